Source: an optimization exercise on an open RTL-to-GDS flow (aim: a short achievable clock period and few clock cycles). Production flows keep margins and buffers that such runs may drop.
The RTL was checked by simulation tests, not by an equivalence proof against the original design.
Order is by start time. A run may have started before the one above it ended, and the first run may already hold edits.
Some runs may be left out. An edit can pass the tests and still lose a function that they never use.
No activity file was given, so power comes from the tool's default toggle rates.

### flow/config.mk
export PLATFORM = sky130hd
export DESIGN_NAME = mcCpu
export DESIGN_NICKNAME = mcCpu
export VERILOG_FILES = /design/flow/design.v
export SDC_FILE = /design/flow/constraint.sdc
export NUM_CORES = 8
export LEC_CHECK = 0
export CAP_MARGIN = 20
export CORE_MARGIN = 2
export CORE_UTILIZATION = 30
export GPL_ROUTABILITY_DRIVEN = 1
export SLEW_MARGIN = 20
### flow/constraint.sdc
create_clock -name core_clock -period 10.0 [get_ports {clk}]
set_input_delay 2.0000 -clock core_clock [delete_from_list [all_inputs] [get_ports {clk}]]
set_output_delay 2.0000 -clock core_clock [all_outputs]
set_load 0.01 [all_outputs]
### flow/design.v
`timescale 1ns/10ps
`default_nettype none
module alu (
  input  wire [31:0] a,
  input  wire [31:0] b,
  input  wire [2:0]  op,
  output reg  [31:0] result,
  output wire        zero
);
  always @(*) begin
    case (op)
      3'b000:  result = a & b;
      3'b001:  result = a | b;
      3'b010:  result = a + b;
      3'b110:  result = a - b;
      3'b100:  result = ~(a | b);
      3'b111:  result = ($signed(a) < $signed(b)) ? 32'd1 : 32'd0;  
      default: result = 32'd0;
    endcase
  end
  assign zero = (result == 32'd0);
endmodule
`default_nettype wire
`timescale 1ns/10ps
`default_nettype none
module regFile (
  input  wire        clk,
  input  wire        reset,
  input  wire [4:0]  addrA,
  input  wire [4:0]  addrB,
  input  wire [4:0]  writeAddr,
  input  wire [31:0] writeData,
  input  wire        writeEn,
  output wire [31:0] dataA,
  output wire [31:0] dataB
);
  reg [31:0] regs [0:31];
  integer i;
  always @(posedge clk or posedge reset) begin
    if (reset) begin
      for (i = 0; i < 32; i = i + 1) begin
        regs[i] <= 32'd0;
      end
    end else if (writeEn && writeAddr != 5'd0) begin
      regs[writeAddr] <= writeData;  
    end
  end
  assign dataA = (addrA == 5'd0) ? 32'd0 : regs[addrA];
  assign dataB = (addrB == 5'd0) ? 32'd0 : regs[addrB];
endmodule
`default_nettype wire
`timescale 1ns/10ps
`default_nettype none
module dataPath (
  input  wire        clk,
  input  wire        reset,
  input  wire [18:0] ctrl,
  input  wire [31:0] memData,
  input  wire        memReady,
  output wire [31:0] memAddr,
  output wire [31:0] memWdata,
  output wire        memRead,
  output wire        memWrite,
  output reg  [31:0] instr,
  output reg  [31:0] pc
);
  wire        pcWrite       = ctrl[18];
  wire        pcWriteCond   = ctrl[17];
  wire        branchOnEqual = ctrl[16];
  wire        iOrD          = ctrl[15];
  wire        cMemRead      = ctrl[14];
  wire        cMemWrite     = ctrl[13];
  wire        irWrite       = ctrl[12];
  wire        regWrite      = ctrl[11];
  wire        regDst        = ctrl[10];
  wire [1:0]  memToReg      = ctrl[9:8];
  wire [1:0]  pcSource      = ctrl[7:6];
  wire        aluSrcA       = ctrl[5];
  wire [1:0]  aluSrcB       = ctrl[4:3];
  wire [2:0]  aluOp         = ctrl[2:0];
  reg  [31:0] mdr;
  reg  [31:0] aluOut;
  wire [31:0] rsData;
  wire [31:0] rtData;
  wire [31:0] aluA;
  reg  [31:0] aluB;
  wire [31:0] aluResult;
  reg  [31:0] writeData;
  reg  [31:0] nextPc;
  wire        zero;
  wire        pcLoad;
  wire [15:0] imm;
  wire [4:0]  writeAddr;
  assign imm = instr[15:0];
  assign writeAddr = regDst ? instr[15:11] : instr[20:16];  
  regFile u_regFile (
    .clk(clk),
    .reset(reset),
    .addrA(instr[25:21]),
    .addrB(instr[20:16]),
    .writeAddr(writeAddr),
    .writeData(writeData),
    .writeEn(regWrite),
    .dataA(rsData),
    .dataB(rtData)
  );
  assign aluA = aluSrcA ? rsData : pc;
  always @(*) begin
    case (aluSrcB)
      2'd0:    aluB = rtData;
      2'd1:    aluB = 32'd4;
      2'd2:    aluB = {{16{imm[15]}}, imm};
      default: aluB = {{14{imm[15]}}, imm, 2'b00};
    endcase
  end
  alu u_alu (
    .a(aluA),
    .b(aluB),
    .op(aluOp),
    .result(aluResult),
    .zero(zero)
  );
  always @(*) begin
    case (memToReg)
      2'd1:    writeData = mdr;
      2'd2:    writeData = {imm, 16'h0000};
      default: writeData = aluOut;
    endcase
  end
  always @(*) begin
    case (pcSource)
      2'd1:    nextPc = aluOut;
      2'd2:    nextPc = {pc[31:28], instr[25:0], 2'b00};
      default: nextPc = aluResult;
    endcase
  end
  assign pcLoad = (pcWrite && (memReady || !irWrite)) ||
                  (pcWriteCond && (zero == branchOnEqual));
  always @(posedge clk or posedge reset) begin
    if (reset) begin
      pc <= 32'd0;
      instr <= 32'd0;
    end else begin
      if (pcLoad) pc <= nextPc;
      if (irWrite && memReady) instr <= memData;
    end
  end
  always @(posedge clk) begin
    if (cMemRead && memReady) mdr <= memData;
    aluOut <= aluResult;
  end
  assign memAddr  = iOrD ? aluOut : pc;
  assign memWdata = rtData;
  assign memRead  = cMemRead;
  assign memWrite = cMemWrite && !cMemRead;
endmodule
`default_nettype wire
`timescale 1ns/10ps
`default_nettype none
module ctrlFsm (
  input  wire        clk,
  input  wire        reset,
  input  wire [31:0] instr,
  input  wire        memReady,
  output reg  [18:0] ctrl,
  output reg  [4:0]  state
);
  localparam [4:0] FETCH  = 5'd0,  DECODE = 5'd1,  EXR    = 5'd2,  EXMEM  = 5'd3,
                   EXI    = 5'd4,  LUIWB  = 5'd5,  EXBEQ  = 5'd6,  EXBNE  = 5'd7,
                   EXJ    = 5'd10, MEMRD  = 5'd11, MEMWR  = 5'd12, WBR    = 5'd13,
                   WBI    = 5'd14, WBLW   = 5'd15, ERR    = 5'd31;
  localparam [5:0] OP_RTYPE = 6'b000000, OP_J   = 6'b000010, OP_BEQ = 6'b000100,
                   OP_BNE   = 6'b000101, OP_ADDI = 6'b001000, OP_LUI = 6'b001111,
                   OP_LW    = 6'b100011, OP_SW  = 6'b101011;
  localparam [5:0] F_ADD = 6'b100000, F_SUB = 6'b100010, F_AND = 6'b100100,
                   F_OR  = 6'b100101, F_NOR = 6'b100111, F_SLT = 6'b101010;
  localparam [2:0] ALU_AND = 3'b000, ALU_OR = 3'b001, ALU_ADD = 3'b010,
                   ALU_NOR = 3'b100, ALU_SUB = 3'b110, ALU_SLT = 3'b111;
  localparam integer C_PCWRITE = 18, C_PCWRITECOND = 17, C_BEQ = 16, C_IORD = 15,
                     C_MEMREAD = 14, C_MEMWRITE = 13, C_IRWRITE = 12, C_REGWRITE = 11,
                     C_REGDST = 10;
  localparam [1:0] SRCB_REG = 2'd0, SRCB_FOUR = 2'd1, SRCB_IMM = 2'd2, SRCB_OFFSET = 2'd3;
  localparam [1:0] WB_ALU = 2'd0, WB_MEM = 2'd1, WB_UPPER = 2'd2;
  localparam [1:0] PC_ALU = 2'd0, PC_ALUOUT = 2'd1, PC_JUMP = 2'd2;
  localparam [18:0] FETCH_CTRL = (19'd1 << C_PCWRITE) | (19'd1 << C_MEMREAD) |
                                 (19'd1 << C_IRWRITE) | {11'd0, PC_ALU, 6'd0} |
                                 {13'd0, 1'b0, SRCB_FOUR, ALU_ADD};
  wire [5:0] opcode = instr[31:26];
  wire [5:0] funct  = instr[5:0];
  reg [4:0]  nextState;
  reg [18:0] nextCtrl;
  always @(*) begin
    nextState = state;  
    nextCtrl = ctrl;
    case (state)
      FETCH: begin
        if (memReady) begin
          nextState = DECODE;
          nextCtrl = {13'd0, 1'b0, SRCB_OFFSET, ALU_ADD};  
        end
      end
      DECODE: begin
        nextCtrl = {13'd0, 1'b1, SRCB_IMM, ALU_ADD};
        case (opcode)
          OP_RTYPE: begin
            nextState = EXR;
            nextCtrl[4:3] = SRCB_REG;
            case (funct)
              F_ADD: nextCtrl[2:0] = ALU_ADD;
              F_SUB: nextCtrl[2:0] = ALU_SUB;
              F_AND: nextCtrl[2:0] = ALU_AND;
              F_OR:  nextCtrl[2:0] = ALU_OR;
              F_NOR: nextCtrl[2:0] = ALU_NOR;
              F_SLT: nextCtrl[2:0] = ALU_SLT;
              default: begin
                nextState = ERR;  
                nextCtrl = 19'd0;
              end
            endcase
          end
          OP_LW, OP_SW: nextState = EXMEM;
          OP_ADDI: nextState = EXI;
          OP_LUI: begin
            nextState = LUIWB;
            nextCtrl = 19'd0;
            nextCtrl[C_REGWRITE] = 1'b1;
            nextCtrl[C_REGDST] = 1'b0;  
            nextCtrl[9:8] = WB_UPPER;
          end
          OP_BEQ, OP_BNE: begin
            nextState = (opcode == OP_BEQ) ? EXBEQ : EXBNE;
            nextCtrl = {13'd0, 1'b1, SRCB_REG, ALU_SUB};
            nextCtrl[C_PCWRITECOND] = 1'b1;
            nextCtrl[C_BEQ] = (opcode == OP_BEQ);
            nextCtrl[7:6] = PC_ALUOUT;
          end
          OP_J: begin
            nextState = EXJ;
            nextCtrl = 19'd0;
            nextCtrl[C_PCWRITE] = 1'b1;
            nextCtrl[7:6] = PC_JUMP;
          end
          default: begin
            nextState = ERR;
            nextCtrl = 19'd0;
          end
        endcase
      end
      EXMEM: begin
        nextCtrl[C_IORD] = 1'b1;  
        if (opcode == OP_LW) begin
          nextState = MEMRD;
          nextCtrl[C_MEMREAD] = 1'b1;
        end else if (opcode == OP_SW) begin
          nextState = MEMWR;
          nextCtrl[C_MEMWRITE] = 1'b1;
        end else begin
          nextState = ERR;
          nextCtrl = 19'd0;
        end
      end
      EXR, EXI: begin
        nextState = (state == EXR) ? WBR : WBI;
        nextCtrl = 19'd0;
        nextCtrl[C_REGWRITE] = 1'b1;
        nextCtrl[C_REGDST] = (state == EXR);  
        nextCtrl[9:8] = WB_ALU;
      end
      MEMRD: begin
        if (memReady) begin
          nextState = WBLW;
          nextCtrl = 19'd0;
          nextCtrl[C_REGWRITE] = 1'b1;
          nextCtrl[C_REGDST] = 1'b0;
          nextCtrl[9:8] = WB_MEM;
        end
      end
      MEMWR: begin
        if (memReady) begin
          nextState = FETCH;
          nextCtrl = FETCH_CTRL;
        end
      end
      WBR, WBI, WBLW, LUIWB, EXJ, EXBEQ, EXBNE: begin
        nextState = FETCH;
        nextCtrl = FETCH_CTRL;
      end
      ERR: nextCtrl = 19'd0;  
      default: begin
        nextState = ERR;
        nextCtrl = 19'd0;
      end
    endcase
  end
  always @(posedge clk or posedge reset) begin
    if (reset) begin
      state <= FETCH;
      ctrl <= FETCH_CTRL;
    end else begin
      state <= nextState;
      ctrl <= nextCtrl;
    end
  end
endmodule
`default_nettype wire
`timescale 1ns/10ps
`default_nettype none
module mcCpu (
  input  wire        clk,
  input  wire        reset,
  input  wire [31:0] memData,
  input  wire        memReady,
  output wire [31:0] memAddr,
  output wire [31:0] memWdata,
  output wire        memRead,
  output wire        memWrite,
  output wire        halted,
  output wire [31:0] pc
);
  wire [18:0] ctrl;
  wire [31:0] instr;
  wire [4:0]  state;
  ctrlFsm u_ctrlFsm (
    .clk(clk),
    .reset(reset),
    .instr(instr),
    .memReady(memReady),
    .ctrl(ctrl),
    .state(state)
  );
  dataPath u_dataPath (
    .clk(clk),
    .reset(reset),
    .ctrl(ctrl),
    .memData(memData),
    .memReady(memReady),
    .memAddr(memAddr),
    .memWdata(memWdata),
    .memRead(memRead),
    .memWrite(memWrite),
    .instr(instr),
    .pc(pc)
  );
  assign halted = (state == 5'd31);  
endmodule
`default_nettype wire
### flow/run.sh
#!/bin/bash
# synth_recipe.tcl (not shown) runs the flow's synth.tcl, then flattens the netlist and writes it again
# the make line also repeats each setting of config.mk as NAME=value (left out here)
make -C /OpenROAD-flow-scripts/flow DESIGN_CONFIG=/design/flow/config.mk WORK_HOME=/design/flow/orfs CLKGATE_MAP_FILE= SYNTH_SCRIPT=/design/flow/synth_recipe.tcl finish
==> results of run 1 <==
==> metrics by stage <==
stage / setup WS, ns / total power [mW]
CTS: 1.11 / 16.7
global route: 0.487 / 17.4
detailed placement: 1.15 / 11.6
finish: 0.766 / 17.1
floorplan: -6.88 / 8.39
global placement: 1.21 / 11.6
==> registers in the layout, summed over array words and instances (netlist names) <==
| register | cells |
|---|---|
| u_ctrlFsm.ctrl | 18 |
| u_ctrlFsm.state | 5 |
| u_dataPath.aluOut | 32 |
| u_dataPath.instr | 32 |
| u_dataPath.mdr | 32 |
| u_dataPath.pc | 32 |
| u_dataPath.u_regFile.regs | 992 |
==> cell families after synthesis <==
family | after synthesis
muxes | 133
DFF | 1143
buffers and inverters | 766
adders and majority gates | 102
AOI/OAI and AO/OA | 2563
xor gates and xnor gates | 10
and+or+nand+nor | 1944
==> layout make-up <==
type,instances,area [sq um]
timing repair buffer,374,3430
sequential,1143,28600
clock inverter,48,793
antenna,9,22.5
clock buffer,187,3790
inverter,129,488
tap,2640,3300
multi-input combinational,4752,29100
fill,20055,128000
==> how the worst min path moves through the flow <==
stage	from	endpoint	slack, ns	cells after the start
global placement	u_ctrlFsm.ctrl[12]	u_ctrlFsm.ctrl[12]	0.46	2
CTS	u_ctrlFsm.ctrl[12]	u_ctrlFsm.ctrl[12]	0.48	2
floorplan	u_ctrlFsm.ctrl[12]	u_ctrlFsm.ctrl[12]	0.44	2
detailed placement	u_ctrlFsm.ctrl[12]	u_ctrlFsm.ctrl[12]	0.47	2
finish	u_ctrlFsm.ctrl[12]	u_ctrlFsm.ctrl[12]	0.48	2
global route	u_ctrlFsm.ctrl[12]	u_ctrlFsm.ctrl[12]	0.50	2
==> routing by layer <==
layer | global-route usage | up-vias | wire length, um
met2 | 0.439 | 5131 | 132000
met3 | 0.124 | 1699 | 45600
li1 | - | 24272 | -
met5 | 0.00189 | - | 154
met1 | 0.409 | 29520 | 127000
met4 | 0.203 | 13 | 27800
==> worst max-delay path, stage by stage (launching register included) <==
cell and delay, ns:
dfrtp_1 0.59, nand2b_1 0.55, nor2_4 1.11, buf_4 0.38, a21oi_1 0.16, nand4_1 0.16, nor3_1 0.10, a21oi_1 0.26
mux2i_1 0.12, nor2_1 0.23, ha_1 0.36, inv_1 0.11, fa_1 0.47, nand2b_1 0.23, a2111oi_2 0.74, o21ba_2 0.26
nor3_1 0.06, o32ai_1 0.24, o21ai_0 0.19, or4_1 0.53, nor4_1 0.55, and4_1 0.42, a21oi_1 0.15, nor3b_4 0.23
buf_4 0.48, mux2_2 0.40
==> power groups by stage <==
stage	logic, mW	registers (mW)	clock network, mW
floorplan	3.33	5.05	0
global placement	6.25	5.32	0
detailed placement	6.23	5.33	0
CTS	6.25	5.25	5.22
global route	6.75	5.27	5.41
finish	6.62	5.27	5.20
==> cells in the final DEF, fill, tap and decap left out, types with 128 or more instances in the layout <==
cell type        Yosys  final
nand2_1           1217   1205
clkdlybuf4s50_1      0    133
dfrtp_1           1074   1071
a221oi_1           192    192
buf_4                0    220
nand3_1            128    128
a22o_1             188    188
o21ai_0           1075   1075
a21oi_1            240    224
a22oi_1            541    528
nand4_1            140    140
clkbuf_16            0    133
==> flow_metrics.py, run 1 <==
metrics = {
    "job": {
        "cap_violations": 0,
    },
    "power_and_ir_drop": {
        "p_leak_nw": 28.5,
        "p_seq_frac": 0.308,
        "p_clk_frac": 0.304,
        "ir_worst_vdd_mv": 0.179,
        "switching_power_mw": 7.37,
        "powerDensity_nw_per_um2": 246,
        "combinationalPowerShare": 0.387,
        "swShare": 0.431,
        "p_int_mw": 9.72,
    },
    "clocking": {
        "root_buffer": "clkbuf_16",
        "cts_setup_buffers": 0,
        "cts_hold_buf": 0,
        "clock_path_buffers": 3,
        "clock_sinks": 1143,
        "clk_pin_slew_worst_paths_ns": 0.06,
        "cts_made_buffers": 130,
        "clk_latency_ns": 0.84,
        "htree_levels": 4,
        "ctsResizeCount": 0,
        "cts_tree": "built",
    },
    "setup_path": {
        "cp-start-kind": "flop",
        "regToRegEndpoint": "u_dataPath.pc[20]",
        "reg2reg_from": "u_dataPath.instr[19]",
        "crit_required_ns": 10.72,
        "critical_path_class": "reg2reg",
        "rrSetupSlack_ns": 0.77,
        "end_kind": "flop",
        "crit_path_start": "u_dataPath.instr[19]",
        "crit_fanout": 28,
        "r2r_cells": 25,
        "arrival_ns": 9.95,
        "crit_path_end": "u_dataPath.pc[20]",
    },
    "global_route": {
        "grt_max_degree": 144,
        "overflow": 0,
        "grt_util_all_layers": 0.317,
        "grt_pass1_vias": 56887,
        "grt_pass1_wl_um": 460000,
        "antenna_found_initial": 14,
    },
    "final_layout": {
        "fin_util": 0.352,
        "area_delta_synth_final_pct": 16.4,
        "final_cells": 9282,
        "final_area_sq_um": 69600,
        "layout.nets": 6667,
        "drive_gt1_frac": 0.111,
    },
    "sta": {
        "rsz0062_at_grt": "no",
        "fin_skew_ns": 0.0457,
        "setup_viol": 0,
        "hold_viol_final": 0,
        "slew_violations": 0,
        "fmax_ghz": 0.108,
        "fin_crit_ns": 9.23,
        "worstMarginPinSlew_ns": 1.30,
        "maxSlewHeadroom": 0.132,
        "setup_tns_ns": 0,
        "timing.hold.ws_ns": 0.477,
        "period_share": 0.923,
    },
    "synthesis": {
        "synth-xor-area-share": 0.00147,
        "synth-simple-area-share": 0.142,
        "synth_top_area_cell": "dfrtp_1",
        "muxShareOfSynthArea": 0.0261,
        "synth_top_flop_cell": "dfrtp_1",
        "synthAdderAreaFrac": 0.0216,
        "seq_area_frac_synth": 0.479,
        "synth_most_common_cell": "nand2_1",
        "netlist_instances": 6661,
        "synth_edf_count": 32,
        "synthDistinctLibCells": 89,
        "ys_ff_latch": 1143,
        "synthTopCellsByCount": "nand2_1 (1217), o21ai_0 (1075), dfrtp_1 (1074)",
        "yosysWarnings": 5,
        "synth_compound_area_frac": 0.281,
        "syn_area_sq_um": 59700,
        "synth.area.top_cells": "dfrtp_1 (45%), o21ai_0 (9.0%), nand2_1 (7.6%), a22oi_1 (6.8%), clkbuf_1 (3.7%)",
        "synth_comb_area_leader": "compound AO/OA/AOI/OAI gates",
        "syn_avg_cell_area_sq_um": 8.97,
        "yosysTopAreaCellShare": 0.450,
        "async_flop_share": 0.944,
    },
    "worst_hold_path": {
        "hold_class": "reg2reg",
    },
    "detailed_routing": {
        "ant_nets": 0,
        "drc": 0,
        "drt_first_pass_iters": 17,
        "num_vias": 60635,
        "drtIter0Drc": 11835,
        "routed_wl_um": 332000,
        "avgViaCountPerCell": 6.53,
        "wl_per_cell_um": 35.8,
    },
    "floorplanning": {
        "ios": 134,
        "die_w_um": 450,
        "core_sq_um": 198000,
        "dieHeight_um": 450,
        "placement_rows": 163,
        "initial_core_util": 0.302,
        "die_area_sq_um": 203000,
    },
    "placement": {
        "dp.cells": 9032,
        "port_buffers": 133,
        "gp_congestion": 1.01,
        "post-dp-hpwl_um": 212000,
        "dpl-instance-area_sq_um": 64700,
    },
    "outcome": {
        "outcome": "timing/DRC/antenna clean",
    },
}
Testbench counts, summed over its fixed seeds: cycles 88,976.
==> inputs of run 2 (changes only) <==
==> flow/design.v (replaced) <==
`timescale 1ns/10ps
`default_nettype none
module alu (
  input  wire [31:0] a,
  input  wire [31:0] b,
  input  wire        opAdd,
  input  wire        opSub,
  input  wire        opAnd,
  input  wire        opOr,
  input  wire        opNor,
  input  wire        opSlt,
  output wire [31:0] sum,
  output wire [31:0] result
);
  wire        subtract = opSub | opSlt;
  wire [31:0] bb = subtract ? ~b : b;
  assign sum = a + bb + {31'd0, subtract};
  wire        lt = (a[31] != b[31]) ? a[31] : sum[31];
  assign result = ({32{opAdd | opSub}} & sum) |
                  ({32{opAnd}} & (a & b)) |
                  ({32{opOr}}  & (a | b)) |
                  ({32{opNor}} & ~(a | b)) |
                  ({31'd0, opSlt & lt});
endmodule
`default_nettype wire
`timescale 1ns/10ps
`default_nettype none
module regFile (
  input  wire        clk,
  input  wire        reset,
  input  wire [4:0]  addrA,
  input  wire [4:0]  addrB,
  input  wire [4:0]  writeAddr,
  input  wire [31:0] writeData,
  input  wire        writeEn,
  output wire [31:0] dataA,
  output wire [31:0] dataB
);
  reg [31:0] regs [1:31];
  integer i;
  always @(posedge clk or posedge reset) begin
    if (reset) begin
      for (i = 1; i < 32; i = i + 1) begin
        regs[i] <= 32'd0;
      end
    end else if (writeEn && writeAddr != 5'd0) begin
      regs[writeAddr] <= writeData;
    end
  end
  assign dataA = (addrA == 5'd0) ? 32'd0 :
                 (writeEn && writeAddr == addrA) ? writeData : regs[addrA];
  assign dataB = (addrB == 5'd0) ? 32'd0 :
                 (writeEn && writeAddr == addrB) ? writeData : regs[addrB];
endmodule
`default_nettype wire
`timescale 1ns/10ps
`default_nettype none
module mcCpu (
  input  wire        clk,
  input  wire        reset,
  input  wire [31:0] memData,
  input  wire        memReady,
  output wire [31:0] memAddr,
  output wire [31:0] memWdata,
  output wire        memRead,
  output wire        memWrite,
  output wire        halted,
  output wire [31:0] pc
);
  localparam integer IW  = 5;            
  localparam integer NE  = 1 << IW;      
  localparam integer TW  = 30 - IW;      
  localparam [29:0]  WIN = 30'd6;        
  reg        mq_rd, mq_wr, mq_d;
  reg [31:0] mq_a, mq_wd;
  reg        fl_v;
  reg [29:0] fl_a;
  reg [31:0] fl_d;
  reg [29:0] pfa;
  reg [29:0] fpc;
  reg        d_v, d_rdone;
  reg [31:0] d_ir;
  reg [29:0] d_pc;
  reg        x_v;
  reg [29:0] x_pc4, x_tgt;
  reg [4:0]  x_rs, x_rt, x_sr, x_rd;
  reg [31:0] x_a, x_b, x_sd;
  reg        x_add, x_sub, x_and, x_or, x_nor, x_slt;
  reg        x_ld, x_st, x_beq, x_bne, x_pred, x_halt;
  reg        m_we, m_fwd, m_ld;
  reg [4:0]  m_rd;
  reg [31:0] m_res;
  reg        w_we;
  reg [4:0]  w_rd;
  reg [31:0] w_val;
  reg        halt_r;
  reg [29:0] hpc;
  reg [NE-1:0] c_v;
  reg [TW-1:0] c_tag [0:NE-1];
  reg [31:0]   c_d   [0:NE-1];
  assign memAddr  = mq_a;
  assign memWdata = mq_wd;
  assign memRead  = mq_rd;
  assign memWrite = mq_wr;
  assign halted   = halt_r;
  assign pc       = {hpc, 2'b00};
  wire stallM = mq_d & ~memReady;
  wire [IW-1:0] fidx  = fpc[IW-1:0];
  wire          hitC  = c_v[fidx] & (c_tag[fidx] == fpc[29:IW]);
  wire          hitF  = fl_v & (fl_a == fpc);
  wire          fhit  = hitC | hitF;
  wire [31:0]   f_ir  = hitF ? fl_d : c_d[fidx];
  wire [5:0]  d_op = d_ir[31:26];
  wire [5:0]  d_fn = d_ir[5:0];
  wire [4:0]  d_rs = d_ir[25:21];
  wire [4:0]  d_rt = d_ir[20:16];
  wire [4:0]  d_rdf = d_ir[15:11];
  wire [15:0] d_imm = d_ir[15:0];
  wire d_isR   = (d_op == 6'b000000);
  wire d_fAdd  = d_isR & (d_fn == 6'b100000);
  wire d_fSub  = d_isR & (d_fn == 6'b100010);
  wire d_fAnd  = d_isR & (d_fn == 6'b100100);
  wire d_fOr   = d_isR & (d_fn == 6'b100101);
  wire d_fNor  = d_isR & (d_fn == 6'b100111);
  wire d_fSlt  = d_isR & (d_fn == 6'b101010);
  wire d_rOk   = d_fAdd | d_fSub | d_fAnd | d_fOr | d_fNor | d_fSlt;
  wire d_addi  = (d_op == 6'b001000);
  wire d_lui   = (d_op == 6'b001111);
  wire d_lw    = (d_op == 6'b100011);
  wire d_sw    = (d_op == 6'b101011);
  wire d_beq   = (d_op == 6'b000100);
  wire d_bne   = (d_op == 6'b000101);
  wire d_j     = (d_op == 6'b000010);
  wire d_legal = d_rOk | d_addi | d_lui | d_lw | d_sw | d_beq | d_bne | d_j;
  wire d_useRs = d_rOk | d_addi | d_lw | d_sw | d_beq | d_bne;
  wire d_useRt = d_rOk | d_sw | d_beq | d_bne;
  wire d_bReg  = d_rOk | d_beq | d_bne;         
  wire [4:0] d_dst = d_rOk ? d_rdf : ((d_addi | d_lui | d_lw) ? d_rt : 5'd0);
  wire [31:0] d_sext = {{16{d_imm[15]}}, d_imm};
  wire [31:0] d_immv = d_lui ? {d_imm, 16'h0000} : d_sext;
  wire [31:0] rfA, rfB;
  regFile u_regFile (
    .clk(clk),
    .reset(reset),
    .addrA(d_rs),
    .addrB(d_rt),
    .writeAddr(w_rd),
    .writeData(w_val),
    .writeEn(w_we),
    .dataA(rfA),
    .dataB(rfB)
  );
  wire d_hz = d_v & x_v & x_ld & (x_rd != 5'd0) &
              ((d_useRs & (d_rs == x_rd)) | (d_useRt & (d_rt == x_rd)));
  wire        d_sameR = (d_rs == d_rt);
  wire        d_predB = (d_bne & ~d_sameR) | (d_beq & (d_sameR | d_imm[15]));
  wire        d_pred  = d_j | d_predB;
  wire [29:0] d_pc4   = d_pc + 30'd1;
  wire [29:0] d_btgt  = d_pc4 + {{14{d_imm[15]}}, d_imm};
  wire [29:0] d_tgt   = d_j ? {d_pc4[29:26], d_ir[25:0]} : d_btgt;
  wire m_fA = m_fwd & (m_rd == x_rs);
  wire w_fA = w_we & (w_rd == x_rs);
  wire m_fB = m_fwd & (m_rd == x_rt);
  wire w_fB = w_we & (w_rd == x_rt);
  wire m_fS = m_fwd & (m_rd == x_sr);
  wire w_fS = w_we & (w_rd == x_sr);
  wire [31:0] fa = m_fA ? m_res : (w_fA ? w_val : x_a);
  wire [31:0] fb = m_fB ? m_res : (w_fB ? w_val : x_b);
  wire [31:0] fs = m_fS ? m_res : (w_fS ? w_val : x_sd);
  wire [31:0] x_sum, x_res;
  alu u_alu (
    .a(fa),
    .b(fb),
    .opAdd(x_add),
    .opSub(x_sub),
    .opAnd(x_and),
    .opOr(x_or),
    .opNor(x_nor),
    .opSlt(x_slt),
    .sum(x_sum),
    .result(x_res)
  );
  wire        x_eq    = (fa == fb);
  wire        x_taken = (x_beq & x_eq) | (x_bne & ~x_eq);
  wire        redirX  = x_v & (x_beq | x_bne) & (x_taken ^ x_pred);
  wire [29:0] tX      = x_taken ? x_tgt : x_pc4;
  wire        haltX   = x_v & x_halt;
  wire        flushX  = redirX | haltX | halt_r;
  wire        xMem    = x_v & (x_ld | x_st);
  wire redirD = d_v & d_pred & ~d_rdone & ~flushX;
  wire dHold  = d_v & (d_hz | stallM);       
  wire dAcc   = ~dHold;                       
  wire redir  = redirX | redirD;
  wire [29:0] tR = redirX ? tX : d_tgt;
  wire curFetchBusy = mq_rd & ~mq_d & ~memReady;
  wire inFlight     = mq_rd & ~mq_d & (mq_a[31:2] == fpc);
  wire demand       = ~fhit & ~inFlight;
  wire [IW-1:0] pidx  = pfa[IW-1:0];
  wire          pfHit = (c_v[pidx] & (c_tag[pidx] == pfa[29:IW])) | (fl_v & (fl_a == pfa));
  wire [29:0]   ahead = pfa - fpc;
  wire          behind = ahead[29];
  wire          inWin = (ahead < WIN);
  wire          stopF = halt_r | haltX;
  reg        n_rd, n_wr, n_d;
  reg [31:0] n_a, n_wd;
  reg [29:0] n_pfa;
  always @(*) begin
    n_rd  = 1'b0;
    n_wr  = 1'b0;
    n_d   = 1'b0;
    n_a   = mq_a;
    n_wd  = mq_wd;
    n_pfa = pfa;
    if (stallM) begin
      n_rd = mq_rd;
      n_wr = mq_wr;
      n_d  = 1'b1;
      if (redir) n_pfa = tR;
    end else if (xMem) begin
      n_rd = x_ld;
      n_wr = x_st;
      n_d  = 1'b1;
      n_a  = x_sum;
      n_wd = fs;
      if (redirD) n_pfa = d_tgt;
      else if (curFetchBusy) n_pfa = mq_a[31:2];    
    end else if (stopF) begin
      n_pfa = pfa;
    end else if (redir) begin
      n_rd  = 1'b1;
      n_a   = {tR, 2'b00};
      n_pfa = tR + 30'd1;
    end else if (curFetchBusy) begin
      n_rd = 1'b1;
    end else if (demand) begin
      n_rd  = 1'b1;
      n_a   = {fpc, 2'b00};
      n_pfa = fpc + 30'd1;
    end else if (inWin & ~pfHit) begin
      n_rd  = 1'b1;
      n_a   = {pfa, 2'b00};
      n_pfa = pfa + 30'd1;
    end else if (behind) begin
      n_pfa = fpc;
    end else if (inWin) begin
      n_pfa = pfa + 30'd1;
    end
  end
  integer k;
  always @(posedge clk or posedge reset) begin
    if (reset) begin
      mq_rd  <= 1'b1;           
      mq_wr  <= 1'b0;
      mq_d   <= 1'b0;
      mq_a   <= 32'd0;
      pfa    <= 30'd1;
      fpc    <= 30'd0;
      fl_v   <= 1'b0;
      d_v    <= 1'b0;
      d_rdone <= 1'b0;
      x_v    <= 1'b0;
      m_we   <= 1'b0;
      m_fwd  <= 1'b0;
      m_ld   <= 1'b0;
      w_we   <= 1'b0;
      halt_r <= 1'b0;
      hpc    <= 30'd0;
      c_v    <= {NE{1'b0}};
    end else begin
      mq_rd <= n_rd & ~halt_r;
      mq_wr <= n_wr & ~halt_r;
      mq_d  <= n_d & ~halt_r;
      mq_a  <= n_a;
      pfa   <= n_pfa;
      fl_v  <= mq_rd & ~mq_d & memReady;
      if (fl_v) c_v[fl_a[IW-1:0]] <= 1'b1;
      if (mq_wr && (c_tag[mq_a[IW+1:2]] == mq_a[31:IW+2])) c_v[mq_a[IW+1:2]] <= 1'b0;
      if (redir) fpc <= tR;
      else if (dAcc & fhit) fpc <= fpc + 30'd1;
      if (flushX) begin
        d_v <= 1'b0;
      end else if (dHold) begin
        if (redirD) d_rdone <= 1'b1;
      end else begin
        d_v     <= fhit & ~redirD & ~stopF;
        d_rdone <= 1'b0;
      end
      if (!stallM) x_v <= d_v & ~d_hz & ~flushX;
      if (!stallM) begin
        m_we  <= x_v & (x_rd != 5'd0);
        m_fwd <= x_v & (x_rd != 5'd0) & ~x_ld;
        m_ld  <= x_v & x_ld;
      end
      w_we <= m_we & ~stallM;
      if (haltX & ~stallM) begin
        halt_r <= 1'b1;
        hpc    <= x_pc4;
      end
    end
  end
  always @(posedge clk) begin
    mq_wd <= n_wd;
    fl_a  <= mq_a[31:2];
    fl_d  <= memData;
    if (fl_v) begin
      c_tag[fl_a[IW-1:0]] <= fl_a[29:IW];
      c_d[fl_a[IW-1:0]]   <= fl_d;
    end
    if (!dHold) begin
      d_ir <= f_ir;
      d_pc <= fpc;
    end
    if (!stallM) begin
      x_pc4  <= d_pc4;
      x_tgt  <= d_btgt;
      x_rs   <= d_useRs ? d_rs : 5'd0;
      x_rt   <= d_bReg ? d_rt : 5'd0;
      x_sr   <= d_sw ? d_rt : 5'd0;
      x_rd   <= d_legal ? d_dst : 5'd0;
      x_a    <= d_useRs ? rfA : 32'd0;
      x_b    <= d_bReg ? rfB : d_immv;
      x_sd   <= rfB;
      x_add  <= d_fAdd | d_addi | d_lui | d_lw | d_sw;
      x_sub  <= d_fSub;
      x_and  <= d_fAnd;
      x_or   <= d_fOr;
      x_nor  <= d_fNor;
      x_slt  <= d_fSlt;
      x_ld   <= d_lw;
      x_st   <= d_sw;
      x_beq  <= d_beq;
      x_bne  <= d_bne;
      x_pred <= d_predB;
      x_halt <= ~d_legal;
    end else begin
      if (redirX) x_pred <= x_taken;      
      x_a  <= fa;
      x_b  <= fb;
      x_sd <= fs;
    end
    if (!stallM) begin
      m_rd  <= x_rd;
      m_res <= x_res;
    end
    w_rd  <= m_rd;
    w_val <= m_ld ? memData : m_res;
  end
endmodule
`default_nettype wire
==> run 2 against run 1 <==
Global-route usage fell by 8.3 points; critical path type unchanged; synthesized area rose to 2.8 times the previous value; final cell count increased by 110%; critical path depth up 1; register-to-register slack gained 0.23 ns; clock-buffer cell count is 339 higher; largest cell class is now sequential cells; still clean; sequential share of layout area rose by 7.7 points; via count increased by 100%.
==> flow_metrics.py, run 2 <==
metrics = {
    "sta": {
        "slew_violations": 0,
        "hold_viol_final": 0,
        "rsz0062_at_grt": "no",
        "fin_crit_ns": 9.00,
        "worstMarginPinSlew_ns": 1.27,
        "fmax_ghz": 0.111,
        "period_share": 0.900,
        "setup_viol": 0,
        "maxSlewHeadroom": 0.149,
        "fin_skew_ns": 0.164,
    },
    "worst_hold_path": {
        "whs_path_depth": 2,
        "worstHoldEndpoint": "m_we",
        "hold_class": "reg2reg",
        "hold_start": "m_we",
    },
    "detailed_routing": {
        "drtIter0Drc": 21302,
        "routed_wl_um": 694000,
        "num_vias": 122086,
        "ant_nets": 0,
        "avgViaCountPerCell": 6.16,
        "drt_first_pass_iters": 10,
        "drc": 0,
        "wl_per_cell_um": 35.0,
    },
    "setup_path": {
        "cp-start-kind": "flop",
        "regToRegEndpoint": "pfa[28]",
        "rrSetupSlack_ns": 1.0,
        "crit_path_start": "w_rd[0]",
        "end_kind": "flop",
        "arrival_ns": 9.97,
        "critical_path_class": "reg2reg",
        "crit_fanout": 19,
        "r2r_cells": 26,
        "crit_required_ns": 10.97,
        "reg2reg_from": "w_rd[0]",
    },
    "final_layout": {
        "regArea_sq_um": 94400,
        "drive_gt1_frac": 0.270,
        "fin_util": 0.344,
        "layout.nets": 12215,
        "final_common_cell": "edfxtp_1",
        "largest_reg_flops": 1024,
        "n_fill_cell": 53736,
        "final_cells": 19831,
        "area_delta_synth_final_pct": 14.3,
        "final_cell_mix": "edfxtp_1 (2047), dfrtp_1 (1143), mux2_2 (1094), mux4_2 (948), a22oi_1 (580)",
        "multi_input_area_sq_um": 70900,
    },
    "placement": {
        "dp.cells": 19113,
        "post-dp-hpwl_um": 418000,
        "port_buffers": 131,
        "gp_congestion": 0.952,
    },
    "power_and_ir_drop": {
        "p_leak_nw": 72.0,
        "p_clk_frac": 0.409,
        "ir_worst_vdd_mv": 0.172,
        "switching_power_mw": 10.1,
        "swShare": 0.284,
        "p_int_mw": 25.4,
        "p_seq_frac": 0.442,
        "combinationalPowerShare": 0.149,
        "powerDensity_nw_per_um2": 184,
    },
    "floorplanning": {
        "die_w_um": 755,
        "placement_rows": 275,
        "die_area_sq_um": 570000,
        "core_sq_um": 561000,
        "initial_core_util": 0.301,
        "ios": 134,
        "dieHeight_um": 755,
    },
    "clocking": {
        "cts_made_buffers": 376,
        "cts_hold_buf": 0,
        "root_buffer": "clkbuf_16",
        "clk_pin_slew_worst_paths_ns": 0.07,
        "clock_sinks": 3400,
        "cts_setup_buffers": 0,
        "cts_tree": "built",
        "clock_path_buffers": 4,
        "clk_latency_ns": 1.07,
        "ctsResizeCount": 0,
        "htree_levels": 5,
    },
    "job": {
        "cap_violations": 0,
    },
    "synthesis": {
        "synth_edf_count": 2047,
        "netlist_instances": 12059,
        "synthDistinctLibCells": 98,
        "synth_top_flop_cell": "edfxtp_1",
        "synthTopCellsByCount": "edfxtp_1 (2047), dfrtp_1 (1156), mux2_2 (1094)",
        "yosysWarnings": 3,
        "seq_area_frac_synth": 0.558,
        "yosysTopAreaCellShare": 0.364,
        "synth_top_area_cell": "edfxtp_1",
        "syn_avg_cell_area_sq_um": 14.0,
        "synth.area.top_cells": "edfxtp_1 (36%), dfrtp_1 (17%), mux4_2 (13%), mux2_2 (7.3%), a22oi_1 (2.6%)",
        "syn_area_sq_um": 169000,
        "async_flop_share": 0.341,
        "ys_ff_latch": 3400,
        "synth_most_common_cell": "edfxtp_1",
    },
    "global_route": {
        "antenna_found_initial": 55,
        "grt_pass1_vias": 117248,
        "grt_pass1_wl_um": 952000,
        "overflow": 0,
        "grt_max_degree": 176,
        "grt_util_all_layers": 0.234,
    },
    "outcome": {
        "outcome": "timing/DRC/antenna clean",
    },
}
[run 2: layer usage]
metal | GRT usage | vias up | share of wire
met1 | 0.299 | 62616 | 0.36
met3 | 0.0839 | 2357 | 0.14
li1 | - | 47727 | -
met5 | 0.00278 | - | 0.00051
met4 | 0.128 | 22 | 0.069
met2 | 0.346 | 9364 | 0.43
[run 2: power groups by stage]
stage	Clock [mW]	Sequential (mW)	Combinational (mW)
after global placement	0	16.0	5.10
after global routing	15.2	15.7	5.46
after floorplan	0	15.8	3.13
after CTS	14.6	15.7	5.12
final	14.5	15.7	5.28
after detailed placement	0	16.0	5.11
[run 2: cell type report]
class,count,share of cell area
clock buffers,526,0.0552
clock inverters,171,0.0111
well taps,7479,0.0484
diodes,19,0.000246
multi-input cells,7468,0.367
inverters,177,0.00355
flip-flops and latches,3400,0.489
repair buffers,591,0.0259
[run 2: per-stage QoR]
| stage | area [sq um] | power [mW] | setup slack (ns) | setup TNS (ns) | hold slack, ns |
|---|---|---|---|---|---|
| floorplan | 169000 | 18.9 | -7.99 | -9239.32 | 0.423 |
| global placement | 180000 | 21.1 | 1.16 | 0 | 0.458 |
| detailed placement | 180000 | 21.1 | 1.10 | 0 | 0.467 |
| CTS | 193000 | 35.4 | 1.20 | 0 | 0.477 |
| global route | 193000 | 36.3 | 0.485 | 0 | 0.501 |
| finish | 193000 | 35.5 | 0.998 | 0 | 0.477 |
[run 2: critical path, stage by stage, from the launching register on]
cell       delay [ns]
dfxtp_1          0.98
xor2_1           0.15
nor4_1           0.40
and3_2           0.63
buf_4            0.31
mux2i_1          0.20
nor2_1           0.06
a21oi_1          0.25
inv_1            0.10
ha_1             0.30
nor4_1           0.53
nand4_1          0.57
o21ai_1          0.61
nand2_1          0.16
mux2i_1          0.17
mux2i_1          0.28
ha_1             0.24
inv_1            0.07
a2111oi_0        0.64
o221ai_1         0.43
a2111oi_2        0.79
nand3_1          0.23
nor2_1           0.30
nand3_1          0.14
xnor2_1          0.17
a21boi_1         0.08
a31oi_1          0.22
[run 2: cell families (layout without fill, tap and decap cells)]
| logic type | count (synthesis) | in the layout | share of synthesized area |
|---|---|---|---|
| AND/OR/NAND/NOR | 2124 | 2124 | 0.0607 |
| adder cells (fa/ha/maj) | 166 | 166 | 0.0124 |
| AO/OA/AOI/OAI | 2365 | 2365 | 0.0984 |
| buffers and inverters | 1192 | 1465 | 0.0287 |
| flip-flops | 3400 | 3400 | 0.558 |
| other | 1 | 21 | 0.0000222 |
| multiplexers | 2389 | 2389 | 0.220 |
| XOR/XNOR | 422 | 422 | 0.0219 |
[run 2: worst max-delay path by stage]
stage	endpoint
finish	pfa[28]
global route	pfa[24]
CTS	pfa[24]
detailed placement	pfa[24]
global placement	pfa[22]
floorplan	c_v[0]
Testbench counts for the RTL of run 2, summed over its fixed seeds: cycles 34,772.
==> inputs of run 3 (changes only) <==
==> flow/design.v (replaced) <==
`timescale 1ns/10ps
`default_nettype none
module ksAdd #(
  parameter integer N = 32,
  parameter integer L = 5               
) (
  input  wire [N-1:0] a,
  input  wire [N-1:0] b,
  input  wire         cin,
  output wire [N-1:0] sum,
  output wire         cout
);
  wire [N-1:0] g [0:L];
  wire [N-1:0] p [0:L];
  wire [N-1:0] h = a ^ b;
  assign g[0] = (a & b) | {{(N-1){1'b0}}, h[0] & cin};
  assign p[0] = h;
  genvar i, j;
  generate
    for (i = 0; i < L; i = i + 1) begin : lvl
      for (j = 0; j < N; j = j + 1) begin : bitj
        if (j >= (1 << i)) begin : comb
          assign g[i+1][j] = g[i][j] | (p[i][j] & g[i][j - (1 << i)]);
          assign p[i+1][j] = p[i][j] & p[i][j - (1 << i)];
        end else begin : pass
          assign g[i+1][j] = g[i][j];
          assign p[i+1][j] = p[i][j];
        end
      end
    end
  endgenerate
  wire [N:0] c = {g[L], cin};
  assign sum  = h ^ c[N-1:0];
  assign cout = c[N];
endmodule
module alu (
  input  wire [31:0] a,
  input  wire [31:0] b,
  input  wire        opAdd,
  input  wire        opSub,
  input  wire        opAnd,
  input  wire        opOr,
  input  wire        opNor,
  input  wire        opSlt,
  output wire [31:0] sum,
  output wire [31:0] result
);
  wire        subtract = opSub | opSlt;
  wire [31:0] bb = subtract ? ~b : b;
  wire        co;
  ksAdd #(.N(32), .L(5)) u_add (.a(a), .b(bb), .cin(subtract), .sum(sum), .cout(co));
  wire        lt = (a[31] != b[31]) ? a[31] : sum[31];
  assign result = ({32{opAdd | opSub}} & sum) |
                  ({32{opAnd}} & (a & b)) |
                  ({32{opOr}}  & (a | b)) |
                  ({32{opNor}} & ~(a | b)) |
                  ({31'd0, opSlt & lt});
endmodule
module brTarget (
  input  wire [29:0] pc4,
  input  wire [15:0] off,
  output wire [29:0] tgt
);
  wire [15:0] lo;
  wire        c16;
  ksAdd #(.N(16), .L(4)) u_lo (.a(pc4[15:0]), .b(off), .cin(1'b0), .sum(lo), .cout(c16));
  wire [13:0] upP = pc4[29:16] + 14'd1;
  wire [13:0] upM = pc4[29:16] - 14'd1;
  assign tgt = {(off[15] == c16) ? pc4[29:16] : (c16 ? upP : upM), lo};
endmodule
`default_nettype wire
`timescale 1ns/10ps
`default_nettype none
module regFile (
  input  wire        clk,
  input  wire        reset,
  input  wire [4:0]  addrA,
  input  wire [4:0]  addrB,
  input  wire [4:0]  writeAddr,
  input  wire [31:0] writeData,
  input  wire        writeEn,
  output wire [31:0] dataA,
  output wire [31:0] dataB
);
  reg [31:0] regs [1:31];
  reg [31:1] written;
  always @(posedge clk or posedge reset) begin
    if (reset) begin
      written <= 31'd0;
    end else if (writeEn && writeAddr != 5'd0) begin
      written[writeAddr] <= 1'b1;
    end
  end
  always @(posedge clk) begin
    if (writeEn && writeAddr != 5'd0) begin
      regs[writeAddr] <= writeData;
    end
  end
  wire [31:0] rA = (addrA == 5'd0) ? 32'd0 : (written[addrA] ? regs[addrA] : 32'd0);
  wire [31:0] rB = (addrB == 5'd0) ? 32'd0 : (written[addrB] ? regs[addrB] : 32'd0);
  assign dataA = (writeEn && writeAddr == addrA && addrA != 5'd0) ? writeData : rA;
  assign dataB = (writeEn && writeAddr == addrB && addrB != 5'd0) ? writeData : rB;
endmodule
`default_nettype wire
`timescale 1ns/10ps
`default_nettype none
module mcCpu (
  input  wire        clk,
  input  wire        reset,
  input  wire [31:0] memData,
  input  wire        memReady,
  output wire [31:0] memAddr,
  output wire [31:0] memWdata,
  output wire        memRead,
  output wire        memWrite,
  output wire        halted,
  output wire [31:0] pc
);
  localparam integer IW  = 6;            
  localparam integer NE  = 1 << IW;      
  localparam integer TW  = 30 - IW;      
  localparam [29:0]  WIN = 30'd40;       
  localparam [29:0]  FAR = 30'd56;       
  integer i;
  reg        mq_rd, mq_wr, mq_d;
  reg [31:0] mq_a, mq_wd;
  reg          fl_v;
  reg [29:0]   fl_a, fl_pc4;
  reg [31:0]   fl_d;
  reg [NE-1:0] fl_oh;
  reg [29:0]   fpc;
  reg [NE-1:0] fpc_oh;
  reg [29:0]   pfa;
  reg [NE-1:0] pfa_oh;
  reg          d_v, d_pred;
  reg [31:0]   d_ir;
  reg [29:0]   d_pc, d_t, d_alt;
  reg [NE-1:0] d_aoh;
  reg          x_v;
  reg [4:0]    x_rd;
  reg [31:0]   x_a, x_b, x_sd;
  reg          x_fAm, x_fBm, x_fSm;
  reg          x_add, x_sub, x_and, x_or, x_nor, x_slt;
  reg          x_ld, x_st, x_beq, x_bne, x_pred, x_halt;
  reg [29:0]   x_pc4;
  reg          x_ralt;                 
  reg [29:0]   x_rpc;                  
  reg [NE-1:0] x_roh;
  reg [31:0]   xa_ir;
  reg [29:0]   xa_pc, xa_t;
  reg          xa_p;
  reg          m_we, m_fwd, m_ld;
  reg [4:0]    m_rd;
  reg [31:0]   m_res;
  reg          w_we;
  reg [4:0]    w_rd;
  reg [31:0]   w_val;
  reg          halt_r;
  reg [29:0]   hpc;
  reg [NE-1:0] c_v;
  reg [TW-1:0] c_tag [0:NE-1];
  reg [31:0]   c_d   [0:NE-1];
  reg [NE-1:0] c_p;
  reg [29:0]   c_t   [0:NE-1];
  assign memAddr  = mq_a;
  assign memWdata = mq_wd;
  assign memRead  = mq_rd;
  assign memWrite = mq_wr;
  assign halted   = halt_r;
  assign pc       = {hpc, 2'b00};
  function [NE-1:0] onehot;
    input [IW-1:0] ix;
    begin
      onehot = {{(NE-1){1'b0}}, 1'b1} << ix;
    end
  endfunction
  function [NE-1:0] rotl1;
    input [NE-1:0] v;
    begin
      rotl1 = {v[NE-2:0], v[NE-1]};
    end
  endfunction
  wire portBusyD = mq_d & ~memReady;
  wire mHold     = portBusyD & mq_rd;
  wire        fl_j    = (fl_d[31:26] == 6'b000010);
  wire        fl_beq  = (fl_d[31:26] == 6'b000100);
  wire        fl_bne  = (fl_d[31:26] == 6'b000101);
  wire        fl_same = (fl_d[25:21] == fl_d[20:16]);
  wire        fl_pred = fl_j | (fl_bne & ~fl_same) | (fl_beq & (fl_same | fl_d[15]));
  wire [29:0] fl_bt;
  brTarget u_flT (.pc4(fl_pc4), .off(fl_d[15:0]), .tgt(fl_bt));
  wire [29:0] fl_tgt  = fl_j ? {fl_pc4[29:26], fl_d[25:0]} : fl_bt;
  reg          fr_v, fr_p;
  reg [TW-1:0] fr_tag;
  reg [31:0]   fr_d;
  reg [29:0]   fr_t;
  always @(*) begin
    fr_v = 1'b0; fr_p = 1'b0; fr_tag = {TW{1'b0}}; fr_d = 32'd0; fr_t = 30'd0;
    for (i = 0; i < NE; i = i + 1) begin
      fr_v   = fr_v   | (fpc_oh[i] & c_v[i]);
      fr_p   = fr_p   | (fpc_oh[i] & c_p[i]);
      fr_tag = fr_tag | ({TW{fpc_oh[i]}} & c_tag[i]);
      fr_d   = fr_d   | ({32{fpc_oh[i]}} & c_d[i]);
      fr_t   = fr_t   | ({30{fpc_oh[i]}} & c_t[i]);
    end
  end
  wire        hitC = fr_v & (fr_tag == fpc[29:IW]);
  wire        hitF = fl_v & (fl_a == fpc);
  wire        fhit = hitC | hitF;
  wire [31:0] f_ir = hitF ? fl_d : fr_d;
  wire        f_p  = hitF ? fl_pred : fr_p;
  wire [29:0] f_t  = hitF ? fl_tgt : fr_t;
  wire [29:0] fpc1 = fpc + 30'd1;
  wire [NE-1:0] f_toh = onehot(f_t[IW-1:0]);
  wire [5:0]  d_op = d_ir[31:26];
  wire [5:0]  d_fn = d_ir[5:0];
  wire [4:0]  d_rs = d_ir[25:21];
  wire [4:0]  d_rt = d_ir[20:16];
  wire [4:0]  d_rdf = d_ir[15:11];
  wire [15:0] d_imm = d_ir[15:0];
  wire d_isR   = (d_op == 6'b000000);
  wire d_fAdd  = d_isR & (d_fn == 6'b100000);
  wire d_fSub  = d_isR & (d_fn == 6'b100010);
  wire d_fAnd  = d_isR & (d_fn == 6'b100100);
  wire d_fOr   = d_isR & (d_fn == 6'b100101);
  wire d_fNor  = d_isR & (d_fn == 6'b100111);
  wire d_fSlt  = d_isR & (d_fn == 6'b101010);
  wire d_rOk   = d_fAdd | d_fSub | d_fAnd | d_fOr | d_fNor | d_fSlt;
  wire d_addi  = (d_op == 6'b001000);
  wire d_lui   = (d_op == 6'b001111);
  wire d_lw    = (d_op == 6'b100011);
  wire d_sw    = (d_op == 6'b101011);
  wire d_beq   = (d_op == 6'b000100);
  wire d_bne   = (d_op == 6'b000101);
  wire d_j     = (d_op == 6'b000010);
  wire d_legal = d_rOk | d_addi | d_lui | d_lw | d_sw | d_beq | d_bne | d_j;
  wire d_useRs = d_rOk | d_addi | d_lw | d_sw | d_beq | d_bne;
  wire d_useRt = d_rOk | d_sw | d_beq | d_bne;
  wire d_bReg  = d_rOk | d_beq | d_bne;         
  wire [4:0] d_dst = ~d_legal ? 5'd0 :
                     (d_rOk ? d_rdf : ((d_addi | d_lui | d_lw) ? d_rt : 5'd0));
  wire [31:0] d_immv = d_lui ? {d_imm, 16'h0000} : {{16{d_imm[15]}}, d_imm};
  wire [31:0] rfA, rfB;
  regFile u_regFile (
    .clk(clk),
    .reset(reset),
    .addrA(d_rs),
    .addrB(d_rt),
    .writeAddr(w_rd),
    .writeData(w_val),
    .writeEn(w_we),
    .dataA(rfA),
    .dataB(rfB)
  );
  wire [31:0] m_val  = m_ld ? memData : m_res;
  wire        d_mA   = m_we & (m_rd == d_rs);
  wire        d_mB   = m_we & (m_rd == d_rt);
  wire [31:0] d_opA  = d_mA ? m_val : rfA;
  wire [31:0] d_opB  = d_mB ? m_val : rfB;
  wire        x_wr   = x_v & (x_rd != 5'd0) & ~x_ld;
  wire        d_xA   = x_wr & (x_rd == d_rs);
  wire        d_xB   = x_wr & (x_rd == d_rt);
  wire d_hz = d_v & x_v & x_ld & (x_rd != 5'd0) &
              ((d_useRs & (d_rs == x_rd)) | (d_useRt & (d_rt == x_rd)));
  reg          ar_v, ar_p;
  reg [TW-1:0] ar_tag;
  reg [31:0]   ar_d;
  reg [29:0]   ar_t;
  always @(*) begin
    ar_v = 1'b0; ar_p = 1'b0; ar_tag = {TW{1'b0}}; ar_d = 32'd0; ar_t = 30'd0;
    for (i = 0; i < NE; i = i + 1) begin
      ar_v   = ar_v   | (d_aoh[i] & c_v[i]);
      ar_p   = ar_p   | (d_aoh[i] & c_p[i]);
      ar_tag = ar_tag | ({TW{d_aoh[i]}} & c_tag[i]);
      ar_d   = ar_d   | ({32{d_aoh[i]}} & c_d[i]);
      ar_t   = ar_t   | ({30{d_aoh[i]}} & c_t[i]);
    end
  end
  wire        aHitF = fl_v & (fl_a == d_alt);
  wire        a_hit = (ar_v & (ar_tag == d_alt[29:IW])) | aHitF;
  wire [31:0] a_ir  = aHitF ? fl_d : ar_d;
  wire        a_p   = aHitF ? fl_pred : ar_p;
  wire [29:0] a_t   = aHitF ? fl_tgt : ar_t;
  wire [29:0] a_n   = a_p ? a_t : d_alt + 30'd1;
  wire [NE-1:0] a_noh = a_p ? onehot(a_t[IW-1:0]) : rotl1(d_aoh);
  wire        d_br  = d_beq | d_bne;
  wire [31:0] fa = x_fAm ? m_res : x_a;
  wire [31:0] fb = x_fBm ? m_res : x_b;
  wire [31:0] fs = x_fSm ? m_res : x_sd;
  wire [31:0] x_sum, x_res;
  alu u_alu (
    .a(fa),
    .b(fb),
    .opAdd(x_add),
    .opSub(x_sub),
    .opAnd(x_and),
    .opOr(x_or),
    .opNor(x_nor),
    .opSlt(x_slt),
    .sum(x_sum),
    .result(x_res)
  );
  wire x_eq    = (fa == fb);
  wire x_taken = (x_beq & x_eq) | (x_bne & ~x_eq);
  wire redirX  = x_v & (x_beq | x_bne) & (x_taken ^ x_pred);
  wire haltX   = x_v & x_halt;
  wire flushX  = redirX | haltX | halt_r;
  wire xMem    = x_v & (x_ld | x_st);
  wire stopF   = halt_r | haltX;
  wire xHold   = mHold | (portBusyD & (xMem | haltX));
  wire dHold = d_v & (d_hz | xHold);         
  wire fgo   = ~dHold & fhit & ~flushX;      
  wire fjump = fgo & f_p;                    
  wire mqF       = mq_rd & ~mq_d;            
  wire inFlightF = mqF & (mq_a[31:2] == fpc);
  wire demand    = ~fhit & ~inFlightF & ~stopF;
  wire [5:0]  md_op   = memData[31:26];
  wire        md_j    = (md_op == 6'b000010);
  wire        md_beq  = (md_op == 6'b000100);
  wire        md_bne  = (md_op == 6'b000101);
  wire        md_same = (memData[25:21] == memData[20:16]);
  wire        md_pred = md_j | (md_bne & ~md_same) | (md_beq & (md_same | memData[15]));
  wire        md_loop = ~md_j & memData[15] & (&memData[14:6]);
  wire [29:0] mq_pc4  = mq_a[31:2] + 30'd1;
  wire [29:0] md_bt;
  brTarget u_mdT (.pc4(mq_pc4), .off(memData[15:0]), .tgt(md_bt));
  wire [29:0] md_tgt  = md_j ? {mq_pc4[29:26], memData[25:0]} : md_bt;
  wire        follow  = mqF & md_pred & ~md_loop & ~stopF;    
  wire [29:0] mq_pc8  = mq_a[31:2] + 30'd2;
  wire [29:0] md_bt1;
  brTarget u_mdT1 (.pc4(mq_pc8), .off(memData[15:0]), .tgt(md_bt1));
  wire [29:0] md_jt   = {mq_pc4[29:26], memData[25:0]};
  wire [29:0] md_tgt1 = md_j ? md_jt + 30'd1 : md_bt1;    
  reg          pr_v;
  reg [TW-1:0] pr_tag;
  always @(*) begin
    pr_v = 1'b0; pr_tag = {TW{1'b0}};
    for (i = 0; i < NE; i = i + 1) begin
      pr_v   = pr_v   | (pfa_oh[i] & c_v[i]);
      pr_tag = pr_tag | ({TW{pfa_oh[i]}} & c_tag[i]);
    end
  end
  wire        pfHit  = (pr_v & (pr_tag == pfa[29:IW])) | (fl_v & (fl_a == pfa)) |
                       (mqF & (mq_a[31:2] == pfa));
  wire [29:0] pAhead = pfa - fpc;
  wire        pInWin = (pAhead < WIN);
  wire        resync = ~(pAhead < FAR);      
  wire        pfNeed = pInWin & ~pfHit & ~stopF;
  reg        a_rd, a_wr, a_d;
  reg [31:0] a_a, a_wd;
  reg [29:0] a_pfa;
  reg [NE-1:0] a_pfoh;
  always @(*) begin
    a_rd = 1'b0; a_wr = 1'b0; a_d = 1'b0; a_a = mq_a; a_wd = mq_wd;
    if (follow) begin
      a_pfa = md_tgt; a_pfoh = onehot(md_tgt[IW-1:0]);
    end else if (resync) begin
      a_pfa = fpc; a_pfoh = fpc_oh;
    end else if (pInWin & pfHit) begin
      a_pfa = pfa + 30'd1; a_pfoh = rotl1(pfa_oh);
    end else begin
      a_pfa = pfa; a_pfoh = pfa_oh;
    end
    if (xMem) begin
      a_rd = x_ld; a_wr = x_st; a_d = 1'b1; a_a = x_sum; a_wd = fs;
    end else if (demand) begin
      a_rd = 1'b1; a_a = {fpc, 2'b00};
    end else if (follow) begin
      a_rd = 1'b1; a_a = {md_tgt, 2'b00};
      a_pfa = md_tgt1; a_pfoh = rotl1(onehot(md_tgt[IW-1:0]));
    end else if (pfNeed) begin
      a_rd = 1'b1; a_a = {pfa, 2'b00};
      a_pfa = pfa + 30'd1; a_pfoh = rotl1(pfa_oh);
    end
  end
  reg        b_rd, b_wr, b_d;
  reg [31:0] b_a, b_wd;
  reg [29:0] b_pfa;
  reg [NE-1:0] b_pfoh;
  always @(*) begin
    b_rd = mq_rd; b_wr = mq_wr; b_d = mq_d; b_a = mq_a; b_wd = mq_wd;
    if (resync) begin
      b_pfa = fpc; b_pfoh = fpc_oh;
    end else if (pInWin & pfHit) begin
      b_pfa = pfa + 30'd1; b_pfoh = rotl1(pfa_oh);
    end else begin
      b_pfa = pfa; b_pfoh = pfa_oh;
    end
    if (!mq_d && xMem) begin            
      b_rd = x_ld; b_wr = x_st; b_d = 1'b1; b_a = x_sum; b_wd = fs;
      b_pfa = mq_a[31:2];               
      b_pfoh = onehot(mq_a[IW+1:2]);
    end
  end
  wire portWait = (mq_rd | mq_wr) & ~memReady;
  always @(posedge clk or posedge reset) begin
    if (reset) begin
      mq_rd  <= 1'b1;           
      mq_wr  <= 1'b0;
      mq_d   <= 1'b0;
      mq_a   <= 32'd0;
      pfa    <= 30'd1;
      pfa_oh <= {{(NE-2){1'b0}}, 2'b10};
      fpc    <= 30'd0;
      fpc_oh <= {{(NE-1){1'b0}}, 1'b1};
      fl_v   <= 1'b0;
      d_v    <= 1'b0;
      x_v    <= 1'b0;
      m_we   <= 1'b0;
      m_fwd  <= 1'b0;
      m_ld   <= 1'b0;
      w_we   <= 1'b0;
      halt_r <= 1'b0;
      c_v    <= {NE{1'b0}};
    end else begin
      if (halt_r) begin
        mq_rd <= 1'b0; mq_wr <= 1'b0; mq_d <= 1'b0;
      end else if (portWait) begin
        mq_rd <= b_rd; mq_wr <= b_wr; mq_d <= b_d; mq_a <= b_a;
      end else begin
        mq_rd <= a_rd; mq_wr <= a_wr; mq_d <= a_d; mq_a <= a_a;
      end
      fl_v <= mqF & memReady;
      pfa    <= portWait ? b_pfa : a_pfa;
      pfa_oh <= portWait ? b_pfoh : a_pfoh;
      for (i = 0; i < NE; i = i + 1) begin
        if ((fl_v && fl_oh[i]) ||
            (mq_wr && mq_a[IW+1:2] == i && c_tag[i] == mq_a[31:IW+2]))
          c_v[i] <= fl_v && fl_oh[i] &&
                    !(mq_wr && mq_a[IW+1:2] == i && fl_a[29:IW] == mq_a[31:IW+2]);
      end
      if (redirX) begin
        fpc    <= x_rpc;
        fpc_oh <= x_roh;
      end else if (fjump) begin
        fpc    <= f_t;
        fpc_oh <= f_toh;
      end else if (fgo) begin
        fpc    <= fpc1;
        fpc_oh <= rotl1(fpc_oh);
      end
      if (redirX)      d_v <= x_ralt;
      else if (flushX) d_v <= 1'b0;
      else if (!dHold) d_v <= fgo;
      if (!xHold) x_v <= d_v & ~d_hz & ~flushX;
      if (!mHold) begin
        m_we  <= x_v & ~xHold & (x_rd != 5'd0);
        m_fwd <= x_v & ~xHold & (x_rd != 5'd0) & ~x_ld;
        m_ld  <= x_v & ~xHold & x_ld;
      end
      w_we <= m_we & ~mHold;
      if (haltX & ~xHold) halt_r <= 1'b1;
    end
  end
  always @(posedge clk) begin
    if (!halt_r) mq_wd <= portWait ? b_wd : a_wd;
    fl_a   <= mq_a[31:2];
    fl_pc4 <= mq_pc4;
    fl_d   <= memData;
    fl_oh  <= onehot(mq_a[IW+1:2]);
    for (i = 0; i < NE; i = i + 1) begin
      if (fl_v && fl_oh[i]) begin
        c_tag[i] <= fl_a[29:IW];
        c_d[i]   <= fl_d;
        c_p[i]   <= fl_pred;
        c_t[i]   <= fl_tgt;
      end
    end
    if (haltX & ~xHold) hpc <= x_pc4;
    if (redirX) begin
      d_ir   <= xa_ir;
      d_pc   <= xa_pc;
      d_pred <= xa_p;
      d_t    <= xa_t;
      d_alt  <= xa_p ? xa_pc + 30'd1 : xa_t;
      d_aoh  <= xa_p ? rotl1(onehot(xa_pc[IW-1:0])) : onehot(xa_t[IW-1:0]);
    end else if (!dHold) begin
      d_ir   <= f_ir;
      d_pc   <= fpc;
      d_pred <= f_p;
      d_t    <= f_t;
      d_alt  <= f_p ? fpc1 : f_t;
      d_aoh  <= f_p ? rotl1(fpc_oh) : f_toh;
    end
    if (!xHold) begin
      x_pc4  <= d_pc + 30'd1;
      x_rd   <= d_dst;
      x_a    <= d_useRs ? d_opA : 32'd0;
      x_b    <= d_bReg ? d_opB : d_immv;
      x_sd   <= d_opB;
      x_fAm  <= d_useRs & d_xA;
      x_fBm  <= d_bReg & d_xB;
      x_fSm  <= d_sw & d_xB;
      x_add  <= d_fAdd | d_addi | d_lui | d_lw | d_sw;
      x_sub  <= d_fSub;
      x_and  <= d_fAnd;
      x_or   <= d_fOr;
      x_nor  <= d_fNor;
      x_slt  <= d_fSlt;
      x_ld   <= d_lw;
      x_st   <= d_sw;
      x_beq  <= d_beq;
      x_bne  <= d_bne;
      x_pred <= d_pred;
      x_halt <= ~d_legal;
      x_ralt <= d_br & a_hit;
      x_rpc  <= a_hit ? a_n : d_alt;
      x_roh  <= a_hit ? a_noh : d_aoh;
      xa_ir  <= a_ir;
      xa_pc  <= d_alt;
      xa_t   <= a_t;
      xa_p   <= a_p;
    end else begin
      x_a   <= fa;
      x_b   <= fb;
      x_sd  <= fs;
      x_fAm <= 1'b0;
      x_fBm <= 1'b0;
      x_fSm <= 1'b0;
      if (redirX) begin
        x_pred <= x_taken;      
        x_ralt <= 1'b0;
      end
    end
    if (!mHold) begin
      m_rd  <= x_rd;
      m_res <= x_res;
    end
    w_rd  <= m_rd;
    w_val <= m_val;
  end
endmodule
`default_nettype wire
==> flow/flow/run.sh (new file) <==
#!/bin/bash
set -euo pipefail
bash standard.sh SETUP_SLACK_MARGIN=6.5 finish > standard.log 2>&1
==> flow/standard.sh (new file) <==
#!/bin/bash
# synth_recipe.tcl (not shown) runs the flow's synth.tcl, then flattens the netlist and writes it again
# the make line also repeats each setting of config.mk as NAME=value (left out here)
make -C /OpenROAD-flow-scripts/flow DESIGN_CONFIG=/design/flow/config.mk WORK_HOME=/design/flow/orfs CLKGATE_MAP_FILE= SYNTH_SCRIPT=/design/flow/synth_recipe.tcl "${@:-finish}"
--- a/flow/config.mk
+++ b/flow/config.mk
@@ -5,8 +5,11 @@
 export SDC_FILE = /design/flow/constraint.sdc
 export NUM_CORES = 8
 export LEC_CHECK = 0
+export ABC_CLOCK_PERIOD_IN_PS = 3000
 export CAP_MARGIN = 20
 export CORE_MARGIN = 2
-export CORE_UTILIZATION = 30
+export CORE_UTILIZATION = 55
 export GPL_ROUTABILITY_DRIVEN = 1
+export PLACE_DENSITY = 0.65
 export SLEW_MARGIN = 20
+export TNS_END_PERCENT = 10
removed: flow/run.sh
==> run 3 against run 2 <==
The flow now stops in global routing; synthesized area rose by 120%; synthesized cell count increased by 130%.
==> flow_metrics.py, run 3 <==
metrics = {
    "global_route": {
        "overflow": 43095,
        "grt_pass1_vias": 435763,
        "grt_pass1_wl_um": 4810000,
        "grt_max_degree": 140,
        "grt_util_all_layers": 1.04,
    },
    "clocking": {
        "clock_sinks": 7678,
        "clock_path_buffers": 4,
        "cts_made_buffers": 779,
        "root_buffer": "clkbuf_16",
        "cts_hold_buf": 0,
        "htree_levels": 6,
    },
    "placement": {
        "post-dp-hpwl_um": 2000000,
        "port_buffers": 131,
        "gp_congestion": 1.59,
    },
    "synthesis": {
        "ys_ff_latch": 7678,
        "synth_edf_count": 7051,
        "syn_area_sq_um": 372000,
        "synth_top_area_cell": "edfxtp_1",
        "async_flop_share": 0.0423,
        "synth_top_flop_cell": "edfxtp_1",
        "synthDistinctLibCells": 105,
        "synthTopCellsByCount": "edfxtp_1 (7051), a221oi_1 (2706), a22o_1 (2693)",
        "synth.area.top_cells": "edfxtp_1 (57%), a221oi_1 (6.4%), a22o_1 (6.3%), mux4_2 (3.5%), xnor2_1 (3.3%)",
        "syn_avg_cell_area_sq_um": 13.4,
        "synth_most_common_cell": "edfxtp_1",
        "yosysWarnings": 7,
        "netlist_instances": 27710,
        "yosysTopAreaCellShare": 0.569,
        "seq_area_frac_synth": 0.608,
    },
    "floorplanning": {
        "placement_rows": 302,
        "initial_core_util": 0.551,
        "ios": 134,
        "dieHeight_um": 826,
        "die_w_um": 826,
    },
    "outcome": {
        "outcome": "stopped before the end",
        "failing_step": "global routing",
        "error_line": "[ERROR GRT-0116] Global routing finished with congestion. Check the congestion regions in the DRC Viewer.",
    },
}
run 3: worst max-delay path by stage:
stage / end / slack (ns) / from
3_3_place_gp: pfa[25] / 1.65 / memData[10]
3_5_place_dp: pfa[25] / 2.01 / memData[10]
2_1_floorplan: c_v[0] / 3.67 / reset
4_1_cts: x_roh[32] / 4.36 / fl_a[10]
run 3: metrics by stage:
step | hold slack (ns) | worst slack [ns] | instances | instance area [sq um] | power (mW)
2_1_floorplan | 0.400 | 3.67 | 27711 | 372000 | 38.4
3_3_place_gp | 0.406 | 1.65 | 36136 | 393000 | 40.6
3_5_place_dp | 0.405 | 2.01 | 36152 | 393000 | 40.6
4_1_cts | 0.417 | 4.36 | 38673 | 440000 | 71.2
run 3: logic make-up after synthesis:
family,Yosys count,share of synthesized area
multiplexers,1068,0.0483
AO/OA/AOI/OAI,8960,0.190
adder cells (fa/ha/maj),248,0.00849
AND/OR/NAND/NOR,4910,0.0670
flip-flops,7678,0.608
XOR/XNOR,2171,0.0511
other,1,0.0000101
buffers and inverters,2674,0.0275
run 3: timing repair:
item / in CTS
setup endpoints to repair: 5504
gates resized for setup: 1901
pin swaps: 487
gates cloned: 140
setup buffers: 928
run 3: power by group through the flow:
stage / Clock [mW] / Sequential, mW / Combinational [mW]
global placement: 0 / 36.1 / 4.44
floorplan: 0 / 36.2 / 2.22
detailed placement: 0 / 36.1 / 4.44
CTS: 30.2 / 35.4 / 5.55
run 3: layer usage:
layer  GRT overflow  track usage
met5            574        0.916
met4           8511         1.06
met3           4622        0.978
met2          23575         1.15
met1           5813        0.997
Testbench counts for the RTL of run 3, summed over its fixed seeds: cycles 27,052.
==> inputs of run 4 (changes only) <==
==> flow/design.v (replaced) <==
`timescale 1ns/10ps
`default_nettype none
module alu (
  input  wire [31:0] a,
  input  wire [31:0] b,
  input  wire        opAdd,
  input  wire        opSub,
  input  wire        opAnd,
  input  wire        opOr,
  input  wire        opNor,
  input  wire        opSlt,
  output wire [31:0] sum,
  output wire [31:0] result
);
  wire        subtract = opSub | opSlt;
  wire [31:0] bb = subtract ? ~b : b;
  assign sum = a + bb + {31'd0, subtract};
  wire        lt = (a[31] != b[31]) ? a[31] : sum[31];
  assign result = ({32{opAdd | opSub}} & sum) |
                  ({32{opAnd}} & (a & b)) |
                  ({32{opOr}}  & (a | b)) |
                  ({32{opNor}} & ~(a | b)) |
                  ({31'd0, opSlt & lt});
endmodule
`default_nettype wire
`timescale 1ns/10ps
`default_nettype none
module regFile (
  input  wire        clk,
  input  wire        reset,
  input  wire [4:0]  addrA,
  input  wire [4:0]  addrB,
  input  wire [4:0]  writeAddr,
  input  wire [31:0] writeData,
  input  wire        writeEn,
  output wire [31:0] dataA,
  output wire [31:0] dataB
);
  reg [31:0] regs [1:31];
  reg [31:1] written;
  always @(posedge clk or posedge reset) begin
    if (reset) begin
      written <= 31'd0;
    end else if (writeEn && writeAddr != 5'd0) begin
      written[writeAddr] <= 1'b1;
    end
  end
  always @(posedge clk) begin
    if (writeEn && writeAddr != 5'd0) begin
      regs[writeAddr] <= writeData;
    end
  end
  wire [31:0] rA = (addrA == 5'd0) ? 32'd0 : (written[addrA] ? regs[addrA] : 32'd0);
  wire [31:0] rB = (addrB == 5'd0) ? 32'd0 : (written[addrB] ? regs[addrB] : 32'd0);
  assign dataA = (writeEn && writeAddr == addrA && addrA != 5'd0) ? writeData : rA;
  assign dataB = (writeEn && writeAddr == addrB && addrB != 5'd0) ? writeData : rB;
endmodule
`default_nettype wire
`timescale 1ns/10ps
`default_nettype none
module mcCpu (
  input  wire        clk,
  input  wire        reset,
  input  wire [31:0] memData,
  input  wire        memReady,
  output wire [31:0] memAddr,
  output wire [31:0] memWdata,
  output wire        memRead,
  output wire        memWrite,
  output wire        halted,
  output wire [31:0] pc
);
  localparam integer IW  = 6;            
  localparam integer NE  = 1 << IW;      
  localparam integer TW  = 30 - IW;      
  localparam [29:0]  WIN = 30'd24;       
  localparam [29:0]  FAR = 30'd48;       
  reg        mq_rd, mq_wr, mq_d;
  reg [31:0] mq_a, mq_wd;
  reg        fl_v;
  reg [29:0] fl_a;
  reg [31:0] fl_d;
  reg [29:0] pfa;
  reg [29:0] fpc;
  reg        d_v, d_pred;
  reg [31:0] d_ir;
  reg [29:0] d_pc, d_t;
  reg        x_v;
  reg [29:0] x_pc4, x_tgt;
  reg [4:0]  x_rs, x_rt, x_sr, x_rd;
  reg [31:0] x_a, x_b, x_sd;
  reg        x_add, x_sub, x_and, x_or, x_nor, x_slt;
  reg        x_ld, x_st, x_beq, x_bne, x_pred, x_halt;
  reg        m_we, m_fwd, m_ld;
  reg [4:0]  m_rd;
  reg [31:0] m_res;
  reg        w_we;
  reg [4:0]  w_rd;
  reg [31:0] w_val;
  reg        halt_r;
  reg [29:0] hpc;
  reg [NE-1:0] c_v;
  reg [TW-1:0] c_tag [0:NE-1];
  reg [31:0]   c_d   [0:NE-1];
  reg [NE-1:0] c_p;
  reg [29:0]   c_t   [0:NE-1];
  assign memAddr  = mq_a;
  assign memWdata = mq_wd;
  assign memRead  = mq_rd;
  assign memWrite = mq_wr;
  assign halted   = halt_r;
  assign pc       = {hpc, 2'b00};
  wire stallM = mq_d & ~memReady;
  wire [5:0]  fl_op   = fl_d[31:26];
  wire        fl_j    = (fl_op == 6'b000010);
  wire        fl_beq  = (fl_op == 6'b000100);
  wire        fl_bne  = (fl_op == 6'b000101);
  wire        fl_same = (fl_d[25:21] == fl_d[20:16]);
  wire        fl_pred = fl_j | (fl_bne & ~fl_same) | (fl_beq & (fl_same | fl_d[15]));
  wire [29:0] fl_pc4  = fl_a + 30'd1;
  wire [29:0] fl_tgt  = fl_j ? {fl_pc4[29:26], fl_d[25:0]}
                             : fl_pc4 + {{14{fl_d[15]}}, fl_d[15:0]};
  wire [IW-1:0] fidx = fpc[IW-1:0];
  wire          hitC = c_v[fidx] & (c_tag[fidx] == fpc[29:IW]);
  wire          hitF = fl_v & (fl_a == fpc);
  wire          fhit = hitC | hitF;
  wire [31:0]   f_ir = hitF ? fl_d : c_d[fidx];
  wire          f_p  = hitF ? fl_pred : c_p[fidx];
  wire [29:0]   f_t  = hitF ? fl_tgt : c_t[fidx];
  wire [5:0]  d_op = d_ir[31:26];
  wire [5:0]  d_fn = d_ir[5:0];
  wire [4:0]  d_rs = d_ir[25:21];
  wire [4:0]  d_rt = d_ir[20:16];
  wire [4:0]  d_rdf = d_ir[15:11];
  wire [15:0] d_imm = d_ir[15:0];
  wire d_isR   = (d_op == 6'b000000);
  wire d_fAdd  = d_isR & (d_fn == 6'b100000);
  wire d_fSub  = d_isR & (d_fn == 6'b100010);
  wire d_fAnd  = d_isR & (d_fn == 6'b100100);
  wire d_fOr   = d_isR & (d_fn == 6'b100101);
  wire d_fNor  = d_isR & (d_fn == 6'b100111);
  wire d_fSlt  = d_isR & (d_fn == 6'b101010);
  wire d_rOk   = d_fAdd | d_fSub | d_fAnd | d_fOr | d_fNor | d_fSlt;
  wire d_addi  = (d_op == 6'b001000);
  wire d_lui   = (d_op == 6'b001111);
  wire d_lw    = (d_op == 6'b100011);
  wire d_sw    = (d_op == 6'b101011);
  wire d_beq   = (d_op == 6'b000100);
  wire d_bne   = (d_op == 6'b000101);
  wire d_j     = (d_op == 6'b000010);
  wire d_legal = d_rOk | d_addi | d_lui | d_lw | d_sw | d_beq | d_bne | d_j;
  wire d_useRs = d_rOk | d_addi | d_lw | d_sw | d_beq | d_bne;
  wire d_useRt = d_rOk | d_sw | d_beq | d_bne;
  wire d_bReg  = d_rOk | d_beq | d_bne;         
  wire [4:0] d_dst = d_rOk ? d_rdf : ((d_addi | d_lui | d_lw) ? d_rt : 5'd0);
  wire [31:0] d_sext = {{16{d_imm[15]}}, d_imm};
  wire [31:0] d_immv = d_lui ? {d_imm, 16'h0000} : d_sext;
  wire [31:0] rfA, rfB;
  regFile u_regFile (
    .clk(clk),
    .reset(reset),
    .addrA(d_rs),
    .addrB(d_rt),
    .writeAddr(w_rd),
    .writeData(w_val),
    .writeEn(w_we),
    .dataA(rfA),
    .dataB(rfB)
  );
  wire d_hz = d_v & x_v & x_ld & (x_rd != 5'd0) &
              ((d_useRs & (d_rs == x_rd)) | (d_useRt & (d_rt == x_rd)));
  wire m_fA = m_fwd & (m_rd == x_rs);
  wire w_fA = w_we & (w_rd == x_rs);
  wire m_fB = m_fwd & (m_rd == x_rt);
  wire w_fB = w_we & (w_rd == x_rt);
  wire m_fS = m_fwd & (m_rd == x_sr);
  wire w_fS = w_we & (w_rd == x_sr);
  wire [31:0] fa = m_fA ? m_res : (w_fA ? w_val : x_a);
  wire [31:0] fb = m_fB ? m_res : (w_fB ? w_val : x_b);
  wire [31:0] fs = m_fS ? m_res : (w_fS ? w_val : x_sd);
  wire [31:0] x_sum, x_res;
  alu u_alu (
    .a(fa),
    .b(fb),
    .opAdd(x_add),
    .opSub(x_sub),
    .opAnd(x_and),
    .opOr(x_or),
    .opNor(x_nor),
    .opSlt(x_slt),
    .sum(x_sum),
    .result(x_res)
  );
  wire        x_eq    = (fa == fb);
  wire        x_taken = (x_beq & x_eq) | (x_bne & ~x_eq);
  wire        redirX  = x_v & (x_beq | x_bne) & (x_taken ^ x_pred);
  wire [29:0] tX      = x_taken ? x_tgt : x_pc4;
  wire        haltX   = x_v & x_halt;
  wire        flushX  = redirX | haltX | halt_r;
  wire        xMem    = x_v & (x_ld | x_st);
  wire        stopF   = halt_r | haltX;
  wire dHold = d_v & (d_hz | stallM);        
  wire fgo   = ~dHold & fhit & ~flushX;      
  wire fjump = fgo & f_p;                    
  wire curFetchBusy = mq_rd & ~mq_d & ~memReady;
  wire inFlightF    = mq_rd & ~mq_d & (mq_a[31:2] == fpc);
  wire demand       = ~fhit & ~inFlightF & ~stopF;
  wire [IW-1:0] pidx  = pfa[IW-1:0];
  wire          pfHit = (c_v[pidx] & (c_tag[pidx] == pfa[29:IW])) |
                        (fl_v & (fl_a == pfa)) |
                        (mq_rd & ~mq_d & (mq_a[31:2] == pfa));
  wire [29:0]   ahead  = pfa - fpc;
  wire          inWin  = (ahead < WIN);
  wire          resync = ~(ahead < FAR);            
  wire          pfNeed = inWin & ~pfHit & ~stopF;
  reg        n_rd, n_wr, n_d;
  reg [31:0] n_a, n_wd;
  reg [29:0] n_pfa;
  always @(*) begin
    n_rd  = 1'b0;
    n_wr  = 1'b0;
    n_d   = 1'b0;
    n_a   = mq_a;
    n_wd  = mq_wd;
    if (resync)                n_pfa = fpc;
    else if (inWin & pfHit)    n_pfa = pfa + 30'd1;
    else                       n_pfa = pfa;
    if (stallM) begin
      n_rd = mq_rd;
      n_wr = mq_wr;
      n_d  = 1'b1;
    end else if (xMem) begin
      n_rd = x_ld;
      n_wr = x_st;
      n_d  = 1'b1;
      n_a  = x_sum;
      n_wd = fs;
      if (curFetchBusy) n_pfa = mq_a[31:2];    
    end else if (curFetchBusy) begin
      n_rd = 1'b1;                             
    end else if (demand) begin
      n_rd = 1'b1;
      n_a  = {fpc, 2'b00};
      if (pfa == fpc) n_pfa = fpc + 30'd1;
    end else if (pfNeed) begin
      n_rd  = 1'b1;
      n_a   = {pfa, 2'b00};
      n_pfa = pfa + 30'd1;
    end
  end
  always @(posedge clk or posedge reset) begin
    if (reset) begin
      mq_rd  <= 1'b1;           
      mq_wr  <= 1'b0;
      mq_d   <= 1'b0;
      mq_a   <= 32'd0;
      pfa    <= 30'd1;
      fpc    <= 30'd0;
      fl_v   <= 1'b0;
      d_v    <= 1'b0;
      x_v    <= 1'b0;
      m_we   <= 1'b0;
      m_fwd  <= 1'b0;
      m_ld   <= 1'b0;
      w_we   <= 1'b0;
      halt_r <= 1'b0;
      c_v    <= {NE{1'b0}};
    end else begin
      mq_rd <= n_rd & ~halt_r;
      mq_wr <= n_wr & ~halt_r;
      mq_d  <= n_d & ~halt_r;
      mq_a  <= n_a;
      pfa   <= n_pfa;
      fl_v  <= mq_rd & ~mq_d & memReady;
      if (fl_v) c_v[fl_a[IW-1:0]] <= 1'b1;
      if (mq_wr && (c_tag[mq_a[IW+1:2]] == mq_a[31:IW+2])) c_v[mq_a[IW+1:2]] <= 1'b0;
      if (redirX)     fpc <= tX;
      else if (fjump) fpc <= f_t;
      else if (fgo)   fpc <= fpc + 30'd1;
      if (flushX)     d_v <= 1'b0;
      else if (!dHold) d_v <= fgo;
      if (!stallM) x_v <= d_v & ~d_hz & ~flushX;
      if (!stallM) begin
        m_we  <= x_v & (x_rd != 5'd0);
        m_fwd <= x_v & (x_rd != 5'd0) & ~x_ld;
        m_ld  <= x_v & x_ld;
      end
      w_we <= m_we & ~stallM;
      if (haltX & ~stallM) halt_r <= 1'b1;
    end
  end
  always @(posedge clk) begin
    mq_wd <= n_wd;
    fl_a  <= mq_a[31:2];
    fl_d  <= memData;
    if (fl_v) begin
      c_tag[fl_a[IW-1:0]] <= fl_a[29:IW];
      c_d[fl_a[IW-1:0]]   <= fl_d;
      c_p[fl_a[IW-1:0]]   <= fl_pred;
      c_t[fl_a[IW-1:0]]   <= fl_tgt;
    end
    if (haltX & ~stallM) hpc <= x_pc4;
    if (!dHold) begin
      d_ir   <= f_ir;
      d_pc   <= fpc;
      d_pred <= f_p;
      d_t    <= f_t;
    end
    if (!stallM) begin
      x_pc4  <= d_pc + 30'd1;
      x_tgt  <= d_t;
      x_rs   <= d_useRs ? d_rs : 5'd0;
      x_rt   <= d_bReg ? d_rt : 5'd0;
      x_sr   <= d_sw ? d_rt : 5'd0;
      x_rd   <= d_legal ? d_dst : 5'd0;
      x_a    <= d_useRs ? rfA : 32'd0;
      x_b    <= d_bReg ? rfB : d_immv;
      x_sd   <= rfB;
      x_add  <= d_fAdd | d_addi | d_lui | d_lw | d_sw;
      x_sub  <= d_fSub;
      x_and  <= d_fAnd;
      x_or   <= d_fOr;
      x_nor  <= d_fNor;
      x_slt  <= d_fSlt;
      x_ld   <= d_lw;
      x_st   <= d_sw;
      x_beq  <= d_beq;
      x_bne  <= d_bne;
      x_pred <= d_pred;
      x_halt <= ~d_legal;
    end else begin
      x_a  <= fa;
      x_b  <= fb;
      x_sd <= fs;
      if (redirX) x_pred <= x_taken;      
    end
    if (!stallM) begin
      m_rd  <= x_rd;
      m_res <= x_res;
    end
    w_rd  <= m_rd;
    w_val <= m_ld ? memData : m_res;
  end
endmodule
`default_nettype wire
==> flow/run.sh (new file) <==
#!/bin/bash
# synth_recipe.tcl (not shown) runs the flow's synth.tcl, then flattens the netlist and writes it again
# the make line also repeats each setting of config.mk as NAME=value (left out here)
make -C /OpenROAD-flow-scripts/flow DESIGN_CONFIG=/design/flow/config.mk WORK_HOME=/design/flow/orfs CLKGATE_MAP_FILE= SYNTH_SCRIPT=/design/flow/synth_recipe.tcl finish
--- a/flow/config.mk
+++ b/flow/config.mk
@@ -8,8 +8,7 @@
 export ABC_CLOCK_PERIOD_IN_PS = 3000
 export CAP_MARGIN = 20
 export CORE_MARGIN = 2
-export CORE_UTILIZATION = 55
+export CORE_UTILIZATION = 30
 export GPL_ROUTABILITY_DRIVEN = 1
-export PLACE_DENSITY = 0.65
+export SETUP_SLACK_MARGIN = 5
 export SLEW_MARGIN = 20
-export TNS_END_PERCENT = 10
removed: flow/flow/run.sh
removed: flow/standard.sh
==> run 4 against run 3 <==
Now clean on timing, DRC and antenna; synthesized cell count is 36% lower; synthesized area is 12% lower.
==> flow_metrics.py, run 4 <==
metrics = {
    "outcome": {
        "outcome": "timing/DRC/antenna clean",
    },
    "global_route": {
        "overflow": 0,
        "grt_busiest_layer": "met2",
        "grt_pass1_vias": 193647,
        "grt_use_met3": 0.0769,
        "grt_util_all_layers": 0.224,
        "gr-usage-met1": 0.284,
        "grt_max_degree": 156,
        "antenna_found_initial": 134,
        "grt_pass1_wl_um": 1710000,
        "gr-usage-met2": 0.331,
    },
    "placement": {
        "gp_congestion": 0.984,
        "post-dp-hpwl_um": 735000,
        "port_buffers": 131,
        "post-place-ws_ns": 1.55,
    },
    "clocking": {
        "clk_pin_slew_worst_paths_ns": 0.06,
        "clock_path_buffers": 4,
        "clock_sinks": 7247,
        "cts_hold_buf": 0,
        "cts_made_buffers": 753,
        "cts_tree": "built",
        "root_buffer": "clkbuf_16",
        "htree_levels": 6,
        "clk_latency_ns": 1.28,
    },
    "synthesis": {
        "synth_edf_count": 6844,
        "synth_top_area_cell": "edfxtp_1",
        "syn_area_sq_um": 327000,
        "synthTopCellsByCount": "edfxtp_1 (6844), mux4_2 (2809), mux2i_1 (1076)",
        "seq_area_frac_synth": 0.656,
        "yosysWarnings": 2,
        "synthDistinctLibCells": 96,
        "synth_most_common_cell": "edfxtp_1",
        "ys_ff_latch": 7247,
        "netlist_instances": 17761,
        "async_flop_share": 0.0273,
        "syn_avg_cell_area_sq_um": 18.4,
        "yosysTopAreaCellShare": 0.628,
        "synth_top_flop_cell": "edfxtp_1",
        "synth.area.top_cells": "edfxtp_1 (63%), mux4_2 (19%), mux2i_1 (3.3%), dfrtp_1 (1.5%), dfxtp_1 (1.3%)",
    },
    "setup_path": {
        "regToRegEndpoint": "pfa[24]",
        "arrival_ns": 7.02,
        "reg2reg_from": "pfa[0]",
        "crit_fanout": 9,
        "cp-start-kind": "flop",
        "r2r_cells": 19,
        "rrSetupSlack_ns": 4.04,
        "end_kind": "flop",
        "crit_required_ns": 11.06,
        "critical_path_class": "reg2reg",
    },
    "final_layout": {
        "layout.nets": 18785,
        "final_cell_mix": "edfxtp_1 (6844), mux4_2 (2809), mux2i_1 (1043), buf_4 (803), nand2_1 (784)",
        "fin_util": 0.353,
        "drive_gt1_frac": 0.309,
        "largest_reg_flops": 2048,
        "area_delta_synth_final_pct": 17.5,
        "n_fill_cell": 100481,
        "final_common_cell": "edfxtp_1",
    },
    "floorplanning": {
        "ios": 134,
        "die_w_um": 1050,
        "die_area_sq_um": 1100000,
        "placement_rows": 383,
        "dieHeight_um": 1050,
        "core_sq_um": 1090000,
        "initial_core_util": 0.301,
    },
    "worst_hold_path": {
        "hold_start": "d_t[17]",
        "worstHoldEndpoint": "x_tgt[17]",
        "hold_class": "reg2reg",
        "whs_path_depth": 0,
    },
    "sta": {
        "slew_violations": 0,
        "rsz0062_at_grt": "yes",
        "fmax_ghz": 0.168,
        "fin_skew_ns": 0.180,
        "setup_tns_ns": 0,
        "worstMarginPinSlew_ns": 1.32,
        "hold_viol_final": 0,
        "fin_crit_ns": 5.96,
        "maxSlewHeadroom": 0.120,
        "timing.final.ws_setup_ns": 4.04,
        "setup_viol": 0,
        "period_share": 0.596,
    },
    "detailed_routing": {
        "num_vias": 202667,
        "routed_wl_um": 1280000,
        "ant_nets": 0,
        "drtIter0Drc": 34202,
        "drc": 0,
        "avgViaCountPerCell": 6.00,
        "drt_first_pass_iters": 7,
        "wl_per_cell_um": 37.8,
    },
    "job": {
        "cap_violations": 0,
    },
}
[run 4: worst max path at each step]
stage	start	endpoint	slack, ns	cells past startpoint
after global placement	w_rd[0]	fpc[16]	1.62	22
after detailed placement	w_rd[0]	fpc[13]	1.55	21
final	pfa[0]	pfa[24]	4.04	19
after global routing	pfa[1]	pfa[9]	4.28	20
after CTS	pfa[0]	pfa[17]	4.54	16
after floorplan	fl_v	c_d[25][0]	3.38	5
[run 4: final cells by class]
type | count | area (sq um) | share of cell area
repair inverters | 3 | 40.0 | 0.000104
clock buffers | 968 | 20200 | 0.0525
repair buffers | 1308 | 14700 | 0.0382
inverters | 163 | 734 | 0.00191
flip-flops and latches | 7247 | 215000 | 0.559
diodes | 116 | 290 | 0.000755
well taps | 14437 | 18100 | 0.0470
multi-input cells | 9092 | 111000 | 0.288
clock inverters | 426 | 4920 | 0.0128
[run 4: logic make-up (layout without fill, tap and decap cells)]
| kind of cell | after synthesis | in the layout | synth area share |
|---|---|---|---|
| flip-flops | 7247 | 7247 | 0.656 |
| multiplexers | 3985 | 3985 | 0.230 |
| AND/OR/NAND/NOR | 2304 | 2312 | 0.0322 |
| AO/OA/AOI/OAI | 2103 | 2104 | 0.0427 |
| buffers and inverters | 1432 | 2868 | 0.0189 |
| XOR/XNOR | 507 | 507 | 0.0136 |
| adder cells (fa/ha/maj) | 182 | 182 | 0.00701 |
| other | 1 | 118 | 0.0000115 |
[run 4: critical path, cell delays in order (launching register included)]
cell and delay, ns:
dfstp_4 0.70, buf_16 0.20, buf_16 0.15, buf_16 0.14, mux4_2 0.56, mux2i_4 0.20, a21oi_4 0.12, o211ai_1 0.92
xor2_1 0.25, nand2_1 0.09, or4_4 0.56, buf_6 0.14, o41ai_4 0.50, buf_4 0.22, nor4_4 0.05, buf_6 0.14
o21a_4 0.27, buf_6 0.16, a221o_1 0.31, o211ai_1 0.10
[run 4: what timing repair did]
item / CTS / global route
setup buffers: 300 / 75
endpoints found under the setup margin: 1550 / 306
pin swaps: 155 / 112
resized for setup: 805 / 227
cloned: 66 / 12
[run 4: stage by stage]
| step | std cells | cell area (sq um) | hold slack, ns |
|---|---|---|---|
| after floorplan | 17762 | 328000 | 0.400 |
| after global placement | 31782 | 349000 | 0.401 |
| after detailed placement | 31791 | 349000 | 0.405 |
| after CTS | 33551 | 382000 | 0.376 |
| after global routing | 33681 | 384000 | 0.393 |
| final | 33760 | 384000 | 0.377 |
[run 4: layer usage]
metal	vias up	share of wire
met5	-	0.00056
met4	42	0.074
met3	3607	0.13
met2	15525	0.44
met1	107551	0.36
li1	75942	-
Testbench counts for the RTL of run 4, summed over its fixed seeds: cycles 28,417.
Power of run 4 is not shown: the default activity estimate is doubtful for this run.
==> inputs of run 5 (changes only) <==
==> flow/design.v (replaced) <==
`timescale 1ns/10ps
`default_nettype none
module ksAdd #(
  parameter integer N = 32,
  parameter integer L = 5               
) (
  input  wire [N-1:0] a,
  input  wire [N-1:0] b,
  input  wire         cin,
  output wire [N-1:0] sum,
  output wire         cout
);
  wire [N-1:0] g [0:L];
  wire [N-1:0] p [0:L];
  wire [N-1:0] h = a ^ b;
  assign g[0] = (a & b) | {{(N-1){1'b0}}, h[0] & cin};
  assign p[0] = h;
  genvar i, j;
  generate
    for (i = 0; i < L; i = i + 1) begin : lvl
      for (j = 0; j < N; j = j + 1) begin : bitj
        if (j >= (1 << i)) begin : comb
          assign g[i+1][j] = g[i][j] | (p[i][j] & g[i][j - (1 << i)]);
          assign p[i+1][j] = p[i][j] & p[i][j - (1 << i)];
        end else begin : pass
          assign g[i+1][j] = g[i][j];
          assign p[i+1][j] = p[i][j];
        end
      end
    end
  endgenerate
  wire [N:0] c = {g[L], cin};
  assign sum  = h ^ c[N-1:0];
  assign cout = c[N];
endmodule
module alu (
  input  wire [31:0] a,
  input  wire [31:0] b,
  input  wire [31:0] bAdd,      
  input  wire        opAdd,
  input  wire        opSub,
  input  wire        opAnd,
  input  wire        opOr,
  input  wire        opNor,
  input  wire        opSlt,
  output wire [31:0] sum,
  output wire [31:0] result
);
  wire        subtract = opSub | opSlt;
  wire        co;
  ksAdd #(.N(32), .L(5)) u_add (.a(a), .b(bAdd), .cin(subtract), .sum(sum), .cout(co));
  wire        lt = (a[31] != b[31]) ? a[31] : sum[31];
  assign result = ({32{opAdd | opSub}} & sum) |
                  ({32{opAnd}} & (a & b)) |
                  ({32{opOr}}  & (a | b)) |
                  ({32{opNor}} & ~(a | b)) |
                  ({31'd0, opSlt & lt});
endmodule
module brTarget (
  input  wire [29:0] pc4,
  input  wire [15:0] off,
  input  wire        cin,
  output wire [29:0] tgt
);
  wire [15:0] lo;
  wire        c16;
  ksAdd #(.N(16), .L(4)) u_lo (.a(pc4[15:0]), .b(off), .cin(cin), .sum(lo), .cout(c16));
  wire [13:0] upP = pc4[29:16] + 14'd1;
  wire [13:0] upM = pc4[29:16] - 14'd1;
  assign tgt = {(off[15] == c16) ? pc4[29:16] : (c16 ? upP : upM), lo};
endmodule
`default_nettype wire
`timescale 1ns/10ps
`default_nettype none
module regFile (
  input  wire        clk,
  input  wire        reset,
  input  wire [4:0]  addrA,
  input  wire [4:0]  addrB,
  input  wire [4:0]  writeAddr,
  input  wire [31:0] writeData,
  input  wire        writeEn,
  output wire [31:0] dataA,
  output wire [31:0] dataB
);
  reg [32*32-1:32] regs;    
  reg [31:1] written;
  integer i;
  always @(posedge clk) begin
    for (i = 1; i < 32; i = i + 1) begin
      if (reset)
        written[i] <= 1'b0;
      else if (writeEn && writeAddr == i)
        written[i] <= 1'b1;
      if (writeEn && writeAddr == i)
        regs[32*i +: 32] <= writeData;
    end
  end
  reg [31:0] rA, rB;
  always @(*) begin
    rA = 32'd0;
    rB = 32'd0;
    for (i = 1; i < 32; i = i + 1) begin
      rA = rA | ({32{addrA == i && written[i]}} & regs[32*i +: 32]);
      rB = rB | ({32{addrB == i && written[i]}} & regs[32*i +: 32]);
    end
  end
  assign dataA = (writeEn && writeAddr == addrA && addrA != 5'd0) ? writeData : rA;
  assign dataB = (writeEn && writeAddr == addrB && addrB != 5'd0) ? writeData : rB;
endmodule
`default_nettype wire
`timescale 1ns/10ps
`default_nettype none
module mcCpu (
  input  wire        clk,
  input  wire        reset,
  input  wire [31:0] memData,
  input  wire        memReady,
  output wire [31:0] memAddr,
  output wire [31:0] memWdata,
  output wire        memRead,
  output wire        memWrite,
  output wire        halted,
  output wire [31:0] pc
);
  localparam integer IW  = 5;            
  localparam integer NE  = 1 << IW;      
  localparam integer TW  = 30 - IW;      
  localparam [29:0]  WIN = 30'd24;       
  localparam [29:0]  FAR = 30'd30;       
  integer i;
  reg          mq_rd, mq_wr, mq_d;
  reg [31:0]   mq_a, mq_wd;
  reg [29:0]   mq_p1, mq_p2;
  reg [NE-1:0] mq_oh;
  reg          inv_v;
  reg [IW-1:0] inv_ix;
  reg [29:0]   fpc;
  reg [NE-1:0] fpc_oh;
  reg [29:0]   pfa;
  reg [NE-1:0] pfa_oh;
  reg          d_v, d_pred, d_tagok;
  reg [31:0]   d_ir;
  reg [29:0]   d_pc, d_alt;
  reg [NE-1:0] d_aoh;
  reg          x_v;
  reg [4:0]    x_rd;
  reg [31:0]   x_a, x_b, x_bi, x_sd;
  reg          x_fAm, x_fBm, x_fSm;
  reg          x_add, x_sub, x_and, x_or, x_nor, x_slt, x_subt;
  reg          x_ld, x_st, x_beq, x_bne, x_pred, x_halt;
  reg [29:0]   x_pc4;
  reg [29:0]   x_rpc;                  
  reg [NE-1:0] x_roh;
  reg          m_we, m_fwd, m_ld;
  reg [4:0]    m_rd;
  reg [31:0]   m_res;
  reg          w_we;
  reg [4:0]    w_rd;
  reg [31:0]   w_val;
  reg          halt_r;
  reg [29:0]   hpc;
  reg          mo_rd, mo_wr, mo_halt;
  reg [31:0]   mo_a, mo_wd;
  reg [NE-1:0] c_v;
  reg [TW-1:0] c_tag [0:NE-1];
  reg [31:0]   c_d   [0:NE-1];
  reg [NE-1:0] c_p;
  reg [29:0]   c_t   [0:NE-1];
  assign memAddr  = mo_a;
  assign memWdata = mo_wd;
  assign memRead  = mo_rd;
  assign memWrite = mo_wr;
  assign halted   = mo_halt;
  assign pc       = {hpc, 2'b00};
  function [NE-1:0] onehot;
    input [IW-1:0] ix;
    begin
      onehot = {{(NE-1){1'b0}}, 1'b1} << ix;
    end
  endfunction
  function [NE-1:0] rotl1;
    input [NE-1:0] v;
    begin
      rotl1 = {v[NE-2:0], v[NE-1]};
    end
  endfunction
  wire portBusyD = mq_d & ~memReady;
  wire mHold     = portBusyD & mq_rd;
  wire mqF       = mq_rd & ~mq_d;            
  wire portWait  = (mq_rd | mq_wr) & ~memReady;
  wire [5:0]  md_op   = memData[31:26];
  wire        md_j    = (md_op == 6'b000010);
  wire        md_beq  = (md_op == 6'b000100);
  wire        md_bne  = (md_op == 6'b000101);
  wire        md_same = (memData[25:21] == memData[20:16]);
  wire        md_pred = md_j | (md_bne & ~md_same) | (md_beq & (md_same | memData[15]));
  wire        md_loop = ~md_j & memData[15] & (&memData[14:6]);
  wire [29:0] md_jt   = {mq_p1[29:26], memData[25:0]};
  wire [29:0] md_bt0, md_bt1, md_bt2;
  brTarget u_mdT0 (.pc4(mq_p1), .off(memData[15:0]), .cin(1'b0), .tgt(md_bt0));
  brTarget u_mdT1 (.pc4(mq_p1), .off(memData[15:0]), .cin(1'b1), .tgt(md_bt1));
  brTarget u_mdT2 (.pc4(mq_p2), .off(memData[15:0]), .cin(1'b1), .tgt(md_bt2));
  wire [29:0] md_tgt  = md_j ? md_jt : md_bt0;                 
  wire [29:0] md_tgt1 = md_j ? md_jt + 30'd1 : md_bt1;         
  wire [29:0] md_tgt2 = md_j ? md_jt + 30'd2 : md_bt2;         
  wire [NE-1:0] md_toh = onehot(md_tgt[IW-1:0]);
  reg          fr_v, fr_p;
  reg [TW-1:0] fr_tag;
  reg [31:0]   fr_d;
  reg [29:0]   fr_t;
  always @(*) begin
    fr_v = 1'b0; fr_p = 1'b0; fr_tag = {TW{1'b0}}; fr_d = 32'd0; fr_t = 30'd0;
    for (i = 0; i < NE; i = i + 1) begin
      fr_v   = fr_v   | (fpc_oh[i] & c_v[i]);
      fr_p   = fr_p   | (fpc_oh[i] & c_p[i]);
      fr_tag = fr_tag | ({TW{fpc_oh[i]}} & c_tag[i]);
      fr_d   = fr_d   | ({32{fpc_oh[i]}} & c_d[i]);
      fr_t   = fr_t   | ({30{fpc_oh[i]}} & c_t[i]);
    end
  end
  wire        fhit = fr_v & (fr_tag[5:0] == fpc[IW+5:IW]);
  wire        ftagok = (fr_tag == fpc[29:IW]);
  wire [31:0] f_ir = fr_d;
  wire        f_p  = fr_p;
  wire [29:0] f_t  = fr_t;
  wire [29:0] fpc1 = fpc + 30'd1;
  wire [29:0] fpc2 = fpc + 30'd2;
  wire [NE-1:0] f_toh = onehot(f_t[IW-1:0]);
  wire [5:0]  d_op = d_ir[31:26];
  wire [5:0]  d_fn = d_ir[5:0];
  wire [4:0]  d_rs = d_ir[25:21];
  wire [4:0]  d_rt = d_ir[20:16];
  wire [4:0]  d_rdf = d_ir[15:11];
  wire [15:0] d_imm = d_ir[15:0];
  wire d_isR   = (d_op == 6'b000000);
  wire d_fAdd  = d_isR & (d_fn == 6'b100000);
  wire d_fSub  = d_isR & (d_fn == 6'b100010);
  wire d_fAnd  = d_isR & (d_fn == 6'b100100);
  wire d_fOr   = d_isR & (d_fn == 6'b100101);
  wire d_fNor  = d_isR & (d_fn == 6'b100111);
  wire d_fSlt  = d_isR & (d_fn == 6'b101010);
  wire d_rOk   = d_fAdd | d_fSub | d_fAnd | d_fOr | d_fNor | d_fSlt;
  wire d_addi  = (d_op == 6'b001000);
  wire d_lui   = (d_op == 6'b001111);
  wire d_lw    = (d_op == 6'b100011);
  wire d_sw    = (d_op == 6'b101011);
  wire d_beq   = (d_op == 6'b000100);
  wire d_bne   = (d_op == 6'b000101);
  wire d_j     = (d_op == 6'b000010);
  wire d_legal = d_rOk | d_addi | d_lui | d_lw | d_sw | d_beq | d_bne | d_j;
  wire d_useRs = d_rOk | d_addi | d_lw | d_sw | d_beq | d_bne;
  wire d_useRt = d_rOk | d_sw | d_beq | d_bne;
  wire d_bReg  = d_rOk | d_beq | d_bne;         
  wire d_subt  = d_fSub | d_fSlt;
  wire [4:0] d_dst = ~d_legal ? 5'd0 :
                     (d_rOk ? d_rdf : ((d_addi | d_lui | d_lw) ? d_rt : 5'd0));
  wire [31:0] d_immv = d_lui ? {d_imm, 16'h0000} : {{16{d_imm[15]}}, d_imm};
  wire [31:0] rfA, rfB;
  regFile u_regFile (
    .clk(clk),
    .reset(reset),
    .addrA(d_rs),
    .addrB(d_rt),
    .writeAddr(w_rd),
    .writeData(w_val),
    .writeEn(w_we),
    .dataA(rfA),
    .dataB(rfB)
  );
  wire [31:0] m_val  = m_ld ? memData : m_res;
  wire        d_mA   = m_we & (m_rd == d_rs);
  wire        d_mB   = m_we & (m_rd == d_rt);
  wire [31:0] d_opA  = d_mA ? m_val : rfA;
  wire [31:0] d_opB  = d_mB ? m_val : rfB;
  wire        x_wr   = x_v & (x_rd != 5'd0) & ~x_ld;
  wire        d_xA   = x_wr & (x_rd == d_rs);
  wire        d_xB   = x_wr & (x_rd == d_rt);
  wire [31:0] d_b    = d_bReg ? d_opB : d_immv;
  wire d_hz = d_v & x_v & x_ld & (x_rd != 5'd0) &
              ((d_useRs & (d_rs == x_rd)) | (d_useRt & (d_rt == x_rd)));
  wire [29:0] d_pc4 = d_pc + 30'd1;
  wire [31:0] fa  = x_fAm ? m_res : x_a;
  wire [31:0] fb  = x_fBm ? m_res : x_b;
  wire [31:0] fbi = x_fBm ? (m_res ^ {32{x_subt}}) : x_bi;
  wire [31:0] fs  = x_fSm ? m_res : x_sd;
  wire [31:0] x_sum, x_res;
  alu u_alu (
    .a(fa),
    .b(fb),
    .bAdd(fbi),
    .opAdd(x_add),
    .opSub(x_sub),
    .opAnd(x_and),
    .opOr(x_or),
    .opNor(x_nor),
    .opSlt(x_slt),
    .sum(x_sum),
    .result(x_res)
  );
  wire x_eq    = (fa == fb);
  wire x_taken = (x_beq & x_eq) | (x_bne & ~x_eq);
  wire redirX  = x_v & (x_beq | x_bne) & (x_taken ^ x_pred);
  wire haltX   = x_v & x_halt;
  wire flushX  = redirX | haltX | halt_r;
  wire xMem    = x_v & (x_ld | x_st);
  wire stopF   = halt_r | haltX;
  wire xHold   = mHold | (portBusyD & (xMem | haltX));
  wire refetch = d_v & ~d_tagok & ~flushX;   
  wire dHold = d_v & d_tagok & (d_hz | xHold);   
  wire fgo   = ~dHold & fhit & ~flushX & ~refetch;   
  wire fjump = fgo & f_p;                    
  wire inFlightF = mqF & (mq_a[31:2] == fpc);
  wire demand    = ~fhit & ~inFlightF & ~stopF;
  wire follow    = mqF & md_pred & ~md_loop & ~stopF;    
  reg          pr_v;
  reg [TW-1:0] pr_tag;
  always @(*) begin
    pr_v = 1'b0; pr_tag = {TW{1'b0}};
    for (i = 0; i < NE; i = i + 1) begin
      pr_v   = pr_v   | (pfa_oh[i] & c_v[i]);
      pr_tag = pr_tag | ({TW{pfa_oh[i]}} & c_tag[i]);
    end
  end
  wire        pfHit  = (pr_v & (pr_tag[5:0] == pfa[IW+5:IW])) | (mqF & (mq_a[31:2] == pfa));
  wire [29:0] pfa1   = pfa + 30'd1;
  wire [29:0] pfa2   = pfa + 30'd2;
  wire [29:0] pAhead = pfa - fpc;
  wire        pInWin = (pAhead < WIN);
  wire        resync = ~(pAhead < FAR);      
  wire        pfNeed = pInWin & ~pfHit & ~stopF;
  reg [29:0]   s_pfa;
  reg [NE-1:0] s_pfoh;
  always @(*) begin
    if (resync) begin
      s_pfa = fpc; s_pfoh = fpc_oh;
    end else if (pInWin & pfHit) begin
      s_pfa = pfa1; s_pfoh = rotl1(pfa_oh);
    end else begin
      s_pfa = pfa; s_pfoh = pfa_oh;
    end
  end
  reg          a_rd, a_wr, a_d;
  reg [31:0]   a_a, a_wd;
  reg [29:0]   a_p1, a_p2, a_pfa;
  reg [NE-1:0] a_oh, a_pfoh;
  always @(*) begin
    a_rd = 1'b0; a_wr = 1'b0; a_d = 1'b0; a_a = mq_a; a_wd = mq_wd;
    a_p1 = mq_p1; a_p2 = mq_p2; a_oh = mq_oh;
    if (follow) begin
      a_pfa = md_tgt; a_pfoh = md_toh;
    end else begin
      a_pfa = s_pfa; a_pfoh = s_pfoh;
    end
    if (xMem) begin
      a_rd = x_ld; a_wr = x_st; a_d = 1'b1; a_a = x_sum; a_wd = fs;
    end else if (demand) begin
      a_rd = 1'b1; a_a = {fpc, 2'b00}; a_p1 = fpc1; a_p2 = fpc2; a_oh = fpc_oh;
    end else if (follow) begin
      a_rd = 1'b1; a_a = {md_tgt, 2'b00}; a_p1 = md_tgt1; a_p2 = md_tgt2; a_oh = md_toh;
      a_pfa = md_tgt1; a_pfoh = rotl1(md_toh);
    end else if (pfNeed) begin
      a_rd = 1'b1; a_a = {pfa, 2'b00}; a_p1 = pfa1; a_p2 = pfa2; a_oh = pfa_oh;
      a_pfa = pfa1; a_pfoh = rotl1(pfa_oh);
    end
  end
  reg          b_rd, b_wr, b_d;
  reg [31:0]   b_a, b_wd;
  reg [29:0]   b_pfa;
  reg [NE-1:0] b_pfoh;
  always @(*) begin
    b_rd = mq_rd; b_wr = mq_wr; b_d = mq_d; b_a = mq_a; b_wd = mq_wd;
    b_pfa = s_pfa; b_pfoh = s_pfoh;
    if (!mq_d && xMem) begin            
      b_rd = x_ld; b_wr = x_st; b_d = 1'b1; b_a = x_sum; b_wd = fs;
      b_pfa = mq_a[31:2];               
      b_pfoh = mq_oh;
    end
  end
  reg [TW-1:0] st_tag;
  always @(*) begin
    st_tag = {TW{1'b0}};   
    for (i = 0; i < NE; i = i + 1) begin
      if (mq_a[IW+1:2] == i) st_tag = c_tag[i];
    end
  end
  always @(posedge clk or posedge reset) begin
    if (reset) begin
      mo_wr   <= 1'b0;
      mo_halt <= 1'b0;
    end else begin
      mo_wr   <= ~halt_r & (portWait ? b_wr : a_wr);
      mo_halt <= halt_r | (haltX & ~xHold);
    end
  end
  always @(posedge clk) begin
    if (reset) begin
      mq_rd  <= 1'b1;           
      mq_wr  <= 1'b0;
      mq_d   <= 1'b0;
      mq_a   <= 32'd0;
      halt_r <= 1'b0;
      mo_rd  <= 1'b1;
      mo_a   <= 32'd0;
    end else begin
      if (halt_r) begin
        mq_rd <= 1'b0; mq_wr <= 1'b0; mq_d <= 1'b0;
        mo_rd <= 1'b0;
      end else if (portWait) begin
        mq_rd <= b_rd; mq_wr <= b_wr; mq_d <= b_d; mq_a <= b_a;
        mo_rd <= b_rd; mo_a <= b_a;
      end else begin
        mq_rd <= a_rd; mq_wr <= a_wr; mq_d <= a_d; mq_a <= a_a;
        mo_rd <= a_rd; mo_a <= a_a;
      end
      if (haltX & ~xHold) halt_r <= 1'b1;
    end
  end
  always @(posedge clk) begin
    if (reset) begin
      mq_p1  <= 30'd1;
      mq_p2  <= 30'd2;
      mq_oh  <= {{(NE-1){1'b0}}, 1'b1};
      pfa    <= 30'd1;
      pfa_oh <= {{(NE-2){1'b0}}, 2'b10};
      fpc    <= 30'd0;
      fpc_oh <= {{(NE-1){1'b0}}, 1'b1};
      inv_v  <= 1'b0;
      d_v    <= 1'b0;
      x_v    <= 1'b0;
      m_we   <= 1'b0;
      m_fwd  <= 1'b0;
      m_ld   <= 1'b0;
      w_we   <= 1'b0;
      c_v    <= {NE{1'b0}};
    end else begin
      if (!portWait) begin
        mq_p1 <= a_p1;
        mq_p2 <= a_p2;
        mq_oh <= a_oh;
      end
      pfa    <= portWait ? b_pfa : a_pfa;
      pfa_oh <= portWait ? b_pfoh : a_pfoh;
      inv_v  <= mq_wr & (st_tag[5:0] == mq_a[IW+7:IW+2]);    
      inv_ix <= mq_a[IW+1:2];
      for (i = 0; i < NE; i = i + 1) begin
        if (mqF && memReady && mq_oh[i])
          c_v[i] <= 1'b1;
        else if ((inv_v && inv_ix == i) || (refetch && d_pc[IW-1:0] == i))
          c_v[i] <= 1'b0;
      end
      if (redirX) begin
        fpc    <= x_rpc;
        fpc_oh <= x_roh;
      end else if (refetch) begin
        fpc    <= d_pc;
        fpc_oh <= onehot(d_pc[IW-1:0]);
      end else if (fjump) begin
        fpc    <= f_t;
        fpc_oh <= f_toh;
      end else if (fgo) begin
        fpc    <= fpc1;
        fpc_oh <= rotl1(fpc_oh);
      end
      if (flushX | refetch) d_v <= 1'b0;
      else if (!dHold)      d_v <= fgo;
      if (!xHold) x_v <= d_v & d_tagok & ~d_hz & ~flushX;
      if (!mHold) begin
        m_we  <= x_v & ~xHold & (x_rd != 5'd0);
        m_fwd <= x_v & ~xHold & (x_rd != 5'd0) & ~x_ld;
        m_ld  <= x_v & ~xHold & x_ld;
      end
      w_we <= m_we & ~mHold;
    end
  end
  always @(posedge clk) begin
    if (!halt_r) begin
      mq_wd <= portWait ? b_wd : a_wd;
      mo_wd <= portWait ? b_wd : a_wd;
    end
    for (i = 0; i < NE; i = i + 1) begin
      if (mqF && memReady && mq_oh[i]) begin
        c_tag[i] <= mq_a[31:IW+2];
        c_d[i]   <= memData;
        c_p[i]   <= md_pred;
        c_t[i]   <= md_tgt;
      end
    end
    if (haltX & ~xHold) hpc <= x_pc4;
    if (!dHold) begin
      d_ir   <= f_ir;
      d_pc   <= fpc;
      d_tagok <= ftagok;
      d_pred <= f_p;
      d_alt  <= f_p ? fpc1 : f_t;
      d_aoh  <= f_p ? rotl1(fpc_oh) : f_toh;
    end
    if (!xHold) begin
      x_pc4  <= d_pc4;
      x_rd   <= d_dst;
      x_a    <= d_useRs ? d_opA : 32'd0;
      x_b    <= d_b;
      x_bi   <= d_subt ? ~d_b : d_b;
      x_sd   <= d_opB;
      x_fAm  <= d_useRs & d_xA;
      x_fBm  <= d_bReg & d_xB;
      x_fSm  <= d_sw & d_xB;
      x_add  <= d_fAdd | d_addi | d_lui | d_lw | d_sw;
      x_sub  <= d_fSub;
      x_and  <= d_fAnd;
      x_or   <= d_fOr;
      x_nor  <= d_fNor;
      x_slt  <= d_fSlt;
      x_subt <= d_subt;
      x_ld   <= d_lw;
      x_st   <= d_sw;
      x_beq  <= d_beq;
      x_bne  <= d_bne;
      x_pred <= d_pred;
      x_halt <= ~d_legal;
      x_rpc  <= d_alt;
      x_roh  <= d_aoh;
    end else begin
      x_a   <= fa;
      x_b   <= fb;
      x_bi  <= fbi;
      x_sd  <= fs;
      x_fAm <= 1'b0;
      x_fBm <= 1'b0;
      x_fSm <= 1'b0;
      if (redirX) x_pred <= x_taken;      
    end
    if (!mHold) begin
      m_rd  <= x_rd;
      m_res <= x_res;
    end
    w_rd  <= m_rd;
    w_val <= m_val;
  end
endmodule
`default_nettype wire
==> flow/flow/run.sh (new file) <==
#!/bin/bash
set -euo pipefail
bash standard.sh SETUP_SLACK_MARGIN=6.5 finish > standard.log 2>&1
==> flow/standard.sh (new file) <==
#!/bin/bash
# synth_recipe.tcl (not shown) runs the flow's synth.tcl, then flattens the netlist and writes it again
# the make line also repeats each setting of config.mk as NAME=value (left out here)
make -C /OpenROAD-flow-scripts/flow DESIGN_CONFIG=/design/flow/config.mk WORK_HOME=/design/flow/orfs CLKGATE_MAP_FILE= SYNTH_SCRIPT=/design/flow/synth_recipe.tcl "${@:-finish}"
--- a/flow/config.mk
+++ b/flow/config.mk
@@ -8,7 +8,8 @@
 export ABC_CLOCK_PERIOD_IN_PS = 3000
 export CAP_MARGIN = 20
 export CORE_MARGIN = 2
-export CORE_UTILIZATION = 30
+export CORE_UTILIZATION = 45
 export GPL_ROUTABILITY_DRIVEN = 1
-export SETUP_SLACK_MARGIN = 5
+export PLACE_DENSITY = 0.6
 export SLEW_MARGIN = 20
+export TNS_END_PERCENT = 100
removed: flow/run.sh
==> run 5 against run 4 <==
Still clean on timing, DRC and antenna; first-iteration DRC count increased by 7.0%; utilization increased by 21 points; die area decreased by 60%; critical path depth decreased by 5; via count decreased by 20%; non-clock buffer count increased by 375; sequential cell count decreased by 2638; largest cell class unchanged.
==> flow_metrics.py, run 5 <==
metrics = {
    "outcome": {
        "outcome": "timing/DRC/antenna clean",
    },
    "setup_path": {
        "cp_top_family": "simple AND/OR/NAND/NOR gates",
        "reg2reg_from": "pfa_oh[10]",
        "critical_path_class": "reg2reg",
        "cpPeakStageDelay_ns": 0.77,
        "cp.depth": 14,
        "critPathSlowestCell": "dfxtp_1",
        "arrival_ns": 5.78,
        "cp-start-kind": "flop",
        "path_buf_inv": 4,
        "crit_fanout": 40,
        "rrSetupSlack_ns": 5.20,
        "regToRegEndpoint": "pfa_oh[29]",
        "end_kind": "flop",
        "worstPathCellList": "a22oi_1 > nand4_1 > nor4_4 > xnor2_2 > nor4_4 > a41oi_4 > buf_8 > inv_1 > buf_12 > nand3_4 > buf_12 > a22oi_1 > a211oi_1 > o211a_1",
        "r2r_cells": 14,
        "crit_required_ns": 10.98,
    },
    "worst_hold_path": {
        "whs_path_depth": 0,
        "worstHoldEndpoint": "x_rpc[25]",
        "hold_class": "reg2reg",
        "hold_start": "d_alt[25]",
    },
    "final_layout": {
        "final_area_sq_um": 244000,
        "largest_reg_flops": 1024,
        "drive_gt1_frac": 0.252,
        "final_cell_mix": "edfxtp_1 (4148), a22oi_1 (1487), buf_4 (799), nor2_1 (768), clkbuf_16 (510)",
        "final_common_cell": "edfxtp_1",
        "multi_input_area_sq_um": 63600,
        "area_delta_synth_final_pct": 25.7,
        "n_fill_cell": 33471,
        "final_cells": 21130,
        "regArea_sq_um": 134000,
        "layout.nets": 15127,
    },
    "detailed_routing": {
        "drtIter0Drc": 36588,
        "wl_per_cell_um": 47.6,
        "ant_nets": 0,
        "avgViaCountPerCell": 7.65,
        "num_vias": 161730,
        "routed_wl_um": 1010000,
        "drt_first_pass_iters": 22,
        "drc": 0,
    },
    "sta": {
        "fin_crit_ns": 4.80,
        "fmax_ghz": 0.208,
        "fin_skew_ns": 0.176,
        "period_share": 0.480,
        "setup_tns_ns": 0,
        "hold_viol_final": 0,
        "timing.hold.ws_ns": 0.383,
        "slew_violations": 0,
        "rsz0062_at_grt": "yes",
        "setup_viol": 0,
        "maxSlewHeadroom": 0.0950,
        "worstMarginPinSlew_ns": 1.36,
    },
    "floorplanning": {
        "die_w_um": 660,
        "initial_core_util": 0.451,
        "dieHeight_um": 660,
        "ios": 134,
        "core_sq_um": 430000,
        "die_area_sq_um": 436000,
        "placement_rows": 241,
    },
    "synthesis": {
        "netlist_instances": 13855,
        "synthTopCellsByCount": "edfxtp_1 (4148), a22oi_1 (1491), clkbuf_1 (871)",
        "yosysWarnings": 7,
        "synth_edf_count": 4148,
        "async_flop_share": 0.000434,
        "synth_top_area_cell": "edfxtp_1",
        "syn_avg_cell_area_sq_um": 14.0,
        "yosysTopAreaCellShare": 0.643,
        "ys_ff_latch": 4609,
        "synthDistinctLibCells": 106,
        "synth_most_common_cell": "edfxtp_1",
        "syn_area_sq_um": 194000,
        "synth.area.top_cells": "edfxtp_1 (64%), a22oi_1 (5.8%), dfxtp_1 (4.7%), a221oi_1 (2.5%), a22o_1 (2.2%)",
        "synth_top_flop_cell": "edfxtp_1",
        "seq_area_frac_synth": 0.690,
    },
    "clocking": {
        "clock_path_buffers": 4,
        "clk_pin_slew_worst_paths_ns": 0.07,
        "clock_sinks": 4609,
        "root_buffer": "clkbuf_16",
        "cts_tree": "built",
        "clk_latency_ns": 1.11,
        "cts_made_buffers": 468,
        "htree_levels": 5,
    },
    "global_route": {
        "antenna_found_initial": 101,
        "grt_util_all_layers": 0.439,
        "grt_pass1_vias": 143991,
        "grt_max_degree": 80,
        "overflow": 0,
        "grt_pass1_wl_um": 1300000,
    },
    "placement": {
        "post-dp-hpwl_um": 494000,
        "gp_congestion": 1.02,
        "port_buffers": 131,
        "dpl-instance-area_sq_um": 205000,
        "dp.cells": 19048,
    },
    "power_and_ir_drop": {
        "powerDensity_nw_per_um2": 217,
        "p_leak_nw": 82.3,
        "ir_worst_vdd_mv": 0.182,
        "p_total_mw": 52.9,
    },
    "job": {
        "cap_violations": 0,
    },
}
[run 5: cell count changes after synthesis, moves of 467 or more]
cell and change:
mux4_2 -2799, edfxtp_1 -2696, a22oi_1 +1365, mux2i_1 -820, a221oi_1 +500, a22o_1 +467
[run 5: power breakdown]
part / switching, mW / total, mW / leakage, nW / internal (mW)
Combinational: 7.52 / 11.6 / 32.3 / 4.03
Clock: 7.93 / 17.8 / 7.39 / 9.90
Sequential: 1.02 / 23.5 / 42.6 / 22.5
[run 5: per-stage QoR]
| step | utilization | worst slack, ns |
|---|---|---|
| after floorplan | - | 5.21 |
| after global placement | 0.476 | 2.45 |
| after detailed placement | 0.476 | 3.02 |
| after CTS | 0.550 | 5.43 |
| after global routing | 0.566 | 5.17 |
| final | 0.567 | 5.20 |
[run 5: worst register-to-register path: stages, from the launching register on]
cell and delay [ns]:
dfxtp_1 0.77, a22oi_1 0.42, nand4_1 0.20, nor4_4 0.70
xnor2_2 0.26, nor4_4 0.40, a41oi_4 0.17, buf_8 0.28
inv_1 0.17, buf_12 0.28, nand3_4 0.25, buf_12 0.23
a22oi_1 0.22, a211oi_1 0.14, o211a_1 0.24
[run 5: layout make-up]
| class | instances | share of cell area |
|---|---|---|
| multi-input cells | 7955 | 0.261 |
| well taps | 5710 | 0.0293 |
| repair inverters | 13 | 0.000596 |
| clock inverters | 273 | 0.0110 |
| clock buffers | 601 | 0.0514 |
| inverters | 205 | 0.00451 |
| flip-flops and latches | 4609 | 0.551 |
| repair buffers | 1683 | 0.0906 |
| diodes | 81 | 0.000832 |
[run 5: worst max-delay path by stage]
stage                 endpoint        start
finish              pfa_oh[29]   pfa_oh[10]
global route         mq_p1[14]      fpc[19]
detailed placement    mq_oh[0]  memData[27]
floorplan             mq_a[22]   memData[9]
global placement      mq_oh[0]  memData[29]
CTS                  mq_oh[15]       pfa[0]
[run 5: logic make-up after synthesis]
logic type | count (synthesis) | share of synthesized area
AOI/OAI and AO/OA | 4193 | 0.162
xor gates and xnor gates | 393 | 0.0178
adders and majority gates | 157 | 0.0103
buffers and inverters | 1333 | 0.0264
DFF | 4609 | 0.690
muxes | 409 | 0.0227
other | 1 | 0.0000194
and+or+nand+nor | 2760 | 0.0703
[run 5: timing repair]
item	in CTS	in global routing
setup endpoints to repair	4266	2156
pin swaps	294	309
gates resized for setup	1941	755
cloned	181	41
endpoints found under the hold margin	0	0
hold buffers	0	0
setup buffers	623	280
[run 5: layer usage]
| layer | global-route usage | share of wire | up-vias |
|---|---|---|---|
| li1 | - | - | 58575 |
| met1 | 0.549 | 0.33 | 80085 |
| met2 | 0.580 | 0.38 | 18143 |
| met3 | 0.239 | 0.20 | 4813 |
| met4 | 0.282 | 0.088 | 114 |
| met5 | 0.0227 | 0.0034 | - |
Testbench counts for the RTL of run 5, summed over its fixed seeds: cycles 29,190.
==> inputs of run 6 (changes only) <==
--- a/flow/design.v
+++ b/flow/design.v
@@ -34,21 +34,33 @@
   assign cout = c[N];
 endmodule
 module alu (
-  input  wire [31:0] a,
-  input  wire [31:0] b,
-  input  wire [31:0] bAdd,      
+  input  wire [31:0] aR,
+  input  wire [31:0] aM,
+  input  wire        aSelM,
+  input  wire [31:0] bR,
+  input  wire [31:0] bM,
+  input  wire        bSelM,
+  input  wire [31:0] bAddR,     
+  input  wire [31:0] bAddM,     
   input  wire        opAdd,
   input  wire        opSub,
   input  wire        opAnd,
   input  wire        opOr,
   input  wire        opNor,
   input  wire        opSlt,
+  input  wire        subtract,  
   output wire [31:0] sum,
   output wire [31:0] result
 );
-  wire        subtract = opSub | opSlt;
-  wire        co;
-  ksAdd #(.N(32), .L(5)) u_add (.a(a), .b(bAdd), .cin(subtract), .sum(sum), .cout(co));
+  wire [31:0] a = aSelM ? aM : aR;
+  wire [31:0] b = bSelM ? bM : bR;
+  wire [31:0] sRR, sMR, sRM, sMM;
+  wire        cRR, cMR, cRM, cMM;
+  ksAdd #(.N(32), .L(5)) u_addRR (.a(aR), .b(bAddR), .cin(subtract), .sum(sRR), .cout(cRR));
+  ksAdd #(.N(32), .L(5)) u_addMR (.a(aM), .b(bAddR), .cin(subtract), .sum(sMR), .cout(cMR));
+  ksAdd #(.N(32), .L(5)) u_addRM (.a(aR), .b(bAddM), .cin(subtract), .sum(sRM), .cout(cRM));
+  ksAdd #(.N(32), .L(5)) u_addMM (.a(aM), .b(bAddM), .cin(subtract), .sum(sMM), .cout(cMM));
+  assign sum = aSelM ? (bSelM ? sMM : sMR) : (bSelM ? sRM : sRR);
   wire        lt = (a[31] != b[31]) ? a[31] : sum[31];
   assign result = ({32{opAdd | opSub}} & sum) |
                   ({32{opAnd}} & (a & b)) |
@@ -60,7 +72,8 @@
   input  wire [29:0] pc4,
   input  wire [15:0] off,
   input  wire        cin,
-  output wire [29:0] tgt
+  output wire [29:0] tgt,
+  output wire [1:0]  upd       
 );
   wire [15:0] lo;
   wire        c16;
@@ -68,6 +81,7 @@
   wire [13:0] upP = pc4[29:16] + 14'd1;
   wire [13:0] upM = pc4[29:16] - 14'd1;
   assign tgt = {(off[15] == c16) ? pc4[29:16] : (c16 ? upP : upM), lo};
+  assign upd = {c16 & ~off[15], ~c16 & off[15]};
 endmodule
 `default_nettype wire
 `timescale 1ns/10ps
@@ -123,11 +137,11 @@
   output wire        halted,
   output wire [31:0] pc
 );
-  localparam integer IW  = 5;            
+  localparam integer IW  = 6;            
   localparam integer NE  = 1 << IW;      
-  localparam integer TW  = 30 - IW;      
-  localparam [29:0]  WIN = 30'd24;       
-  localparam [29:0]  FAR = 30'd30;       
+  localparam integer RW  = 24 - IW;      
+  localparam [29:0]  WIN = 30'd40;       
+  localparam [29:0]  FAR = 30'd56;       
   integer i;
   reg          mq_rd, mq_wr, mq_d;
   reg [31:0]   mq_a, mq_wd;
@@ -139,7 +153,8 @@
   reg [NE-1:0] fpc_oh;
   reg [29:0]   pfa;
   reg [NE-1:0] pfa_oh;
-  reg          d_v, d_pred, d_tagok;
+  reg          pf_k, pf_h, pf_miss;
+  reg          d_v, d_pred;
   reg [31:0]   d_ir;
   reg [29:0]   d_pc, d_alt;
   reg [NE-1:0] d_aoh;
@@ -163,10 +178,15 @@
   reg          mo_rd, mo_wr, mo_halt;
   reg [31:0]   mo_a, mo_wd;
   reg [NE-1:0] c_v;
-  reg [TW-1:0] c_tag [0:NE-1];
+  reg [5:0]    c_tg  [0:NE-1];         
+  reg [NE-1:0] c_rg;                   
+  reg [1:0]    rg_v;
+  reg [RW-1:0] rg_a0, rg_a1;
   reg [31:0]   c_d   [0:NE-1];
   reg [NE-1:0] c_p;
-  reg [29:0]   c_t   [0:NE-1];
+  reg [15:0]   c_tl  [0:NE-1];         
+  reg [1:0]    c_tu  [0:NE-1];         
+  reg [NE-1:0] c_j;
   assign memAddr  = mo_a;
   assign memWdata = mo_wd;
   assign memRead  = mo_rd;
@@ -198,33 +218,44 @@
   wire        md_loop = ~md_j & memData[15] & (&memData[14:6]);
   wire [29:0] md_jt   = {mq_p1[29:26], memData[25:0]};
   wire [29:0] md_bt0, md_bt1, md_bt2;
-  brTarget u_mdT0 (.pc4(mq_p1), .off(memData[15:0]), .cin(1'b0), .tgt(md_bt0));
-  brTarget u_mdT1 (.pc4(mq_p1), .off(memData[15:0]), .cin(1'b1), .tgt(md_bt1));
-  brTarget u_mdT2 (.pc4(mq_p2), .off(memData[15:0]), .cin(1'b1), .tgt(md_bt2));
+  wire [1:0]  md_upd, md_upd1, md_upd2;
+  brTarget u_mdT0 (.pc4(mq_p1), .off(memData[15:0]), .cin(1'b0), .tgt(md_bt0), .upd(md_upd));
+  brTarget u_mdT1 (.pc4(mq_p1), .off(memData[15:0]), .cin(1'b1), .tgt(md_bt1), .upd(md_upd1));
+  brTarget u_mdT2 (.pc4(mq_p2), .off(memData[15:0]), .cin(1'b1), .tgt(md_bt2), .upd(md_upd2));
   wire [29:0] md_tgt  = md_j ? md_jt : md_bt0;                 
   wire [29:0] md_tgt1 = md_j ? md_jt + 30'd1 : md_bt1;         
   wire [29:0] md_tgt2 = md_j ? md_jt + 30'd2 : md_bt2;         
   wire [NE-1:0] md_toh = onehot(md_tgt[IW-1:0]);
-  reg          fr_v, fr_p;
-  reg [TW-1:0] fr_tag;
+  reg          fr_v, fr_p, fr_j;
+  reg          fr_rg;
+  reg [5:0]    fr_tg;
   reg [31:0]   fr_d;
-  reg [29:0]   fr_t;
+  reg [15:0]   fr_tl;
+  reg [1:0]    fr_tu;
   always @(*) begin
-    fr_v = 1'b0; fr_p = 1'b0; fr_tag = {TW{1'b0}}; fr_d = 32'd0; fr_t = 30'd0;
+    fr_v = 1'b0; fr_p = 1'b0; fr_j = 1'b0; fr_rg = 1'b0; fr_tg = 6'd0; fr_d = 32'd0;
+    fr_tl = 16'd0; fr_tu = 2'd0;
     for (i = 0; i < NE; i = i + 1) begin
       fr_v   = fr_v   | (fpc_oh[i] & c_v[i]);
       fr_p   = fr_p   | (fpc_oh[i] & c_p[i]);
-      fr_tag = fr_tag | ({TW{fpc_oh[i]}} & c_tag[i]);
+      fr_j   = fr_j   | (fpc_oh[i] & c_j[i]);
+      fr_rg  = fr_rg  | (fpc_oh[i] & c_rg[i]);
+      fr_tg  = fr_tg  | ({6{fpc_oh[i]}} & c_tg[i]);
       fr_d   = fr_d   | ({32{fpc_oh[i]}} & c_d[i]);
-      fr_t   = fr_t   | ({30{fpc_oh[i]}} & c_t[i]);
+      fr_tl  = fr_tl  | ({16{fpc_oh[i]}} & c_tl[i]);
+      fr_tu  = fr_tu  | ({2{fpc_oh[i]}} & c_tu[i]);
     end
   end
-  wire        fhit = fr_v & (fr_tag[5:0] == fpc[IW+5:IW]);
-  wire        ftagok = (fr_tag == fpc[29:IW]);
+  wire        f_rm0 = rg_v[0] & (rg_a0 == fpc[29:IW+6]);
+  wire        f_rm1 = rg_v[1] & (rg_a1 == fpc[29:IW+6]);
+  wire        fhit = fr_v & (fr_tg == fpc[IW+5:IW]) & (fr_rg ? f_rm1 : f_rm0);
   wire [31:0] f_ir = fr_d;
   wire        f_p  = fr_p;
-  wire [29:0] f_t  = fr_t;
   wire [29:0] fpc1 = fpc + 30'd1;
+  wire [13:0] fpc1uP = fpc1[29:16] + 14'd1;
+  wire [13:0] fpc1uM = fpc1[29:16] - 14'd1;
+  wire [29:0] f_t  = fr_j ? {fpc1[29:26], fr_d[25:0]} :
+                     {fr_tu[1] ? fpc1uP : (fr_tu[0] ? fpc1uM : fpc1[29:16]), fr_tl};
   wire [29:0] fpc2 = fpc + 30'd2;
   wire [NE-1:0] f_toh = onehot(f_t[IW-1:0]);
   wire [5:0]  d_op = d_ir[31:26];
@@ -286,9 +317,15 @@
   wire [31:0] fs  = x_fSm ? m_res : x_sd;
   wire [31:0] x_sum, x_res;
   alu u_alu (
-    .a(fa),
-    .b(fb),
-    .bAdd(fbi),
+    .aR(x_a),
+    .aM(m_res),
+    .aSelM(x_fAm),
+    .bR(x_b),
+    .bM(m_res),
+    .bSelM(x_fBm),
+    .bAddR(x_bi),
+    .bAddM(m_res ^ {32{x_subt}}),
+    .subtract(x_subt),
     .opAdd(x_add),
     .opSub(x_sub),
     .opAnd(x_and),
@@ -298,7 +335,10 @@
     .sum(x_sum),
     .result(x_res)
   );
-  wire x_eq    = (fa == fb);
+  wire eqRR    = (x_a == x_b);
+  wire eqMR    = (m_res == x_b);
+  wire eqRM    = (x_a == m_res);
+  wire x_eq    = x_fAm ? (x_fBm | eqMR) : (x_fBm ? eqRM : eqRR);
   wire x_taken = (x_beq & x_eq) | (x_bne & ~x_eq);
   wire redirX  = x_v & (x_beq | x_bne) & (x_taken ^ x_pred);
   wire haltX   = x_v & x_halt;
@@ -306,51 +346,66 @@
   wire xMem    = x_v & (x_ld | x_st);
   wire stopF   = halt_r | haltX;
   wire xHold   = mHold | (portBusyD & (xMem | haltX));
-  wire refetch = d_v & ~d_tagok & ~flushX;   
-  wire dHold = d_v & d_tagok & (d_hz | xHold);   
-  wire fgo   = ~dHold & fhit & ~flushX & ~refetch;   
+  wire dHold = d_v & (d_hz | xHold);         
+  wire fgo   = ~dHold & fhit & ~flushX;      
   wire fjump = fgo & f_p;                    
   wire inFlightF = mqF & (mq_a[31:2] == fpc);
   wire demand    = ~fhit & ~inFlightF & ~stopF;
   wire follow    = mqF & md_pred & ~md_loop & ~stopF;    
-  reg          pr_v;
-  reg [TW-1:0] pr_tag;
-  always @(*) begin
-    pr_v = 1'b0; pr_tag = {TW{1'b0}};
-    for (i = 0; i < NE; i = i + 1) begin
-      pr_v   = pr_v   | (pfa_oh[i] & c_v[i]);
-      pr_tag = pr_tag | ({TW{pfa_oh[i]}} & c_tag[i]);
+  function lookHit;
+    input [NE-1:0] oh;
+    input [29:0]   wa;
+    reg            v, rg;
+    reg [5:0]      tg;
+    integer        j;
+    begin
+      v = 1'b0; rg = 1'b0; tg = 6'd0;
+      for (j = 0; j < NE; j = j + 1) begin
+        v  = v  | (oh[j] & c_v[j]);
+        rg = rg | (oh[j] & c_rg[j]);
+        tg = tg | ({6{oh[j]}} & c_tg[j]);
+      end
+      lookHit = v & (tg == wa[IW+5:IW]) &
+                (rg ? (rg_v[1] & (rg_a1 == wa[29:IW+6]))
+                    : (rg_v[0] & (rg_a0 == wa[29:IW+6])));
     end
-  end
-  wire        pfHit  = (pr_v & (pr_tag[5:0] == pfa[IW+5:IW])) | (mqF & (mq_a[31:2] == pfa));
+  endfunction
   wire [29:0] pfa1   = pfa + 30'd1;
   wire [29:0] pfa2   = pfa + 30'd2;
-  wire [29:0] pAhead = pfa - fpc;
-  wire        pInWin = (pAhead < WIN);
-  wire        resync = ~(pAhead < FAR);      
-  wire        pfNeed = pInWin & ~pfHit & ~stopF;
+  wire        hitHold = lookHit(pfa_oh, pfa) | (mqF & (mq_a[31:2] == pfa));
+  wire        hitAdv  = lookHit(rotl1(pfa_oh), pfa1) | (mqF & (mq_a[31:2] == pfa1));
+  wire        inFlP  = mqF & (mq_a[31:2] == pfa);
+  wire        pfHit  = (pf_k & pf_h) | inFlP;
+  wire [8:0]  pLo    = {1'b0, pfa[7:0]} - {1'b0, fpc[7:0]};
+  wire [21:0] fpcUp1 = fpc[29:8] + 22'd1;
+  wire        pUpOk  = pLo[8] ? (pfa[29:8] == fpcUp1) : (pfa[29:8] == fpc[29:8]);
+  wire        pInWin = pUpOk & (pLo[7:0] < WIN[7:0]);
+  wire        resync = ~(pUpOk & (pLo[7:0] < FAR[7:0]));
+  wire        pfNeed = pInWin & ~pfHit & ~stopF & (pf_k | pf_miss);
   reg [29:0]   s_pfa;
   reg [NE-1:0] s_pfoh;
+  reg [1:0]    s_pk;
   always @(*) begin
     if (resync) begin
-      s_pfa = fpc; s_pfoh = fpc_oh;
+      s_pfa = fpc; s_pfoh = fpc_oh; s_pk = 2'd3;
     end else if (pInWin & pfHit) begin
-      s_pfa = pfa1; s_pfoh = rotl1(pfa_oh);
+      s_pfa = pfa1; s_pfoh = rotl1(pfa_oh); s_pk = 2'd1;
     end else begin
-      s_pfa = pfa; s_pfoh = pfa_oh;
+      s_pfa = pfa; s_pfoh = pfa_oh; s_pk = 2'd0;
     end
   end
   reg          a_rd, a_wr, a_d;
   reg [31:0]   a_a, a_wd;
   reg [29:0]   a_p1, a_p2, a_pfa;
   reg [NE-1:0] a_oh, a_pfoh;
+  reg [1:0]    a_pk;
   always @(*) begin
     a_rd = 1'b0; a_wr = 1'b0; a_d = 1'b0; a_a = mq_a; a_wd = mq_wd;
     a_p1 = mq_p1; a_p2 = mq_p2; a_oh = mq_oh;
     if (follow) begin
-      a_pfa = md_tgt; a_pfoh = md_toh;
+      a_pfa = md_tgt; a_pfoh = md_toh; a_pk = 2'd2;
     end else begin
-      a_pfa = s_pfa; a_pfoh = s_pfoh;
+      a_pfa = s_pfa; a_pfoh = s_pfoh; a_pk = s_pk;
     end
     if (xMem) begin
       a_rd = x_ld; a_wr = x_st; a_d = 1'b1; a_a = x_sum; a_wd = fs;
@@ -358,32 +413,40 @@
       a_rd = 1'b1; a_a = {fpc, 2'b00}; a_p1 = fpc1; a_p2 = fpc2; a_oh = fpc_oh;
     end else if (follow) begin
       a_rd = 1'b1; a_a = {md_tgt, 2'b00}; a_p1 = md_tgt1; a_p2 = md_tgt2; a_oh = md_toh;
-      a_pfa = md_tgt1; a_pfoh = rotl1(md_toh);
+      a_pfa = md_tgt1; a_pfoh = rotl1(md_toh); a_pk = 2'd2;
     end else if (pfNeed) begin
       a_rd = 1'b1; a_a = {pfa, 2'b00}; a_p1 = pfa1; a_p2 = pfa2; a_oh = pfa_oh;
-      a_pfa = pfa1; a_pfoh = rotl1(pfa_oh);
+      a_pfa = pfa1; a_pfoh = rotl1(pfa_oh); a_pk = 2'd1;
     end
   end
   reg          b_rd, b_wr, b_d;
   reg [31:0]   b_a, b_wd;
   reg [29:0]   b_pfa;
   reg [NE-1:0] b_pfoh;
+  reg [1:0]    b_pk;
   always @(*) begin
     b_rd = mq_rd; b_wr = mq_wr; b_d = mq_d; b_a = mq_a; b_wd = mq_wd;
-    b_pfa = s_pfa; b_pfoh = s_pfoh;
+    b_pfa = s_pfa; b_pfoh = s_pfoh; b_pk = s_pk;
     if (!mq_d && xMem) begin            
       b_rd = x_ld; b_wr = x_st; b_d = 1'b1; b_a = x_sum; b_wd = fs;
       b_pfa = mq_a[31:2];               
-      b_pfoh = mq_oh;
+      b_pfoh = mq_oh; b_pk = 2'd2;
     end
   end
-  reg [TW-1:0] st_tag;
+  wire [1:0] n_pk = portWait ? b_pk : a_pk;
+  reg [5:0]    st_tag;
   always @(*) begin
-    st_tag = {TW{1'b0}};   
+    st_tag = 6'd0;
     for (i = 0; i < NE; i = i + 1) begin
-      if (mq_a[IW+1:2] == i) st_tag = c_tag[i];
+      if (mq_a[IW+1:2] == i) st_tag = c_tg[i];
     end
   end
+  wire m_rm0  = rg_v[0] & (rg_a0 == mq_a[31:IW+8]);
+  wire m_rm1  = rg_v[1] & (rg_a1 == mq_a[31:IW+8]);
+  wire m_new  = ~m_rm0 & ~m_rm1;
+  wire m_vict = f_rm0;                         
+  wire m_rid  = m_rm0 ? 1'b0 : (m_rm1 ? 1'b1 : m_vict);
+  wire fillC  = mqF & memReady;
   always @(posedge clk or posedge reset) begin
     if (reset) begin
       mo_wr   <= 1'b0;
@@ -423,6 +486,8 @@
       mq_oh  <= {{(NE-1){1'b0}}, 1'b1};
       pfa    <= 30'd1;
       pfa_oh <= {{(NE-2){1'b0}}, 2'b10};
+      pf_k   <= 1'b0;
+      pf_miss <= 1'b1;
       fpc    <= 30'd0;
       fpc_oh <= {{(NE-1){1'b0}}, 1'b1};
       inv_v  <= 1'b0;
@@ -433,7 +498,9 @@
       m_ld   <= 1'b0;
       w_we   <= 1'b0;
       c_v    <= {NE{1'b0}};
+      rg_v   <= 2'b00;
     end else begin
+      if (fillC && m_new) rg_v[m_vict] <= 1'b1;
       if (!portWait) begin
         mq_p1 <= a_p1;
         mq_p2 <= a_p2;
@@ -441,20 +508,20 @@
       end
       pfa    <= portWait ? b_pfa : a_pfa;
       pfa_oh <= portWait ? b_pfoh : a_pfoh;
-      inv_v  <= mq_wr & (st_tag[5:0] == mq_a[IW+7:IW+2]);    
+      pf_k    <= ~n_pk[1];
+      pf_h    <= n_pk[0] ? hitAdv : hitHold;
+      pf_miss <= (n_pk == 2'd2);
+      inv_v  <= mq_wr & (st_tag == mq_a[IW+7:IW+2]);    
       inv_ix <= mq_a[IW+1:2];
       for (i = 0; i < NE; i = i + 1) begin
-        if (mqF && memReady && mq_oh[i])
+        if (fillC && mq_oh[i])
           c_v[i] <= 1'b1;
-        else if ((inv_v && inv_ix == i) || (refetch && d_pc[IW-1:0] == i))
+        else if ((inv_v && inv_ix == i) || (fillC && m_new && c_rg[i] == m_vict))
           c_v[i] <= 1'b0;
       end
       if (redirX) begin
         fpc    <= x_rpc;
         fpc_oh <= x_roh;
-      end else if (refetch) begin
-        fpc    <= d_pc;
-        fpc_oh <= onehot(d_pc[IW-1:0]);
       end else if (fjump) begin
         fpc    <= f_t;
         fpc_oh <= f_toh;
@@ -462,9 +529,9 @@
         fpc    <= fpc1;
         fpc_oh <= rotl1(fpc_oh);
       end
-      if (flushX | refetch) d_v <= 1'b0;
+      if (flushX)      d_v <= 1'b0;
       else if (!dHold)      d_v <= fgo;
-      if (!xHold) x_v <= d_v & d_tagok & ~d_hz & ~flushX;
+      if (!xHold) x_v <= d_v & ~d_hz & ~flushX;
       if (!mHold) begin
         m_we  <= x_v & ~xHold & (x_rd != 5'd0);
         m_fwd <= x_v & ~xHold & (x_rd != 5'd0) & ~x_ld;
@@ -480,17 +547,21 @@
     end
     for (i = 0; i < NE; i = i + 1) begin
       if (mqF && memReady && mq_oh[i]) begin
-        c_tag[i] <= mq_a[31:IW+2];
+        c_tg[i]  <= mq_a[IW+7:IW+2];
+        c_rg[i]  <= m_rid;
         c_d[i]   <= memData;
         c_p[i]   <= md_pred;
-        c_t[i]   <= md_tgt;
+        c_tl[i]  <= md_bt0[15:0];
+        c_tu[i]  <= md_upd;
+        c_j[i]   <= md_j;
       end
     end
     if (haltX & ~xHold) hpc <= x_pc4;
+    if (fillC && m_new && !m_vict) rg_a0 <= mq_a[31:IW+8];
+    if (fillC && m_new &&  m_vict) rg_a1 <= mq_a[31:IW+8];
     if (!dHold) begin
       d_ir   <= f_ir;
       d_pc   <= fpc;
-      d_tagok <= ftagok;
       d_pred <= f_p;
       d_alt  <= f_p ? fpc1 : f_t;
       d_aoh  <= f_p ? rotl1(fpc_oh) : f_toh;
--- a/flow/config.mk
+++ b/flow/config.mk
@@ -8,8 +8,8 @@
 export ABC_CLOCK_PERIOD_IN_PS = 3000
 export CAP_MARGIN = 20
 export CORE_MARGIN = 2
-export CORE_UTILIZATION = 45
+export CORE_UTILIZATION = 40
 export GPL_ROUTABILITY_DRIVEN = 1
-export PLACE_DENSITY = 0.6
+export PLACE_DENSITY = 0.55
 export SLEW_MARGIN = 20
 export TNS_END_PERCENT = 100
==> run 6 against run 5 <==
Combinational power decreased by 51%; highest routed layer unchanged; non-clock buffer count increased by 917; design area increased by 33%; sequential power grew 15%; sequential cell count is 1193 higher; die area increased by 47%; utilization decreased by 5.5 points; the layout now fails its checks (slew limit); sequential share of layout area fell by 2.8 points.
==> flow_metrics.py, run 6 <==
metrics = {
    "clocking": {
        "cts_made_buffers": 630,
        "cts_hold_buf": 0,
        "clock_path_buffers": 4,
        "clk_pin_slew_worst_paths_ns": 0.07,
        "cts_tree": "built",
        "root_buffer": "clkbuf_16",
        "htree_levels": 6,
        "clock_sinks": 5802,
        "clk_latency_ns": 1.18,
    },
    "setup_path": {
        "worstPathCellList": "buf_16 > buf_4 > a221oi_2 > nand4_1 > nor4_4 > xnor2_1 > or4_4 > buf_6 > o21ai_4 > buf_12 > buf_12 > a21oi_4 > buf_6 > buf_6 > buf_6 > buf_16 > a21oi_2 > a21oi_1 > a211oi_1",
        "critical_path_class": "reg2reg",
        "crit_path_start": "fpc_oh[55]",
        "arrival_ns": 5.93,
        "cp.depth": 19,
        "cp_top_family": "simple AND/OR/NAND/NOR gates",
        "crit_fanout": 7,
        "critPathSlowestCell": "nor4_4",
        "cp-start-kind": "flop",
        "cpPeakStageDelay_ns": 0.90,
        "worst_path_most_repeated_cell": "buf_6",
        "crit_required_ns": 11.03,
        "path_buf_inv": 9,
        "regToRegEndpoint": "pfa_oh[0]",
        "rrSetupSlack_ns": 5.10,
        "end_kind": "flop",
        "crit_path_end": "pfa_oh[0]",
        "reg2reg_from": "fpc_oh[55]",
        "r2r_cells": 19,
    },
    "detailed_routing": {
        "drtIter0Drc": 54194,
        "wl_per_cell_um": 54.5,
        "highest_layer": "met5",
        "num_vias": 231931,
        "m1WireLength_um": 536000,
        "avgViaCountPerCell": 7.87,
        "wl_met3_um": 306000,
        "drt_first_pass_iters": 17,
        "met2_length_um": 603000,
        "ant_nets": 0,
        "routed_wl_um": 1610000,
        "drc": 0,
    },
    "global_route": {
        "grt_max_degree": 87,
        "overflow": 0,
        "grt_pass1_vias": 202250,
        "grt_pass1_wl_um": 2030000,
        "antenna_found_initial": 185,
        "grt_util_all_layers": 0.480,
    },
    "sta": {
        "setup_tns_ns": 0,
        "slew_violations": 9,
        "rsz0062_at_grt": "yes",
        "hold_viol_final": 0,
        "worstMarginPinSlew_ns": 1.52,
        "fin_skew_ns": 0.0910,
        "fmax_ghz": 0.204,
        "setup_viol": 0,
        "maxSlewHeadroom": -0.0159,
        "fin_crit_ns": 4.90,
        "period_share": 0.490,
    },
    "final_layout": {
        "n_fill_cell": 52984,
        "area_delta_synth_final_pct": 27.8,
        "final_area_sq_um": 323000,
        "drive_gt1_frac": 0.268,
        "final_cells": 29459,
        "final_cell_mix": "edfxtp_1 (5241), a22o_1 (1379), buf_4 (1346), a221oi_1 (1226), nand2_1 (858)",
        "final_common_cell": "edfxtp_1",
        "largest_reg_flops": 2048,
        "layout.nets": 20520,
    },
    "placement": {
        "gp_congestion": 1.05,
        "port_buffers": 131,
        "dp.cells": 26413,
        "dpl-instance-area_sq_um": 270000,
        "post-dp-hpwl_um": 859000,
    },
    "floorplanning": {
        "dieHeight_um": 799,
        "ios": 134,
        "die_w_um": 799,
        "die_area_sq_um": 639000,
        "initial_core_util": 0.401,
        "placement_rows": 292,
        "core_sq_um": 631000,
    },
    "synthesis": {
        "async_flop_share": 0.000345,
        "seq_area_frac_synth": 0.667,
        "synthTopCellsByCount": "edfxtp_1 (5241), a221oi_1 (1410), a22o_1 (1384)",
        "synth_top_flop_cell": "edfxtp_1",
        "yosysWarnings": 8,
        "synth_most_common_cell": "edfxtp_1",
        "synthDistinctLibCells": 109,
        "synth_top_area_cell": "edfxtp_1",
        "yosysTopAreaCellShare": 0.622,
        "synth_edf_count": 5241,
        "netlist_instances": 18641,
        "syn_avg_cell_area_sq_um": 13.6,
        "syn_area_sq_um": 253000,
        "ys_ff_latch": 5802,
        "synth.area.top_cells": "edfxtp_1 (62%), a221oi_1 (4.9%), a22o_1 (4.8%), dfxtp_1 (4.4%), xnor2_1 (2.0%)",
    },
    "job": {
        "cap_violations": 0,
    },
    "power_and_ir_drop": {
        "p_leak_nw": 110,
        "powerDensity_nw_per_um2": 174,
        "ir_worst_vdd_mv": 0.215,
    },
    "outcome": {
        "outcome": "finished with violations",
        "so_faults": "slew limit",
    },
    "worst_hold_path": {
        "hold_class": "reg2reg",
    },
}
[run 6: cell count changes in the layout (fill, tap and decap cells not counted), moves of 300 or more]
cell      delta
edfxtp_1  +1093
a221oi_1   +717
nand2_1    +507
buf_4      +547
a22o_1     +888
xnor2_1    +300
a22oi_1    -857
[run 6: final cells by class]
type	instances	area (sq um)	area share
sequential	5802	169000	0.523
multi-input combinational	11090	89500	0.277
timing repair buffer	2600	32500	0.101
clock buffer	806	16900	0.0523
tap	8379	10500	0.0324
clock inverter	345	3230	0.0100
inverter	193	1070	0.00331
antenna	242	606	0.00187
timing repair inverter	2	18.8	0.0000581
[run 6: worst min-delay path by stage]
stage | from | endpoint | cells after the start
5_1_grt | x_pc4[19] | hpc[19] | 0
3_5_place_dp | d_aoh[19] | x_roh[19] | 0
4_1_cts | d_alt[21] | x_rpc[21] | 0
3_3_place_gp | d_alt[13] | x_rpc[13] | 0
6_report | x_pc4[19] | hpc[19] | 0
2_1_floorplan | x_pc4[0] | hpc[0] | 0
[run 6: cell families (layout without fill, tap and decap cells)]
family | count (synthesis) | count (layout) | synth area share
AO/OA/AOI/OAI | 6154 | 6155 | 0.185
flip-flops | 5802 | 5802 | 0.667
AND/OR/NAND/NOR | 3582 | 3595 | 0.0686
buffers and inverters | 1764 | 3946 | 0.0266
XOR/XNOR | 793 | 793 | 0.0275
multiplexers | 379 | 379 | 0.0168
adder cells (fa/ha/maj) | 166 | 166 | 0.00842
other | 1 | 244 | 0.0000148
[run 6: power breakdown]
group          total [mW]  switching, mW  internal, mW
Sequential           27.1          0.268          26.8
Combinational        5.66           3.86          1.80
Clock                23.5           10.6          13.0
[run 6: per-stage QoR]
step / power (mW) / utilization / worst slack (ns) / hold slack [ns]
after global placement: 31.4 / 0.427 / 2.98 / 0.400
final: 56.3 / 0.512 / 5.10 / 0.386
after floorplan: 29.4 / - / 5.07 / 0.400
after global routing: 56.8 / 0.511 / 5.28 / 0.416
after detailed placement: 31.4 / 0.427 / 3.03 / 0.405
after CTS: 55.3 / 0.501 / 5.55 / 0.402
[run 6: repair_timing]
action                                   CTS  global route
resized for setup                       2923           825
setup buffers                           1186           277
endpoints found under the setup margin  6069          1584
pin swaps                                606           497
cloned                                   165            23
[run 6: metal layers]
| layer | vias to the layer above | GRT usage |
|---|---|---|
| li1 | 79907 | - |
| met1 | 116127 | 0.584 |
| met2 | 27754 | 0.625 |
| met3 | 7983 | 0.276 |
| met4 | 160 | 0.339 |
| met5 | - | 0.0598 |
Testbench counts for the RTL of run 6, summed over its fixed seeds: cycles 27,747.
==> inputs of run 7 (changes only) <==
--- a/flow/design.v
+++ b/flow/design.v
@@ -137,11 +137,11 @@
   output wire        halted,
   output wire [31:0] pc
 );
-  localparam integer IW  = 6;            
+  localparam integer IW  = 5;            
   localparam integer NE  = 1 << IW;      
   localparam integer RW  = 24 - IW;      
-  localparam [29:0]  WIN = 30'd40;       
-  localparam [29:0]  FAR = 30'd56;       
+  localparam [29:0]  WIN = 30'd24;       
+  localparam [29:0]  FAR = 30'd30;       
   integer i;
   reg          mq_rd, mq_wr, mq_d;
   reg [31:0]   mq_a, mq_wd;
--- a/flow/config.mk
+++ b/flow/config.mk
@@ -8,8 +8,8 @@
 export ABC_CLOCK_PERIOD_IN_PS = 3000
 export CAP_MARGIN = 20
 export CORE_MARGIN = 2
-export CORE_UTILIZATION = 40
+export CORE_UTILIZATION = 45
 export GPL_ROUTABILITY_DRIVEN = 1
-export PLACE_DENSITY = 0.55
+export PLACE_DENSITY = 0.6
 export SLEW_MARGIN = 20
 export TNS_END_PERCENT = 100
==> run 7 against run 6 <==
Now clean on timing, DRC and antenna; critical path type unchanged; sequential cell count fell by 2079; final cell count decreased by 31%; non-clock buffer count shrank 544.
==> flow_metrics.py, run 7 <==
metrics = {
    "outcome": {
        "outcome": "timing/DRC/antenna clean",
    },
    "setup_path": {
        "regToRegEndpoint": "mq_a[7]",
        "cp-start-kind": "flop",
        "worstPathCellList": "a22oi_2 > nand4_1 > nor4_4 > xnor2_1 > nor3_2 > buf_6 > buf_4 > a31o_4 > buf_4 > nand2_4 > o21ai_4 > buf_12 > buf_4 > nor2_4 > a31o_4",
        "crit_fanout": 11,
        "critPathSlowestCell": "nor4_4",
        "rrSetupSlack_ns": 5.42,
        "crit_required_ns": 10.89,
        "reg2reg_from": "fpc_oh[26]",
        "critical_path_class": "reg2reg",
        "end_kind": "flop",
        "r2r_cells": 15,
        "cpPeakStageDelay_ns": 0.83,
        "arrival_ns": 5.47,
        "worst_path_most_repeated_cell": "buf_4",
    },
    "floorplanning": {
        "die_w_um": 620,
        "placement_rows": 226,
        "ios": 134,
        "core_sq_um": 378000,
        "dieHeight_um": 620,
        "die_area_sq_um": 384000,
        "initial_core_util": 0.451,
    },
    "global_route": {
        "grt_busiest_layer": "met2",
        "grt_use_met3": 0.207,
        "antenna_found_initial": 87,
        "grt_pass1_vias": 142024,
        "gr-usage-met1": 0.589,
        "grt_util_all_layers": 0.489,
        "overflow": 0,
        "gr-usage-met2": 0.686,
        "grt_max_degree": 83,
        "grt_pass1_wl_um": 1270000,
    },
    "detailed_routing": {
        "avgViaCountPerCell": 7.62,
        "drc": 0,
        "ant_nets": 0,
        "drt_first_pass_iters": 13,
        "wl_per_cell_um": 48.0,
        "num_vias": 155348,
        "drtIter0Drc": 33232,
        "routed_wl_um": 979000,
    },
    "synthesis": {
        "synth_top_flop_cell": "edfxtp_1",
        "yosysWarnings": 8,
        "synthTopCellsByCount": "edfxtp_1 (3290), a22oi_1 (1580), nand2_1 (881)",
        "synthDistinctLibCells": 103,
        "seq_area_frac_synth": 0.630,
        "syn_avg_cell_area_sq_um": 12.6,
        "synth_edf_count": 3290,
        "async_flop_share": 0.000537,
        "synth.area.top_cells": "edfxtp_1 (58%), a22oi_1 (6.9%), dfxtp_1 (5.1%), xnor2_1 (2.4%), nand2_1 (1.9%)",
        "ys_ff_latch": 3723,
        "synth_most_common_cell": "edfxtp_1",
        "syn_area_sq_um": 171000,
        "netlist_instances": 13572,
        "synth_top_area_cell": "edfxtp_1",
        "yosysTopAreaCellShare": 0.579,
    },
    "final_layout": {
        "layout.nets": 15181,
        "area_delta_synth_final_pct": 30.9,
        "fin_util": 0.591,
        "largest_reg_flops": 1024,
        "final_cells": 20394,
        "final_common_cell": "edfxtp_1",
        "drive_gt1_frac": 0.295,
        "final_cell_mix": "edfxtp_1 (3290), a22oi_1 (1536), buf_4 (1096), nand2_1 (740), nor2_1 (578)",
    },
    "clocking": {
        "clk_pin_slew_worst_paths_ns": 0.06,
        "root_buffer": "clkbuf_16",
        "cts_tree": "built",
        "clock_path_buffers": 4,
        "clk_latency_ns": 1.07,
        "cts_made_buffers": 395,
        "clock_sinks": 3723,
        "cts_hold_buf": 0,
        "htree_levels": 5,
    },
    "placement": {
        "post-place-ws_ns": 3.10,
        "gp_congestion": 1.03,
        "post-dp-hpwl_um": 523000,
        "dp.cells": 18216,
        "port_buffers": 131,
    },
    "sta": {
        "setup_tns_ns": 0,
        "maxSlewHeadroom": 0.0994,
        "fin_skew_ns": 0.115,
        "period_share": 0.458,
        "setup_viol": 0,
        "worstMarginPinSlew_ns": 1.35,
        "rsz0062_at_grt": "yes",
        "slew_violations": 0,
        "fin_crit_ns": 4.58,
        "fmax_ghz": 0.218,
        "timing.final.ws_setup_ns": 5.42,
        "hold_viol_final": 0,
    },
    "job": {
        "cap_violations": 0,
    },
    "power_and_ir_drop": {
        "p_total_mw": 36.5,
        "powerDensity_nw_per_um2": 163,
        "p_leak_nw": 76.1,
        "ir_worst_vdd_mv": 0.156,
    },
    "worst_hold_path": {
        "hold_start": "d_alt[13]",
        "worstHoldEndpoint": "x_rpc[13]",
        "whs_path_depth": 0,
        "hold_class": "reg2reg",
    },
}
## run 7: layout make-up
| type | instances | area [sq um] |
|---|---|---|
| Timing Repair Buffer | 2056 | 24900 |
| Timing Repair inverter | 4 | 28.8 |
| Clock inverter | 245 | 3150 |
| Tap cell | 5016 | 6280 |
| Antenna cell | 60 | 150 |
| Inverter | 159 | 825 |
| Fill cell | 29405 | 155000 |
| Multi-Input combinational cell | 8639 | 69900 |
| Clock buffer | 492 | 10500 |
| Sequential cell | 3723 | 108000 |
## run 7: kinds of logic (layout without fill, tap and decap cells)
kind of cell	Yosys count	after routing	share of synthesized area
other	1	62	0.0000220
adder cells (fa/ha/maj)	168	168	0.0127
AO/OA/AOI/OAI	4103	4110	0.174
AND/OR/NAND/NOR	3196	3201	0.0919
buffers and inverters	1235	2956	0.0276
multiplexers	390	390	0.0252
XOR/XNOR	756	768	0.0389
flip-flops	3723	3723	0.630
## run 7: metal layers
| metal | part of all wire | vias up |
|---|---|---|
| li1 | - | 57099 |
| met2 | 0.40 | 16585 |
| met1 | 0.33 | 76482 |
| met3 | 0.17 | 5112 |
| met4 | 0.11 | 70 |
| met5 | 0.00079 | - |
## run 7: worst max-delay path by stage
stage               cells past startpoint        start         to
detailed placement                     14  memData[29]  mq_p1[17]
CTS                                    18   memData[8]    pfa[29]
floorplan                              15   memData[0]  pfa_oh[0]
global route                           17       fpc[4]    pfa[16]
global placement                       14  memData[29]   mq_oh[4]
finish                                 15   fpc_oh[26]    mq_a[7]
## run 7: through the flow
step                      area, sq um  hold slack, ns
after global routing           223000           0.414
final                          223000           0.399
after detailed placement       182000           0.405
after global placement         182000           0.400
after CTS                      216000           0.410
after floorplan                173000           0.400
## run 7: what timing repair did
action	CTS	global route
pin swaps	587	483
setup buffers	869	342
gates cloned	135	35
gates resized for setup	2547	820
setup endpoints to repair	3305	895
## run 7: power breakdown
part           internal [mW]  total, mW  switching (mW)
logic                   1.25       3.45            2.20
registers               17.1       17.2           0.161
clock network           9.09       15.8            6.69
## run 7: critical path, delay by kind of cell (launching register included)
| kind | cells | cell delay, ns |
|---|---|---|
| AO/OA/AOI/OAI | 4 | 1.38 |
| flip-flops | 1 | 0.51 |
| XOR/XNOR | 1 | 0.20 |
| AND/OR/NAND/NOR | 5 | 1.45 |
| buffers and inverters | 5 | 0.80 |
Testbench counts for the RTL of run 7, summed over its fixed seeds: cycles 29,205.
==> inputs of run 8 (changes only) <==
--- a/flow/design.v
+++ b/flow/design.v
@@ -350,7 +350,9 @@
   wire fgo   = ~dHold & fhit & ~flushX;      
   wire fjump = fgo & f_p;                    
   wire inFlightF = mqF & (mq_a[31:2] == fpc);
-  wire demand    = ~fhit & ~inFlightF & ~stopF;
+  wire demandC   = ~fhit & ~inFlightF & ~stopF;
+  reg  dem_r;
+  wire demand    = dem_r & ~inFlightF & ~stopF;
   wire follow    = mqF & md_pred & ~md_loop & ~stopF;    
   function lookHit;
     input [NE-1:0] oh;
@@ -379,8 +381,10 @@
   wire [8:0]  pLo    = {1'b0, pfa[7:0]} - {1'b0, fpc[7:0]};
   wire [21:0] fpcUp1 = fpc[29:8] + 22'd1;
   wire        pUpOk  = pLo[8] ? (pfa[29:8] == fpcUp1) : (pfa[29:8] == fpc[29:8]);
-  wire        pInWin = pUpOk & (pLo[7:0] < WIN[7:0]);
-  wire        resync = ~(pUpOk & (pLo[7:0] < FAR[7:0]));
+  wire        pInWinC = pUpOk & (pLo[7:0] < WIN[7:0] - 8'd1);
+  reg         pInWin;                
+  wire        resyncC = ~(pUpOk & (pLo[7:0] < FAR[7:0]));
+  reg         resync;                
   wire        pfNeed = pInWin & ~pfHit & ~stopF & (pf_k | pf_miss);
   reg [29:0]   s_pfa;
   reg [NE-1:0] s_pfoh;
@@ -487,6 +491,9 @@
       pfa    <= 30'd1;
       pfa_oh <= {{(NE-2){1'b0}}, 2'b10};
       pf_k   <= 1'b0;
+      dem_r  <= 1'b0;
+      resync <= 1'b0;
+      pInWin <= 1'b1;
       pf_miss <= 1'b1;
       fpc    <= 30'd0;
       fpc_oh <= {{(NE-1){1'b0}}, 1'b1};
@@ -508,6 +515,9 @@
       end
       pfa    <= portWait ? b_pfa : a_pfa;
       pfa_oh <= portWait ? b_pfoh : a_pfoh;
+      dem_r   <= demandC & ~fgo & ~fjump & ~redirX;
+      resync  <= resyncC & ~resync;
+      pInWin  <= pInWinC;
       pf_k    <= ~n_pk[1];
       pf_h    <= n_pk[0] ? hitAdv : hitHold;
       pf_miss <= (n_pk == 2'd2);
==> run 8 against run 7 <==
Still clean; final cell count is 1.2% higher; first-iteration DRC count rose by 5.6%; critical path depth rose by 4; utilization decreased by 0.20 points; combinational power rose by 63%; global-route usage decreased by 1.3 points; synthesized area grew 0.99%; highest routed layer unchanged.
==> flow_metrics.py, run 8 <==
metrics = {
    "outcome": {
        "outcome": "timing/DRC/antenna clean",
    },
    "clocking": {
        "cts_made_buffers": 394,
        "htree_levels": 5,
        "cts_tree": "built",
        "clock_path_buffers": 4,
        "root_buffer": "clkbuf_16",
        "clk_latency_ns": 1.07,
        "clk_pin_slew_worst_paths_ns": 0.06,
        "clock_sinks": 3726,
    },
    "floorplanning": {
        "ios": 134,
        "die_area_sq_um": 388000,
        "die_w_um": 623,
        "initial_core_util": 0.452,
        "dieHeight_um": 623,
        "core_sq_um": 382000,
        "placement_rows": 227,
    },
    "power_and_ir_drop": {
        "p_clk_frac": 0.389,
        "switching_power_mw": 10.6,
        "powerDensity_nw_per_um2": 171,
        "p_leak_nw": 78.6,
        "p_int_mw": 27.9,
        "combinationalPowerShare": 0.146,
        "ir_worst_vdd_mv": 0.164,
        "p_seq_frac": 0.465,
        "swShare": 0.275,
    },
    "synthesis": {
        "synth_compound_area_frac": 0.172,
        "syn_area_sq_um": 172000,
        "synth_top_flop_cell": "edfxtp_1",
        "syn_avg_cell_area_sq_um": 12.6,
        "synth_edf_count": 3290,
        "muxShareOfSynthArea": 0.0288,
        "seq_area_frac_synth": 0.624,
        "yosysWarnings": 8,
        "synth_top_area_cell": "edfxtp_1",
        "ys_ff_latch": 3726,
        "synth-xor-area-share": 0.0379,
        "synthTopCellsByCount": "edfxtp_1 (3290), a22oi_1 (1740), nand2_1 (934)",
        "netlist_instances": 13712,
        "synthAdderAreaFrac": 0.0126,
        "synth.area.top_cells": "edfxtp_1 (57%), a22oi_1 (7.6%), dfxtp_1 (5.0%), xnor2_1 (2.1%), nand2_1 (2.0%)",
        "yosysTopAreaCellShare": 0.573,
        "synth_comb_area_leader": "compound AO/OA/AOI/OAI gates",
        "synth_most_common_cell": "edfxtp_1",
        "synth-simple-area-share": 0.0955,
        "synthDistinctLibCells": 122,
        "async_flop_share": 0.000537,
    },
    "global_route": {
        "grt_max_degree": 105,
        "grt_pass1_vias": 143280,
        "antenna_found_initial": 97,
        "grt_pass1_wl_um": 1260000,
        "overflow": 0,
        "grt_util_all_layers": 0.477,
    },
    "sta": {
        "rsz0062_at_grt": "yes",
        "slew_violations": 0,
        "fin_skew_ns": 0.0886,
        "setup_tns_ns": 0,
        "period_share": 0.429,
        "worstMarginPinSlew_ns": 1.34,
        "timing.hold.ws_ns": 0.398,
        "fin_crit_ns": 4.29,
        "hold_viol_final": 0,
        "maxSlewHeadroom": 0.104,
        "fmax_ghz": 0.233,
        "setup_viol": 0,
    },
    "final_layout": {
        "layout.nets": 15397,
        "area_delta_synth_final_pct": 30.3,
        "final_cell_mix": "edfxtp_1 (3290), a22oi_1 (1684), buf_4 (1135), nand2_1 (814), nor2_1 (576)",
        "fin_util": 0.589,
        "final_common_cell": "edfxtp_1",
        "drive_gt1_frac": 0.296,
        "largest_reg_flops": 1024,
    },
    "setup_path": {
        "arrival_ns": 5.14,
        "regToRegEndpoint": "mq_a[30]",
        "reg2reg_from": "x_subt",
        "end_kind": "flop",
        "crit_required_ns": 10.85,
        "cp-start-kind": "input pin",
        "rrSetupSlack_ns": 5.86,
        "critical_path_class": "in2reg",
        "crit_fanout": 5,
        "r2r_cells": 17,
    },
    "job": {
        "cap_violations": 0,
    },
    "placement": {
        "port_buffers": 131,
        "gp_congestion": 1.01,
        "post-dp-hpwl_um": 506000,
    },
    "worst_hold_path": {
        "worstHoldEndpoint": "x_rpc[28]",
        "hold_start": "d_alt[28]",
        "whs_path_depth": 0,
        "hold_class": "reg2reg",
    },
    "detailed_routing": {
        "avgViaCountPerCell": 7.64,
        "drt_first_pass_iters": 13,
        "wl_per_cell_um": 47.1,
        "drtIter0Drc": 35102,
        "ant_nets": 0,
        "num_vias": 157816,
        "drc": 0,
        "routed_wl_um": 972000,
    },
}
run 8: changes by cell type in the layout (fill, tap and decap cells not counted), moves of 30 or more:
cell	change
a22oi_1	+148
a22o_1	-90
nand2_1	+74
a221oi_1	-57
nand3_1	-52
buf_6	+51
nor3_1	+45
xnor2_1	-40
buf_4	+39
buf_16	-34
mux2_2	+33
o211ai_1	-33
and3_1	+31
and2_4	+30
run 8: critical path: stages:
cell and delay, ns:
buf_12 0.10, buf_12 0.14, buf_12 0.14, inv_12 0.04, ha_4 0.13, inv_4 0.04
fa_2 0.34, a21o_1 0.20, a21oi_4 0.21, o21ai_4 0.12, buf_6 0.15, a21oi_4 0.19
o21ai_4 0.12, buf_4 0.17, or3_1 0.35, o31ai_4 0.10, nand3_1 0.14, a32oi_2 0.35
a311oi_1 0.08
run 8: power by group through the flow:
stage	clock network (mW)	logic, mW	registers (mW)
after floorplan	0	2.06	18.0
after global placement	0	3.55	18.2
after detailed placement	0	3.57	18.2
after CTS	14.9	4.87	17.9
after global routing	15.5	5.62	17.9
final	15.0	5.63	17.9
run 8: area by class of cell:
type,instances,area [sq um]
Inverter,157,843
Fill cell,29735,157000
Timing Repair Buffer,2122,25100
Sequential cell,3726,108000
Tap cell,5038,6300
Clock inverter,223,2280
Multi-Input combinational cell,8788,71500
Clock buffer,505,10600
Timing Repair inverter,4,37.5
Antenna cell,81,203
run 8: through the flow:
stage | setup slack (ns) | cell area (sq um) | instances | total power [mW]
after detailed placement | 3.11 | 182000 | 18294 | 21.8
after global routing | 5.64 | 225000 | 20575 | 39.0
after CTS | 5.81 | 217000 | 20157 | 37.6
final | 5.71 | 225000 | 20644 | 38.5
after floorplan | 5.11 | 175000 | 13713 | 20.1
after global placement | 3.15 | 182000 | 18291 | 21.7
run 8: kinds of logic (layout without fill, tap and decap cells):
| family | after synthesis | count (layout) |
|---|---|---|
| AOI/OAI and AO/OA | 4095 | 4100 |
| DFF | 3726 | 3726 |
| and+or+nand+nor | 3297 | 3322 |
| buffers and inverters | 1242 | 3011 |
| xor gates and xnor gates | 743 | 756 |
| muxes | 439 | 439 |
| adders and majority gates | 169 | 169 |
| other | 1 | 83 |
run 8: how the worst max path moves through the flow:
stage / startpoint / end / slack (ns) / cells past startpoint
final: memData[0] / mq_p1[23] / 5.71 / 19
after global routing: memData[4] / mq_a[31] / 5.64 / 15
after CTS: memData[0] / mq_a[16] / 5.81 / 22
after detailed placement: memData[27] / pfa[28] / 3.11 / 12
after global placement: memData[27] / pfa[28] / 3.15 / 12
after floorplan: memReady / fpc_oh[31] / 5.11 / 11
run 8: per-layer routing:
| layer | part of all wire | up-vias | global-route usage |
|---|---|---|---|
| li1 | - | 57816 | - |
| met1 | 0.32 | 77262 | 0.567 |
| met2 | 0.40 | 17344 | 0.660 |
| met3 | 0.17 | 5330 | 0.225 |
| met4 | 0.11 | 64 | 0.374 |
| met5 | 0.0010 | - | 0.00778 |
run 8: what timing repair did:
| item | in CTS | in global routing |
|---|---|---|
| pin swaps | 529 | 571 |
| endpoints found under the hold margin | 0 | 0 |
| setup buffers | 994 | 374 |
| setup endpoints to repair | 2758 | 1215 |
| cloned | 141 | 31 |
| hold buffers | 0 | 0 |
| gates resized for setup | 2499 | 823 |
Testbench counts for the RTL of run 8, summed over its fixed seeds: cycles 29,854.
==> inputs of run 9 (changes only) <==
--- a/flow/design.v
+++ b/flow/design.v
@@ -215,16 +215,13 @@
   wire        md_bne  = (md_op == 6'b000101);
   wire        md_same = (memData[25:21] == memData[20:16]);
   wire        md_pred = md_j | (md_bne & ~md_same) | (md_beq & (md_same | memData[15]));
-  wire        md_loop = ~md_j & memData[15] & (&memData[14:6]);
   wire [29:0] md_jt   = {mq_p1[29:26], memData[25:0]};
-  wire [29:0] md_bt0, md_bt1, md_bt2;
-  wire [1:0]  md_upd, md_upd1, md_upd2;
+  wire [29:0] md_bt0;
+  wire [1:0]  md_upd;
   brTarget u_mdT0 (.pc4(mq_p1), .off(memData[15:0]), .cin(1'b0), .tgt(md_bt0), .upd(md_upd));
-  brTarget u_mdT1 (.pc4(mq_p1), .off(memData[15:0]), .cin(1'b1), .tgt(md_bt1), .upd(md_upd1));
-  brTarget u_mdT2 (.pc4(mq_p2), .off(memData[15:0]), .cin(1'b1), .tgt(md_bt2), .upd(md_upd2));
-  wire [29:0] md_tgt  = md_j ? md_jt : md_bt0;                 
-  wire [29:0] md_tgt1 = md_j ? md_jt + 30'd1 : md_bt1;         
-  wire [29:0] md_tgt2 = md_j ? md_jt + 30'd2 : md_bt2;         
+  wire [29:0] md_tgt  = md_jt;                                 
+  wire [29:0] md_tgt1 = md_jt + 30'd1;                         
+  wire [29:0] md_tgt2 = md_jt + 30'd2;                         
   wire [NE-1:0] md_toh = onehot(md_tgt[IW-1:0]);
   reg          fr_v, fr_p, fr_j;
   reg          fr_rg;
@@ -353,7 +350,7 @@
   wire demandC   = ~fhit & ~inFlightF & ~stopF;
   reg  dem_r;
   wire demand    = dem_r & ~inFlightF & ~stopF;
-  wire follow    = mqF & md_pred & ~md_loop & ~stopF;    
+  wire follow    = mqF & md_j & ~stopF;    
   function lookHit;
     input [NE-1:0] oh;
     input [29:0]   wa;
--- a/flow/config.mk
+++ b/flow/config.mk
@@ -6,10 +6,10 @@
 export NUM_CORES = 8
 export LEC_CHECK = 0
 export ABC_CLOCK_PERIOD_IN_PS = 3000
-export CAP_MARGIN = 20
+export CAP_MARGIN = 35
 export CORE_MARGIN = 2
 export CORE_UTILIZATION = 45
 export GPL_ROUTABILITY_DRIVEN = 1
 export PLACE_DENSITY = 0.6
-export SLEW_MARGIN = 20
+export SLEW_MARGIN = 30
 export TNS_END_PERCENT = 100
==> run 9 against run 8 <==
Power shrank 3.9%; synthesized area fell by 1.6%; register-to-register slack worse by 0.06 ns; largest power group unchanged.
==> flow_metrics.py, run 9 <==
metrics = {
    "outcome": {
        "outcome": "timing/DRC/antenna clean",
    },
    "setup_path": {
        "critPathSlowestCell": "edfxtp_1",
        "worstPathCellList": "buf_12 > clkinvlp_4 > buf_12 > buf_12 > clkbuf_16 > ha_4 > inv_4 > ha_4 > o211a_1 > o211ai_1 > a21o_1 > a211o_1 > nand3b_1 > a41oi_2 > buf_4 > o2111a_1 > a21oi_2 > nand2_2 > o41ai_4",
        "critical_path_class": "reg2reg",
        "r2r_cells": 19,
        "end_kind": "flop",
        "arrival_ns": 4.96,
        "path_buf_inv": 7,
        "cp.depth": 19,
        "cp-start-kind": "flop",
        "crit_fanout": 4,
        "reg2reg_from": "x_subt",
        "regToRegEndpoint": "m_res[0]",
        "crit_required_ns": 10.75,
        "cp_top_family": "compound AO/OA/AOI/OAI gates",
        "worst_path_most_repeated_cell": "buf_12",
        "rrSetupSlack_ns": 5.80,
        "cpPeakStageDelay_ns": 0.38,
    },
    "floorplanning": {
        "placement_rows": 225,
        "die_area_sq_um": 382000,
        "die_w_um": 618,
        "ios": 134,
        "initial_core_util": 0.452,
        "core_sq_um": 375000,
        "dieHeight_um": 618,
    },
    "final_layout": {
        "final_common_cell": "edfxtp_1",
        "layout.nets": 15005,
        "final_cell_mix": "edfxtp_1 (3290), a22oi_1 (1588), buf_4 (1015), nand2_1 (823), nor2_1 (586)",
        "area_delta_synth_final_pct": 29.6,
        "drive_gt1_frac": 0.279,
        "largest_reg_flops": 1024,
    },
    "global_route": {
        "gr-usage-met1": 0.578,
        "grt_busiest_layer": "met2",
        "grt_pass1_vias": 138872,
        "grt_pass1_wl_um": 1220000,
        "grt_util_all_layers": 0.469,
        "grt_use_met3": 0.204,
        "gr-usage-met2": 0.648,
        "grt_max_degree": 112,
        "overflow": 0,
        "antenna_found_initial": 111,
    },
    "detailed_routing": {
        "wl_per_cell_um": 46.5,
        "num_vias": 153271,
        "routed_wl_um": 940000,
        "avgViaCountPerCell": 7.59,
        "drc": 0,
        "drtIter0Drc": 33600,
        "ant_nets": 0,
        "drt_first_pass_iters": 15,
    },
    "power_and_ir_drop": {
        "ir_worst_vdd_mv": 0.187,
        "p_total_mw": 37.0,
        "p_leak_nw": 75.7,
        "powerDensity_nw_per_um2": 168,
    },
    "worst_hold_path": {
        "hold_start": "d_aoh[7]",
        "hold_class": "reg2reg",
        "whs_path_depth": 0,
        "worstHoldEndpoint": "x_roh[7]",
    },
    "synthesis": {
        "ys_ff_latch": 3716,
        "synth_top_area_cell": "edfxtp_1",
        "synth_top_flop_cell": "edfxtp_1",
        "synth_most_common_cell": "edfxtp_1",
        "seq_area_frac_synth": 0.633,
        "async_flop_share": 0.000538,
        "syn_area_sq_um": 170000,
        "synthDistinctLibCells": 101,
        "yosysTopAreaCellShare": 0.583,
        "synthTopCellsByCount": "edfxtp_1 (3290), a22oi_1 (1655), nand2_1 (877)",
        "synth_edf_count": 3290,
        "netlist_instances": 13484,
        "yosysWarnings": 8,
        "synth.area.top_cells": "edfxtp_1 (58%), a22oi_1 (7.3%), dfxtp_1 (5.0%), xnor2_1 (2.5%), nand2_1 (1.9%)",
        "syn_avg_cell_area_sq_um": 12.6,
    },
    "clocking": {
        "root_buffer": "clkbuf_16",
        "clk_latency_ns": 1.07,
        "cts_hold_buf": 0,
        "cts_made_buffers": 392,
        "clk_pin_slew_worst_paths_ns": 0.06,
        "htree_levels": 5,
        "clock_sinks": 3716,
        "clock_path_buffers": 4,
        "cts_tree": "built",
    },
    "sta": {
        "setup_viol": 0,
        "setup_tns_ns": 0,
        "fin_crit_ns": 4.20,
        "hold_viol_final": 0,
        "maxSlewHeadroom": 0.210,
        "worstMarginPinSlew_ns": 1.18,
        "fin_skew_ns": 0.134,
        "rsz0062_at_grt": "yes",
        "fmax_ghz": 0.238,
        "period_share": 0.420,
        "slew_violations": 0,
    },
    "placement": {
        "gp_congestion": 1.00,
        "port_buffers": 131,
        "post-dp-hpwl_um": 512000,
    },
    "job": {
        "cap_violations": 0,
    },
}
-- run 9: what timing repair did --
| item | 4_1_cts | 5_1_grt |
|---|---|---|
| setup buffers | 769 | 354 |
| gates cloned | 132 | 40 |
| endpoints found under the setup margin | 3339 | 837 |
| pin swaps | 454 | 523 |
| gates resized for setup | 2582 | 799 |
-- run 9: logic make-up (layout without fill, tap and decap cells) --
kind of cell	after synthesis	after routing	synth area share
other cells	1	79	0.0000221
simple gates	3341	3357	0.0972
flops	3716	3716	0.633
xor+xnor	747	750	0.0391
mux	347	348	0.0227
compound gates	3914	3916	0.167
buf+inv	1250	2879	0.0285
fa+ha+maj	168	168	0.0127
-- run 9: worst register-to-register path: cells and delay by family (launching register included) --
kind / cells / cell delay (ns)
adder cells (fa/ha/maj): 2 / 0.57
buffers and inverters: 7 / 0.93
AND/OR/NAND/NOR: 2 / 0.40
AO/OA/AOI/OAI: 8 / 1.73
flip-flops: 1 / 0.38
-- run 9: per-layer routing --
metal / part of all wire / up-vias
li1: - / 56470
met1: 0.33 / 75207
met2: 0.39 / 16589
met3: 0.17 / 4913
met4: 0.10 / 92
met5: 0.0018 / -
-- run 9: worst max path at each step --
| stage | start | end |
|---|---|---|
| 6_report | x_subt | m_res[0] |
| 5_1_grt | x_subt | m_res[0] |
| 4_1_cts | x_subt | mq_a[17] |
| 3_5_place_dp | memData[27] | pfa_oh[14] |
| 3_3_place_gp | memData[27] | mq_a[10] |
| 2_1_floorplan | memReady | fpc_oh[20] |
-- run 9: per-stage QoR --
stage                     instances  hold WS [ns]  cell area (sq um)  setup WS (ns)   util
after global routing          20138         0.420             220000           5.77  0.585
after CTS                     19727         0.414             212000           5.94  0.565
after global placement        18047         0.400             178000           3.39  0.475
after floorplan               13485         0.400             171000           4.31      -
final                         20207         0.398             220000           5.80  0.586
after detailed placement      18098         0.405             179000           3.41  0.478
-- run 9: report_power, final --
group	internal, mW	total, mW	switching (mW)
Clock	8.52	15.1	6.56
Sequential	17.4	17.8	0.349
Combinational	1.44	4.13	2.69
Total	27.4	37.0	9.60
-- run 9: area by class of cell --
cell class,instances,area (sq um)
clock buffer,494,10400
multi-input combinational,8541,67400
inverter,167,950
clock inverter,234,2470
antenna,77,193
sequential,3716,108000
timing repair buffer,1984,24500
tap,4994,6250
fill,29030,155000
Testbench counts for the RTL of run 9, summed over its fixed seeds: cycles 30,348.

## re-timing with driven ports
Ports are ideal in the flow. The routed layouts listed here were re-timed in OpenROAD. Step 1 (the two cells are an assumption about what drives the block):
set clk [get_ports {clk}]
set_driving_cell -lib_cell sky130_fd_sc_hd__clkbuf_16 $clk
set_driving_cell -lib_cell sky130_fd_sc_hd__buf_2 [delete_from_list [all_inputs] $clk]
Step 2, shift: input delay + t, output delay - t, t = (earliest + latest rising clock arrival at the registers) / 2. This alone moves slack from input paths to output paths. Slacks: ideal / step 1 / step 2; pairs: ideal / step 1.
run | t (ns) | slack for setup (ns) | cell pins on the clock port's net
run 1 | 0.907 | 0.766 / 0.766 / 0.766 | 1
run 2 | 1.119 | 0.998 / 0.998 / 0.998 | 1
run 4 | 1.361 | 4.040 / 4.040 / 3.545 | 1
run 5 | 1.175 | 5.203 / 5.203 / 4.395 | 1
run 6 | 1.274 | 5.101 / 5.101 / 4.316 | 1
run 7 | 1.143 | 5.421 / 5.421 / 4.375 | 1
run 8 | 1.137 | 5.710 / 5.678 / 4.541 | 1
run 9 | 1.127 | 5.797 / 5.797 / 4.812 | 1
The setup slack of run 8, which loses most, moves by -0.032 ns with the drivers and by -1.169 ns with both steps.
